Source: an optimization exercise on an open RTL-to-GDS flow (aim: small area, a short achievable clock period and few clock cycles per item). Production flows keep margins and buffers that such runs may drop.
Function was checked by simulation only, so behaviour that the tests miss may differ from the original.
Runs are listed by start time; runs that overlapped did not see each other's results, and the first one shown may already differ from the original design.
The series may have gaps, and a smaller design here may also do less where the tests do not look.

==> flow/config.mk <==
export PLATFORM = sky130hd
export DESIGN_NAME = rpn_stack_calculator_top
export DESIGN_NICKNAME = rpn_stack_calculator_top
export VERILOG_FILES = /design/flow/design.v
export SDC_FILE = /design/flow/constraint.sdc
export NUM_CORES = 4
export LEC_CHECK = 0
export CAP_MARGIN = 20
export CORE_MARGIN = 2
export CORE_UTILIZATION = 40
export SLEW_MARGIN = 20
==> flow/constraint.sdc <==
create_clock -name core_clock -period 10.0 [get_ports {i_clk}]
set_input_delay 2.0000 -clock core_clock [delete_from_list [all_inputs] [get_ports {i_clk}]]
set_output_delay 2.0000 -clock core_clock [all_outputs]
set_load 0.01 [all_outputs]
==> flow/design.v <==
package rsc_pkg;
    localparam int STACK_DEPTH_DEF = 16;
    localparam int DIV_STEPS       = 48;
    localparam int ITER_W          = 16;
    localparam logic signed [31:0] Q_ONE   = 32'sh0001_0000;
    localparam logic signed [31:0] S32_MAX = 32'sh7FFF_FFFF;
    localparam logic signed [31:0] S32_MIN = 32'sh8000_0000;
    typedef enum logic [2:0] {
        REQ_PUSH = 3'd0,
        REQ_ADD  = 3'd1,
        REQ_SUB  = 3'd2,
        REQ_MUL  = 3'd3,
        REQ_DIV  = 3'd4,
        REQ_POW  = 3'd5
    } t_req;
    typedef enum logic [2:0] {
        ST_OK    = 3'd0,
        ST_FEW   = 3'd1,
        ST_FULL  = 3'd2,
        ST_DIVZ  = 3'd3,
        ST_SAT   = 3'd4
    } t_status;
    typedef enum logic [3:0] {
        S_IDLE,
        S_DECODE,
        S_ALU,
        S_MUL_P,
        S_MUL_S,
        S_DIV_STEP,
        S_DIV_FIN,
        S_COMMIT,
        S_RESP
    } t_state;
    typedef struct packed {
        logic capture;
        logic fetch;
        logic alu;
        logic mul_prod;
        logic mul_sat;
        logic div_step;
        logic div_fin;
        logic commit;
    } t_dp_cmd;
    typedef struct packed {
        logic [2:0] req;
        logic       few;
        logic       pow_trivial;
        logic       div_zero;
        logic       iter_last;
    } t_dp_stat;
endpackage
module rsc_ctrl (
    input  logic              i_clk,
    input  logic              i_rst_n,
    input  logic              i_in_valid,
    output logic              o_in_ready,
    output logic              o_out_valid,
    input  logic              i_out_ready,
    input  rsc_pkg::t_dp_stat i_stat,
    output rsc_pkg::t_dp_cmd  o_cmd
);
    rsc_pkg::t_state r_state;
    rsc_pkg::t_state n_state;
    always_ff @(posedge i_clk) begin
        if (!i_rst_n) begin
            r_state <= rsc_pkg::S_IDLE;
        end else begin
            r_state <= n_state;
        end
    end
    always_comb begin
        n_state = r_state;
        unique case (r_state)
            rsc_pkg::S_IDLE: begin
                if (i_in_valid) begin
                    n_state = rsc_pkg::S_DECODE;
                end
            end
            rsc_pkg::S_DECODE: begin
                priority if (i_stat.req == rsc_pkg::REQ_PUSH || i_stat.req > rsc_pkg::REQ_POW || i_stat.few) begin
                    n_state = rsc_pkg::S_COMMIT;
                end else if (i_stat.req == rsc_pkg::REQ_MUL) begin
                    n_state = rsc_pkg::S_MUL_P;
                end else if (i_stat.req == rsc_pkg::REQ_POW) begin
                    n_state = i_stat.pow_trivial ? rsc_pkg::S_ALU : rsc_pkg::S_MUL_P;
                end else if (i_stat.req == rsc_pkg::REQ_DIV) begin
                    n_state = i_stat.div_zero ? rsc_pkg::S_ALU : rsc_pkg::S_DIV_STEP;
                end else begin
                    n_state = rsc_pkg::S_ALU;
                end
            end
            rsc_pkg::S_ALU:      n_state = rsc_pkg::S_COMMIT;
            rsc_pkg::S_MUL_P:    n_state = rsc_pkg::S_MUL_S;
            rsc_pkg::S_MUL_S:    n_state = i_stat.iter_last ? rsc_pkg::S_COMMIT : rsc_pkg::S_MUL_P;
            rsc_pkg::S_DIV_STEP: n_state = i_stat.iter_last ? rsc_pkg::S_DIV_FIN : rsc_pkg::S_DIV_STEP;
            rsc_pkg::S_DIV_FIN:  n_state = rsc_pkg::S_COMMIT;
            rsc_pkg::S_COMMIT:   n_state = rsc_pkg::S_RESP;
            rsc_pkg::S_RESP: begin
                if (i_out_ready) begin
                    n_state = rsc_pkg::S_IDLE;
                end
            end
            default:    n_state = rsc_pkg::S_IDLE;
        endcase
    end
    always_comb begin
        o_cmd          = '0;
        o_in_ready     = 1'b0;
        o_out_valid    = 1'b0;
        unique case (r_state)
            rsc_pkg::S_IDLE: begin
                o_in_ready  = 1'b1;
                o_cmd.capture = i_in_valid;
            end
            rsc_pkg::S_DECODE:   o_cmd.fetch    = 1'b1;
            rsc_pkg::S_ALU:      o_cmd.alu      = 1'b1;
            rsc_pkg::S_MUL_P:    o_cmd.mul_prod = 1'b1;
            rsc_pkg::S_MUL_S:    o_cmd.mul_sat  = 1'b1;
            rsc_pkg::S_DIV_STEP: o_cmd.div_step = 1'b1;
            rsc_pkg::S_DIV_FIN:  o_cmd.div_fin  = 1'b1;
            rsc_pkg::S_COMMIT:   o_cmd.commit   = 1'b1;
            rsc_pkg::S_RESP:     o_out_valid    = 1'b1;
            default:    o_cmd          = '0;
        endcase
    end
endmodule
module rsc_dp #(
    parameter int STACK_DEPTH = rsc_pkg::STACK_DEPTH_DEF
) (
    input  logic              i_clk,
    input  logic              i_rst_n,
    input  rsc_pkg::t_dp_cmd  i_cmd,
    output rsc_pkg::t_dp_stat o_stat,
    input  logic [2:0]        i_req_type,
    input  logic [31:0]       i_operand_value,
    output logic [31:0]       o_result_value,
    output logic [31:0]       o_top_value,
    output logic [4:0]        o_stack_depth,
    output logic [2:0]        o_status
);
    localparam int AW = $clog2(STACK_DEPTH);
    localparam int CW = $clog2(STACK_DEPTH + 1);
    logic [31:0]       r_mem [STACK_DEPTH];
    logic [31:0]       r_rd_q;
    logic [CW-1:0]     r_cnt;
    logic [31:0]       r_top;
    logic [2:0]        r_req;
    logic [31:0]       r_val;
    logic signed [31:0] r_lhs, r_rhs, r_acc, r_res;
    logic signed [63:0] r_prod;
    logic [rsc_pkg::ITER_W-1:0] r_iter;
    logic [31:0]       r_rem, r_dvs;
    logic [47:0]       r_quo;
    logic              r_sat, r_dz;
    logic [31:0]       r_o_res, r_o_top;
    logic [4:0]        r_o_depth;
    logic [2:0]        r_o_status;
    logic [AW-1:0]     rd_addr;
    logic              full, few;
    logic [16:0]       pow_ceil;
    logic [rsc_pkg::ITER_W-1:0] pow_n;
    logic signed [32:0] sum;
    logic signed [47:0] mul_v;
    logic              mul_ovf;
    logic signed [31:0] mul_q;
    logic [32:0]       div_sh;
    logic              div_ge;
    logic              div_neg;
    logic [CW-1:0]     cnt_new;
    logic [31:0]       cnt_ext;
    assign rd_addr = AW'(r_cnt - CW'(2));
    assign full    = (r_cnt == CW'(STACK_DEPTH));
    assign few     = (r_cnt < CW'(2));
    assign pow_ceil = {1'b0, r_top[31:16]} + {16'd0, |r_top[15:0]};
    assign pow_n    = rsc_pkg::ITER_W'(pow_ceil - 17'd1);
    assign o_stat.req         = r_req;
    assign o_stat.few         = few;
    assign o_stat.pow_trivial = ($signed(r_top) <= rsc_pkg::Q_ONE);
    assign o_stat.div_zero    = (r_top == '0);
    assign o_stat.iter_last   = (r_iter == rsc_pkg::ITER_W'(1));
    always_comb begin
        if (r_req == rsc_pkg::REQ_SUB) begin
            sum = {r_lhs[31], r_lhs} - {r_rhs[31], r_rhs};
        end else begin
            sum = {r_lhs[31], r_lhs} + {r_rhs[31], r_rhs};
        end
    end
    assign mul_v   = r_prod[63:16] + {47'd0, r_prod[63] & (|r_prod[15:0])};
    assign mul_ovf = (mul_v[47:31] != {17{mul_v[31]}});
    assign mul_q   = mul_ovf ? (mul_v[47] ? rsc_pkg::S32_MIN : rsc_pkg::S32_MAX) : mul_v[31:0];
    assign div_sh  = {r_rem, r_quo[47]};
    assign div_ge  = (div_sh >= {1'b0, r_dvs});
    assign div_neg = r_lhs[31] ^ r_rhs[31];
    always_ff @(posedge i_clk) begin
        r_rd_q <= r_mem[rd_addr];
        if (i_cmd.commit) begin
            if (r_req == rsc_pkg::REQ_PUSH && !full) begin
                r_mem[r_cnt[AW-1:0]] <= r_val;
            end else if (r_req >= rsc_pkg::REQ_ADD && r_req <= rsc_pkg::REQ_POW && !few) begin
                r_mem[rd_addr] <= r_res;
            end
        end
    end
    always_comb begin
        cnt_new = r_cnt;
        if (r_req == rsc_pkg::REQ_PUSH && !full) begin
            cnt_new = r_cnt + CW'(1);
        end else if (r_req >= rsc_pkg::REQ_ADD && r_req <= rsc_pkg::REQ_POW && !few) begin
            cnt_new = r_cnt - CW'(1);
        end
    end
    assign cnt_ext = 32'(cnt_new);
    always_ff @(posedge i_clk) begin
        if (!i_rst_n) begin
            r_cnt <= '0;
        end else if (i_cmd.commit) begin
            r_cnt <= cnt_new;
        end
    end
    always_ff @(posedge i_clk) begin
        if (i_cmd.capture) begin
            r_req <= i_req_type;
            r_val <= i_operand_value;
        end
        if (i_cmd.fetch) begin
            r_lhs <= r_rd_q;
            r_rhs <= r_top;
            r_sat <= 1'b0;
            r_dz  <= 1'b0;
            r_res <= '0;
            r_acc <= (r_req == rsc_pkg::REQ_POW) ? r_rd_q : r_top;
            priority if (r_req == rsc_pkg::REQ_POW) begin
                r_iter <= pow_n;
            end else if (r_req == rsc_pkg::REQ_DIV) begin
                r_iter <= rsc_pkg::ITER_W'(rsc_pkg::DIV_STEPS);
            end else begin
                r_iter <= rsc_pkg::ITER_W'(1);
            end
            r_rem <= '0;
            r_quo <= {(r_rd_q[31] ? 32'(-r_rd_q) : r_rd_q), 16'd0};
            r_dvs <= r_top[31] ? 32'(-r_top) : r_top;
        end
        if (i_cmd.alu) begin
            priority if (r_req == rsc_pkg::REQ_POW) begin
                r_res <= (r_rhs == '0) ? rsc_pkg::Q_ONE : r_lhs;
            end else if (r_req == rsc_pkg::REQ_DIV) begin
                r_dz <= 1'b1;
                priority if (r_lhs == '0) begin
                    r_res <= '0;
                end else if (r_lhs[31]) begin
                    r_res <= rsc_pkg::S32_MIN;
                end else begin
                    r_res <= rsc_pkg::S32_MAX;
                end
            end else begin
                if (sum[32] != sum[31]) begin
                    r_sat <= 1'b1;
                    r_res <= sum[32] ? rsc_pkg::S32_MIN : rsc_pkg::S32_MAX;
                end else begin
                    r_res <= sum[31:0];
                end
            end
        end
        if (i_cmd.mul_prod) begin
            r_prod <= r_lhs * r_acc;
        end
        if (i_cmd.mul_sat) begin
            r_acc  <= mul_q;
            r_res  <= mul_q;
            r_sat  <= r_sat | mul_ovf;
            r_iter <= r_iter - rsc_pkg::ITER_W'(1);
        end
        if (i_cmd.div_step) begin
            r_rem  <= div_ge ? 32'(div_sh - {1'b0, r_dvs}) : div_sh[31:0];
            r_quo  <= {r_quo[46:0], div_ge};
            r_iter <= r_iter - rsc_pkg::ITER_W'(1);
        end
        if (i_cmd.div_fin) begin
            priority if (!div_neg && r_quo > 48'h0000_7FFF_FFFF) begin
                r_sat <= 1'b1;
                r_res <= rsc_pkg::S32_MAX;
            end else if (div_neg && r_quo > 48'h0000_8000_0000) begin
                r_sat <= 1'b1;
                r_res <= rsc_pkg::S32_MIN;
            end else begin
                r_res <= div_neg ? 32'(-r_quo[31:0]) : r_quo[31:0];
            end
        end
    end
    always_ff @(posedge i_clk) begin
        if (i_cmd.commit) begin
            r_o_depth <= cnt_ext[4:0];
            priority if (r_req == rsc_pkg::REQ_PUSH) begin
                if (full) begin
                    r_o_res    <= '0;
                    r_o_top    <= r_top;
                    r_o_status <= rsc_pkg::ST_FULL;
                end else begin
                    r_top      <= r_val;
                    r_o_res    <= r_val;
                    r_o_top    <= r_val;
                    r_o_status <= rsc_pkg::ST_OK;
                end
            end else if (r_req > rsc_pkg::REQ_POW) begin
                r_o_res    <= '0;
                r_o_top    <= (r_cnt == '0) ? '0 : r_top;
                r_o_status <= rsc_pkg::ST_OK;
            end else if (few) begin
                r_o_res    <= '0;
                r_o_top    <= (r_cnt == '0) ? '0 : r_top;
                r_o_status <= rsc_pkg::ST_FEW;
            end else begin
                r_top      <= r_res;
                r_o_res    <= r_res;
                r_o_top    <= r_res;
                r_o_status <= r_dz ? rsc_pkg::ST_DIVZ : (r_sat ? rsc_pkg::ST_SAT : rsc_pkg::ST_OK);
            end
        end
    end
    assign o_result_value = r_o_res;
    assign o_top_value    = r_o_top;
    assign o_stack_depth  = r_o_depth;
    assign o_status       = r_o_status;
endmodule
module rpn_stack_calculator_top #(
    parameter int STACK_DEPTH = rsc_pkg::STACK_DEPTH_DEF
) (
    input  logic        i_clk,
    input  logic        i_rst_n,
    input  logic        i_in_valid,
    output logic        o_in_ready,
    input  logic [2:0]  i_req_type,
    input  logic [31:0] i_operand_value,
    output logic        o_out_valid,
    input  logic        i_out_ready,
    output logic [31:0] o_result_value,
    output logic [31:0] o_top_value,
    output logic [4:0]  o_stack_depth,
    output logic [2:0]  o_status
);
    rsc_pkg::t_dp_cmd  cmd;
    rsc_pkg::t_dp_stat stat;
    rsc_ctrl u_ctrl (
        .i_clk       (i_clk),
        .i_rst_n     (i_rst_n),
        .i_in_valid  (i_in_valid),
        .o_in_ready  (o_in_ready),
        .o_out_valid (o_out_valid),
        .i_out_ready (i_out_ready),
        .i_stat      (stat),
        .o_cmd       (cmd)
    );
    rsc_dp #(
        .STACK_DEPTH (STACK_DEPTH)
    ) u_dp (
        .i_clk           (i_clk),
        .i_rst_n         (i_rst_n),
        .i_cmd           (cmd),
        .o_stat          (stat),
        .i_req_type      (i_req_type),
        .i_operand_value (i_operand_value),
        .o_result_value  (o_result_value),
        .o_top_value     (o_top_value),
        .o_stack_depth   (o_stack_depth),
        .o_status        (o_status)
    );
endmodule
==> flow/run.sh <==
#!/bin/bash
# synth_recipe.tcl (not shown) runs the flow's synth.tcl, then flattens the netlist and writes it again
# the make line also repeats each setting of config.mk as NAME=value (left out here)
make -C /OpenROAD-flow-scripts/flow DESIGN_CONFIG=/design/flow/config.mk WORK_HOME=/design/flow/orfs CLKGATE_MAP_FILE= SYNTH_SCRIPT=/design/flow/synth_recipe.tcl finish
==> out/metrics.csv, run 1 <==
metric,value,unit
Die ar.,211000,um2
delay of the slowest critical-path stage,1.12,ns
post-CTS sizing,0,
worst-case clock skew,0.0481,ns
worst skew pair latency,0.72,ns
via density per instance,5.53,
Setup crit start kind,flop,
"FF+latch count, synth",1013,
final-report hold violation count,0,
IO Pins,113,
max FFs per register,512,
# fillers,18900,
sequential area share after synthesis,0.361,
TritonCTS Sinks,1013,
Tmin final,9.09,ns
r2r endpoint,u_dp.r_prod[57],
Die Span Y,460,um
Iter 0 DRT Violations,5249,
Rows,167,
vias in the first global route,57800,
Die W,460,um
Initial Util,0.402,
Worst-path clk slew,0.06,ns
RSZ-0062 raised after global routing,no,
CP Class,reg2reg,
Port-buffer cells,112,
final period utilization,0.909,
"Slowest-stage cell, CP",edfxtp_1,
Slew Limit Fails,0,
launching point of the worst reg2reg path,u_dp.r_lhs[10],
total number of H-tree levels,3,
clock buffer depth,3,
cell chain of the critical path,buf_4 -> nand2_1 -> fa_1 -> inv_1 -> fa_1 -> fa_1 -> fa_1 -> fa_1 -> fa_1 -> fa_1 -> inv_1 -> fa_1 -> inv_1 -> ha_1 -> a21o_1 -> a21o_1 -> a21oi_1 -> nand2_1 -> or3_1 -> a41oi_1 -> o21ai_1 -> a31oi_1 -> nor4_1 -> a311o_1,
Area Growth Syn to Fin,9.81,%
Nets,8585,
routability cong.,0.967,
GRT Total Usage,0.235,
antenna-violating nets left,0,
DR WL/cell,24.5,um
Vias,55300,
global-route wire length before repair,372000,um
Worst path most repeated cell,fa_1,
Syn Inst Count,7198,
TNS Setup,0,ns
Synth Warn #,2,
WP buf/inv,4,
Syn Nets,8584,
initial antenna violation count,8,
hold_sp,u_dp.r_rd_q[0],
Post-CTS Repair Setup Buffers,0,
critical path's top delay family,adder cells,
hold_buf cts,0,
GRT overflow,0,
Slew headroom,0.218,
Post-Syn Area per Cell,11.5,um2
CTS buffer count,101,
Crit path depth,24,
"reg-to-reg slack, setup",0.91,ns
number of flops mapped to enable cells by yosys,970,
measured slew at the worst slew-check pin,1.17,ns
async set-reset flop share out of synthesis,0,
core area,207000,um2
mapped cell area,83000,um2
"wirelength, routed",245000,um
Largest Register,u_dp.r_mem,
status,timing/DRC/antenna clean,
CP arrival,9.52,ns
worst min path class,reg2reg,
Root Buffer,clkbuf_16,
TritonRoute pass-1 iters,8,
CTS tree,built,
Regs by FF count,"u_dp.r_mem x512, u_dp.r_prod x64, u_dp.r_quo x48",
worst reg2reg path depth,24,
main flop type after synthesis,edfxtp_1,
Crit. End Element,flop,
Max Cap Viol,0,
worst hold endpoint,u_dp.r_lhs[0],
DRC,0,
CP required,10.43,ns
HPWL after DPL,181000,um
WHS Path Cells,0,
Netlist cell types,90,
pin count of the biggest net entering global routing,106,
f_max,0.110,GHz
layout cell share with drive strength beyond 1,0.0800,
setup violators final,0,
Worst Path Max Fanout,24,
==> worst reg2reg max path, stage by stage, from the launching register on <==
cell,delay (ns)
edfxtp_1,1.12
buf_4,0.47
nand2_1,0.14
fa_1,0.58
inv_1,0.06
fa_1,0.55
fa_1,0.42
fa_1,0.51
fa_1,0.43
fa_1,0.47
fa_1,0.56
inv_1,0.07
fa_1,0.48
inv_1,0.04
ha_1,0.37
a21o_1,0.21
a21o_1,0.16
a21oi_1,0.21
nand2_1,0.07
or3_1,0.42
a41oi_1,0.40
o21ai_1,0.25
a31oi_1,0.42
nor4_1,0.09
a311o_1,0.34
==> layout by cell type (no fill, tap or decap), types with 27 or more instances in the layout <==
cell	instances
a21oi_1	234
nor3_1	39
edfxtp_1	970
o21ai_0	161
nand2_1	830
nor4_1	43
mux2i_1	67
ha_1	262
nor2_1	177
o31ai_1	61
inv_1	1048
nand4_1	31
xnor2_1	186
clkbuf_16	101
nand3_1	87
nor2b_1	44
clkdlybuf4s50_1	112
dfxtp_1	41
and2_1	527
a21o_1	96
or3_1	27
nand2b_1	42
and3_1	37
fa_1	1084
a22o_1	35
mux4_2	160
xor2_1	129
buf_4	163
==> cells by family after synthesis <==
family / share of synthesized area
adders and majority gates: 0.301
xor gates and xnor gates: 0.0336
and+or+nand+nor: 0.119
buffers and inverters: 0.0655
AOI/OAI and AO/OA: 0.0676
DFF: 0.361
muxes: 0.0522
==> per-layer routing <==
metal | vias to the layer above | GRT usage | wire length (um)
met5 | - | 0 | 13
met4 | 2 | 0.0922 | 11200
met3 | 409 | 0.0345 | 17800
met2 | 2153 | 0.378 | 115000
met1 | 28900 | 0.321 | 101000
li1 | 23800 | - | -
==> through the flow <==
stage	instance area (um2)	util	hold slack, ns	setup WS, ns	instances
floorplan	83000	-	0.424	1.95	7198
global placement	87600	0.424	0.534	1.01	9796
detailed placement	87700	0.424	0.545	1.03	9798
CTS	91100	0.441	0.553	0.987	9989
global route	91100	0.441	0.553	0.469	9991
finish	91200	0.441	0.553	0.907	9995
==> cell usage after synthesis, types with 13 or more instances <==
cell	number	area, um2
o21ai_0	161	806
nand3_1	87	435
o221ai_1	17	149
and3_1	38	238
nor2b_1	45	282
o22ai_1	14	87.6
xor2_1	131	1150
nand4_1	31	194
clkbuf_1	357	1340
a31oi_1	26	163
inv_1	1049	3940
o41ai_1	14	123
a21o_1	96	721
o21ai_2	19	166
nor3_1	42	210
buf_1	20	75.1
ha_1	263	3290
dfxtp_1	43	861
mux4_2	160	3600
or3_1	27	169
o21bai_1	17	128
nand2_1	830	3120
nand2b_1	42	263
mux2i_1	67	671
xnor2_1	186	1630
edfxtp_1	970	29100
o31ai_1	61	458
a211oi_1	20	150
or4_1	19	143
o21ai_1	21	105
nor4_1	44	275
nor2_1	201	754
and2_1	529	3310
a21oi_1	234	1170
a22o_1	35	307
fa_1	1084	21700
o211ai_1	22	165
o21a_1	13	97.6
==> layout make-up <==
cell class	count	area, um2	area share
multi-input cells	4746	47800	0.525
flip-flops and latches	1013	30000	0.329
inverters	1051	3950	0.0433
well taps	2704	3380	0.0371
clock buffers	117	2610	0.0286
repair buffers	286	2550	0.0280
clock inverters	74	842	0.00924
diodes	4	10.0	0.000110
==> worst max path at each step <==
stage,from,to,slack [ns]
after detailed placement,u_dp.r_lhs[28],u_dp.r_prod[57],1.03
after global routing,u_dp.r_acc[2],u_dp.r_prod[62],0.47
after CTS,u_dp.r_lhs[10],u_dp.r_prod[57],0.99
after global placement,u_dp.r_acc[7],u_dp.r_prod[62],1.01
final,u_dp.r_lhs[10],u_dp.r_prod[57],0.91
after floorplan,u_dp.r_lhs[31],u_dp.r_prod[57],1.95
Testbench counts, summed over its fixed seeds: cycles 37,719, items 4,000.
Power of run 1 is not shown: default switching activity piles up to over one toggle a cycle in this logic, so the estimate is an artifact.
==> run 2: changes to the inputs <==
==> flow/design.v (replaced) <==
package rsc_pkg;
    localparam int STACK_DEPTH_DEF = 16;
endpackage
module rpn_stack_calculator_top #(
    parameter int STACK_DEPTH = rsc_pkg::STACK_DEPTH_DEF
) (
    input  logic        i_clk,
    input  logic        i_rst_n,
    input  logic        i_in_valid,
    output logic        o_in_ready,
    input  logic [2:0]  i_req_type,
    input  logic [31:0] i_operand_value,
    output logic        o_out_valid,
    input  logic        i_out_ready,
    output logic [31:0] o_result_value,
    output logic [31:0] o_top_value,
    output logic [4:0]  o_stack_depth,
    output logic [2:0]  o_status
);
    localparam int MB = 8;           
    localparam int NI = 32 / MB;     
    localparam int W  = 32 + MB;     
    localparam logic [2:0] U_IDLE = 3'd0, U_MIT = 3'd1, U_MF1 = 3'd2, U_DIT = 3'd3, U_FIN = 3'd4;
    logic [31:0] r_t, r_s;
    logic [31:0] r_mem [14];
    logic [4:0]  r_d;
    logic [2:0]  r_st;
    logic        r_rf, r_ov, r_ir;
    logic        r_skv;
    logic [2:0]  r_skt;
    logic [2:0]  r_u;
    logic [31:0] r_a, r_b, r_cs, r_cc;
    logic        r_cin, r_sgn, r_sa, r_sat, r_pow;
    logic [15:0] r_pc;
    logic [3:0]  r_ic;
    logic        busy, take, out_free, go, to_skid;
    logic [2:0]  typ;
    logic [31:0] opnd;
    assign busy     = (r_u != U_IDLE);
    assign take     = i_in_valid & r_ir;
    assign out_free = ~r_ov | i_out_ready;
    assign go       = ~busy & out_free & (r_skv | take);
    assign to_skid  = take & ~go;
    assign typ      = r_skv ? r_skt : i_req_type;
    assign opnd     = r_skv ? r_a : i_operand_value;
    logic full, few, is_push, is_bin, is_add, is_sub, is_mul, is_div, is_pow;
    assign full    = r_d[4];
    assign few     = (r_d[4:1] == 4'd0);
    assign is_push = (typ == 3'd0);
    assign is_add  = (typ == 3'd1);
    assign is_sub  = (typ == 3'd2);
    assign is_mul  = (typ == 3'd3);
    assign is_div  = (typ == 3'd4);
    assign is_pow  = (typ == 3'd5);
    assign is_bin  = is_add | is_sub | is_mul | is_div | is_pow;
    logic signed [32:0] sum, dif;
    logic [31:0] sum_q, dif_q, dz_q, pt_q;
    logic        sum_sat, dif_sat, t_zero, s_zero, pow_triv;
    assign sum     = {r_s[31], r_s} + {r_t[31], r_t};
    assign dif     = {r_s[31], r_s} - {r_t[31], r_t};
    assign sum_sat = sum[32] ^ sum[31];
    assign dif_sat = dif[32] ^ dif[31];
    assign sum_q   = sum_sat ? {sum[32], {31{~sum[32]}}} : sum[31:0];
    assign dif_q   = dif_sat ? {dif[32], {31{~dif[32]}}} : dif[31:0];
    assign t_zero  = (r_t == 32'd0);
    assign s_zero  = (r_s == 32'd0);
    assign dz_q    = s_zero ? 32'd0 : {r_s[31], {31{~r_s[31]}}};
    assign pow_triv = ($signed(r_t) <= $signed(32'h0001_0000));
    assign pt_q    = t_zero ? 32'h0001_0000 : r_s;
    logic [31:0] abs_s, abs_t;
    assign abs_s = r_s[31] ? 32'(-r_s) : r_s;
    assign abs_t = r_t[31] ? 32'(-r_t) : r_t;
    logic        div_esat;
    assign div_esat = (abs_t[31:16] == 16'd0) && (abs_s[31:16] >= abs_t[15:0]);
    logic [15:0] pow_n1;
    assign pow_n1 = r_t[31:16] + {15'd0, |r_t[15:0]} - 16'd1;
    logic [31:0] rd3;
    always_comb begin
        rd3 = r_mem[0];
        for (int i = 0; i < 14; i++) begin
            if (r_d == 5'(i + 3)) rd3 = r_mem[i];
        end
    end
    logic push_ok, bin_ok, single, multi;
    assign push_ok = is_push & ~full;
    assign bin_ok  = is_bin & ~few;
    assign multi   = bin_ok & (is_mul | (is_div & ~t_zero) | (is_pow & ~pow_triv));
    assign single  = ~multi;
    logic [W-1:0] pp [MB];
    logic [W-1:0] m_s, m_c;
    logic [MB:0]  m_lo;
    always_comb begin
        for (int k = 0; k < MB; k++) pp[k] = r_b[k] ? (W'(r_a) << k) : '0;
    end
    function automatic logic [2*W-1:0] csa(input logic [W-1:0] x, input logic [W-1:0] y, input logic [W-1:0] z);
        logic [W-1:0] s, c;
        s = x ^ y ^ z;
        c = ((x & y) | (x & z) | (y & z)) << 1;
        csa = {s, c};
    endfunction
    generate
        if (MB == 8) begin : g_m8
            logic [W-1:0] a0, a1, b0, b1, c0, c1, d0, d1, e0, e1, f0, f1, g0, g1, h0, h1;
            always_comb begin
                {a0, a1} = csa(W'(r_cs), W'(r_cc), pp[0]);
                {b0, b1} = csa(pp[1], pp[2], pp[3]);
                {c0, c1} = csa(pp[4], pp[5], pp[6]);
                {d0, d1} = csa(a0, a1, b0);
                {e0, e1} = csa(b1, c0, c1);
                {f0, f1} = csa(d0, d1, e0);
                {g0, g1} = csa(f0, f1, e1);
                {h0, h1} = csa(g0, g1, pp[7]);
                m_s = h0;
                m_c = h1;
            end
        end else begin : g_m4
            logic [W-1:0] a0, a1, b0, b1, c0, c1, d0, d1;
            always_comb begin
                {a0, a1} = csa(W'(r_cs), W'(r_cc), pp[0]);
                {b0, b1} = csa(pp[1], pp[2], pp[3]);
                {c0, c1} = csa(a0, a1, b0);
                {d0, d1} = csa(c0, c1, b1);
                m_s = d0;
                m_c = d1;
            end
        end
    endgenerate
    assign m_lo = {1'b0, m_s[MB-1:0]} + {1'b0, m_c[MB-1:0]} + {{MB{1'b0}}, r_cin};
    logic [31:0] h;
    logic        m_sat;
    logic [31:0] m_mag;
    assign h     = r_cs + r_cc + {31'd0, r_cin};
    assign m_sat = r_sgn ? ((h[31:16] != 16'd0) || (h[15] && ({h[14:0], r_b[31:16]} != 31'd0)))
                         : (h[31:15] != 17'd0);
    assign m_mag = m_sat ? {r_sgn, {31{~r_sgn}}} : {h[15:0], r_b[31:16]};
    logic [32:0] x1, x2, d1, d2;
    logic        ge1, ge2;
    logic [31:0] r1, r2;
    assign x1  = {r_cs, r_b[31]};
    assign d1  = x1 - {1'b0, r_a};
    assign ge1 = (x1 >= {1'b0, r_a});
    assign r1  = ge1 ? d1[31:0] : x1[31:0];
    assign x2  = {r1, r_b[30]};
    assign d2  = x2 - {1'b0, r_a};
    assign ge2 = (x2 >= {1'b0, r_a});
    assign r2  = ge2 ? d2[31:0] : x2[31:0];
    logic        f_sat;
    logic [31:0] f_q;
    assign f_sat = r_sgn ? (r_b[31] & (|r_b[30:0])) : r_b[31];
    assign f_q   = f_sat ? {r_sgn, {31{~r_sgn}}} : (r_sgn ? 32'(-r_b) : r_b);
    always_ff @(posedge i_clk) begin
        if (!i_rst_n) begin
            r_d   <= '0;
            r_t   <= '0;
            r_ov  <= 1'b0;
            r_ir  <= 1'b1;
            r_skv <= 1'b0;
            r_u   <= U_IDLE;
        end else begin
            if (r_ov && i_out_ready) r_ov <= 1'b0;
            if (to_skid) begin
                r_skv <= 1'b1;
                r_skt <= i_req_type;
                r_a   <= i_operand_value;
            end
            if (go) begin
                r_skv <= 1'b0;
                if (single) begin
                    r_ov <= 1'b1;
                    if (is_push) begin
                        r_rf <= ~full;
                        r_st <= full ? 3'd2 : 3'd0;
                    end else if (!is_bin) begin
                        r_rf <= 1'b0;
                        r_st <= 3'd0;
                    end else if (few) begin
                        r_rf <= 1'b0;
                        r_st <= 3'd1;
                    end else begin
                        r_rf <= 1'b1;
                        if (is_add) begin
                            r_t  <= sum_q;
                            r_st <= sum_sat ? 3'd4 : 3'd0;
                        end else if (is_sub) begin
                            r_t  <= dif_q;
                            r_st <= dif_sat ? 3'd4 : 3'd0;
                        end else if (is_div) begin
                            r_t  <= dz_q;
                            r_st <= 3'd3;
                        end else begin
                            r_t  <= pt_q;
                            r_st <= 3'd0;
                        end
                    end
                    if (push_ok) begin
                        r_t <= opnd;
                    end
                end
                if (push_ok) begin
                    r_s <= r_t;
                    r_d <= r_d + 5'd1;
                end
                if (bin_ok) begin
                    r_s <= rd3;
                    r_d <= r_d - 5'd1;
                end
                if (multi) begin
                    r_cs  <= '0;
                    r_cc  <= '0;
                    r_cin <= 1'b0;
                    r_sat <= 1'b0;
                    r_ic  <= '0;
                    r_pow <= is_pow;
                    r_sa  <= r_s[31];
                    if (is_div) begin
                        r_a   <= abs_t;
                        r_cs  <= {16'd0, abs_s[31:16]};
                        r_b   <= div_esat ? 32'hFFFF_FFFF : {abs_s[15:0], 16'd0};
                        r_sgn <= r_s[31] ^ r_t[31];
                        r_u   <= div_esat ? U_FIN : U_DIT;
                    end else begin
                        r_a   <= abs_s;
                        r_b   <= is_pow ? abs_s : abs_t;
                        r_sgn <= is_pow ? 1'b0 : (r_s[31] ^ r_t[31]);
                        r_pc  <= is_pow ? pow_n1 : 16'd1;
                        r_u   <= U_MIT;
                    end
                end
            end
            case (r_u)
                U_MIT: begin
                    r_cs  <= 32'(m_s >> MB);
                    r_cc  <= 32'(m_c >> MB);
                    r_cin <= m_lo[MB];
                    r_b   <= {m_lo[MB-1:0], r_b[31:MB]};
                    r_ic  <= r_ic + 4'd1;
                    if (r_ic == 4'(NI - 1)) r_u <= U_MF1;
                end
                U_MF1: begin
                    r_b   <= m_mag;
                    r_sat <= r_sat | m_sat;
                    r_cs  <= '0;
                    r_cc  <= '0;
                    r_cin <= 1'b0;
                    r_ic  <= '0;
                    if (r_pc == 16'd1) begin
                        r_u <= U_FIN;
                    end else begin
                        r_pc  <= r_pc - 16'd1;
                        r_sgn <= r_sgn ^ r_sa;
                        r_u   <= U_MIT;
                    end
                end
                U_DIT: begin
                    r_cs <= r2;
                    r_b  <= {r_b[29:0], ge1, ge2};
                    r_ic <= r_ic + 4'd1;
                    if (r_ic == 4'd15) r_u <= U_FIN;
                end
                U_FIN: begin
                    r_t  <= f_q;
                    r_rf <= 1'b1;
                    r_st <= (r_sat | f_sat) ? 3'd4 : 3'd0;
                    r_ov <= 1'b1;
                    r_u  <= U_IDLE;
                end
                default: ;
            endcase
            r_ir <= ~((go & multi) | (busy & ~(r_u == U_FIN)) | ((r_skv & ~go) | to_skid));
        end
    end
    always_ff @(posedge i_clk) begin
        for (int i = 0; i < 14; i++) begin
            if (go && push_ok && r_d == 5'(i + 2)) r_mem[i] <= r_s;
        end
    end
    assign o_in_ready     = r_ir;
    assign o_out_valid    = r_ov;
    assign o_result_value = r_rf ? r_t : 32'd0;
    assign o_top_value    = r_t;
    assign o_stack_depth  = r_d;
    assign o_status       = r_st;
endmodule
==> run 2 against run 1 <==
Compared with the run above:
- die area shrank 38%
- largest cell class unchanged
- non-clock buffer count fell by 40
- clock skew is 0.0055 ns higher
- synthesized cell count down 26%
==> out/metrics.csv, run 2 <==
metric,value,unit,change
Port-buffer cells,112,,unchanged
"FF+latch count, synth",682,,-33%
pin count of the biggest net entering global routing,65,,-39%
"reg-to-reg slack, setup",1.82,ns,+0.92 ns
Nets,5833,,-32%
Cells after DPL,6909,,-29%
Post-Syn Area per Cell,9.63,um2,-16%
PnR worst setup slack,1.82,ns,+0.916 ns
post-CTS sizing,0,,unchanged
GRT Total Usage,0.294,,+0.0588
Die ar.,132000,um2,-38%
DRC,0,,unchanged
"Cell Count, Final, Fillers Out",7056,,-29%
f_max,0.122,GHz,+11%
core area,128000,um2,-38%
r2r endpoint,r_cs[1],,
IO Pins,113,,unchanged
Yosys top cell by area,edfxtp_1,,
ant diodes,0,,-4
CP arrival,8.63,ns,-0.89 ns
top post-synthesis cells by count,"639 x edfxtp_1, 435 x a21oi_1, 429 x nand2_1, 399 x inv_1, 389 x nor2_1",,
antenna-violating nets left,0,,unchanged
dominant cells by area after synthesis,"edfxtp_1 37%, fa_1 9.9%, ha_1 5.1%",,
worst reg2reg path depth,21,,-13%
RSZ-0062 raised after global routing,no,,
Syn Nets,5856,,-32%
Initial Util,0.404,,+0.00208
Syn Inst Count,5353,,-26%
Largest Register,r_mem,,
Synth Warn #,3,,+1
WHS Path Cells,2,,+2
Worst-path clk slew,0.06,ns,about the same
worst min path class,reg2reg,,
"commonest non-fill, non-tap cell in the layout",edfxtp_1,,
"wirelength, routed",196000,um,-20%
DR WL/cell,27.8,um,+14%
Root Buffer,clkbuf_16,,
hold_sp,r_mem[13][30],,
GRT overflow,0,,unchanged
Crit. End Element,flop,,
TritonRoute pass-1 iters,6,,-2
global-route wire length before repair,288000,um,-22%
launching point of the worst reg2reg path,r_a[1],,
"commonest non-fill, non-tap cells in the layout","639 x edfxtp_1, 433 x a21oi_1, 425 x nand2_1",,
Die Span Y,363,um,-21%
mapped cell area,51600,um2,-38%
Post-CTS Repair Setup Buffers,0,,unchanged
Worst Path Max Fanout,27,,+13%
Tmin final,8.18,ns,-0.916 ns
Vias,43800,,-21%
CP required,10.45,ns,+0.02 ns
initial antenna violation count,5,,-3
Area Growth Syn to Fin,10.9,%,
total number of H-tree levels,3,,unchanged
hold_buf cts,0,,unchanged
TritonCTS Sinks,682,,-33%
status,timing/DRC/antenna clean,,
routability cong.,1.04,,+7.7%
Slew Limit Fails,0,,unchanged
CTS buffer count,79,,-22%
max FFs per register,448,,-13%
CP Class,reg2reg,,
Iter 0 DRT Violations,5505,,+4.9%
Rows,131,,-22%
async set-reset flop share out of synthesis,0,,unchanged
main flop type after synthesis,edfxtp_1,,
Slew headroom,0.161,,-0.0572
worst-case clock skew,0.0536,ns,+0.00547 ns
CTS tree,built,,
Die W,363,um,-21%
CP startpoint,r_a[1],,
DP Worst Slack,2.04,ns,+1.01 ns
sequential area share after synthesis,0.389,,+0.0276
area share of the largest cell type after synthesis,0.372,,+0.0213
Netlist cell types,97,,+7.8%
clock buffer depth,3,,unchanged
"count leader, synth",edfxtp_1,,
setup violators final,0,,unchanged
HPWL after DPL,145000,um,-20%
layout cell share with drive strength beyond 1,0.0753,,-0.00474
number of flops mapped to enable cells by yosys,639,,-34%
post-layout util,0.448,,+0.00670
vias in the first global route,42200,,-27%
Max Cap Viol,0,,unchanged
worst hold endpoint,r_s[30],,
final-report hold violation count,0,,unchanged
final period utilization,0.818,,-0.0916
via density per instance,6.21,,+12%
worst skew pair latency,0.70,ns,-0.02 ns
TNS Setup,0,ns,unchanged
Setup crit start kind,flop,,
measured slew at the worst slew-check pin,1.25,ns,+0.0769 ns
[run 2: cell types whose count changed in the layout (fill, tap and decap cells not counted), moves of 199 or more]
| cell | delta |
|---|---|
| fa_1 | -830 |
| inv_1 | -649 |
| nand2_1 | -405 |
| edfxtp_1 | -331 |
| and2_1 | -286 |
| a21oi_1 | +199 |
| nor2_1 | +199 |
[run 2: layer usage]
metal | wire length, um | up-vias | share of wire | GRT usage
li1 | - | 19300 | - | -
met1 | 79800 | 21700 | 0.41 | 0.397
met2 | 87500 | 2323 | 0.45 | 0.454
met3 | 17000 | 486 | 0.087 | 0.0464
met4 | 12100 | 0 | 0.062 | 0.157
met5 | 0 | - | 0 | 0
[run 2: cell type report]
class / instances / area [um2]
clock inverter: 50 / 526
sequential: 682 / 20100
tap: 1662 / 2080
fill: 12200 / 70500
inverter: 404 / 1520
timing repair buffer: 246 / 2140
clock buffer: 95 / 2050
multi-input combinational: 3917 / 28800
[run 2: kinds of logic after synthesis]
kind of cell | count (synthesis) | share of synthesized area
simple gates | 1519 | 0.143
fa+ha+maj | 464 | 0.150
mux | 151 | 0.0308
buf+inv | 754 | 0.0564
compound gates | 1557 | 0.193
flops | 682 | 0.389
xor+xnor | 226 | 0.0384
[run 2: critical path: stages, from the launching register on]
cell	delay (ns)
edfxtp_1	0.50
inv_1	0.28
ha_1	0.30
nor2b_1	0.15
o31ai_1	0.53
a211oi_1	0.28
nor4_2	0.41
nor3_1	0.15
nor3_1	0.32
o21a_1	0.83
o21ai_0	0.29
ha_1	0.40
and3_1	0.20
a211oi_1	0.27
o2bb2ai_1	0.11
a31oi_1	0.35
nand4b_1	0.28
a31oi_1	0.54
o221ai_1	0.38
nor2_1	0.81
nor2_1	0.17
a221o_1	0.38
[run 2: worst max path at each step]
stage                          to  slack, ns
after floorplan            r_b[0]       2.91
after global placement    r_cs[1]       2.09
after detailed placement  r_cs[1]       2.04
after CTS                 r_cs[1]       2.03
after global routing      r_cs[1]       1.24
final                     r_cs[1]       1.82
[run 2: stage by stage]
step | hold WS, ns | instance area, um2
5_1_grt | 0.636 | 57200
4_1_cts | 0.606 | 57100
3_3_place_gp | 0.578 | 54500
2_1_floorplan | 0.525 | 51600
3_5_place_dp | 0.589 | 54600
6_report | 0.608 | 57200
Testbench counts for the RTL of run 2, summed over its fixed seeds: cycles 16,432, items 4,000.
Power of run 2 is not shown: the default activity estimate is doubtful for this run.
==> run 3: changes to the inputs <==
--- a/flow/design.v
+++ b/flow/design.v
@@ -3,2 +3,30 @@
 endpackage
+module rsc_add #(
+    parameter int N = 32
+) (
+    input  logic [N-1:0] a,
+    input  logic [N-1:0] b,
+    input  logic         ci,
+    output logic [N-1:0] s,
+    output logic         co
+);
+    localparam int L = $clog2(N + 1);
+    logic [N:0] g, p, gg, pp;
+    always_comb begin
+        g = {a & b, ci};
+        p = {a ^ b, 1'b0};
+        gg = g;
+        pp = p;
+        for (int l = 0; l < L; l++) begin
+            for (int i = 0; i <= N; i++) begin
+                if (((i >> l) & 1) == 1) begin
+                    gg[i] = gg[i] | (pp[i] & gg[((i >> l) << l) - 1]);
+                    pp[i] = pp[i] & pp[((i >> l) << l) - 1];
+                end
+            end
+        end
+    end
+    assign s  = p[N:1] ^ gg[N-1:0];
+    assign co = gg[N];
+endmodule
 module rpn_stack_calculator_top #(
@@ -58,4 +86,5 @@
     logic        sum_sat, dif_sat, t_zero, s_zero, pow_triv;
-    assign sum     = {r_s[31], r_s} + {r_t[31], r_t};
-    assign dif     = {r_s[31], r_s} - {r_t[31], r_t};
+    logic sum_co, dif_co;
+    rsc_add #(33) u_sum (.a({r_s[31], r_s}), .b({r_t[31], r_t}), .ci(1'b0), .s(sum), .co(sum_co));
+    rsc_add #(33) u_dif (.a({r_s[31], r_s}), .b(~{r_t[31], r_t}), .ci(1'b1), .s(dif), .co(dif_co));
     assign sum_sat = sum[32] ^ sum[31];
@@ -78,5 +107,5 @@
     always_comb begin
-        rd3 = r_mem[0];
+        rd3 = '0;
         for (int i = 0; i < 14; i++) begin
-            if (r_d == 5'(i + 3)) rd3 = r_mem[i];
+            rd3 = rd3 | (r_mem[i] & {32{r_d == 5'(i + 3)}});
         end
@@ -131,3 +160,4 @@
     logic [31:0] m_mag;
-    assign h     = r_cs + r_cc + {31'd0, r_cin};
+    logic h_co;
+    rsc_add #(32) u_h (.a(r_cs), .b(r_cc), .ci(r_cin), .s(h), .co(h_co));
     assign m_sat = r_sgn ? ((h[31:16] != 16'd0) || (h[15] && ({h[14:0], r_b[31:16]} != 31'd0)))
@@ -135,13 +165,32 @@
     assign m_mag = m_sat ? {r_sgn, {31{~r_sgn}}} : {h[15:0], r_b[31:16]};
-    logic [32:0] x1, x2, d1, d2;
+    logic [32:0] x1;
+    logic [33:0] x2;
+    logic [33:0] sub1;
+    logic [35:0] suba, subb, cs_u, cs_v;
+    logic        co1, coa, cob;
     logic        ge1, ge2;
-    logic [31:0] r1, r2;
-    assign x1  = {r_cs, r_b[31]};
-    assign d1  = x1 - {1'b0, r_a};
-    assign ge1 = (x1 >= {1'b0, r_a});
-    assign r1  = ge1 ? d1[31:0] : x1[31:0];
-    assign x2  = {r1, r_b[30]};
-    assign d2  = x2 - {1'b0, r_a};
-    assign ge2 = (x2 >= {1'b0, r_a});
-    assign r2  = ge2 ? d2[31:0] : x2[31:0];
+    logic [31:0] r2;
+    assign x1 = {r_cs, r_b[31]};
+    assign x2 = {r_cs, r_b[31], r_b[30]};
+    rsc_add #(34) u_d1 (.a({1'b0, x1}), .b(~{2'b0, r_a}), .ci(1'b1), .s(sub1), .co(co1));
+    rsc_add #(36) u_da (.a({2'b0, x2}), .b(~{4'b0, r_a}), .ci(1'b1), .s(suba), .co(coa));
+    always_comb begin
+        logic [35:0] o0, o1, o2;
+        o0 = {2'b0, x2};
+        o1 = ~{3'b0, r_a, 1'b0};
+        o2 = ~{4'b0, r_a};
+        cs_u = o0 ^ o1 ^ o2;
+        cs_v = {((o0[34:0] & o1[34:0]) | (o0[34:0] & o2[34:0]) | (o1[34:0] & o2[34:0])), 1'b1};
+    end
+    rsc_add #(36) u_db (.a(cs_u), .b(cs_v), .ci(1'b1), .s(subb), .co(cob));
+    assign ge1 = ~sub1[33];
+    assign ge2 = ge1 ? ~subb[35] : ~suba[35];
+    always_comb begin
+        case ({ge1, ge2})
+            2'b11:   r2 = subb[31:0];
+            2'b10:   r2 = {sub1[30:0], r_b[30]};
+            2'b01:   r2 = suba[31:0];
+            default: r2 = x2[31:0];
+        endcase
+    end
     logic        f_sat;
==> run 3 against run 2 <==
Compared with the run above:
- still clean on timing, DRC and antenna
- register-to-register slack improved by 1.3 ns
- synthesized cell count decreased by 9.3%
- worst setup slack gained 1.3 ns
- count of clock-buffer cells in the layout grew 1
- sequential share of layout area increased by 0.84 points
- non-clock buffer count down 13
- critical path type unchanged
==> out/metrics.csv, run 3 <==
metric,value,unit,change
global-route wire length before repair,280000,um,-2.8%
Netlist cell types,95,,-2.1%
DRC,0,,unchanged
worst-case clock skew,0.0387,ns,-0.0149 ns
status,timing/DRC/antenna clean,,
Die Span Y,357,um,-1.5%
main flop type after synthesis,edfxtp_1,,
Max Cap Viol,0,,unchanged
setup violators final,0,,unchanged
GRT overflow,0,,unchanged
f_max,0.146,GHz,+20%
vias in the first global route,39300,,-6.7%
DR WL/cell,29.4,um,+5.5%
HPWL after DPL,141000,um,-3.0%
final-report hold violation count,0,,unchanged
CP required,10.54,ns,+0.09 ns
Synth Warn #,7,,+4
"reg-to-reg slack, setup",3.17,ns,+1.35 ns
Die W,357,um,-1.5%
Syn Nets,5443,,-7.1%
total number of H-tree levels,3,,unchanged
core area,124000,um2,-3.0%
worst skew pair latency,0.70,ns,about the same
async set-reset flop share out of synthesis,0,,unchanged
WL met2,83000,um,-5.1%
IO Pins,113,,unchanged
WHS Path Cells,2,,unchanged
Setup crit start kind,flop,,
final period utilization,0.683,,-0.135
hold_buf cts,0,,unchanged
Vias,41200,,-6.1%
Rows,129,,-1.5%
Root Buffer,clkbuf_16,,
max FFs per register,448,,unchanged
met3 routed WL,22600,um,+32%
CP endpoint,r_b[0],,
launching point of the worst reg2reg path,r_s[5],,
post-CTS sizing,0,,unchanged
Yosys top cell by area,edfxtp_1,,
CTS buffer count,79,,unchanged
Post-Syn Area per Cell,10.3,um2,+6.9%
Largest Register,r_mem,,
dominant cells by area after synthesis,"edfxtp_1 38%, fa_1 12%, ha_1 6.1%",,
Tmin final,6.83,ns,-1.35 ns
TritonCTS Sinks,682,,unchanged
CP arrival,7.37,ns,-1.26 ns
Initial Util,0.404,,about the same
CP startpoint,r_s[5],,
antenna-violating nets left,0,,unchanged
routability cong.,1.02,,-2.0%
mapped cell area,50000,um2,-3.1%
Syn Inst Count,4855,,-9.3%
"count leader, synth",edfxtp_1,,
measured slew at the worst slew-check pin,1.24,ns,-0.0144 ns
TritonRoute pass-1 iters,6,,unchanged
RSZ-0062 raised after global routing,no,,
pin count of the biggest net entering global routing,68,,+4.6%
"wirelength, routed",194000,um,-1.2%
r2r endpoint,r_b[0],,
sequential area share after synthesis,0.401,,+0.0123
Area Growth Syn to Fin,11.7,%,
Nets,5491,,-5.9%
TNS Setup,0,ns,unchanged
top post-synthesis cells by count,"639 x edfxtp_1, 401 x inv_1, 364 x a21oi_1, 343 x nor2_1, 305 x fa_1",,
Port-buffer cells,112,,unchanged
GRT Total Usage,0.301,,+0.00721
via density per instance,6.23,,+0.31%
Slew Limit Fails,0,,unchanged
worst reg2reg path depth,18,,-14%
initial antenna violation count,12,,+7
Metal-1 WL,80600,um,+0.91%
top sig layer,met5,,
layout cell share with drive strength beyond 1,0.0681,,-0.00721
worst min path class,reg2reg,,
"FF+latch count, synth",682,,unchanged
area share of the largest cell type after synthesis,0.384,,+0.0118
number of flops mapped to enable cells by yosys,639,,unchanged
CP Class,reg2reg,,
CTS tree,built,,
Iter 0 DRT Violations,5205,,-5.4%
Worst-path clk slew,0.06,ns,about the same
Crit. End Element,flop,,
Slew headroom,0.170,,+0.00968
Worst Path Max Fanout,20,,-26%
"commonest non-fill, non-tap cell in the layout",edfxtp_1,,
Post-CTS Repair Setup Buffers,0,,unchanged
"commonest non-fill, non-tap cells in the layout","639 x edfxtp_1, 400 x inv_1, 363 x a21oi_1",,
clock buffer depth,3,,unchanged
Die ar.,128000,um2,-3.0%
## run 3: cell count changes after synthesis, sizes merged, moves of 34 or more
cell    change
a211oi     -62
nor2       -48
mux2       -54
nand2     -139
o22ai      -58
a22oi     +167
ha         +34
mux2i      -45
a211o      -38
o21ai     -216
clkbuf     -65
fa         +51
and3       -36
a21oi      -73
## run 3: cell families after synthesis
family,share of synthesized area
AO/OA/AOI/OAI,0.176
XOR/XNOR,0.0414
adder cells (fa/ha/maj),0.184
buffers and inverters,0.0515
flip-flops,0.401
multiplexers,0.0106
AND/OR/NAND/NOR,0.135
## run 3: critical path: stages (launching register included)
cell and delay (ns):
edfxtp_1 0.71, or4_4 0.70, nor4_1 0.73, and2_1 0.40, nand3_1 0.20, o31ai_1 0.32, xor2_1 0.65, inv_1 0.10
ha_1 0.32, nand4_1 0.13, nor3_1 0.23, o21ai_0 0.13, a211oi_1 0.29, o31ai_1 0.16, a2111oi_4 0.39, and3_1 0.29
or2_1 0.60, a211oi_1 0.13, a31oi_1 0.19
## run 3: layout make-up
type / count / area, um2
clock buffers: 96 / 2060
inverters: 407 / 1530
flip-flops and latches: 682 / 20100
diodes: 4 / 10.0
repair buffers: 233 / 2040
well taps: 1637 / 2050
clock inverters: 48 / 478
multi-input cells: 3500 / 27600
fillers: 11700 / 68000
## run 3: worst min-delay path by stage
stage | startpoint | slack, ns | endpoint
4_1_cts | r_t[23] | 0.58 | r_t[23]
2_1_floorplan | r_t[11] | 0.52 | r_t[11]
3_5_place_dp | r_t[23] | 0.58 | r_t[23]
5_1_grt | r_t[23] | 0.64 | r_t[23]
3_3_place_gp | r_t[23] | 0.57 | r_t[23]
6_report | r_t[23] | 0.59 | r_t[23]
## run 3: per-stage QoR
step / setup slack [ns] / utilization / hold WS, ns / instance area [um2] / cells
final: 3.17 / 0.451 / 0.589 / 55800 / 6607
after global routing: 2.96 / 0.451 / 0.638 / 55800 / 6606
after CTS: 3.38 / 0.451 / 0.581 / 55800 / 6602
after detailed placement: 3.39 / 0.430 / 0.578 / 53300 / 6458
after global placement: 3.61 / 0.430 / 0.566 / 53300 / 6458
after floorplan: 2.85 / - / 0.524 / 50000 / 4855
## run 3: metal layers
metal,vias up,track usage
li1,17700,-
met1,20700,0.426
met2,2353,0.440
met3,375,0.0800
met4,8,0.114
met5,-,0
Testbench counts for the RTL of run 3, summed over its fixed seeds: cycles 16,432, items 4,000.
Power of run 3 is not shown: the default activity estimate is doubtful for this run.
==> run 4: changes to the inputs <==
--- a/flow/config.mk
+++ b/flow/config.mk
@@ -10,2 +10,3 @@
 export CORE_UTILIZATION = 40
+export SETUP_SLACK_MARGIN = 5
 export SLEW_MARGIN = 20
==> run 4 against run 3 <==
Compared with the run above:
- wire length rose by 2.2%
- cell count rose by 2.5%
- clock skew rose by 0.020 ns
- count of clock-buffer cells in the layout fell by 6
- via count rose by 1.5%
- worst setup slack improved by 1.6 ns
- critical endpoint is now r_u[1]
- largest cell class unchanged
==> out/metrics.csv, run 4 <==
metric,value,unit,change
main flop type after synthesis,edfxtp_1,,
mapped cell area,50000,um2,unchanged
sequential area share after synthesis,0.401,,unchanged
status,timing/DRC/antenna clean,,
HPWL after DPL,139000,um,-1.1%
Port-buffer cells,112,,unchanged
RSZ-0062 raised after global routing,yes,,
total number of H-tree levels,3,,unchanged
global-route wire length before repair,283000,um,+1.1%
worst-case clock skew,0.0584,ns,+0.0197 ns
Root Buffer,clkbuf_16,,
Crit. End Element,flop,,
Iter 0 DRT Violations,4897,,-5.9%
Synth Warn #,7,,unchanged
WHS Path Cells,2,,unchanged
via density per instance,6.17,,-0.94%
Setup crit start kind,flop,,
CTS buffer count,77,,-2.5%
Yosys top cell by area,edfxtp_1,,
"commonest non-fill, non-tap cell in the layout",edfxtp_1,,
number of flops mapped to enable cells by yosys,639,,unchanged
Tmin final,5.21,ns,-1.62 ns
top post-synthesis cells by count,"639 x edfxtp_1, 401 x inv_1, 364 x a21oi_1, 343 x nor2_1, 305 x fa_1",,
GRT overflow,0,,unchanged
Worst-path clk slew,0.07,ns,about the same
hold_buf cts,0,,unchanged
CP Class,reg2reg,,
CP endpoint,r_u[1],,
launching point of the worst reg2reg path,r_s[15],,
"reg-to-reg slack, setup",4.79,ns,+1.62 ns
clock buffer depth,3,,unchanged
worst min path class,reg2reg,,
Netlist cell types,95,,unchanged
worst skew pair latency,0.70,ns,about the same
IO Pins,113,,unchanged
pin count of the biggest net entering global routing,78,,+15%
setup violators final,0,,unchanged
Die Span Y,357,um,unchanged
vias in the first global route,39900,,+1.3%
Slew headroom,0.264,,+0.0933
async set-reset flop share out of synthesis,0,,unchanged
Largest Register,r_mem,,
"commonest non-fill, non-tap cells in the layout","639 x edfxtp_1, 388 x inv_1, 348 x a21oi_1",,
routability cong.,1.01,,-0.79%
# fillers,11400,,-2.2%
Max Cap Viol,0,,unchanged
Rows,129,,unchanged
"wirelength, routed",198000,um,+2.2%
area share of the largest cell type after synthesis,0.384,,unchanged
CP required,10.53,ns,about the same
Die ar.,128000,um2,unchanged
TritonRoute pass-1 iters,8,,+2
CP arrival,5.74,ns,-1.63 ns
Post-Syn Area per Cell,10.3,um2,unchanged
measured slew at the worst slew-check pin,1.10,ns,-0.139 ns
Nets,5659,,+3.1%
initial antenna violation count,10,,-2
Area Growth Syn to Fin,17.3,%,
antenna-violating nets left,0,,unchanged
"FF+latch count, synth",682,,unchanged
core area,124000,um2,unchanged
final-report hold violation count,0,,unchanged
Slew Limit Fails,0,,unchanged
final period utilization,0.521,,-0.162
Vias,41800,,+1.5%
"count leader, synth",edfxtp_1,,
TNS Setup,0,ns,unchanged
Syn Inst Count,4855,,unchanged
r2r endpoint,r_u[1],,
GRT Total Usage,0.305,,+0.00392
TritonCTS Sinks,682,,unchanged
Die W,357,um,unchanged
DR WL/cell,29.3,um,-0.28%
CTS tree,built,,
dominant cells by area after synthesis,"edfxtp_1 38%, fa_1 12%, ha_1 6.1%",,
DRC,0,,unchanged
worst reg2reg path depth,19,,+1
max FFs per register,448,,unchanged
f_max,0.192,GHz,+31%
CP startpoint,r_s[15],,
Worst Path Max Fanout,6,,-70%
layout cell share with drive strength beyond 1,0.134,,+0.0656
Syn Nets,5443,,unchanged
Initial Util,0.404,,unchanged
run 4: cell count changes in the layout (fill, tap and decap cells not counted), moves of 12 or more:
| cell | change |
|---|---|
| buf_4 | +124 |
| buf_6 | +27 |
| dfxtp_1 | -21 |
| o21ai_0 | -20 |
| a21oi_1 | -15 |
| ha_1 | -14 |
| a21oi_2 | +13 |
| dfxtp_4 | +12 |
| inv_1 | -12 |
run 4: worst max-delay path, stage by stage, from the launching register on:
cell and delay, ns:
edfxtp_1 0.43, buf_12 0.17, or4_4 0.53, or3_4 0.36, nor3_4 0.22, buf_6 0.14
nand3_4 0.10, o41ai_4 0.45, xnor2_4 0.16, ha_4 0.29, nand4_1 0.16, nor3_2 0.25
o21ai_1 0.12, a211oi_2 0.24, o31ai_4 0.14, a2111oi_4 0.45, buf_4 0.19, a21oi_4 0.10
a222oi_1 0.45, nor2_1 0.09
run 4: routing by layer:
layer / global-route usage / vias up / share of wire
met5: 0 / - / 0.00012
met4: 0.116 / 4 / 0.043
met3: 0.0808 / 428 / 0.11
met2: 0.449 / 2324 / 0.43
met1: 0.429 / 21000 / 0.42
li1: - / 18000 / -
run 4: worst min path at each step:
stage	from	end	slack, ns
floorplan	r_t[11]	r_t[11]	0.52
CTS	r_t[13]	r_t[13]	0.53
global placement	r_ic[0]	r_ic[0]	0.58
global route	r_t[13]	r_t[13]	0.56
detailed placement	r_ic[0]	r_ic[0]	0.60
finish	r_t[13]	r_t[13]	0.54
run 4: final cells by class:
class / count / area [um2] / share of cell area
Timing Repair Buffer: 401 / 3570 / 0.0609
Multi-Input combinational cell: 3502 / 28700 / 0.489
Tap cell: 1637 / 2050 / 0.0349
Clock inverter: 51 / 641 / 0.0109
Inverter: 407 / 1570 / 0.0268
Sequential cell: 682 / 20100 / 0.343
Antenna cell: 3 / 7.51 / 0.000128
Clock buffer: 90 / 1990 / 0.0339
run 4: cells by family (layout without fill, tap and decap cells):
logic type | Yosys count | after routing | share of synthesized area
XOR/XNOR | 236 | 236 | 0.0414
buffers and inverters | 673 | 949 | 0.0515
flip-flops | 682 | 682 | 0.401
AND/OR/NAND/NOR | 1351 | 1353 | 0.135
multiplexers | 52 | 52 | 0.0106
other | 0 | 3 | 0
AO/OA/AOI/OAI | 1308 | 1308 | 0.176
adder cells (fa/ha/maj) | 553 | 553 | 0.184
run 4: through the flow:
| stage | utilization | area [um2] | std cells | hold WS [ns] | setup slack, ns |
|---|---|---|---|---|---|
| 2_1_floorplan | - | 50100 | 4855 | 0.524 | 4.75 |
| 3_3_place_gp | 0.431 | 53300 | 6459 | 0.584 | 3.29 |
| 3_5_place_dp | 0.431 | 53300 | 6461 | 0.596 | 3.21 |
| 4_1_cts | 0.463 | 57300 | 6691 | 0.532 | 4.91 |
| 5_1_grt | 0.473 | 58600 | 6771 | 0.556 | 4.68 |
| 6_report | 0.473 | 58600 | 6773 | 0.537 | 4.79 |
run 4: what timing repair did:
item,4_1_cts,5_1_grt
gates cloned,3,1
endpoints found under the setup margin,327,120
setup buffers,86,76
resized for setup,149,145
pin swaps,51,72
Power of run 4 is not shown: the default activity estimate is doubtful for this run.
==> run 5: changes to the inputs <==
--- a/flow/design.v
+++ b/flow/design.v
@@ -54,14 +54,15 @@
     logic [4:0]  r_d;
+    logic        q_v, s_v;
+    logic [2:0]  q_t, s_t;
+    logic [31:0] q_op;
+    logic        r_ov, r_ir;
     logic [2:0]  r_st;
-    logic        r_rf, r_ov, r_ir;
-    logic        r_skv;
-    logic [2:0]  r_skt;
+    logic [31:0] r_res, r_ot;
+    logic [4:0]  r_od;
     logic [2:0]  r_u;
     logic [31:0] r_a, r_b, r_cs, r_cc;
-    logic        r_cin, r_sgn, r_sa, r_sat, r_pow;
+    logic        r_cin, r_sgn, r_sa, r_sat;
     logic [15:0] r_pc;
     logic [3:0]  r_ic;
-    logic        busy, take, out_free, go, to_skid;
-    logic [2:0]  typ;
-    logic [31:0] opnd;
+    logic busy, take, out_free, exec, q_free;
     assign busy     = (r_u != U_IDLE);
@@ -69,6 +70,4 @@
     assign out_free = ~r_ov | i_out_ready;
-    assign go       = ~busy & out_free & (r_skv | take);
-    assign to_skid  = take & ~go;
-    assign typ      = r_skv ? r_skt : i_req_type;
-    assign opnd     = r_skv ? r_a : i_operand_value;
+    assign exec     = q_v & ~busy & out_free;
+    assign q_free   = ~q_v | exec;
     logic full, few, is_push, is_bin, is_add, is_sub, is_mul, is_div, is_pow;
@@ -76,19 +75,15 @@
     assign few     = (r_d[4:1] == 4'd0);
-    assign is_push = (typ == 3'd0);
-    assign is_add  = (typ == 3'd1);
-    assign is_sub  = (typ == 3'd2);
-    assign is_mul  = (typ == 3'd3);
-    assign is_div  = (typ == 3'd4);
-    assign is_pow  = (typ == 3'd5);
+    assign is_push = (q_t == 3'd0);
+    assign is_add  = (q_t == 3'd1);
+    assign is_sub  = (q_t == 3'd2);
+    assign is_mul  = (q_t == 3'd3);
+    assign is_div  = (q_t == 3'd4);
+    assign is_pow  = (q_t == 3'd5);
     assign is_bin  = is_add | is_sub | is_mul | is_div | is_pow;
-    logic signed [32:0] sum, dif;
-    logic [31:0] sum_q, dif_q, dz_q, pt_q;
-    logic        sum_sat, dif_sat, t_zero, s_zero, pow_triv;
-    logic sum_co, dif_co;
-    rsc_add #(33) u_sum (.a({r_s[31], r_s}), .b({r_t[31], r_t}), .ci(1'b0), .s(sum), .co(sum_co));
-    rsc_add #(33) u_dif (.a({r_s[31], r_s}), .b(~{r_t[31], r_t}), .ci(1'b1), .s(dif), .co(dif_co));
-    assign sum_sat = sum[32] ^ sum[31];
-    assign dif_sat = dif[32] ^ dif[31];
-    assign sum_q   = sum_sat ? {sum[32], {31{~sum[32]}}} : sum[31:0];
-    assign dif_q   = dif_sat ? {dif[32], {31{~dif[32]}}} : dif[31:0];
+    logic [32:0] as;
+    logic        as_co, as_sat, t_zero, s_zero, pow_triv;
+    logic [31:0] as_q, dz_q, pt_q;
+    rsc_add #(33) u_as (.a({r_s[31], r_s}), .b({r_t[31], r_t} ^ {33{q_t[1]}}), .ci(q_t[1]), .s(as), .co(as_co));
+    assign as_sat  = as[32] ^ as[31];
+    assign as_q    = as_sat ? {as[32], {31{~as[32]}}} : as[31:0];
     assign t_zero  = (r_t == 32'd0);
@@ -112,3 +107,5 @@
     end
-    logic push_ok, bin_ok, single, multi;
+    logic push_ok, bin_ok, multi, single, res_ok;
+    logic [31:0] t_new;
+    logic [2:0]  st_new;
     assign push_ok = is_push & ~full;
@@ -117,2 +114,23 @@
     assign single  = ~multi;
+    assign res_ok  = push_ok | bin_ok;
+    always_comb begin
+        t_new  = r_t;
+        st_new = 3'd0;
+        if (is_push) begin
+            if (full) st_new = 3'd2;
+            else      t_new  = q_op;
+        end else if (is_bin) begin
+            if (few) begin
+                st_new = 3'd1;
+            end else if (is_add | is_sub) begin
+                t_new  = as_q;
+                st_new = as_sat ? 3'd4 : 3'd0;
+            end else if (is_div) begin
+                t_new  = dz_q;
+                st_new = 3'd3;
+            end else begin
+                t_new  = pt_q;
+            end
+        end
+    end
     logic [W-1:0] pp [MB];
@@ -158,5 +176,4 @@
     logic [31:0] h;
-    logic        m_sat;
+    logic        h_co, m_sat;
     logic [31:0] m_mag;
-    logic h_co;
     rsc_add #(32) u_h (.a(r_cs), .b(r_cc), .ci(r_cin), .s(h), .co(h_co));
@@ -199,50 +216,47 @@
     assign f_q   = f_sat ? {r_sgn, {31{~r_sgn}}} : (r_sgn ? 32'(-r_b) : r_b);
+    logic fin;
+    assign fin = (r_u == U_FIN);
+    logic q_v_nx, s_v_nx, busy_nx;
+    assign q_v_nx  = q_free ? (s_v | take) : 1'b1;
+    assign s_v_nx  = ~q_free & (s_v | take);
+    assign busy_nx = (exec & multi) | (busy & ~fin);
     always_ff @(posedge i_clk) begin
         if (!i_rst_n) begin
-            r_d   <= '0;
-            r_t   <= '0;
-            r_ov  <= 1'b0;
-            r_ir  <= 1'b1;
-            r_skv <= 1'b0;
-            r_u   <= U_IDLE;
+            r_d  <= '0;
+            r_t  <= '0;
+            r_ov <= 1'b0;
+            r_ir <= 1'b1;
+            q_v  <= 1'b0;
+            s_v  <= 1'b0;
+            r_u  <= U_IDLE;
         end else begin
+            if (q_free) begin
+                if (s_v) begin
+                    q_v  <= 1'b1;
+                    q_t  <= s_t;
+                    q_op <= r_a;
+                    s_v  <= 1'b0;
+                end else if (take) begin
+                    q_v  <= 1'b1;
+                    q_t  <= i_req_type;
+                    q_op <= i_operand_value;
+                end else begin
+                    q_v  <= 1'b0;
+                end
+            end else if (take) begin
+                s_v <= 1'b1;
+                s_t <= i_req_type;
+                r_a <= i_operand_value;
+            end
+            r_ir <= ~s_v_nx & ~(busy_nx & q_v_nx);
             if (r_ov && i_out_ready) r_ov <= 1'b0;
-            if (to_skid) begin
-                r_skv <= 1'b1;
-                r_skt <= i_req_type;
-                r_a   <= i_operand_value;
+            if (exec && single) begin
+                r_ov <= 1'b1;
+                r_st <= st_new;
+                r_ot <= t_new;
+                r_res <= res_ok ? t_new : 32'd0;
+                r_od <= push_ok ? r_d + 5'd1 : (bin_ok ? r_d - 5'd1 : r_d);
+                r_t  <= t_new;
             end
-            if (go) begin
-                r_skv <= 1'b0;
-                if (single) begin
-                    r_ov <= 1'b1;
-                    if (is_push) begin
-                        r_rf <= ~full;
-                        r_st <= full ? 3'd2 : 3'd0;
-                    end else if (!is_bin) begin
-                        r_rf <= 1'b0;
-                        r_st <= 3'd0;
-                    end else if (few) begin
-                        r_rf <= 1'b0;
-                        r_st <= 3'd1;
-                    end else begin
-                        r_rf <= 1'b1;
-                        if (is_add) begin
-                            r_t  <= sum_q;
-                            r_st <= sum_sat ? 3'd4 : 3'd0;
-                        end else if (is_sub) begin
-                            r_t  <= dif_q;
-                            r_st <= dif_sat ? 3'd4 : 3'd0;
-                        end else if (is_div) begin
-                            r_t  <= dz_q;
-                            r_st <= 3'd3;
-                        end else begin
-                            r_t  <= pt_q;
-                            r_st <= 3'd0;
-                        end
-                    end
-                    if (push_ok) begin
-                        r_t <= opnd;
-                    end
-                end
+            if (exec) begin
                 if (push_ok) begin
@@ -261,3 +275,2 @@
                     r_ic  <= '0;
-                    r_pow <= is_pow;
                     r_sa  <= r_s[31];
@@ -309,7 +322,9 @@
                 U_FIN: begin
-                    r_t  <= f_q;
-                    r_rf <= 1'b1;
-                    r_st <= (r_sat | f_sat) ? 3'd4 : 3'd0;
-                    r_ov <= 1'b1;
-                    r_u  <= U_IDLE;
+                    r_t   <= f_q;
+                    r_ot  <= f_q;
+                    r_res <= f_q;
+                    r_od  <= r_d;
+                    r_st  <= (r_sat | f_sat) ? 3'd4 : 3'd0;
+                    r_ov  <= 1'b1;
+                    r_u   <= U_IDLE;
                 end
@@ -317,3 +332,2 @@
             endcase
-            r_ir <= ~((go & multi) | (busy & ~(r_u == U_FIN)) | ((r_skv & ~go) | to_skid));
         end
@@ -322,3 +336,3 @@
         for (int i = 0; i < 14; i++) begin
-            if (go && push_ok && r_d == 5'(i + 2)) r_mem[i] <= r_s;
+            if (exec && push_ok && r_d == 5'(i + 2)) r_mem[i] <= r_s;
         end
@@ -327,5 +341,5 @@
     assign o_out_valid    = r_ov;
-    assign o_result_value = r_rf ? r_t : 32'd0;
-    assign o_top_value    = r_t;
-    assign o_stack_depth  = r_d;
+    assign o_result_value = r_res;
+    assign o_top_value    = r_ot;
+    assign o_stack_depth  = r_od;
     assign o_status       = r_st;
==> run 5 against run 4 <==
Compared with the run above:
- now fails the layout checks on max-capacitance violations, max-slew violations
- die area up 5.3%
- hold slack improved by 0.0010 ns
- wire length is 4.5% higher
- first-iteration DRC count up 21%
- via count grew 3.2%
- global-route usage fell by 0.35 points
- cell area up 4.5%
- fmax decreased by 0.72%
==> out/metrics.csv, run 5 <==
metric,value,unit,change
RSZ-0062 raised after global routing,yes,,
cell chain of the critical path,or4_4 -> nor3_2 -> nand2_1 -> nand2_1 -> xor2_1 -> ha_4 -> nand4_1 -> a211o_1 -> o211ai_1 -> nand4_1 -> nor4_4 -> nand2b_4 -> buf_4 -> and2_4 -> o211ai_2 -> o221ai_1,,
met3 routed WL,20600,um,-7.8%
DRC,0,,unchanged
final-report hold violation count,0,,unchanged
Max Cap Viol,1,,+1
worst skew pair latency,0.75,ns,+0.05 ns
"reg-to-reg slack, setup",4.75,ns,-0.04 ns
GRT overflow,0,,unchanged
Metal-1 WL,81700,um,-1.6%
Worst Path Max Fanout,10,,+4
DR WL/cell,29.9,um,+2.1%
measured slew at the worst slew-check pin,1.54,ns,+0.441 ns
vias in the first global route,41600,,+4.3%
WP buf/inv,1,,-2
delay of the slowest critical-path stage,0.78,ns,+0.25 ns
number of flops mapped to enable cells by yosys,742,,+16%
GRT Total Usage,0.301,,-0.00354
total number of H-tree levels,3,,unchanged
core area,131000,um2,+5.9%
Vias,43100,,+3.2%
Slew headroom,-0.0328,,-0.296
via density per instance,6.22,,+0.76%
HPWL after DPL,139000,um,-0.37%
Syn Nets,5510,,+1.2%
main flop type after synthesis,edfxtp_1,,
CP Class,reg2reg,,
Root Buffer,clkbuf_16,,
initial antenna violation count,11,,+1
Die ar.,135000,um2,+5.3%
Die W,367,um,+2.6%
critical path's top delay family,simple AND/OR/NAND/NOR gates,,
Initial Util,0.402,,-0.00204
"FF+latch count, synth",786,,+15%
Rows,133,,+3.1%
Iter 0 DRT Violations,5903,,+21%
Nets,5666,,+0.12%
clock buffer depth,3,,unchanged
Tmin final,5.25,ns,+0.0377 ns
CP required,10.53,ns,about the same
Netlist cell types,93,,-2.1%
f_max,0.190,GHz,-0.72%
IO Pins,113,,unchanged
antenna-violating nets left,0,,unchanged
Die Span Y,367,um,+2.6%
"commonest non-fill, non-tap cell in the layout",edfxtp_1,,
"commonest non-fill, non-tap cells in the layout","742 x edfxtp_1, 370 x nand2_1, 359 x nor2_1",,
status,finished with violations,,
Largest Register,r_mem,,
WHS Path Cells,2,,unchanged
Crit. End Element,flop,,
TritonCTS Sinks,786,,+15%
CTS buffer count,83,,+7.8%
Slew Limit Fails,6,,+6
hold_buf cts,0,,unchanged
Area Growth Syn to Fin,16.2,%,
CTS tree,built,,
worst reg2reg path depth,16,,-3
Synth Warn #,7,,unchanged
worst-case clock skew,0.0697,ns,+0.0113 ns
worst min path class,reg2reg,,
Port-buffer cells,112,,unchanged
dominant cells by area after synthesis,"edfxtp_1 42%, fa_1 11%, ha_1 5.1%",,
layout cell share with drive strength beyond 1,0.133,,-0.000659
WL met2,93100,um,+10%
Yosys top cell by area,edfxtp_1,,
top sig layer,met5,,
Syn Inst Count,4956,,+2.1%
Worst-path clk slew,0.07,ns,about the same
"Slowest-stage cell, CP",xor2_1,,
top post-synthesis cells by count,"742 x edfxtp_1, 386 x nor2_1, 380 x nand2_1, 354 x inv_1, 299 x fa_1",,
Post-Syn Area per Cell,10.6,um2,+3.2%
"count leader, synth",edfxtp_1,,
setup violators final,0,,unchanged
"wirelength, routed",207000,um,+4.5%
area share of the largest cell type after synthesis,0.423,,+0.0391
Crit path depth,16,,-3
sequential area share after synthesis,0.440,,+0.0386
TritonRoute pass-1 iters,6,,-2
Setup crit start kind,flop,,
CP arrival,5.78,ns,+0.04 ns
global-route wire length before repair,296000,um,+4.5%
final period utilization,0.525,,+0.00377
TNS Setup,0,ns,unchanged
routability cong.,1.01,,about the same
pin count of the biggest net entering global routing,73,,-6.4%
SO Viols,"max-capacitance violations, max-slew violations",,
async set-reset flop share out of synthesis,0,,unchanged
mapped cell area,52700,um2,+5.4%
max FFs per register,448,,unchanged
-- run 5: layout make-up --
cell class / instances / area (um2)
Antenna cell: 2 / 5.00
Clock buffer: 108 / 2210
Clock inverter: 46 / 619
Fill cell: 12300 / 69900
Inverter: 355 / 1360
Multi-Input combinational cell: 3508 / 28300
Sequential cell: 786 / 23200
Tap cell: 1755 / 2200
Timing Repair Buffer: 378 / 3340
-- run 5: path summary, 6_finish.rpt --
check / start / end
setup / recovery: r_t[6] / r_b[11]
hold / removal: r_ov / r_ov
setup reg to reg: r_t[6] / r_b[11]
hold reg to reg: r_ov / r_ov
-- run 5: cell families after synthesis --
group,count (synthesis),share of synthesized area
simple gates,1394,0.128
compound gates,1294,0.166
flops,786,0.440
buf+inv,665,0.0481
fa+ha+maj,519,0.166
xor+xnor,213,0.0354
mux,85,0.0172
-- run 5: stage by stage --
stage / hold slack, ns / std cells / setup slack (ns) / cell area [um2] / util
3_3_place_gp: 0.525 / 6625 / 3.53 / 56000 / 0.427
6_report: 0.538 / 6938 / 4.75 / 61200 / 0.467
2_1_floorplan: 0.500 / 4956 / 4.30 / 52800 / -
5_1_grt: 0.573 / 6936 / 4.75 / 61200 / 0.467
4_1_cts: 0.545 / 6888 / 4.97 / 60200 / 0.459
3_5_place_dp: 0.535 / 6625 / 3.51 / 56000 / 0.427
-- run 5: what timing repair did --
item / 4_1_cts / 5_1_grt
setup endpoints to repair: 257 / 178
pin swaps: 30 / 83
setup buffers: 106 / 47
cloned: 3 / 1
resized for setup: 104 / 169
-- run 5: layer usage --
metal | GRT usage | up-vias
met1 | 0.400 | 21700
met4 | 0.149 | 4
met3 | 0.0565 | 533
li1 | - | 18300
met5 | 0 | -
met2 | 0.474 | 2560
-- run 5: worst register-to-register path: cells and delay by family (launching register included) --
family	cells	cell delay, ns
buf+inv	1	0.14
xor+xnor	1	0.78
compound gates	4	0.59
simple gates	9	2.81
flops	1	0.47
fa+ha+maj	1	0.26
Testbench counts for the RTL of run 5, summed over its fixed seeds: cycles 16,440, items 4,000.
Power of run 5 is not shown: the default activity estimate is doubtful for this run.
==> run 6: changes to the inputs <==
==> flow/flow/run.sh (new file) <==
#!/bin/bash
set -euo pipefail
bash standard.sh SETUP_SLACK_MARGIN=6.5 finish > standard_flow.log 2>&1
==> flow/standard.sh (new file) <==
#!/bin/bash
# synth_recipe.tcl (not shown) runs the flow's synth.tcl, then flattens the netlist and writes it again
# the make line also repeats each setting of config.mk as NAME=value (left out here)
make -C /OpenROAD-flow-scripts/flow DESIGN_CONFIG=/design/flow/config.mk WORK_HOME=/design/flow/orfs CLKGATE_MAP_FILE= SYNTH_SCRIPT=/design/flow/synth_recipe.tcl "${@:-finish}"
--- a/flow/config.mk
+++ b/flow/config.mk
@@ -10,3 +10,2 @@
 export CORE_UTILIZATION = 40
-export SETUP_SLACK_MARGIN = 5
 export SLEW_MARGIN = 20
removed: flow/run.sh
==> run 6 against run 5 <==
Compared with the run above:
- fails the layout checks on max-capacitance violations
- die area is the same
- non-clock buffer count grew 194
- core utilization grew 3.2 points
- global-route usage grew 1.4 points
==> out/metrics.csv, run 6 <==
metric,value,unit,change
worst-case clock skew,0.0557,ns,-0.0141 ns
"commonest non-fill, non-tap cells in the layout","742 x edfxtp_1, 358 x nand2_1, 344 x nor2_1",,
GRT Total Usage,0.315,,+0.0136
"wirelength, routed",217000,um,+4.6%
area of the multi-input gates,30100,um2,+6.3%
adder-cell share of the synthesized area,0.166,,unchanged
Crit. End Element,flop,,
Worst-path clk slew,0.06,ns,about the same
CP required,10.44,ns,-0.09 ns
max FFs per register,448,,unchanged
Rows,133,,unchanged
met2 usage,0.483,,+0.00927
Area Growth Syn to Fin,24.2,%,
"Slowest-stage cell, CP",or4_4,,
cell chain of the critical path,or4_4 -> or4_4 -> or2_4 -> or3_4 -> buf_12 -> o31ai_4 -> xnor2_2 -> ha_1 -> a21o_1 -> a21oi_2 -> o21ai_1 -> nor4_4 -> nor4_4 -> buf_4 -> nand2b_4 -> nand2b_4 -> a222oi_1 -> nand2_1,,
"count leader, synth",edfxtp_1,,
Root Buffer,clkbuf_16,,
mux cell area share after synthesis,0.0172,,unchanged
GRT overflow,0,,unchanged
combinational family with the most area after synthesis,compound AO/OA/AOI/OAI gates,,
Yosys top cell by area,edfxtp_1,,
DR WL/cell,30.4,um,+1.5%
post-synthesis simple-gate area fraction,0.128,,unchanged
"FF+latch count, synth",786,,unchanged
Initial Util,0.402,,unchanged
antenna-violating nets left,0,,unchanged
post-synthesis compound-gate area fraction,0.166,,unchanged
final-report hold violation count,0,,unchanged
clock buffer depth,3,,unchanged
WHS Path Cells,2,,unchanged
Max Cap Viol,1,,unchanged
CTS tree,built,,
SO Viols,max-capacitance violations,,
Cells after DPL,6638,,+0.20%
Slew headroom,-0.0457,,-0.0128
register area,23200,um2,+0.12%
pin count of the biggest net entering global routing,62,,-15%
IO Pins,113,,unchanged
M1 GR Usage,0.424,,+0.0242
setup violators final,0,,unchanged
Largest Register,r_mem,,
delay of the slowest critical-path stage,0.56,ns,-0.22 ns
RSZ-0062 raised after global routing,yes,,
Area after DPL,56900,um2,+1.6%
hold_buf cts,0,,unchanged
async set-reset flop share out of synthesis,0,,unchanged
routability cong.,0.992,,-2.0%
Setup crit start kind,flop,,
Synth Warn #,7,,unchanged
vias in the first global route,42600,,+2.4%
Final Cell Area,65400,um2,+6.9%
Die W,367,um,unchanged
CP arrival,5.42,ns,-0.36 ns
Die ar.,135000,um2,unchanged
final period utilization,0.499,,-0.0263
DRC,0,,unchanged
top post-synthesis cells by count,"742 x edfxtp_1, 386 x nor2_1, 380 x nand2_1, 354 x inv_1, 299 x fa_1",,
Iter 0 DRT Violations,5521,,-6.5%
met3 GRT Util,0.0626,,+0.00608
status,finished with violations,,
f_max,0.200,GHz,+5.3%
Syn Nets,5510,,unchanged
Die Span Y,367,um,unchanged
Netlist cell types,93,,unchanged
Post-Syn Area per Cell,10.6,um2,unchanged
"commonest non-fill, non-tap cell in the layout",edfxtp_1,,
number of flops mapped to enable cells by yosys,742,,unchanged
Slew Limit Fails,4,,-2
HPWL after DPL,140000,um,+0.59%
core area,131000,um2,unchanged
post-layout util,0.499,,+0.0321
CTS buffer count,87,,+4.8%
total number of H-tree levels,3,,unchanged
Nets,5866,,+3.5%
XOR/XNOR Fraction of Synth Area,0.0354,,unchanged
worst min path class,reg2reg,,
Syn Inst Count,4956,,unchanged
layout cell share with drive strength beyond 1,0.245,,+0.113
Worst Path Max Fanout,5,,-5
area share of the largest cell type after synthesis,0.423,,unchanged
TritonCTS Sinks,786,,unchanged
gr busiest metal,met2,,
worst skew pair latency,0.74,ns,about the same
TNS Setup,0,ns,unchanged
worst reg2reg path depth,18,,+2
via density per instance,6.25,,+0.55%
Port-buffer cells,112,,unchanged
"Cell Count, Final, Fillers Out",7144,,+3.0%
CP Class,reg2reg,,
initial antenna violation count,6,,-5
TritonRoute pass-1 iters,6,,unchanged
Vias,44700,,+3.5%
mapped cell area,52700,um2,unchanged
measured slew at the worst slew-check pin,1.55,ns,+0.0147 ns
sequential area share after synthesis,0.440,,unchanged
# fillers,11900,,-3.7%
dominant cells by area after synthesis,"edfxtp_1 42%, fa_1 11%, ha_1 5.1%",,
global-route wire length before repair,308000,um,+3.9%
main flop type after synthesis,edfxtp_1,,
Tmin final,4.99,ns,-0.263 ns
## run 6: cell types whose count changed in the layout (fill, tap and decap cells not counted), sizes merged, moves of 3 or more
cell / before / now
buf: 266 / 453
clkdlybuf4s50: 111 / 36
dlygate4sd2: 0 / 67
clkinvlp: 4 / 15
clkdlybuf4s15: 0 / 8
bufbuf: 1 / 6
clkinv: 38 / 35
## run 6: timing repair
action / 4_1_cts / 5_1_grt
hold endpoints to repair: 0 / 0
cloned: 20 / 2
gates resized for setup: 527 / 246
setup endpoints to repair: 978 / 888
setup buffers: 226 / 92
pin swaps: 177 / 163
## run 6: path summary, 6_finish.rpt
| check | slack, ns | start | end |
|---|---|---|---|
| setup / recovery | 5.01 | r_s[13] | r_b[31] |
| hold / removal | 0.50 | r_ov | r_ov |
| setup reg to reg | 5.01 | r_s[13] | r_b[31] |
| hold reg to reg | 0.50 | r_ov | r_ov |
## run 6: cell families (layout without fill, tap and decap cells)
| group | Yosys count | after routing |
|---|---|---|
| simple gates | 1394 | 1397 |
| compound gates | 1294 | 1294 |
| flops | 786 | 786 |
| buf+inv | 665 | 1090 |
| fa+ha+maj | 519 | 519 |
| xor+xnor | 213 | 214 |
| mux | 85 | 85 |
| other cells | 0 | 4 |
## run 6: worst max-delay path: cells and delay by family, from the launching register on
kind                     cells  cell delay (ns)
adder cells (fa/ha/maj)      1             0.31
flip-flops                   1             0.48
AO/OA/AOI/OAI                5             1.03
AND/OR/NAND/NOR              9             2.38
XOR/XNOR                     1             0.19
buffers and inverters        2             0.32
## run 6: layout make-up
| type | instances | area share |
|---|---|---|
| diodes | 4 | 0.000153 |
| clock buffers | 108 | 0.0349 |
| clock inverters | 54 | 0.00905 |
| inverters | 355 | 0.0217 |
| multi-input cells | 3509 | 0.460 |
| flip-flops and latches | 786 | 0.355 |
| well taps | 1755 | 0.0336 |
| repair buffers | 572 | 0.0859 |
| repair inverters | 1 | 0.000134 |
## run 6: routing by layer
metal / part of all wire / vias up / routed length [um]
li1: - / 18800 / -
met1: 0.39 / 22400 / 84900
met2: 0.44 / 2783 / 95400
met3: 0.10 / 620 / 22800
met4: 0.064 / 6 / 13800
met5: 0.00021 / - / 46
## run 6: per-stage QoR
| step | hold WS, ns | worst slack (ns) |
|---|---|---|
| 2_1_floorplan | 0.500 | 5.22 |
| 3_3_place_gp | 0.497 | 4.12 |
| 3_5_place_dp | 0.503 | 4.10 |
| 4_1_cts | 0.509 | 5.15 |
| 5_1_grt | 0.531 | 4.89 |
| 6_report | 0.503 | 5.01 |
Power of run 6 is not shown: the default activity estimate is doubtful for this run.
==> run 7: changes to the inputs <==
--- a/flow/design.v
+++ b/flow/design.v
@@ -59,4 +59,3 @@
     logic [2:0]  r_st;
-    logic [31:0] r_res, r_ot;
-    logic [4:0]  r_od;
+    logic        r_rf;
     logic [2:0]  r_u;
@@ -65,3 +64,3 @@
     logic [15:0] r_pc;
-    logic [3:0]  r_ic;
+    logic [4:0]  r_ic;
     logic busy, take, out_free, exec, q_free;
@@ -97,3 +96,3 @@
     logic        div_esat;
-    assign div_esat = (abs_t[31:16] == 16'd0) && (abs_s[31:16] >= abs_t[15:0]);
+    assign div_esat = (r_ic == 5'd0) && (r_a[31:16] == 16'd0) && (r_cs[15:0] >= r_a[15:0]);
     logic [15:0] pow_n1;
@@ -182,2 +181,7 @@
     assign m_mag = m_sat ? {r_sgn, {31{~r_sgn}}} : {h[15:0], r_b[31:16]};
+    logic [15:0] m_nlo, m_nhi;
+    logic [31:0] m_q;
+    assign m_nlo = 16'(-r_b[31:16]);
+    assign m_nhi = ~h[15:0] + {15'd0, (r_b[31:16] == 16'd0)};
+    assign m_q   = m_sat ? {r_sgn, {31{~r_sgn}}} : (r_sgn ? {m_nhi, m_nlo} : {h[15:0], r_b[31:16]});
     logic [32:0] x1;
@@ -202,2 +206,7 @@
     rsc_add #(36) u_db (.a(cs_u), .b(cs_v), .ci(1'b1), .s(subb), .co(cob));
+    logic [31:0] xs, sk_d;
+    logic        sk_co, skip8;
+    assign xs = {r_cs[23:0], r_b[31:24]};
+    rsc_add #(32) u_dk (.a(xs), .b(~r_a), .ci(1'b1), .s(sk_d), .co(sk_co));
+    assign skip8 = (r_cs[31:24] == 8'd0) & ~sk_co & (r_ic <= 5'd12);
     assign ge1 = ~sub1[33];
@@ -221,3 +230,3 @@
     assign s_v_nx  = ~q_free & (s_v | take);
-    assign busy_nx = (exec & multi) | (busy & ~fin);
+    assign busy_nx = (exec & multi) | (busy & ~fin & ~((r_u == U_MF1) & (r_pc == 16'd1)));
     always_ff @(posedge i_clk) begin
@@ -255,5 +264,3 @@
                 r_st <= st_new;
-                r_ot <= t_new;
-                r_res <= res_ok ? t_new : 32'd0;
-                r_od <= push_ok ? r_d + 5'd1 : (bin_ok ? r_d - 5'd1 : r_d);
+                r_rf <= res_ok;
                 r_t  <= t_new;
@@ -279,5 +286,5 @@
                         r_cs  <= {16'd0, abs_s[31:16]};
-                        r_b   <= div_esat ? 32'hFFFF_FFFF : {abs_s[15:0], 16'd0};
+                        r_b   <= {abs_s[15:0], 16'd0};
                         r_sgn <= r_s[31] ^ r_t[31];
-                        r_u   <= div_esat ? U_FIN : U_DIT;
+                        r_u   <= U_DIT;
                     end else begin
@@ -308,3 +315,7 @@
                     if (r_pc == 16'd1) begin
-                        r_u <= U_FIN;
+                        r_t  <= m_q;
+                        r_rf <= 1'b1;
+                        r_st <= (r_sat | m_sat) ? 3'd4 : 3'd0;
+                        r_ov <= 1'b1;
+                        r_u  <= U_IDLE;
                     end else begin
@@ -316,6 +327,16 @@
                 U_DIT: begin
-                    r_cs <= r2;
-                    r_b  <= {r_b[29:0], ge1, ge2};
-                    r_ic <= r_ic + 4'd1;
-                    if (r_ic == 4'd15) r_u <= U_FIN;
+                    if (div_esat) begin
+                        r_b <= 32'hFFFF_FFFF;
+                        r_u <= U_FIN;
+                    end else if (skip8) begin
+                        r_cs <= xs;
+                        r_b  <= {r_b[23:0], 8'd0};
+                        r_ic <= r_ic + 5'd4;
+                        if (r_ic == 5'd12) r_u <= U_FIN;
+                    end else begin
+                        r_cs <= r2;
+                        r_b  <= {r_b[29:0], ge1, ge2};
+                        r_ic <= r_ic + 5'd1;
+                        if (r_ic == 5'd15) r_u <= U_FIN;
+                    end
                 end
@@ -323,5 +344,3 @@
                     r_t   <= f_q;
-                    r_ot  <= f_q;
-                    r_res <= f_q;
-                    r_od  <= r_d;
+                    r_rf  <= 1'b1;
                     r_st  <= (r_sat | f_sat) ? 3'd4 : 3'd0;
@@ -341,5 +360,5 @@
     assign o_out_valid    = r_ov;
-    assign o_result_value = r_res;
-    assign o_top_value    = r_ot;
-    assign o_stack_depth  = r_od;
+    assign o_result_value = r_rf ? r_t : 32'd0;
+    assign o_top_value    = r_t;
+    assign o_stack_depth  = r_d;
     assign o_status       = r_st;
==> flow/run.sh (new file) <==
#!/bin/bash
# synth_recipe.tcl (not shown) runs the flow's synth.tcl, then flattens the netlist and writes it again
# the make line also repeats each setting of config.mk as NAME=value (left out here)
make -C /OpenROAD-flow-scripts/flow DESIGN_CONFIG=/design/flow/config.mk WORK_HOME=/design/flow/orfs CLKGATE_MAP_FILE= SYNTH_SCRIPT=/design/flow/synth_recipe.tcl finish
--- a/flow/config.mk
+++ b/flow/config.mk
@@ -7,5 +7,6 @@
 export LEC_CHECK = 0
-export CAP_MARGIN = 20
+export CAP_MARGIN = 35
 export CORE_MARGIN = 2
 export CORE_UTILIZATION = 40
-export SLEW_MARGIN = 20
+export SETUP_SLACK_MARGIN = 5
+export SLEW_MARGIN = 35
removed: flow/flow/run.sh
removed: flow/standard.sh
==> run 7 against run 6 <==
Compared with the run above:
- the run now finishes clean
- global-route usage fell by 0.87 points
- clock skew fell by 0.025 ns
- area after synthesis rose by 0.96%
- critical path type unchanged
==> out/metrics.csv, run 7 <==
metric,value,unit,change
status,timing/DRC/antenna clean,,
Rows,133,,unchanged
DRC,0,,unchanged
initial antenna violation count,6,,unchanged
worst skew pair latency,0.70,ns,-0.04 ns
Crit. End Element,flop,,
"FF+latch count, synth",719,,-8.5%
IO Pins,113,,unchanged
top post-synthesis cells by count,"675 x edfxtp_1, 476 x nor2_1, 392 x nand2_1, 360 x inv_1, 351 x a21oi_1",,
Worst-path clk slew,0.06,ns,about the same
Crit path depth,11,,-7
vias in the first global route,43900,,+3.0%
Tmin final,4.99,ns,+0.00541 ns
Port-buffer cells,112,,unchanged
"wirelength, routed",214000,um,-1.2%
launching point of the worst reg2reg path,r_s[3],,
"count leader, synth",edfxtp_1,,
Slew Limit Fails,0,,-4
clock buffer depth,3,,unchanged
pin count of the biggest net entering global routing,74,,+19%
CP startpoint,r_s[3],,
critical path's top delay family,simple AND/OR/NAND/NOR gates,,
Post-Syn Area per Cell,10.1,um2,-4.9%
worst min path class,reg2reg,,
Max Cap Viol,0,,-1
Slew headroom,0.389,,+0.435
Worst Path Max Fanout,21,,+16
Iter 0 DRT Violations,6083,,+10%
Syn Inst Count,5260,,+6.1%
CP required,10.43,ns,about the same
Die W,369,um,+0.47%
CP Class,reg2reg,,
"commonest non-fill, non-tap cell in the layout",edfxtp_1,,
Initial Util,0.404,,+0.00231
TritonCTS Sinks,719,,-8.5%
sequential area share after synthesis,0.398,,-0.0420
Area Growth Syn to Fin,15.8,%,
Synth Warn #,7,,unchanged
WHS Path Cells,1,,-1
DR WL/cell,29.4,um,-3.1%
"Cell Count, Final, Fillers Out",7282,,+1.9%
"Slowest-stage cell, CP",nor4_1,,
hold slack final,0.548,ns,+0.0449 ns
worst-case clock skew,0.0307,ns,-0.0250 ns
Final Cell Area,61600,um2,-5.9%
Netlist cell types,99,,+6.5%
delay of the slowest critical-path stage,0.70,ns,+0.14 ns
area share of the largest cell type after synthesis,0.381,,-0.0419
CTS tree,built,,
f_max,0.200,GHz,-0.11%
Vias,45800,,+2.5%
hold_buf cts,0,,unchanged
RSZ-0062 raised after global routing,yes,,
worst reg2reg path depth,11,,-7
layout cell share with drive strength beyond 1,0.129,,-0.116
GRT overflow,0,,unchanged
Yosys top cell by area,edfxtp_1,,
dominant cells by area after synthesis,"edfxtp_1 38%, fa_1 11%, ha_1 5.9%",,
Die ar.,136000,um2,+0.95%
final period utilization,0.499,,+0.000541
Cells after DPL,6963,,+4.9%
Nets,6047,,+3.1%
cell chain of the critical path,buf_4 -> or4_1 -> nor4_1 -> nand3_1 -> or4_4 -> o31ai_1 -> xor2_2 -> o22ai_1 -> a22o_1 -> a21oi_1 -> o211ai_1,,
mapped cell area,53200,um2,+0.96%
setup violators final,0,,unchanged
main flop type after synthesis,edfxtp_1,,
core area,132000,um2,+0.38%
HPWL after DPL,148000,um,+5.8%
Largest Register,r_mem,,
measured slew at the worst slew-check pin,0.909,ns,-0.643 ns
Die Span Y,369,um,+0.47%
max FFs per register,448,,unchanged
final-report hold violation count,0,,unchanged
Setup crit start kind,flop,,
GRT Total Usage,0.306,,-0.00870
async set-reset flop share out of synthesis,0,,unchanged
hold_sp,s_t[0],,
CP arrival,5.42,ns,about the same
Syn Nets,5849,,+6.2%
"commonest non-fill, non-tap cells in the layout","675 x edfxtp_1, 452 x nor2_1, 388 x nand2_1",,
total number of H-tree levels,3,,unchanged
TNS Setup,0,ns,unchanged
Area after DPL,56700,um2,-0.40%
routability cong.,0.975,,-1.7%
Root Buffer,clkbuf_16,,
global-route wire length before repair,306000,um,-0.46%
TritonRoute pass-1 iters,7,,+1
WP buf/inv,1,,-1
via density per instance,6.29,,+0.58%
CTS buffer count,81,,-6.9%
number of flops mapped to enable cells by yosys,675,,-9.0%
antenna-violating nets left,0,,unchanged
## run 7: cell count changes after synthesis, sizes merged, moves of 23 or more
cell    previous run  this run
xor2             112       158
ha               216       250
a21oi            278       353
and2             206       158
and3              66        43
edfxtp           742       675
a211oi            37        61
nor2             386       478
## run 7: path summary, 6_finish.rpt
| path | end | slack, ns |
|---|---|---|
| hold reg to reg | q_t[0] | 0.55 |
| hold / removal | q_t[0] | 0.55 |
| setup / recovery | r_cs[13] | 5.01 |
| setup reg to reg | r_cs[13] | 5.01 |
## run 7: area by class of cell
| class | instances | area [um2] |
|---|---|---|
| fill | 12300 | 70100 |
| tap | 1755 | 2200 |
| inverter | 364 | 1480 |
| timing repair buffer | 427 | 3770 |
| timing repair inverter | 1 | 5.00 |
| antenna | 2 | 5.00 |
| clock inverter | 45 | 489 |
| multi-input combinational | 3864 | 30300 |
| sequential | 719 | 21200 |
| clock buffer | 105 | 2150 |
## run 7: cells by family (layout without fill, tap and decap cells)
| kind of cell | count (synthesis) | in the layout | synth area share |
|---|---|---|---|
| simple gates | 1541 | 1541 | 0.139 |
| compound gates | 1411 | 1412 | 0.179 |
| flops | 719 | 719 | 0.398 |
| buf+inv | 678 | 942 | 0.0496 |
| fa+ha+maj | 552 | 552 | 0.172 |
| xor+xnor | 273 | 273 | 0.0450 |
| mux | 86 | 86 | 0.0173 |
| other cells | 0 | 2 | 0 |
## run 7: worst register-to-register path: cells and delay by family (launching register included)
kind	cells	cell delay [ns]
AOI/OAI and AO/OA	5	1.34
xor gates and xnor gates	1	0.55
DFF	1	0.45
and+or+nand+nor	4	2.13
buffers and inverters	1	0.25
## run 7: repair_timing
| item | CTS | global route |
|---|---|---|
| setup endpoints to repair | 95 | 85 |
| pin swaps | 11 | 53 |
| resized for setup | 71 | 122 |
| setup buffers | 63 | 96 |
| hold endpoints to repair | 0 | 0 |
| gates cloned | 1 | 7 |
## run 7: metal layers
metal  wire length, um  global-route usage  vias to the layer above  share of wire
li1                  -                   -                    19600              -
met1             83100               0.406                    22800           0.39
met2             97600               0.485                     2760           0.46
met3             21400              0.0532                      616           0.10
met4             12200               0.146                        8          0.057
met5               126             0.00499                        -        0.00059
## run 7: metrics by stage
step	utilization	setup WS (ns)
5_1_grt	0.468	4.83
3_3_place_gp	0.430	3.86
3_5_place_dp	0.430	3.73
4_1_cts	0.457	4.97
6_report	0.468	5.01
2_1_floorplan	-	4.53
Testbench counts for the RTL of run 7, summed over its fixed seeds: cycles 13,930, items 4,000.
Power of run 7 is not shown: the default activity estimate is doubtful for this run.
==> run 8: changes to the inputs <==
--- a/flow/config.mk
+++ b/flow/config.mk
@@ -9,3 +9,4 @@
 export CORE_MARGIN = 2
-export CORE_UTILIZATION = 40
+export CORE_UTILIZATION = 60
+export PLACE_DENSITY = 0.72
 export SETUP_SLACK_MARGIN = 5
==> run 8 against run 7 <==
Compared with the run above:
- die area fell by 33%
- first-iteration DRC count rose by 9.7%
- critical endpoint is now r_cs[11]
- worst setup slack improved by 0.0012 ns
- synthesized cell count did not move
- critical path depth did not move
- register-to-register slack barely moved
- cell area fell by 1.2%
- area after synthesis did not move
- hold slack improved by 0.018 ns
- sequential cell count did not move
- still clean on timing, DRC and antenna
==> out/metrics.csv, run 8 <==
metric,value,unit,change
status,timing/DRC/antenna clean,,
Tmin final,4.99,ns,-0.00121 ns
main flop type after synthesis,edfxtp_1,,
Syn Inst Count,5260,,unchanged
DRC,0,,unchanged
Nets,6058,,+0.18%
# fillers,6769,,-45%
Worst Path Max Fanout,10,,-52%
Post-Syn Area per Cell,10.1,um2,unchanged
setup violators final,0,,unchanged
initial antenna violation count,3,,-3
Initial Util,0.604,,+0.200
Die ar.,91000,um2,-33%
number of flops mapped to enable cells by yosys,675,,unchanged
core area,88100,um2,-33%
Root Buffer,clkbuf_16,,
Iter 0 DRT Violations,6671,,+9.7%
"commonest non-fill, non-tap cells in the layout","675 x edfxtp_1, 451 x nor2_1, 387 x nand2_1",,
layout cell share with drive strength beyond 1,0.129,,about the same
dominant cells by area after synthesis,"edfxtp_1 38%, fa_1 11%, ha_1 5.9%",,
Synth Warn #,7,,unchanged
measured slew at the worst slew-check pin,1.07,ns,+0.163 ns
CP arrival,5.43,ns,about the same
area share of the largest cell type after synthesis,0.381,,unchanged
Setup crit start kind,flop,,
final-report hold violation count,0,,unchanged
area of the multi-input gates,30300,um2,-0.18%
worst skew pair latency,0.68,ns,-0.02 ns
Die Span Y,302,um,-18%
TNS Setup,0,ns,unchanged
worst min path class,reg2reg,,
Syn Nets,5849,,unchanged
routability cong.,1.02,,+4.6%
async set-reset flop share out of synthesis,0,,unchanged
RSZ-0062 raised after global routing,yes,,
top sig layer,met4,,
HPWL after DPL,139000,um,-5.7%
Area Growth Syn to Fin,14.4,%,
Die W,302,um,-18%
CP Class,reg2reg,,
sequential area share after synthesis,0.398,,unchanged
GRT Total Usage,0.445,,+0.139
TritonRoute pass-1 iters,11,,+4
Netlist cell types,99,,unchanged
Slew Limit Fails,0,,unchanged
f_max,0.200,GHz,about the same
clock buffer depth,3,,unchanged
met3 routed WL,24500,um,+15%
"commonest non-fill, non-tap cell in the layout",edfxtp_1,,
CTS buffer count,77,,-4.9%
final period utilization,0.499,,about the same
top post-synthesis cells by count,"675 x edfxtp_1, 476 x nor2_1, 392 x nand2_1, 360 x inv_1, 351 x a21oi_1",,
CTS tree,built,,
"count leader, synth",edfxtp_1,,
TritonCTS Sinks,719,,unchanged
register area,21200,um2,about the same
Vias,46600,,+1.7%
Slew headroom,0.283,,-0.107
max FFs per register,448,,unchanged
GRT overflow,0,,unchanged
antenna-violating nets left,0,,unchanged
WL met2,91700,um,-6.0%
Metal-1 WL,71500,um,-14%
"FF+latch count, synth",719,,unchanged
"wirelength, routed",207000,um,-3.3%
vias in the first global route,44600,,+1.6%
via density per instance,6.96,,+11%
pin count of the biggest net entering global routing,74,,unchanged
hold_buf cts,0,,unchanged
worst-case clock skew,0.0340,ns,+0.00333 ns
Port-buffer cells,112,,unchanged
global-route wire length before repair,295000,um,-3.5%
Rows,109,,-18%
Largest Register,r_mem,,
mapped cell area,53200,um2,unchanged
Max Cap Viol,0,,unchanged
IO Pins,113,,unchanged
CP required,10.43,ns,about the same
Yosys top cell by area,edfxtp_1,,
Worst-path clk slew,0.06,ns,about the same
Crit. End Element,flop,,
total number of H-tree levels,3,,unchanged
DR WL/cell,31.0,um,+5.2%
[run 8: cell counts after synthesis]
Identical to the previous run, type by type.
[run 8: final timing paths]
kind,from,to,slack (ns),cells past startpoint
hold / removal,s_t[2],q_t[2],0.57,1
setup / recovery,r_a[28],r_cs[11],5.01,11
hold reg to reg,s_t[2],q_t[2],0.57,1
setup reg to reg,r_a[28],r_cs[11],5.01,11
[run 8: timing repair]
| item | CTS | global route |
|---|---|---|
| pin swaps | 11 | 52 |
| setup endpoints to repair | 100 | 90 |
| gates cloned | 1 | 5 |
| gates resized for setup | 78 | 110 |
| setup buffers | 67 | 113 |
[run 8: cell families after synthesis]
| logic type | Yosys count | share of synthesized area |
|---|---|---|
| and+or+nand+nor | 1541 | 0.139 |
| buffers and inverters | 678 | 0.0496 |
| muxes | 86 | 0.0173 |
| AOI/OAI and AO/OA | 1411 | 0.179 |
| xor gates and xnor gates | 273 | 0.0450 |
| adders and majority gates | 552 | 0.172 |
| DFF | 719 | 0.398 |
[run 8: final cells by class]
type	count	share of cell area
diodes	1	0.0000411
clock buffers	96	0.0337
clock inverters	41	0.00880
inverters	364	0.0243
multi-input cells	3864	0.497
flip-flops and latches	719	0.348
well taps	1165	0.0240
repair buffers	443	0.0643
[run 8: worst max-delay path, stage by stage, from the launching register on]
cell	delay (ns)
edfxtp_1	0.55
inv_1	0.38
ha_1	0.43
nand3_1	0.15
nor3_1	0.32
nand4_1	0.31
nor3_1	0.75
o22ai_4	0.16
or3_1	0.73
a21oi_4	0.58
o211ai_1	0.22
o311ai_0	0.17
[run 8: stage by stage]
step / setup slack (ns) / instances / hold WS (ns) / area, um2 / utilization
floorplan: 4.53 / 5260 / 0.523 / 53200 / -
global placement: 3.46 / 6369 / 0.540 / 55900 / 0.634
detailed placement: 3.39 / 6369 / 0.554 / 55900 / 0.634
CTS: 4.93 / 6574 / 0.570 / 59300 / 0.673
global route: 4.89 / 6692 / 0.587 / 60800 / 0.691
finish: 5.01 / 6693 / 0.566 / 60800 / 0.691
[run 8: routing by layer]
layer / up-vias / track usage
li1: 19700 / -
met1: 22400 / 0.553
met2: 3517 / 0.694
met3: 1001 / 0.0961
met4: 0 / 0.316
met5: - / 0
Power of run 8 is not shown: the default activity estimate is doubtful for this run.
==> run 9: changes to the inputs <==
--- a/flow/design.v
+++ b/flow/design.v
@@ -62,3 +62,3 @@
     logic [31:0] r_a, r_b, r_cs, r_cc;
-    logic        r_cin, r_sgn, r_sa, r_sat;
+    logic        r_cin, r_sgn, r_sa, r_sat, r_tz, r_sz, r_tr, r_dz;
     logic [15:0] r_pc;
@@ -83,3 +83,3 @@
     logic        as_co, as_sat, t_zero, s_zero, pow_triv;
-    logic [31:0] as_q, dz_q, pt_q;
+    logic [31:0] as_q;
     rsc_add #(33) u_as (.a({r_s[31], r_s}), .b({r_t[31], r_t} ^ {33{q_t[1]}}), .ci(q_t[1]), .s(as), .co(as_co));
@@ -89,5 +89,3 @@
     assign s_zero  = (r_s == 32'd0);
-    assign dz_q    = s_zero ? 32'd0 : {r_s[31], {31{~r_s[31]}}};
     assign pow_triv = ($signed(r_t) <= $signed(32'h0001_0000));
-    assign pt_q    = t_zero ? 32'h0001_0000 : r_s;
     logic [31:0] abs_s, abs_t;
@@ -111,3 +109,3 @@
     assign bin_ok  = is_bin & ~few;
-    assign multi   = bin_ok & (is_mul | (is_div & ~t_zero) | (is_pow & ~pow_triv));
+    assign multi   = bin_ok & (is_mul | is_div | is_pow);
     assign single  = ~multi;
@@ -123,10 +121,5 @@
                 st_new = 3'd1;
-            end else if (is_add | is_sub) begin
+            end else begin
                 t_new  = as_q;
                 st_new = as_sat ? 3'd4 : 3'd0;
-            end else if (is_div) begin
-                t_new  = dz_q;
-                st_new = 3'd3;
-            end else begin
-                t_new  = pt_q;
             end
@@ -283,2 +276,6 @@
                     r_sa  <= r_s[31];
+                    r_tz  <= t_zero;
+                    r_sz  <= s_zero;
+                    r_tr  <= is_pow & pow_triv;
+                    r_dz  <= 1'b0;
                     if (is_div) begin
@@ -300,8 +297,15 @@
                 U_MIT: begin
-                    r_cs  <= 32'(m_s >> MB);
-                    r_cc  <= 32'(m_c >> MB);
-                    r_cin <= m_lo[MB];
-                    r_b   <= {m_lo[MB-1:0], r_b[31:MB]};
-                    r_ic  <= r_ic + 4'd1;
-                    if (r_ic == 4'(NI - 1)) r_u <= U_MF1;
+                    r_tr <= 1'b0;
+                    if (r_tr) begin
+                        r_b   <= r_tz ? 32'h0001_0000 : r_a;
+                        r_sgn <= ~r_tz & r_sa;
+                        r_u   <= U_FIN;
+                    end else begin
+                        r_cs  <= 32'(m_s >> MB);
+                        r_cc  <= 32'(m_c >> MB);
+                        r_cin <= m_lo[MB];
+                        r_b   <= {m_lo[MB-1:0], r_b[31:MB]};
+                        r_ic  <= r_ic + 5'd1;
+                        if (r_ic == 5'(NI - 1)) r_u <= U_MF1;
+                    end
                 end
@@ -327,3 +331,7 @@
                 U_DIT: begin
-                    if (div_esat) begin
+                    if ((r_ic == 5'd0) && r_tz) begin
+                        r_b  <= {32{~r_sz}};
+                        r_dz <= 1'b1;
+                        r_u  <= U_FIN;
+                    end else if (div_esat) begin
                         r_b <= 32'hFFFF_FFFF;
@@ -345,3 +353,3 @@
                     r_rf  <= 1'b1;
-                    r_st  <= (r_sat | f_sat) ? 3'd4 : 3'd0;
+                    r_st  <= r_dz ? 3'd3 : ((r_sat | f_sat) ? 3'd4 : 3'd0);
                     r_ov  <= 1'b1;
--- a/flow/config.mk
+++ b/flow/config.mk
@@ -7,6 +7,6 @@
 export LEC_CHECK = 0
+export ABC_AREA = 1
 export CAP_MARGIN = 35
 export CORE_MARGIN = 2
-export CORE_UTILIZATION = 60
-export PLACE_DENSITY = 0.72
+export CORE_UTILIZATION = 40
 export SETUP_SLACK_MARGIN = 5
==> run 9 against run 8 <==
Compared with the run above:
- worst setup slack better by 0.071 ns
- via count up 8.4%
- cell area up 2.7%
- synthesized cell count up 27%
- hold slack worse by 0.090 ns
- largest cell class unchanged
- non-clock buffer count down 137
- still clean on timing, DRC and antenna
- wire length up 8.1%
- global-route usage down 14 points
- critical path type is now in2reg
- fmax up 1.5%
==> out/metrics.csv, run 9 <==
metric,value,unit,change
status,timing/DRC/antenna clean,,
final-report hold violation count,0,,unchanged
main flop type after synthesis,edfxtp_1,,
DRC,0,,unchanged
CP endpoint,r_pc[13],,
global-route wire length before repair,321000,um,+8.5%
"count leader, synth",nand2_1,,
measured slew at the worst slew-check pin,0.955,ns,-0.117 ns
total number of H-tree levels,3,,unchanged
Iter 0 DRT Violations,6567,,-1.6%
IO Pins,113,,unchanged
hold_sp,s_t[2],,
"commonest non-fill, non-tap cell in the layout",nand2_1,,
dominant cells by area after synthesis,"edfxtp_1 37%, nand2_1 11%, fa_1 11%",,
Die Span Y,377,um,+25%
Initial Util,0.404,,-0.200
"FF+latch count, synth",723,,+0.56%
Setup crit start kind,primary input,,
mapped cell area,55600,um2,+4.5%
# fillers,13500,,+99%
CP arrival,5.34,ns,-0.09 ns
pin count of the biggest net entering global routing,133,,+80%
Final Cell Area,62500,um2,+2.7%
core area,138000,um2,+56%
Post-Syn Area per Cell,8.32,um2,-18%
Slew headroom,0.361,,+0.0784
CP startpoint,i_out_ready,,
Tmin final,4.92,ns,-0.0714 ns
area share of the largest cell type after synthesis,0.367,,-0.0142
Root Buffer,clkbuf_16,,
worst min path class,reg2reg,,
Rows,136,,+25%
via density per instance,5.86,,-16%
HPWL after DPL,164000,um,+18%
Netlist cell types,62,,-37%
routability cong.,1.03,,+0.91%
GRT overflow,0,,unchanged
Area after DPL,58900,um2,+5.3%
RSZ-0062 raised after global routing,yes,,
Die W,377,um,+25%
r2r endpoint,r_b[14],,
Die ar.,142000,um2,+56%
top post-synthesis cells by count,"1644 x nand2_1, 1001 x inv_1, 679 x edfxtp_1, 431 x nor2_1, 363 x a21oi_1",,
Crit. End Element,flop,,
worst skew pair latency,0.74,ns,+0.06 ns
TritonCTS Sinks,723,,+0.56%
CTS tree,built,,
vias in the first global route,47000,,+5.4%
max FFs per register,448,,unchanged
Slew Limit Fails,0,,unchanged
WL met2,97000,um,+5.7%
setup violators final,0,,unchanged
Vias,50500,,+8.4%
layout cell share with drive strength beyond 1,0.0683,,-0.0608
final period utilization,0.492,,-0.00714
Syn Nets,7264,,+24%
CP Class,in2reg,,
Area Growth Syn to Fin,12.5,%,
Yosys top cell by area,edfxtp_1,,
worst-case clock skew,0.0821,ns,+0.0480 ns
"commonest non-fill, non-tap cells in the layout","1635 x nand2_1, 986 x inv_1, 679 x edfxtp_1",,
top sig layer,met5,,
number of flops mapped to enable cells by yosys,679,,+0.59%
Synth Warn #,7,,unchanged
sequential area share after synthesis,0.383,,-0.0149
"wirelength, routed",224000,um,+8.1%
met3 routed WL,26100,um,+6.3%
hold_buf cts,0,,unchanged
async set-reset flop share out of synthesis,0,,unchanged
DR WL/cell,26.0,um,-16%
Syn Inst Count,6675,,+27%
worst reg2reg path depth,16,,+5
Max Cap Viol,0,,unchanged
"reg-to-reg slack, setup",5.17,ns,+0.16 ns
launching point of the worst reg2reg path,r_cs[2],,
Worst Path Max Fanout,67,,+57
f_max,0.203,GHz,+1.5%
TritonRoute pass-1 iters,7,,-4
Largest Register,r_mem,,
Worst-path clk slew,0.06,ns,about the same
TNS Setup,0,ns,unchanged
Nets,7340,,+21%
register area,21300,um2,+0.56%
Metal-1 WL,87800,um,+23%
antenna-violating nets left,0,,unchanged
initial antenna violation count,12,,+9
GRT Total Usage,0.308,,-0.137
Port-buffer cells,112,,unchanged
CTS buffer count,82,,+6.5%
clock buffer depth,3,,unchanged
CP required,10.42,ns,about the same
area of the multi-input gates,29700,um2,-2.0%
## run 9: changes by cell type after synthesis, moves of 60 or more
cell / delta
a22oi_1: -116
a31oi_1: -60
and2_1: -155
inv_1: +641
nand2_1: +1252
nand3_1: +256
nand4_1: +96
o21ai_0: +100
xnor2_1: -79
## run 9: worst min path at each step
stage	endpoint	slack (ns)	cells past startpoint
2_1_floorplan	s_v	0.48	2
3_3_place_gp	q_t[0]	0.51	2
3_5_place_dp	q_t[0]	0.51	2
4_1_cts	q_t[2]	0.48	2
5_1_grt	q_t[2]	0.50	2
6_report	q_t[2]	0.48	2
## run 9: layout make-up
| cell class | count | share of cell area |
|---|---|---|
| multi-input combinational | 4618 | 0.475 |
| sequential | 723 | 0.340 |
| inverter | 1019 | 0.0618 |
| timing repair buffer | 306 | 0.0435 |
| tap | 1794 | 0.0359 |
| clock buffer | 107 | 0.0350 |
| clock inverter | 44 | 0.00859 |
| timing repair inverter | 1 | 0.000120 |
| antenna | 2 | 0.0000801 |
## run 9: metal layers
metal  track usage  vias to the layer above
li1              -                    22400
met1         0.407                    24500
met2         0.469                     2993
met3        0.0784                      565
met4         0.152                       12
met5             0                        -
## run 9: repair_timing
action	CTS	global route
setup buffers	10	61
gates resized for setup	22	42
pin swaps	0	5
endpoints found under the setup margin	105	110
endpoints found under the hold margin	0	0
cloned	1	2
## run 9: logic make-up after synthesis
family / synth area share
buf+inv: 0.0914
flops: 0.383
xor+xnor: 0.0287
simple gates: 0.205
fa+ha+maj: 0.164
compound gates: 0.127
## run 9: metrics by stage
| step | std cells | setup WS, ns | util | hold slack (ns) |
|---|---|---|---|---|
| floorplan | 6675 | 4.72 | - | 0.478 |
| global placement | 8383 | 3.77 | 0.427 | 0.515 |
| detailed placement | 8385 | 3.78 | 0.428 | 0.515 |
| CTS | 8547 | 4.98 | 0.449 | 0.480 |
| global route | 8612 | 4.96 | 0.454 | 0.504 |
| finish | 8614 | 5.08 | 0.454 | 0.476 |
## run 9: worst max-delay path, stage by stage
cell and delay (ns):
clkdlybuf4s50_1 0.46, nor2_1 0.11, nor2_1 0.18, and3_1 0.30, inv_1 0.19, nor2_4 0.16
buf_12 0.30, inv_2 0.11, buf_6 0.30, nor2_4 0.31, buf_4 0.28, inv_4 0.19
a21oi_1 0.18, o31ai_1 0.08, o31ai_1 0.08, inv_1 0.06
Testbench counts for the RTL of run 9, summed over its fixed seeds: cycles 14,062, items 4,000.
Power of run 9 is not shown: the default activity estimate is doubtful for this run.
==> run 10: changes to the inputs <==
--- a/flow/design.v
+++ b/flow/design.v
@@ -62,5 +62,6 @@
     logic [31:0] r_a, r_b, r_cs, r_cc;
-    logic        r_cin, r_sgn, r_sa, r_sat, r_tz, r_sz, r_tr, r_dz;
+    logic        r_cin, r_sgn, r_sa, r_sat;
     logic [15:0] r_pc;
     logic [4:0]  r_ic;
+    logic [1:0]  r_nb;
     logic busy, take, out_free, exec, q_free;
@@ -83,3 +84,3 @@
     logic        as_co, as_sat, t_zero, s_zero, pow_triv;
-    logic [31:0] as_q;
+    logic [31:0] as_q, dz_q, pt_q;
     rsc_add #(33) u_as (.a({r_s[31], r_s}), .b({r_t[31], r_t} ^ {33{q_t[1]}}), .ci(q_t[1]), .s(as), .co(as_co));
@@ -89,4 +90,14 @@
     assign s_zero  = (r_s == 32'd0);
+    assign dz_q    = s_zero ? 32'd0 : {r_s[31], {31{~r_s[31]}}};
     assign pow_triv = ($signed(r_t) <= $signed(32'h0001_0000));
+    assign pt_q    = t_zero ? 32'h0001_0000 : r_s;
+    function automatic logic [1:0] nbyte(input logic [31:0] x);
+        nbyte = (x[31:24] != 8'd0) ? 2'd3 : (x[23:16] != 8'd0) ? 2'd2 : (x[15:8] != 8'd0) ? 2'd1 : 2'd0;
+    endfunction
     logic [31:0] abs_s, abs_t;
+    logic [1:0]  nb_s, nb_t;
+    logic        m_swap;
+    assign nb_s   = nbyte(abs_s);
+    assign nb_t   = nbyte(abs_t);
+    assign m_swap = (nb_s < nb_t);
     assign abs_s = r_s[31] ? 32'(-r_s) : r_s;
@@ -109,3 +120,3 @@
     assign bin_ok  = is_bin & ~few;
-    assign multi   = bin_ok & (is_mul | is_div | is_pow);
+    assign multi   = bin_ok & (is_mul | (is_div & ~t_zero) | (is_pow & ~pow_triv));
     assign single  = ~multi;
@@ -121,5 +132,10 @@
                 st_new = 3'd1;
-            end else begin
+            end else if (is_add | is_sub) begin
                 t_new  = as_q;
                 st_new = as_sat ? 3'd4 : 3'd0;
+            end else if (is_div) begin
+                t_new  = dz_q;
+                st_new = 3'd3;
+            end else begin
+                t_new  = pt_q;
             end
@@ -171,10 +187,18 @@
     rsc_add #(32) u_h (.a(r_cs), .b(r_cc), .ci(r_cin), .s(h), .co(h_co));
-    assign m_sat = r_sgn ? ((h[31:16] != 16'd0) || (h[15] && ({h[14:0], r_b[31:16]} != 31'd0)))
-                         : (h[31:15] != 17'd0);
-    assign m_mag = m_sat ? {r_sgn, {31{~r_sgn}}} : {h[15:0], r_b[31:16]};
-    logic [15:0] m_nlo, m_nhi;
+    logic [47:0] m48;
+    always_comb begin
+        case (r_nb)
+            2'd3:    m48 = {h, r_b[31:16]};
+            2'd2:    m48 = {8'd0, h, r_b[31:24]};
+            2'd1:    m48 = {16'd0, h};
+            default: m48 = {24'd0, h[31:8]};
+        endcase
+    end
+    assign m_sat = r_sgn ? ((m48[47:32] != 16'd0) || (m48[31] && (m48[30:0] != 31'd0)))
+                         : (m48[47:31] != 17'd0);
+    assign m_mag = m_sat ? {r_sgn, {31{~r_sgn}}} : m48[31:0];
+    logic [1:0] nb_m;
+    assign nb_m = m_sat ? 2'd3 : nbyte(m48[31:0]);
     logic [31:0] m_q;
-    assign m_nlo = 16'(-r_b[31:16]);
-    assign m_nhi = ~h[15:0] + {15'd0, (r_b[31:16] == 16'd0)};
-    assign m_q   = m_sat ? {r_sgn, {31{~r_sgn}}} : (r_sgn ? {m_nhi, m_nlo} : {h[15:0], r_b[31:16]});
+    assign m_q   = m_sat ? {r_sgn, {31{~r_sgn}}} : (r_sgn ? 32'(-m48[31:0]) : m48[31:0]);
     logic [32:0] x1;
@@ -276,6 +300,2 @@
                     r_sa  <= r_s[31];
-                    r_tz  <= t_zero;
-                    r_sz  <= s_zero;
-                    r_tr  <= is_pow & pow_triv;
-                    r_dz  <= 1'b0;
                     if (is_div) begin
@@ -287,4 +307,5 @@
                     end else begin
-                        r_a   <= abs_s;
-                        r_b   <= is_pow ? abs_s : abs_t;
+                        r_a   <= (~is_pow & m_swap) ? abs_t : abs_s;
+                        r_b   <= (is_pow | m_swap) ? abs_s : abs_t;
+                        r_nb  <= (is_pow | m_swap) ? nb_s : nb_t;
                         r_sgn <= is_pow ? 1'b0 : (r_s[31] ^ r_t[31]);
@@ -297,15 +318,8 @@
                 U_MIT: begin
-                    r_tr <= 1'b0;
-                    if (r_tr) begin
-                        r_b   <= r_tz ? 32'h0001_0000 : r_a;
-                        r_sgn <= ~r_tz & r_sa;
-                        r_u   <= U_FIN;
-                    end else begin
-                        r_cs  <= 32'(m_s >> MB);
-                        r_cc  <= 32'(m_c >> MB);
-                        r_cin <= m_lo[MB];
-                        r_b   <= {m_lo[MB-1:0], r_b[31:MB]};
-                        r_ic  <= r_ic + 5'd1;
-                        if (r_ic == 5'(NI - 1)) r_u <= U_MF1;
-                    end
+                    r_cs  <= 32'(m_s >> MB);
+                    r_cc  <= 32'(m_c >> MB);
+                    r_cin <= m_lo[MB];
+                    r_b   <= {m_lo[MB-1:0], r_b[31:MB]};
+                    r_ic  <= r_ic + 4'd1;
+                    if (r_ic[1:0] == r_nb) r_u <= U_MF1;
                 end
@@ -313,2 +327,3 @@
                     r_b   <= m_mag;
+                    r_nb  <= nb_m;
                     r_sat <= r_sat | m_sat;
@@ -331,7 +346,3 @@
                 U_DIT: begin
-                    if ((r_ic == 5'd0) && r_tz) begin
-                        r_b  <= {32{~r_sz}};
-                        r_dz <= 1'b1;
-                        r_u  <= U_FIN;
-                    end else if (div_esat) begin
+                    if (div_esat) begin
                         r_b <= 32'hFFFF_FFFF;
@@ -353,3 +364,3 @@
                     r_rf  <= 1'b1;
-                    r_st  <= r_dz ? 3'd3 : ((r_sat | f_sat) ? 3'd4 : 3'd0);
+                    r_st  <= (r_sat | f_sat) ? 3'd4 : 3'd0;
                     r_ov  <= 1'b1;
--- a/flow/config.mk
+++ b/flow/config.mk
@@ -7,3 +7,2 @@
 export LEC_CHECK = 0
-export ABC_AREA = 1
 export CAP_MARGIN = 35
==> run 10 against run 9 <==
Compared with the run above:
- still clean on timing, DRC and antenna
- sequential cell count down 2
- count of clock-buffer cells in the layout down 4
- register-to-register slack worse by 0.25 ns
- global-route usage up 3.1 points
- fmax down 3.1%
- synthesized cell count down 16%
- sequential share of layout area down 1.8 points
- critical endpoint is now r_t[29]
- highest routed layer unchanged
==> out/metrics.csv, run 10 <==
metric,value,unit,change
area share of the largest cell type after synthesis,0.362,,-0.00469
IO Pins,113,,unchanged
worst hold endpoint,q_t[2],,
Root Buffer,clkbuf_16,,
# fillers,13000,,-3.6%
Slew headroom,0.319,,-0.0425
Yosys top cell by area,edfxtp_1,,
final-report hold violation count,0,,unchanged
Die Span Y,379,um,+0.49%
global-route wire length before repair,349000,um,+9.0%
f_max,0.197,GHz,-3.1%
TritonRoute pass-1 iters,8,,+1
"Cell Count, Final, Fillers Out",7788,,-9.6%
Worst-path clk slew,0.06,ns,about the same
mapped cell area,56100,um2,+1.0%
measured slew at the worst slew-check pin,1.02,ns,+0.0655 ns
main flop type after synthesis,edfxtp_1,,
vias in the first global route,46900,,-0.11%
Die ar.,143000,um2,+0.99%
CTS buffer count,85,,+3.7%
"count leader, synth",edfxtp_1,,
DRC,0,,unchanged
Max Cap Viol,0,,unchanged
Tmin final,5.08,ns,+0.158 ns
hold slack final,0.571,ns,+0.0952 ns
DR WL/cell,31.8,um,+22%
CP Class,reg2reg,,
"FF+latch count, synth",721,,-0.28%
Vias,50100,,-0.69%
pin count of the biggest net entering global routing,77,,-42%
GRT overflow,0,,unchanged
status,timing/DRC/antenna clean,,
Rows,137,,+0.74%
"reg-to-reg slack, setup",4.92,ns,-0.25 ns
setup violators final,0,,unchanged
Syn Inst Count,5618,,-16%
Largest Register,r_mem,,
Cells after DPL,7423,,-11%
antenna-violating nets left,0,,unchanged
launching point of the worst reg2reg path,r_t[6],,
sequential area share after synthesis,0.378,,-0.00484
initial antenna violation count,13,,+1
worst min path class,reg2reg,,
Iter 0 DRT Violations,7471,,+14%
CTS tree,built,,
max FFs per register,448,,unchanged
WHS Path Cells,1,,-1
Syn Nets,6206,,-15%
layout cell share with drive strength beyond 1,0.148,,+0.0799
hold_sp,s_t[2],,
RSZ-0062 raised after global routing,yes,,
worst-case clock skew,0.0272,ns,-0.0548 ns
"wirelength, routed",248000,um,+11%
CP arrival,5.73,ns,+0.39 ns
worst reg2reg path depth,14,,-2
worst skew pair latency,0.72,ns,-0.02 ns
"commonest non-fill, non-tap cells in the layout","677 x edfxtp_1, 376 x nand2_1, 354 x buf_4",,
Die W,379,um,+0.49%
Setup crit start kind,flop,,
clock buffer depth,3,,unchanged
dominant cells by area after synthesis,"edfxtp_1 36%, fa_1 11%, ha_1 5.6%",,
Area Growth Syn to Fin,17.2,%,
Nets,6430,,-12%
via density per instance,6.44,,+9.8%
Crit. End Element,flop,,
post-layout util,0.472,,+0.0179
Worst Path Max Fanout,25,,-63%
routability cong.,1.04,,+0.95%
r2r endpoint,r_t[29],,
Post-Syn Area per Cell,9.99,um2,+20%
total number of H-tree levels,3,,unchanged
Slew Limit Fails,0,,unchanged
Netlist cell types,108,,+74%
CP required,10.65,ns,+0.23 ns
"commonest non-fill, non-tap cell in the layout",edfxtp_1,,
number of flops mapped to enable cells by yosys,677,,-0.29%
TNS Setup,0,ns,unchanged
Initial Util,0.403,,-0.000949
hold_buf cts,0,,unchanged
core area,139000,um2,+1.2%
Port-buffer cells,112,,unchanged
top post-synthesis cells by count,"677 x edfxtp_1, 378 x nand2_1, 366 x inv_1, 339 x nor2_1, 337 x a21oi_1",,
TritonCTS Sinks,721,,-0.28%
HPWL after DPL,174000,um,+6.3%
Synth Warn #,7,,unchanged
async set-reset flop share out of synthesis,0,,unchanged
final period utilization,0.508,,+0.0158
GRT Total Usage,0.339,,+0.0307
-- run 10: cell families (layout without fill, tap and decap cells) --
| kind of cell | Yosys count | in the layout | synth area share |
|---|---|---|---|
| AND/OR/NAND/NOR | 1582 | 1583 | 0.143 |
| multiplexers | 167 | 167 | 0.0314 |
| flip-flops | 721 | 721 | 0.378 |
| AO/OA/AOI/OAI | 1580 | 1581 | 0.190 |
| XOR/XNOR | 275 | 275 | 0.0429 |
| buffers and inverters | 739 | 1029 | 0.0514 |
| adder cells (fa/ha/maj) | 554 | 554 | 0.163 |
| other | 0 | 2 | 0 |
-- run 10: through the flow --
step	instance area [um2]	worst slack, ns
after floorplan	56100	4.26
after global placement	59700	3.24
after detailed placement	59900	3.57
after CTS	64300	4.99
after global routing	65800	4.78
final	65800	4.92
-- run 10: layer usage --
layer | global-route usage | wire [um] | vias up
li1 | - | - | 21100
met1 | 0.460 | 97100 | 24800
met2 | 0.502 | 105000 | 3530
met3 | 0.0778 | 29900 | 712
met4 | 0.177 | 16100 | 10
met5 | 0 | 69 | -
-- run 10: critical path: stages (launching register included) --
cell and delay (ns):
dfxtp_2 0.46, or4_4 0.62, or4_4 0.59, nor3_2 0.42, nor2_1 0.30, nor2_1 0.48, o21ai_2 0.07, buf_4 0.26
a21oi_1 0.32, buf_4 0.22, o221ai_1 0.34, nor4_2 0.39, o31ai_2 0.19, nand2_1 0.19, a31o_1 0.12
-- run 10: timing repair --
action,CTS,global route
gates cloned,2,5
gates resized for setup,123,156
pin swaps,24,70
endpoints found under the hold margin,0,0
setup endpoints to repair,134,140
setup buffers,109,91
-- run 10: worst max path at each step --
stage | start | to | cells after the start
after global routing | q_t[1] | r_t[8] | 21
after global placement | r_cs[8] | r_t[0] | 17
after detailed placement | r_cs[8] | r_b[0] | 18
after CTS | r_t[5] | r_t[12] | 11
after floorplan | i_out_ready | r_mem[1][0] | 5
final | r_t[6] | r_t[29] | 14
-- run 10: cell type report --
type | count | area (um2) | area share
multi-input cells | 4160 | 33400 | 0.507
flip-flops and latches | 721 | 21200 | 0.323
repair buffers | 505 | 4420 | 0.0673
well taps | 1876 | 2350 | 0.0357
clock buffers | 103 | 2220 | 0.0338
inverters | 369 | 1440 | 0.0219
clock inverters | 52 | 716 | 0.0109
diodes | 2 | 5.00 | 0.0000761
Testbench counts for the RTL of run 10, summed over its fixed seeds: cycles 12,876, items 4,000.
Power of run 10 is not shown: the default activity estimate is doubtful for this run.
==> run 11: changes to the inputs <==
--- a/flow/design.v
+++ b/flow/design.v
@@ -62,3 +62,3 @@
     logic [31:0] r_a, r_b, r_cs, r_cc;
-    logic        r_cin, r_sgn, r_sa, r_sat;
+    logic        r_cin, r_sgn, r_sa, r_sat, r_tz, r_sz, r_tr, r_dz;
     logic [15:0] r_pc;
@@ -84,3 +84,3 @@
     logic        as_co, as_sat, t_zero, s_zero, pow_triv;
-    logic [31:0] as_q, dz_q, pt_q;
+    logic [31:0] as_q;
     rsc_add #(33) u_as (.a({r_s[31], r_s}), .b({r_t[31], r_t} ^ {33{q_t[1]}}), .ci(q_t[1]), .s(as), .co(as_co));
@@ -90,5 +90,3 @@
     assign s_zero  = (r_s == 32'd0);
-    assign dz_q    = s_zero ? 32'd0 : {r_s[31], {31{~r_s[31]}}};
     assign pow_triv = ($signed(r_t) <= $signed(32'h0001_0000));
-    assign pt_q    = t_zero ? 32'h0001_0000 : r_s;
     function automatic logic [1:0] nbyte(input logic [31:0] x);
@@ -120,3 +118,3 @@
     assign bin_ok  = is_bin & ~few;
-    assign multi   = bin_ok & (is_mul | (is_div & ~t_zero) | (is_pow & ~pow_triv));
+    assign multi   = bin_ok & (is_mul | is_div | is_pow);
     assign single  = ~multi;
@@ -132,10 +130,5 @@
                 st_new = 3'd1;
-            end else if (is_add | is_sub) begin
+            end else begin
                 t_new  = as_q;
                 st_new = as_sat ? 3'd4 : 3'd0;
-            end else if (is_div) begin
-                t_new  = dz_q;
-                st_new = 3'd3;
-            end else begin
-                t_new  = pt_q;
             end
@@ -300,2 +293,6 @@
                     r_sa  <= r_s[31];
+                    r_tz  <= t_zero;
+                    r_sz  <= s_zero;
+                    r_tr  <= is_pow & pow_triv;
+                    r_dz  <= 1'b0;
                     if (is_div) begin
@@ -318,8 +315,15 @@
                 U_MIT: begin
-                    r_cs  <= 32'(m_s >> MB);
-                    r_cc  <= 32'(m_c >> MB);
-                    r_cin <= m_lo[MB];
-                    r_b   <= {m_lo[MB-1:0], r_b[31:MB]};
-                    r_ic  <= r_ic + 4'd1;
-                    if (r_ic[1:0] == r_nb) r_u <= U_MF1;
+                    r_tr <= 1'b0;
+                    if (r_tr) begin
+                        r_b   <= r_tz ? 32'h0001_0000 : r_a;
+                        r_sgn <= ~r_tz & r_sa;
+                        r_u   <= U_FIN;
+                    end else begin
+                        r_cs  <= 32'(m_s >> MB);
+                        r_cc  <= 32'(m_c >> MB);
+                        r_cin <= m_lo[MB];
+                        r_b   <= {m_lo[MB-1:0], r_b[31:MB]};
+                        r_ic  <= r_ic + 5'd1;
+                        if (r_ic[1:0] == r_nb) r_u <= U_MF1;
+                    end
                 end
@@ -346,3 +350,7 @@
                 U_DIT: begin
-                    if (div_esat) begin
+                    if ((r_ic == 5'd0) && r_tz) begin
+                        r_b  <= {32{~r_sz}};
+                        r_dz <= 1'b1;
+                        r_u  <= U_FIN;
+                    end else if (div_esat) begin
                         r_b <= 32'hFFFF_FFFF;
@@ -364,3 +372,3 @@
                     r_rf  <= 1'b1;
-                    r_st  <= (r_sat | f_sat) ? 3'd4 : 3'd0;
+                    r_st  <= r_dz ? 3'd3 : ((r_sat | f_sat) ? 3'd4 : 3'd0);
                     r_ov  <= 1'b1;
==> run 11 against run 10 <==
Compared with the run above:
- still clean on timing, DRC and antenna
- die area down 0.87%
- synthesized cell count down 1.1%
- core utilization up 0.73 points
- sequential cell count up 4
- register-to-register slack worse by 0.39 ns
- sequential share of layout area up 0.054 points
- non-clock buffer count up 40
- worst setup slack worse by 0.39 ns
- critical path type unchanged
- highest routed layer unchanged
==> out/metrics.csv, run 11 <==
metric,value,unit,change
CP arrival,6.03,ns,+0.30 ns
DRC,0,,unchanged
r2r endpoint,r_t[13],,
launching point of the worst reg2reg path,q_t[1],,
"count leader, synth",edfxtp_1,,
IO Pins,113,,unchanged
"wirelength, routed",254000,um,+2.7%
Initial Util,0.404,,+0.00138
"reg-to-reg slack, setup",4.53,ns,-0.39 ns
Die W,377,um,-0.44%
Netlist cell types,90,,-17%
area share of the largest cell type after synthesis,0.368,,+0.00537
initial antenna violation count,12,,-1
Area Growth Syn to Fin,18.6,%,
number of flops mapped to enable cells by yosys,681,,+0.59%
setup violators final,0,,unchanged
Syn Nets,6147,,-0.95%
sequential area share after synthesis,0.384,,+0.00551
Yosys top cell by area,edfxtp_1,,
"Slowest-stage cell, CP",fa_2,,
worst reg2reg path depth,22,,+8
main flop type after synthesis,edfxtp_1,,
worst skew pair latency,0.73,ns,about the same
worst hold endpoint,r_ov,,
hold_sp,r_ov,,
global-route wire length before repair,355000,um,+1.5%
final period utilization,0.547,,+0.0386
via density per instance,6.51,,+1.2%
"commonest non-fill, non-tap cell in the layout",edfxtp_1,,
status,timing/DRC/antenna clean,,
Max Cap Viol,0,,unchanged
Port-buffer cells,112,,unchanged
CP Class,reg2reg,,
GRT overflow,0,,unchanged
delay of the slowest critical-path stage,0.52,ns,-0.10 ns
Root Buffer,clkbuf_16,,
top post-synthesis cells by count,"681 x edfxtp_1, 503 x nand2_1, 377 x inv_1, 348 x o21ai_0, 319 x clkbuf_1",,
total number of H-tree levels,3,,unchanged
Die ar.,142000,um2,-0.87%
f_max,0.183,GHz,-7.1%
RSZ-0062 raised after global routing,yes,,
Rows,136,,-0.73%
Vias,50100,,-0.12%
CTS tree,built,,
layout cell share with drive strength beyond 1,0.163,,+0.0152
DR WL/cell,33.1,um,+4.1%
cell chain of the critical path,buf_12 -> buf_12 -> xor2_4 -> ha_2 -> or2_4 -> a311o_1 -> a2111o_1 -> a31oi_4 -> o221ai_2 -> a211o_1 -> a211oi_2 -> o21bai_2 -> a21o_1 -> a21oi_2 -> fa_2 -> nand2_1 -> nand2_2 -> a21oi_1 -> a21oi_1 -> o21ai_2 -> a21oi_1 -> a21oi_1,,
TritonCTS Sinks,725,,+0.55%
measured slew at the worst slew-check pin,1.03,ns,+0.00763 ns
Tmin final,5.47,ns,+0.386 ns
HPWL after DPL,179000,um,+2.7%
"FF+latch count, synth",725,,+0.55%
Largest Register,r_mem,,
TritonRoute pass-1 iters,8,,unchanged
Synth Warn #,7,,unchanged
core area,138000,um2,-1.2%
clock buffer depth,3,,unchanged
Syn Inst Count,5559,,-1.1%
WHS Path Cells,2,,+1
Worst Path Max Fanout,9,,-64%
pin count of the biggest net entering global routing,71,,-7.8%
max FFs per register,448,,unchanged
antenna-violating nets left,0,,unchanged
Worst-path clk slew,0.06,ns,about the same
Worst path most repeated cell,a21oi_1,,
routability cong.,1.01,,-3.1%
TNS Setup,0,ns,unchanged
Post-Syn Area per Cell,10.0,um2,+0.17%
Slew Limit Fails,0,,unchanged
CP required,10.57,ns,-0.08 ns
"commonest non-fill, non-tap cells in the layout","681 x edfxtp_1, 491 x nand2_1, 372 x buf_4",,
Crit. End Element,flop,,
hold_buf cts,0,,unchanged
GRT Total Usage,0.348,,+0.00910
vias in the first global route,47300,,+0.86%
async set-reset flop share out of synthesis,0,,unchanged
mapped cell area,55600,um2,-0.88%
worst-case clock skew,0.0565,ns,+0.0292 ns
Setup crit start kind,flop,,
worst min path class,reg2reg,,
Slew headroom,0.310,,-0.00943
final-report hold violation count,0,,unchanged
Nets,6410,,-0.31%
Die Span Y,377,um,-0.44%
dominant cells by area after synthesis,"edfxtp_1 37%, fa_1 11%, ha_1 5.6%",,
CTS buffer count,82,,-3.5%
Iter 0 DRT Violations,6938,,-7.1%
# fillers,12800,,-1.9%
run 11: worst max-delay path: cells and delay by family, from the launching register on:
family,cells,cell delay (ns)
buf+inv,2,0.30
simple gates,3,0.66
xor+xnor,1,0.15
flops,1,0.44
compound gates,14,3.03
fa+ha+maj,2,0.73
run 11: metrics by stage:
step / worst slack [ns] / area (um2) / util / hold slack, ns / instances
3_3_place_gp: 3.43 / 59400 / 0.432 / 0.525 / 7295
6_report: 4.53 / 66000 / 0.479 / 0.533 / 7686
4_1_cts: 4.53 / 64200 / 0.467 / 0.539 / 7583
5_1_grt: 4.38 / 66000 / 0.479 / 0.579 / 7681
3_5_place_dp: 3.47 / 59500 / 0.432 / 0.531 / 7297
2_1_floorplan: 4.84 / 55800 / - / 0.504 / 5559
run 11: cells by family (layout without fill, tap and decap cells):
logic type,count (synthesis),count (layout),share of synthesized area
AO/OA/AOI/OAI,1526,1526,0.185
flip-flops,725,725,0.384
buffers and inverters,748,1074,0.0514
XOR/XNOR,265,266,0.0417
other,0,5,0
multiplexers,204,204,0.0392
AND/OR/NAND/NOR,1537,1538,0.134
adder cells (fa/ha/maj),554,554,0.165
run 11: worst max-delay path by stage:
stage,startpoint,endpoint,slack [ns],cells after the start
6_report,q_t[1],r_t[13],4.53,22
3_3_place_gp,r_s[5],r_a[24],3.43,14
4_1_cts,q_t[1],r_t[1],4.53,22
2_1_floorplan,i_out_ready,r_mem[10][0],4.84,4
3_5_place_dp,r_cs[6],r_b[9],3.47,18
5_1_grt,q_t[1],r_t[5],4.38,22
run 11: cell type report:
class | instances | area [um2] | area share
Clock inverter | 39 | 469 | 0.00711
Inverter | 380 | 1460 | 0.0221
Timing Repair Buffer | 545 | 4880 | 0.0740
Clock buffer | 110 | 2170 | 0.0329
Tap cell | 1794 | 2240 | 0.0340
Sequential cell | 725 | 21300 | 0.323
Antenna cell | 5 | 12.5 | 0.000190
Multi-Input combinational cell | 4088 | 33400 | 0.506
run 11: metal layers:
layer / track usage / vias up / share of wire
li1: - / 21000 / -
met1: 0.436 / 24900 / 0.37
met2: 0.538 / 3263 / 0.44
met3: 0.0762 / 858 / 0.10
met4: 0.235 / 6 / 0.085
met5: 0 / - / 0.00012
run 11: repair_timing:
action,CTS,global route
cloned,5,7
resized for setup,204,185
setup buffers,132,90
pin swaps,71,109
endpoints found under the setup margin,138,130
Testbench counts for the RTL of run 11, summed over its fixed seeds: cycles 13,008, items 4,000.
Power of run 11 is not shown: the default activity estimate is doubtful for this run.
==> run 12: changes to the inputs <==
==> flow/design.v: back to that of run 7 <==
--- a/flow/config.mk
+++ b/flow/config.mk
@@ -10,2 +10,3 @@
 export CORE_UTILIZATION = 40
+export CTS_BUF_LIST = sky130_fd_sc_hd__clkbuf_8
 export SETUP_SLACK_MARGIN = 5
==> run 12 against run 11 <==
Compared with the run above:
- critical path type unchanged
- cell count down 4.3%
- wire length down 16%
- critical endpoint is now r_b[24]
- worst setup slack better by 0.49 ns
- fmax up 9.9%
==> out/metrics.csv, run 12 <==
metric,value,unit,change
status,timing/DRC/antenna clean,,
CTS tree,built,,
measured slew at the worst slew-check pin,1.05,ns,+0.0207 ns
Worst-path clk slew,0.06,ns,about the same
antenna-violating nets left,0,,unchanged
post-layout util,0.465,,-0.0146
CP arrival,5.53,ns,-0.50 ns
Iter 0 DRT Violations,6219,,-10%
Netlist cell types,99,,+10%
worst min path class,reg2reg,,
Die W,369,um,-2.2%
"wirelength, routed",215000,um,-16%
Tmin final,4.97,ns,-0.492 ns
setup violators final,0,,unchanged
sequential area share after synthesis,0.398,,+0.0143
f_max,0.201,GHz,+9.9%
CP required,10.55,ns,-0.02 ns
Root Buffer,clkbuf_8,,
via density per instance,6.27,,-3.8%
dominant cells by area after synthesis,"edfxtp_1 38%, fa_1 11%, ha_1 5.9%",,
Max Cap Viol,0,,unchanged
max FFs per register,448,,unchanged
Yosys top cell by area,edfxtp_1,,
Initial Util,0.404,,about the same
"FF+latch count, synth",719,,-0.83%
Rows,133,,-2.2%
TritonRoute pass-1 iters,7,,-1
Syn Inst Count,5260,,-5.4%
Synth Warn #,7,,unchanged
layout cell share with drive strength beyond 1,0.134,,-0.0298
number of flops mapped to enable cells by yosys,675,,-0.88%
clock buffer depth,3,,unchanged
pin count of the biggest net entering global routing,74,,+4.2%
DRC,0,,unchanged
Worst Path Max Fanout,64,,+55
total number of H-tree levels,3,,unchanged
Slew headroom,0.296,,-0.0139
RSZ-0062 raised after global routing,yes,,
"count leader, synth",edfxtp_1,,
DR WL/cell,29.2,um,-12%
Die Span Y,369,um,-2.2%
Vias,46100,,-7.9%
TritonCTS Sinks,719,,-0.83%
final-report hold violation count,0,,unchanged
worst skew pair latency,0.82,ns,+0.09 ns
Setup crit start kind,flop,,
Crit. End Element,flop,,
Nets,6091,,-5.0%
IO Pins,113,,unchanged
async set-reset flop share out of synthesis,0,,unchanged
HPWL after DPL,148000,um,-17%
Slew Limit Fails,0,,unchanged
global-route wire length before repair,307000,um,-13%
"commonest non-fill, non-tap cell in the layout",edfxtp_1,,
Syn Nets,5849,,-4.8%
worst-case clock skew,0.0452,ns,-0.0113 ns
final period utilization,0.497,,-0.0492
Port-buffer cells,112,,unchanged
vias in the first global route,44500,,-6.0%
CP Class,reg2reg,,
hold slack final,0.554,ns,+0.0205 ns
# fillers,12300,,-3.3%
"commonest non-fill, non-tap cells in the layout","675 x edfxtp_1, 451 x nor2_1, 387 x nand2_1",,
Area Growth Syn to Fin,15.0,%,
CTS buffer count,120,,+46%
TNS Setup,0,ns,unchanged
core area,132000,um2,-4.4%
Post-Syn Area per Cell,10.1,um2,+1.0%
Die ar.,136000,um2,-4.4%
mapped cell area,53200,um2,-4.4%
routability cong.,0.975,,-3.2%
area share of the largest cell type after synthesis,0.381,,+0.0135
top post-synthesis cells by count,"675 x edfxtp_1, 476 x nor2_1, 392 x nand2_1, 360 x inv_1, 351 x a21oi_1",,
GRT Total Usage,0.306,,-0.0417
initial antenna violation count,5,,-7
GRT overflow,0,,unchanged
Largest Register,r_mem,,
main flop type after synthesis,edfxtp_1,,
## run 12: cells by family after synthesis
family                     count (synthesis)  share of synthesized area
buffers and inverters                    678                     0.0496
adders and majority gates                552                      0.172
AOI/OAI and AO/OA                       1411                      0.179
and+or+nand+nor                         1541                      0.139
DFF                                      719                      0.398
xor gates and xnor gates                 273                     0.0450
muxes                                     86                     0.0173
## run 12: metrics by stage
stage / setup WS [ns] / instances / cell area, um2
after floorplan: 4.53 / 5260 / 53200
after global placement: 3.86 / 6962 / 56600
after detailed placement: 3.73 / 6963 / 56700
after CTS: 5.00 / 7262 / 59800
after global routing: 4.91 / 7357 / 61200
final: 5.03 / 7359 / 61200
## run 12: final timing paths
check / from / to / slack (ns) / depth (start not counted)
worst max-delay path: r_a[31] / r_b[24] / 5.03 / 12
worst min-delay path: s_t[0] / q_t[0] / 0.55 / 1
worst max register to register: r_a[31] / r_b[24] / 5.03 / 12
worst min register to register: s_t[0] / q_t[0] / 0.55 / 1
## run 12: cell type report
class / count / area, um2 / area share
well taps: 1755 / 2200 / 0.0359
clock buffers: 123 / 1690 / 0.0277
clock inverters: 97 / 520 / 0.00851
diodes: 4 / 10.0 / 0.000164
inverters: 364 / 1480 / 0.0241
flip-flops and latches: 719 / 21200 / 0.346
repair buffers: 433 / 3790 / 0.0620
multi-input cells: 3864 / 30300 / 0.496
## run 12: layer usage
metal,wire length [um],up-vias,GRT usage
li1,-,19800,-
met1,83200,23000,0.400
met2,97800,2775,0.484
met3,21700,592,0.0622
met4,11800,4,0.152
met5,24,-,0
## run 12: critical path, cell delays in order, from the launching register on
cell	delay, ns
edfxtp_1	0.56
inv_1	0.35
ha_1	0.35
or4_1	0.41
a31oi_1	0.37
nand4_1	0.15
a211o_1	0.28
a41o_1	0.25
o22ai_4	0.22
buf_4	0.76
mux2_2	0.41
a221oi_1	0.38
a21oi_1	0.13
## run 12: timing repair
| action | CTS | global route |
|---|---|---|
| cloned | 1 | 5 |
| gates resized for setup | 78 | 102 |
| hold buffers | 0 | 0 |
| pin swaps | 12 | 49 |
| setup endpoints to repair | 95 | 85 |
| setup buffers | 78 | 88 |
| hold endpoints to repair | 0 | 0 |
Testbench counts for the RTL of run 12, summed over its fixed seeds: cycles 13,930, items 4,000.
Power of run 12 is not shown: the default activity estimate is doubtful for this run.
==> run 13: changes to the inputs <==
--- a/flow/design.v
+++ b/flow/design.v
@@ -84,5 +84,13 @@
     logic [31:0] as_q, dz_q, pt_q;
-    rsc_add #(33) u_as (.a({r_s[31], r_s}), .b({r_t[31], r_t} ^ {33{q_t[1]}}), .ci(q_t[1]), .s(as), .co(as_co));
-    assign as_sat  = as[32] ^ as[31];
-    assign as_q    = as_sat ? {as[32], {31{~as[32]}}} : as[31:0];
+    logic [32:0] ad, sb;
+    logic        ad_co, sb_co, ad_sat, sb_sat;
+    logic [31:0] ad_q, sb_q;
+    rsc_add #(33) u_ad (.a({r_s[31], r_s}), .b({r_t[31], r_t}), .ci(1'b0), .s(ad), .co(ad_co));
+    rsc_add #(33) u_sb (.a({r_s[31], r_s}), .b(~{r_t[31], r_t}), .ci(1'b1), .s(sb), .co(sb_co));
+    assign ad_sat = ad[32] ^ ad[31];
+    assign sb_sat = sb[32] ^ sb[31];
+    assign ad_q   = ad_sat ? {ad[32], {31{~ad[32]}}} : ad[31:0];
+    assign sb_q   = sb_sat ? {sb[32], {31{~sb[32]}}} : sb[31:0];
+    assign as_sat = q_t[1] ? sb_sat : ad_sat;
+    assign as_q   = q_t[1] ? sb_q : ad_q;
     assign t_zero  = (r_t == 32'd0);
@@ -234,3 +242,2 @@
             r_d  <= '0;
-            r_t  <= '0;
             r_ov <= 1'b0;
@@ -265,3 +272,2 @@
                 r_rf <= res_ok;
-                r_t  <= t_new;
             end
@@ -315,3 +321,2 @@
                     if (r_pc == 16'd1) begin
-                        r_t  <= m_q;
                         r_rf <= 1'b1;
@@ -343,3 +348,2 @@
                 U_FIN: begin
-                    r_t   <= f_q;
                     r_rf  <= 1'b1;
@@ -353,2 +357,16 @@
     end
+    logic t_op, t_ad, t_sb, t_dz, t_pt, t_m, t_f, t_h;
+    assign t_op = exec & push_ok;
+    assign t_ad = exec & bin_ok & is_add;
+    assign t_sb = exec & bin_ok & is_sub;
+    assign t_dz = exec & bin_ok & is_div & t_zero;
+    assign t_pt = exec & bin_ok & is_pow & pow_triv;
+    assign t_m  = (r_u == U_MF1) & (r_pc == 16'd1);
+    assign t_f  = fin;
+    assign t_h  = ~(t_op | t_ad | t_sb | t_dz | t_pt | t_m | t_f);
+    always_ff @(posedge i_clk) begin
+        r_t <= {32{i_rst_n}} & (({32{t_op}} & q_op) | ({32{t_ad}} & ad_q) | ({32{t_sb}} & sb_q)
+                              | ({32{t_dz}} & dz_q) | ({32{t_pt}} & pt_q) | ({32{t_m}} & m_q)
+                              | ({32{t_f}} & f_q) | ({32{t_h}} & r_t));
+    end
     always_ff @(posedge i_clk) begin
--- a/flow/config.mk
+++ b/flow/config.mk
@@ -10,3 +10,2 @@
 export CORE_UTILIZATION = 40
-export CTS_BUF_LIST = sky130_fd_sc_hd__clkbuf_8
 export SETUP_SLACK_MARGIN = 5
==> run 13 against run 12 <==
Compared with the run above:
- synthesized cell count up 4.3%
- non-clock buffer count is 48 lower
- still clean
- count of clock-buffer cells in the layout is 30 lower
==> out/metrics.csv, run 13 <==
metric,value,unit,change
status,timing/DRC/antenna clean,,
Slew headroom,0.314,,+0.0183
final period utilization,0.492,,-0.00541
Largest Register,r_mem,,
main flop type after synthesis,edfxtp_1,,
clock buffer depth,3,,unchanged
Root Buffer,clkbuf_16,,
hold_sp,s_t[0],,
routability cong.,1.01,,+3.6%
WHS Path Cells,1,,unchanged
IO Pins,113,,unchanged
Max Cap Viol,0,,unchanged
antenna-violating nets left,0,,unchanged
Worst Path Max Fanout,42,,-34%
Syn Nets,6115,,+4.5%
vias in the first global route,45300,,+1.9%
Port-buffer cells,112,,unchanged
CTS tree,built,,
Post-Syn Area per Cell,9.93,um2,-1.8%
r2r endpoint,r_cs[26],,
GRT overflow,0,,unchanged
global-route wire length before repair,312000,um,+1.7%
Die W,373,um,+1.2%
Synth Warn #,7,,unchanged
measured slew at the worst slew-check pin,1.02,ns,-0.0302 ns
"Slowest-stage cell, CP",a2111oi_1,,
core area,135000,um2,+2.8%
Syn Inst Count,5488,,+4.3%
Tmin final,4.92,ns,-0.0541 ns
final-report hold violation count,0,,unchanged
HPWL after DPL,151000,um,+2.3%
Rows,135,,+1.5%
pin count of the biggest net entering global routing,116,,+57%
Worst-path clk slew,0.06,ns,about the same
Die Span Y,373,um,+1.2%
"commonest non-fill, non-tap cell in the layout",edfxtp_1,,
DP Worst Slack,3.46,ns,-0.275 ns
delay of the slowest critical-path stage,0.53,ns,-0.23 ns
worst hold endpoint,q_t[0],,
Iter 0 DRT Violations,5644,,-9.2%
worst min path class,reg2reg,,
Netlist cell types,101,,+2.0%
cell chain of the critical path,buf_4 -> inv_1 -> ha_1 -> a21o_1 -> a21o_1 -> a2111oi_1 -> o31ai_1 -> a21oi_1 -> and3_4 -> buf_8 -> nor2_2 -> buf_4 -> o211ai_1 -> o311a_1 -> o22ai_1,,
CP arrival,5.32,ns,-0.21 ns
Yosys top cell by area,edfxtp_1,,
CTS buffer count,76,,-37%
f_max,0.203,GHz,+1.1%
RSZ-0062 raised after global routing,yes,,
Initial Util,0.403,,-0.00114
async set-reset flop share out of synthesis,0,,unchanged
TritonCTS Sinks,719,,unchanged
TritonRoute pass-1 iters,9,,+2
"wirelength, routed",217000,um,+0.92%
area share of the largest cell type after synthesis,0.372,,-0.00929
area of the multi-input gates,31500,um2,+3.9%
"commonest non-fill, non-tap cells in the layout","675 x edfxtp_1, 454 x nor2_1, 422 x nand2_1",,
GRT Total Usage,0.301,,-0.00523
total number of H-tree levels,3,,unchanged
max FFs per register,448,,unchanged
PnR worst setup slack,5.08,ns,+0.0541 ns
Crit. End Element,flop,,
hold_buf cts,0,,unchanged
"count leader, synth",edfxtp_1,,
Setup crit start kind,flop,,
CP required,10.40,ns,-0.15 ns
TNS Setup,0,ns,unchanged
Die ar.,139000,um2,+2.5%
layout cell share with drive strength beyond 1,0.116,,-0.0175
dominant cells by area after synthesis,"edfxtp_1 37%, fa_1 11%, ha_1 6.5%",,
worst skew pair latency,0.69,ns,-0.13 ns
initial antenna violation count,8,,+3
worst reg2reg path depth,15,,+3
Vias,47300,,+2.6%
DR WL/cell,29.0,um,-0.66%
"reg-to-reg slack, setup",5.08,ns,+0.05 ns
via density per instance,6.33,,+0.98%
register area,21200,um2,+0.17%
mapped cell area,54500,um2,+2.5%
number of flops mapped to enable cells by yosys,675,,unchanged
CP Class,reg2reg,,
DRC,0,,unchanged
worst-case clock skew,0.0454,ns,+0.000163 ns
Nets,6260,,+2.8%
setup violators final,0,,unchanged
launching point of the worst reg2reg path,r_a[16],,
Area Growth Syn to Fin,14.6,%,
"FF+latch count, synth",719,,unchanged
Slew Limit Fails,0,,unchanged
sequential area share after synthesis,0.388,,-0.00969
top post-synthesis cells by count,"675 x edfxtp_1, 475 x nor2_1, 425 x nand2_1, 410 x inv_1, 311 x o21ai_0",,
# fillers,12800,,+3.7%
## run 13: changes by cell type after synthesis, moves of 33 or more
cell     delta
nand2_1    +33
xnor2_1    +58
o21ai_0    +76
nand3_1    +48
a21oi_1    -50
xor2_1     -91
ha_1       +33
inv_1      +50
## run 13: final cells by class
type                            count  area share
Timing Repair Buffer              385      0.0537
Sequential cell                   719       0.339
Inverter                          416      0.0257
Clock inverter                     46     0.00942
Antenna cell                        1   0.0000401
Clock buffer                       93      0.0315
Tap cell                         1781      0.0357
Multi-Input combinational cell   4035       0.505
## run 13: cell families (layout without fill, tap and decap cells)
family,after synthesis,after routing,share of synthesized area
compound gates,1500,1500,0.185
buf+inv,735,940,0.0522
xor+xnor,240,240,0.0386
simple gates,1611,1612,0.141
fa+ha+maj,592,592,0.178
mux,91,91,0.0177
flops,719,719,0.388
other cells,0,1,0
## run 13: layer usage
layer	wire length, um	share of wire	GRT usage	vias to the layer above
met5	54	0.00025	0	-
met4	11700	0.054	0.137	8
met3	22200	0.10	0.0615	620
met2	98300	0.45	0.485	2793
met1	84300	0.39	0.390	23500
li1	-	-	-	20400
## run 13: critical path, delay by kind of cell (launching register included)
kind	cells	cell delay, ns
and+or+nand+nor	2	0.75
buffers and inverters	4	1.21
DFF	1	0.35
AOI/OAI and AO/OA	8	1.95
adders and majority gates	1	0.33
## run 13: worst max-delay path by stage
stage	startpoint	endpoint	slack (ns)
finish	r_a[16]	r_cs[26]	5.08
global route	r_s[18]	r_t[2]	4.95
CTS	r_a[2]	r_b[31]	4.96
detailed placement	r_s[19]	r_t[2]	3.46
global placement	r_s[19]	r_t[2]	3.11
floorplan	i_out_ready	r_mem[3][0]	4.21
## run 13: what timing repair did
action | 4_1_cts | 5_1_grt
resized for setup | 100 | 88
setup endpoints to repair | 209 | 116
pin swaps | 11 | 32
setup buffers | 85 | 53
cloned | 1 | 0
## run 13: per-stage QoR
step / cell area, um2 / instances / utilization / hold WS (ns)
6_report: 62400 / 7476 / 0.462 / 0.551
5_1_grt: 62400 / 7475 / 0.462 / 0.566
4_1_cts: 61600 / 7422 / 0.455 / 0.555
3_5_place_dp: 58000 / 7197 / 0.429 / 0.544
3_3_place_gp: 57900 / 7192 / 0.428 / 0.525
2_1_floorplan: 54500 / 5488 / - / 0.506
Testbench counts for the RTL of run 13, summed over its fixed seeds: cycles 13,930, items 4,000.
Power of run 13 is not shown: the default activity estimate is doubtful for this run.
==> run 14: changes to the inputs <==
--- a/flow/design.v
+++ b/flow/design.v
@@ -65,2 +65,3 @@
     logic [4:0]  r_ic;
+    logic [1:0]  r_nb;
     logic busy, take, out_free, exec, q_free;
@@ -100,3 +101,11 @@
     assign pt_q    = t_zero ? 32'h0001_0000 : r_s;
+    function automatic logic [1:0] nbyte(input logic [31:0] x);
+        nbyte = (x[31:24] != 8'd0) ? 2'd3 : (x[23:16] != 8'd0) ? 2'd2 : (x[15:8] != 8'd0) ? 2'd1 : 2'd0;
+    endfunction
     logic [31:0] abs_s, abs_t;
+    logic [1:0]  nb_s, nb_t;
+    logic        m_swap;
+    assign nb_s   = nbyte(abs_s);
+    assign nb_t   = nbyte(abs_t);
+    assign m_swap = (nb_s < nb_t);
     assign abs_s = r_s[31] ? 32'(-r_s) : r_s;
@@ -186,10 +195,18 @@
     rsc_add #(32) u_h (.a(r_cs), .b(r_cc), .ci(r_cin), .s(h), .co(h_co));
-    assign m_sat = r_sgn ? ((h[31:16] != 16'd0) || (h[15] && ({h[14:0], r_b[31:16]} != 31'd0)))
-                         : (h[31:15] != 17'd0);
-    assign m_mag = m_sat ? {r_sgn, {31{~r_sgn}}} : {h[15:0], r_b[31:16]};
-    logic [15:0] m_nlo, m_nhi;
+    logic [47:0] m48;
+    always_comb begin
+        case (r_nb)
+            2'd3:    m48 = {h, r_b[31:16]};
+            2'd2:    m48 = {8'd0, h, r_b[31:24]};
+            2'd1:    m48 = {16'd0, h};
+            default: m48 = {24'd0, h[31:8]};
+        endcase
+    end
+    assign m_sat = r_sgn ? ((m48[47:32] != 16'd0) || (m48[31] && (m48[30:0] != 31'd0)))
+                         : (m48[47:31] != 17'd0);
+    assign m_mag = m_sat ? {r_sgn, {31{~r_sgn}}} : m48[31:0];
+    logic [1:0] nb_m;
+    assign nb_m = m_sat ? 2'd3 : nbyte(m48[31:0]);
     logic [31:0] m_q;
-    assign m_nlo = 16'(-r_b[31:16]);
-    assign m_nhi = ~h[15:0] + {15'd0, (r_b[31:16] == 16'd0)};
-    assign m_q   = m_sat ? {r_sgn, {31{~r_sgn}}} : (r_sgn ? {m_nhi, m_nlo} : {h[15:0], r_b[31:16]});
+    assign m_q   = m_sat ? {r_sgn, {31{~r_sgn}}} : (r_sgn ? 32'(-m48[31:0]) : m48[31:0]);
     logic [32:0] x1;
@@ -296,4 +313,5 @@
                     end else begin
-                        r_a   <= abs_s;
-                        r_b   <= is_pow ? abs_s : abs_t;
+                        r_a   <= (~is_pow & m_swap) ? abs_t : abs_s;
+                        r_b   <= (is_pow | m_swap) ? abs_s : abs_t;
+                        r_nb  <= (is_pow | m_swap) ? nb_s : nb_t;
                         r_sgn <= is_pow ? 1'b0 : (r_s[31] ^ r_t[31]);
@@ -311,3 +329,3 @@
                     r_ic  <= r_ic + 4'd1;
-                    if (r_ic == 4'(NI - 1)) r_u <= U_MF1;
+                    if (r_ic[1:0] == r_nb) r_u <= U_MF1;
                 end
@@ -315,2 +333,3 @@
                     r_b   <= m_mag;
+                    r_nb  <= nb_m;
                     r_sat <= r_sat | m_sat;
==> run 14 against run 13 <==
Compared with the run above:
- worst setup slack worse by 0.28 ns
- die area is 2.7% higher
- sequential cell count rose by 2
- count of clock-buffer cells in the layout rose by 7
- synthesized cell count increased by 2.3%
- global-route usage increased by 3.0 points
- still clean on timing, DRC and antenna
- critical endpoint is now r_b[0]
- highest routed layer unchanged
- hold slack worse by 0.014 ns
- clock skew rose by 0.0012 ns
- non-clock buffer count up 198
==> out/metrics.csv, run 14 <==
metric,value,unit,change
worst min path class,reg2reg,,
Nets,6567,,+4.9%
CP required,10.41,ns,about the same
delay of the slowest critical-path stage,0.56,ns,+0.03 ns
vias in the first global route,47500,,+4.9%
Die ar.,143000,um2,+2.7%
max FFs per register,448,,unchanged
status,timing/DRC/antenna clean,,
global-route wire length before repair,344000,um,+10%
Post-Syn Area per Cell,9.97,um2,+0.44%
GRT Total Usage,0.331,,+0.0299
"count leader, synth",edfxtp_1,,
final period utilization,0.520,,+0.0281
Crit. End Element,flop,,
Worst-path clk slew,0.07,ns,about the same
Worst Path Max Fanout,14,,-67%
total number of H-tree levels,3,,unchanged
CP startpoint,r_s[1],,
"Slowest-stage cell, CP",nor4_2,,
setup violators final,0,,unchanged
initial antenna violation count,8,,unchanged
RSZ-0062 raised after global routing,yes,,
Syn Nets,6238,,+2.0%
cell chain of the critical path,inv_1 -> ha_1 -> nor3b_4 -> nand3_1 -> nand2_1 -> xor2_1 -> nand4_1 -> nor4_2 -> o221ai_1 -> a21oi_4 -> or2_4 -> buf_12 -> mux2i_2 -> o21ai_0 -> a221oi_1 -> o21ai_0,,
Syn Inst Count,5612,,+2.3%
Vias,50000,,+5.6%
worst-case clock skew,0.0466,ns,+0.00124 ns
number of flops mapped to enable cells by yosys,677,,+0.30%
antenna-violating nets left,0,,unchanged
Yosys top cell by area,edfxtp_1,,
DR WL/cell,31.0,um,+6.9%
Rows,137,,+1.5%
post-layout util,0.481,,+0.0197
Cells after DPL,7425,,+3.2%
PnR worst setup slack,4.80,ns,-0.281 ns
Netlist cell types,96,,-5.0%
IO Pins,113,,unchanged
f_max,0.192,GHz,-5.4%
DRC,0,,unchanged
"commonest non-fill, non-tap cells in the layout","677 x edfxtp_1, 398 x buf_4, 373 x inv_1",,
hold_sp,r_t[8],,
measured slew at the worst slew-check pin,0.989,ns,-0.0299 ns
r2r endpoint,r_b[0],,
TNS Setup,0,ns,unchanged
Slew Limit Fails,0,,unchanged
"reg-to-reg slack, setup",4.80,ns,-0.28 ns
Root Buffer,clkbuf_16,,
Area Growth Syn to Fin,19.7,%,
HPWL after DPL,166000,um,+10%
worst hold endpoint,r_t[8],,
Tmin final,5.20,ns,+0.281 ns
DP Worst Slack,3.41,ns,-0.0504 ns
Max Cap Viol,0,,unchanged
Setup crit start kind,flop,,
launching point of the worst reg2reg path,r_s[1],,
Synth Warn #,7,,unchanged
TritonCTS Sinks,721,,+0.28%
CP arrival,5.61,ns,+0.29 ns
area share of the largest cell type after synthesis,0.363,,-0.00872
main flop type after synthesis,edfxtp_1,,
Die Span Y,378,um,+1.3%
hold_buf cts,0,,unchanged
dominant cells by area after synthesis,"edfxtp_1 36%, fa_1 11%, ha_1 6.3%",,
CTS tree,built,,
CTS buffer count,80,,+5.3%
CP Class,reg2reg,,
Iter 0 DRT Violations,6095,,+8.0%
Largest Register,r_mem,,
WHS Path Cells,2,,+1
"Cell Count, Final, Fillers Out",7885,,+5.5%
GRT overflow,0,,unchanged
"commonest non-fill, non-tap cell in the layout",edfxtp_1,,
sequential area share after synthesis,0.379,,-0.00915
core area,139000,um2,+2.9%
routability cong.,1.02,,+1.5%
top post-synthesis cells by count,"677 x edfxtp_1, 409 x inv_1, 366 x nand2_1, 366 x nor2_1, 356 x o21ai_0",,
pin count of the biggest net entering global routing,58,,-50%
worst reg2reg path depth,16,,+1
Slew headroom,0.339,,+0.0247
"wirelength, routed",244000,um,+13%
async set-reset flop share out of synthesis,0,,unchanged
layout cell share with drive strength beyond 1,0.174,,+0.0576
clock buffer depth,3,,unchanged
worst skew pair latency,0.71,ns,+0.02 ns
Die W,378,um,+1.3%
Initial Util,0.402,,-0.000668
Worst path most repeated cell,o21ai_0,,
Port-buffer cells,112,,unchanged
mapped cell area,56000,um2,+2.7%
"FF+latch count, synth",721,,+0.28%
via density per instance,6.34,,+0.15%
final-report hold violation count,0,,unchanged
TritonRoute pass-1 iters,6,,-3
run 14: cell type report:
type	instances	area [um2]
clock buffers	100	2100
fillers	13000	72200
well taps	1876	2350
diodes	4	10.0
multi-input cells	4136	33700
inverters	419	1690
repair buffers	583	5240
clock inverters	46	581
flip-flops and latches	721	21300
run 14: what timing repair did:
item / CTS / global route
hold endpoints to repair: 0 / 0
gates resized for setup: 208 / 253
setup buffers: 168 / 126
gates cloned: 7 / 9
pin swaps: 36 / 125
setup endpoints to repair: 202 / 160
run 14: metrics by stage:
step	hold slack, ns	area [um2]
2_1_floorplan	0.523	56000
3_3_place_gp	0.516	59600
3_5_place_dp	0.527	59800
4_1_cts	0.536	64700
5_1_grt	0.547	67000
6_report	0.537	67000
run 14: kinds of logic (layout without fill, tap and decap cells):
kind of cell	after synthesis	in the layout	synth area share
muxes	177	177	0.0340
other	0	4	0
and+or+nand+nor	1539	1541	0.136
xor gates and xnor gates	286	286	0.0448
DFF	721	721	0.379
AOI/OAI and AO/OA	1544	1544	0.182
buffers and inverters	757	1148	0.0514
adders and majority gates	588	588	0.172
run 14: layer usage:
| metal | part of all wire | GRT usage |
|---|---|---|
| met5 | 0.00014 | 0.000686 |
| met4 | 0.069 | 0.176 |
| met3 | 0.10 | 0.0689 |
| met2 | 0.45 | 0.523 |
| met1 | 0.38 | 0.426 |
run 14: worst max path at each step:
stage / endpoint / slack [ns] / depth (start not counted)
final: r_b[0] / 4.80 / 16
after global routing: r_t[16] / 4.76 / 22
after CTS: r_b[0] / 4.90 / 16
after detailed placement: r_b[0] / 3.41 / 18
after global placement: r_t[29] / 2.78 / 19
after floorplan: r_mem[9][0] / 4.59 / 5
run 14: worst max-delay path, delay by kind of cell (launching register included):
kind	cells	cell delay [ns]
flops	1	0.51
simple gates	6	1.83
mux	1	0.29
buf+inv	2	0.35
fa+ha+maj	1	0.29
xor+xnor	1	0.54
compound gates	5	1.08
Testbench counts for the RTL of run 14, summed over its fixed seeds: cycles 12,876, items 4,000.
Power of run 14 is not shown: the default activity estimate is doubtful for this run.
==> run 15: changes to the inputs <==
==> flow/design.v: back to that of run 13 <==
--- a/flow/config.mk
+++ b/flow/config.mk
@@ -7,2 +7,3 @@
 export LEC_CHECK = 0
+export ABC_AREA = 1
 export CAP_MARGIN = 35
==> run 15 against run 14 <==
Compared with the run above:
- area after synthesis grew 0.80%
- first-iteration DRC count decreased by 1.1%
- sequential cell count decreased by 2
- via count increased by 1.9%
- fmax rose by 7.6%
- core utilization is 2.3 points lower
==> out/metrics.csv, run 15 <==
metric,value,unit,change
Post-Syn Area per Cell,8.25,um2,-17%
DR WL/cell,25.5,um,-18%
Port-buffer cells,112,,unchanged
"wirelength, routed",228000,um,-6.6%
via density per instance,5.70,,-10%
Setup crit start kind,flop,,
Nets,7608,,+16%
area of the multi-input gates,30300,um2,-10%
dominant cells by area after synthesis,"edfxtp_1 36%, fa_1 11%, nand2_1 11%",,
Synth Warn #,7,,unchanged
RSZ-0062 raised after global routing,no,,
clock buffer depth,3,,unchanged
area share of the largest cell type after synthesis,0.359,,-0.00393
# fillers,13700,,+5.4%
register area,21200,um2,-0.41%
WHS Path Cells,2,,unchanged
pin count of the biggest net entering global routing,81,,+40%
global-route wire length before repair,332000,um,-3.3%
Max Cap Viol,0,,unchanged
"commonest non-fill, non-tap cells in the layout","1607 x nand2_1, 1105 x inv_1, 675 x edfxtp_1",,
PnR worst setup slack,5.17,ns,+0.368 ns
final-report hold violation count,0,,unchanged
Worst Path Max Fanout,32,,+18
TritonCTS Sinks,719,,-0.28%
worst reg2reg path depth,17,,+1
status,timing/DRC/antenna clean,,
Initial Util,0.404,,+0.00171
TritonRoute pass-1 iters,8,,+2
f_max,0.207,GHz,+7.6%
GRT overflow,0,,unchanged
worst-case clock skew,0.0503,ns,+0.00365 ns
Syn Nets,7463,,+20%
Syn Inst Count,6836,,+22%
sequential area share after synthesis,0.375,,-0.00406
"commonest non-fill, non-tap cell in the layout",nand2_1,,
GRT Total Usage,0.309,,-0.0217
Die ar.,144000,um2,+0.79%
Vias,50900,,+1.9%
Die Span Y,380,um,+0.39%
Largest Register,r_mem,,
Slew Limit Fails,0,,unchanged
Tmin final,4.83,ns,-0.368 ns
core area,140000,um2,+0.37%
"count leader, synth",nand2_1,,
antenna-violating nets left,0,,unchanged
Die W,380,um,+0.39%
CP Class,reg2reg,,
CTS buffer count,84,,+5.0%
Crit. End Element,flop,,
IO Pins,113,,unchanged
worst min path class,reg2reg,,
worst skew pair latency,0.71,ns,about the same
mapped cell area,56400,um2,+0.80%
Worst-path clk slew,0.06,ns,about the same
routability cong.,0.997,,-2.7%
main flop type after synthesis,edfxtp_1,,
Netlist cell types,66,,-31%
CTS tree,built,,
Iter 0 DRT Violations,6028,,-1.1%
async set-reset flop share out of synthesis,0,,unchanged
number of flops mapped to enable cells by yosys,675,,-0.30%
Slew headroom,0.279,,-0.0592
layout cell share with drive strength beyond 1,0.0771,,-0.0966
max FFs per register,448,,unchanged
Yosys top cell by area,edfxtp_1,,
final period utilization,0.483,,-0.0368
Area Growth Syn to Fin,13.5,%,
"FF+latch count, synth",719,,-0.28%
measured slew at the worst slew-check pin,1.07,ns,+0.0843 ns
vias in the first global route,49200,,+3.5%
top post-synthesis cells by count,"1612 x nand2_1, 1124 x inv_1, 675 x edfxtp_1, 513 x nor2_1, 384 x nand3_1",,
Rows,137,,unchanged
initial antenna violation count,9,,+1
DRC,0,,unchanged
HPWL after DPL,166000,um,-0.28%
CP arrival,5.38,ns,-0.23 ns
DP Worst Slack,4.25,ns,+0.837 ns
CP required,10.55,ns,+0.14 ns
Root Buffer,clkbuf_16,,
total number of H-tree levels,3,,unchanged
setup violators final,0,,unchanged
TNS Setup,0,ns,unchanged
[run 15: metrics by stage]
step / instances / instance area, um2 / util / hold slack (ns)
2_1_floorplan: 6836 / 56400 / - / 0.471
3_5_place_dp: 8667 / 60100 / 0.430 / 0.507
4_1_cts: 8851 / 63300 / 0.453 / 0.522
5_1_grt: 8930 / 64100 / 0.459 / 0.549
3_3_place_gp: 8665 / 60000 / 0.429 / 0.499
6_report: 8932 / 64100 / 0.459 / 0.524
[run 15: per-layer routing]
layer  share of wire  vias up  track usage
met5         0.00036        -            0
met4           0.051       12        0.141
met3           0.098      586       0.0586
met2            0.45     2725        0.490
met1            0.40    24700        0.410
li1                -    22900            -
[run 15: area by class of cell]
class | instances | share of cell area
multi-input combinational | 4689 | 0.472
sequential | 719 | 0.331
inverter | 1139 | 0.0678
timing repair buffer | 348 | 0.0467
tap | 1876 | 0.0366
clock buffer | 103 | 0.0355
clock inverter | 55 | 0.0102
antenna | 3 | 0.000117
[run 15: cells by family after synthesis]
logic type | after synthesis | synth area share
AO/OA/AOI/OAI | 1125 | 0.122
XOR/XNOR | 176 | 0.0273
flip-flops | 719 | 0.375
adder cells (fa/ha/maj) | 588 | 0.171
AND/OR/NAND/NOR | 2800 | 0.208
buffers and inverters | 1428 | 0.0964
[run 15: critical path, cell delays in order, from the launching register on]
cell      delay [ns]
edfxtp_1        0.80
ha_1            0.41
nand2_2         0.11
inv_2           0.03
nand2_1         0.05
nand2_1         0.13
a21oi_2         0.20
nand2_4         0.20
fa_1            0.44
xor2_1          0.22
nor2_1          0.14
nand2_1         0.09
nor2_4          0.26
nand3_2         0.24
nand2_8         0.31
nand2_4         0.29
o21ai_0         0.60
a21oi_1         0.12
[run 15: repair_timing]
action | CTS | global route
pin swaps | 1 | 4
resized for setup | 33 | 48
hold buffers | 0 | 0
endpoints found under the hold margin | 0 | 0
setup buffers | 26 | 77
gates cloned | 0 | 1
endpoints found under the setup margin | 91 | 126
[run 15: final timing paths]
path	start	endpoint	slack, ns
setup / recovery	r_cs[10]	r_t[23]	5.17
hold / removal	s_t[2]	q_t[2]	0.52
setup reg to reg	r_cs[10]	r_t[23]	5.17
hold reg to reg	s_t[2]	q_t[2]	0.52
Testbench counts for the RTL of run 15, summed over its fixed seeds: cycles 13,930, items 4,000.
Power of run 15 is not shown: the default activity estimate is doubtful for this run.

[re-timing with driven ports]
Ports are ideal in the flow. The routed layouts listed here were re-timed in OpenROAD. Step 1 assumes that a clkbuf_16 drives the clock port and a buf_2 every other input. Step 2 moves the port delays by t, midway between the first and last clock arrival at a register: inputs arrive t later, outputs are due t later. That takes back most of the time a late clock gives input paths. a / b / c = no drivers / after step 1 / after step 2; a / b = the first two.
| run | shift t [ns] | setup slack, ns | worst hold slack (ns) | cell pins on the clock port's net |
|---|---|---|---|---|
| run 1 | 0.772 | 0.907 / 0.907 / 0.907 | 0.553 / 0.553 / 0.553 | 1 |
| run 2 | 0.760 | 1.823 / 1.823 / 1.823 | 0.608 / 0.608 / 0.608 | 1 |
| run 3 | 0.746 | 3.169 / 3.169 / 3.169 | 0.589 / 0.589 / 0.589 | 1 |
| run 4 | 0.744 | 4.786 / 4.786 / 4.398 | 0.537 / 0.537 / 0.537 | 1 |
| run 5 | 0.791 | 4.749 / 4.749 / 4.724 | 0.538 / 0.538 / 0.538 | 1 |
| run 6 | 0.788 | 5.012 / 5.012 / 5.012 | 0.503 / 0.503 / 0.503 | 1 |
| run 7 | 0.774 | 5.006 / 5.006 / 4.494 | 0.548 / 0.548 / 0.548 | 1 |
| run 8 | 0.741 | 5.008 / 5.008 / 4.355 | 0.566 / 0.566 / 0.566 | 1 |
| run 9 | 0.770 | 5.079 / 5.127 / 4.357 | 0.476 / 0.476 / 0.476 | 1 |
| run 10 | 0.803 | 4.921 / 4.921 / 4.281 | 0.571 / 0.571 / 0.571 | 1 |
| run 11 | 0.770 | 4.535 / 4.535 / 4.381 | 0.533 / 0.533 / 0.533 | 1 |
| run 12 | 0.881 | 5.026 / 5.026 / 4.399 | 0.554 / 0.554 / 0.554 | 1 |
| run 13 | 0.740 | 5.080 / 5.080 / 4.509 | 0.551 / 0.551 / 0.551 | 1 |
| run 14 | 0.768 | 4.799 / 4.799 / 4.277 | 0.537 / 0.537 / 0.537 | 1 |
| run 15 | 0.770 | 5.167 / 5.167 / 4.655 | 0.524 / 0.524 / 0.524 | 1 |
For run 9, which loses most, drivers alone change the setup slack by +0.048 ns; drivers and shift together by -0.722 ns.
